Background: an optimization exercise with open tools, aiming at small area and a short achievable clock period. Do not read the settings as production practice.
Function was checked by simulation only, so behaviour that the tests miss may differ from the original.
Runs are listed by start time; runs that overlapped did not see each other's results, and the first one shown may already differ from the original design.
Not every run is shown, and edits may drop behaviour that the tests do not exercise.

[design/flow/config.mk]
export PLATFORM = sky130hd
export DESIGN_NAME = mips_core
export DESIGN_NICKNAME = mips_core
export VERILOG_FILES = /design/flow/design.v
export SDC_FILE = /design/flow/constraint.sdc
export NUM_CORES = 8
export LEC_CHECK = 0
export CAP_MARGIN = 20
export CORE_MARGIN = 2
export CORE_UTILIZATION = 30
export SETUP_SLACK_MARGIN = 3
export SLEW_MARGIN = 20
[design/flow/constraint.sdc]
create_clock -name core_clock -period 12.5 [get_ports {i_clock}]
set_input_delay 2.5000 -clock core_clock [delete_from_list [all_inputs] [get_ports {i_clock}]]
set_output_delay 2.5000 -clock core_clock [all_outputs]
set_load 0.01 [all_outputs]
[design/flow/design.v]
package mips_pkg;
   localparam int INSTR_W    = 32;
   localparam int DATA_W     = 32;
   localparam int NUM_REGS   = 32;
   localparam int REG_ADDR_W = 5;
   localparam int IMM_W      = 16;
   localparam int PC_W       = 6;
   localparam logic [5:0] OP_RTYPE = 6'd0;
   localparam logic [5:0] OP_BEQZ  = 6'd4;
   localparam logic [5:0] OP_ADDIU = 6'd9;
   localparam logic [5:0] OP_HALT  = 6'd63;
   localparam logic [5:0] FN_ADDU  = 6'h21;
   localparam logic [5:0] FN_SUBU  = 6'h23;
   localparam logic [5:0] FN_AND   = 6'h24;
   localparam logic [5:0] FN_OR    = 6'h25;
   localparam logic [5:0] FN_SLT   = 6'h2a;
   localparam logic [2:0] ALU_ADD = 3'd0;
   localparam logic [2:0] ALU_SUB = 3'd1;
   localparam logic [2:0] ALU_AND = 3'd2;
   localparam logic [2:0] ALU_OR  = 3'd3;
   localparam logic [2:0] ALU_SLT = 3'd4;
endpackage
`timescale 1ns/10ps
import mips_pkg::*;
module instr_fetch
   (
      input  logic               i_clock,
      input  logic               i_arst_n,
      input  logic               i_run,
      input  logic               i_load_en,
      input  logic [PC_W-1:0]    i_load_addr,
      input  logic [INSTR_W-1:0] i_load_data,
      input  logic               i_branch_taken,
      input  logic [PC_W-1:0]    i_branch_target,
      input  logic               i_is_halt,
      output logic [INSTR_W-1:0] o_instr,
      output logic [PC_W-1:0]    o_pc,
      output logic [PC_W-1:0]    o_pc_plus1,
      output logic               o_running,
      output logic               o_halt
   );
   logic [INSTR_W-1:0] imem [0:(2**PC_W)-1];
   logic [PC_W-1:0]    pc;
   logic               halted;
   always_ff @(posedge i_clock) begin
      if (i_load_en && !i_run) begin
         imem[i_load_addr] <= i_load_data;
      end
   end
   assign o_instr    = imem[pc];
   assign o_pc_plus1 = pc + 1'b1;
   assign o_running  = i_run && !halted;
   always_ff @(posedge i_clock or negedge i_arst_n) begin
      if (!i_arst_n) begin
         pc     <= '0;
         halted <= 1'b0;
      end else if (o_running) begin
         if (i_is_halt) begin
            halted <= 1'b1;
         end else if (i_branch_taken) begin
            pc <= i_branch_target;
         end else begin
            pc <= o_pc_plus1;
         end
      end
   end
   assign o_pc   = pc;
   assign o_halt = halted;
endmodule
`timescale 1ns/10ps
import mips_pkg::*;
module decoder
   (
      input  logic [INSTR_W-1:0]    i_instruction,
      output logic [REG_ADDR_W-1:0] o_reg_a,
      output logic [REG_ADDR_W-1:0] o_reg_b,
      output logic [REG_ADDR_W-1:0] o_reg_w,
      output logic [IMM_W-1:0]      o_immediate,
      output logic [2:0]            o_alu_op,
      output logic                  o_use_imm,
      output logic                  o_wr_en,
      output logic                  o_flag_branch,
      output logic                  o_is_halt
   );
   logic [5:0]            opcode;
   logic [5:0]            funct;
   logic [REG_ADDR_W-1:0] rd;
   assign opcode      = i_instruction[31:26];
   assign o_reg_a     = i_instruction[25:21];
   assign o_reg_b     = i_instruction[20:16];
   assign rd          = i_instruction[15:11];
   assign funct       = i_instruction[5:0];
   assign o_immediate = i_instruction[IMM_W-1:0];
   always_comb begin
      o_reg_w       = rd;
      o_alu_op      = ALU_ADD;
      o_use_imm     = 1'b0;
      o_wr_en       = 1'b0;
      o_flag_branch = 1'b0;
      o_is_halt     = 1'b0;
      case (opcode)
         OP_RTYPE: begin
            o_wr_en = 1'b1;
            case (funct)
               FN_ADDU: o_alu_op = ALU_ADD;
               FN_SUBU: o_alu_op = ALU_SUB;
               FN_AND:  o_alu_op = ALU_AND;
               FN_OR:   o_alu_op = ALU_OR;
               FN_SLT:  o_alu_op = ALU_SLT;
               default: o_wr_en  = 1'b0;
            endcase
         end
         OP_ADDIU: begin
            o_reg_w   = o_reg_b;
            o_use_imm = 1'b1;
            o_wr_en   = 1'b1;
         end
         OP_BEQZ: o_flag_branch = 1'b1;
         OP_HALT: o_is_halt     = 1'b1;
         default: ;
      endcase
   end
endmodule
`timescale 1ns/10ps
import mips_pkg::*;
module register_file
   (
      input  logic                  i_clock,
      input  logic                  i_arst_n,
      input  logic [REG_ADDR_W-1:0] i_reg_a,
      input  logic [REG_ADDR_W-1:0] i_reg_b,
      input  logic [REG_ADDR_W-1:0] i_reg_write,
      input  logic [DATA_W-1:0]     i_data_write,
      input  logic                  i_control_write,
      output logic [DATA_W-1:0]     o_data_a,
      output logic [DATA_W-1:0]     o_data_b
   );
   logic [DATA_W-1:0] regs [0:NUM_REGS-1];
   always_ff @(posedge i_clock or negedge i_arst_n) begin
      if (!i_arst_n) begin
         for (int i = 0; i < NUM_REGS; i++) begin
            regs[i] <= '0;
         end
      end else if (i_control_write && (i_reg_write != '0)) begin
         regs[i_reg_write] <= i_data_write;
      end
   end
   assign o_data_a = (i_reg_a == '0) ? '0 : regs[i_reg_a];
   assign o_data_b = (i_reg_b == '0) ? '0 : regs[i_reg_b];
endmodule
`timescale 1ns/10ps
import mips_pkg::*;
module instr_decode
   (
      input  logic                  i_clock,
      input  logic                  i_arst_n,
      input  logic [INSTR_W-1:0]    i_instruction,
      input  logic [PC_W-1:0]       i_pc_plus1,
      input  logic                  i_running,
      input  logic [DATA_W-1:0]     i_wb_data,
      output logic [DATA_W-1:0]     o_data_a,
      output logic [DATA_W-1:0]     o_data_b,
      output logic [DATA_W-1:0]     o_imm_ext,
      output logic                  o_use_imm,
      output logic [2:0]            o_alu_op,
      output logic                  o_wr_en,
      output logic [REG_ADDR_W-1:0] o_wr_reg,
      output logic                  o_branch_taken,
      output logic [PC_W-1:0]       o_branch_target,
      output logic                  o_is_halt
   );
   logic [REG_ADDR_W-1:0] reg_a;
   logic [REG_ADDR_W-1:0] reg_b;
   logic [IMM_W-1:0]      immediate;
   logic                  dec_wr_en;
   logic                  flag_branch;
   decoder u_decoder_1 (
      .i_instruction (i_instruction),
      .o_reg_a       (reg_a),
      .o_reg_b       (reg_b),
      .o_reg_w       (o_wr_reg),
      .o_immediate   (immediate),
      .o_alu_op      (o_alu_op),
      .o_use_imm     (o_use_imm),
      .o_wr_en       (dec_wr_en),
      .o_flag_branch (flag_branch),
      .o_is_halt     (o_is_halt)
   );
   assign o_wr_en = dec_wr_en && i_running;
   register_file u_register_file_1 (
      .i_clock         (i_clock),
      .i_arst_n        (i_arst_n),
      .i_reg_a         (reg_a),
      .i_reg_b         (reg_b),
      .i_reg_write     (o_wr_reg),
      .i_data_write    (i_wb_data),
      .i_control_write (o_wr_en),
      .o_data_a        (o_data_a),
      .o_data_b        (o_data_b)
   );
   assign o_imm_ext = {{(DATA_W-IMM_W){immediate[IMM_W-1]}}, immediate};
   assign o_branch_target = i_pc_plus1 + o_imm_ext[PC_W-1:0];
   assign o_branch_taken  = flag_branch && (o_data_a == '0) && i_running;
endmodule
`timescale 1ns/10ps
import mips_pkg::*;
module execute
   (
      input  logic [DATA_W-1:0] i_data_a,
      input  logic [DATA_W-1:0] i_data_b,
      input  logic [DATA_W-1:0] i_imm_ext,
      input  logic              i_use_imm,
      input  logic [2:0]        i_alu_op,
      output logic [DATA_W-1:0] o_result
   );
   logic [DATA_W-1:0] operand_b;
   logic              less_than;
   assign operand_b = i_use_imm ? i_imm_ext : i_data_b;
   assign less_than = $signed(i_data_a) < $signed(operand_b);
   always_comb begin
      case (i_alu_op)
         ALU_ADD: o_result = i_data_a + operand_b;
         ALU_SUB: o_result = i_data_a - operand_b;
         ALU_AND: o_result = i_data_a & operand_b;
         ALU_OR:  o_result = i_data_a | operand_b;
         ALU_SLT: o_result = {{(DATA_W-1){1'b0}}, less_than};
         default: o_result = '0;
      endcase
   end
endmodule
`timescale 1ns/10ps
import mips_pkg::*;
module mips_core
   (
      input  logic                  i_clock,
      input  logic                  i_arst_n,
      input  logic                  i_run,
      input  logic                  i_load_en,
      input  logic [PC_W-1:0]       i_load_addr,
      input  logic [INSTR_W-1:0]    i_load_data,
      output logic [PC_W-1:0]       o_pc,
      output logic                  o_halt,
      output logic                  o_wb_en,
      output logic [REG_ADDR_W-1:0] o_wb_reg,
      output logic [DATA_W-1:0]     o_wb_data
   );
   logic [INSTR_W-1:0]    instr;
   logic [PC_W-1:0]       pc_plus1;
   logic                  running;
   logic                  branch_taken;
   logic [PC_W-1:0]       branch_target;
   logic                  is_halt;
   logic [DATA_W-1:0]     data_a;
   logic [DATA_W-1:0]     data_b;
   logic [DATA_W-1:0]     imm_ext;
   logic                  use_imm;
   logic [2:0]            alu_op;
   logic                  wr_en;
   logic [REG_ADDR_W-1:0] wr_reg;
   logic [DATA_W-1:0]     wb_data;
   instr_fetch u_instr_fetch_1 (
      .i_clock         (i_clock),
      .i_arst_n        (i_arst_n),
      .i_run           (i_run),
      .i_load_en       (i_load_en),
      .i_load_addr     (i_load_addr),
      .i_load_data     (i_load_data),
      .i_branch_taken  (branch_taken),
      .i_branch_target (branch_target),
      .i_is_halt       (is_halt),
      .o_instr         (instr),
      .o_pc            (o_pc),
      .o_pc_plus1      (pc_plus1),
      .o_running       (running),
      .o_halt          (o_halt)
   );
   instr_decode u_instr_decode_1 (
      .i_clock         (i_clock),
      .i_arst_n        (i_arst_n),
      .i_instruction   (instr),
      .i_pc_plus1      (pc_plus1),
      .i_running       (running),
      .i_wb_data       (wb_data),
      .o_data_a        (data_a),
      .o_data_b        (data_b),
      .o_imm_ext       (imm_ext),
      .o_use_imm       (use_imm),
      .o_alu_op        (alu_op),
      .o_wr_en         (wr_en),
      .o_wr_reg        (wr_reg),
      .o_branch_taken  (branch_taken),
      .o_branch_target (branch_target),
      .o_is_halt       (is_halt)
   );
   execute u_execute_1 (
      .i_data_a  (data_a),
      .i_data_b  (data_b),
      .i_imm_ext (imm_ext),
      .i_use_imm (use_imm),
      .i_alu_op  (alu_op),
      .o_result  (wb_data)
   );
   assign o_wb_en   = wr_en;
   assign o_wb_reg  = wr_reg;
   assign o_wb_data = wb_data;
endmodule
[design/flow/run.sh]
#!/bin/bash
# synth_recipe.tcl (not shown) runs the flow's synth.tcl, then flattens the netlist and writes it again
# the make line also repeats each setting of config.mk as NAME=value (left out here)
make -C /OpenROAD-flow-scripts/flow DESIGN_CONFIG=/design/flow/config.mk WORK_HOME=/design/flow/orfs CLKGATE_MAP_FILE= SYNTH_SCRIPT=/design/flow/synth_recipe.tcl finish
==> run_results.csv, run 1 <==
group,metric,value,unit
synthesis,yosysMostFrequentCell,"edfxtp_1",
critical_path,endpoint_kind,"output port",
global_route,grt_max_degree,152,
clock_tree,clkLatencyLatePin,930,ps
floorplan,dieArea,0.4490,mm2
final_layout,largestRegisters,"u_instr_fetch_1.imem: 2048 flops, u_instr_decode_1.u_register_file_1.regs: 992 flops, u_instr_fetch_1.pc: 6 flops",
floorplan,fp-row-count,244,
route,first_iter_violations,17081,
sta,fin_tns_setup,0,ps
sta,rsz0062_at_grt,"true",
synthesis,synth.top_cell.area_share,46.21,%
route,post_drt_wl_per_cell,36.78,um
critical_path,arrival,9040,ps
critical_path,start_kind,"register",
synthesis,synthTopCellsByCount,"2048 x edfxtp_1, 999 x dfrtp_1, 974 x nor2_1",
critical_path,worst-setup-path-type,"reg2out",
synthesis,syn_inst,9138,
route,via_count,96564,
global_route,grt_pass1_wl,789000,um
placement,gp_congestion,1.024,
floorplan,initial_core_util,30.13,%
global_route,overflow,0,
sta,slew_viol_final,0,
sta,relSlewSlack,18.63,%
floorplan,coreArea,0.4418,mm2
final_layout,drive_gt1_share,28.74,%
outcome,outcome,"finished clean",
critical_path,timing.critical_path.slowest_stage_cell,"mux4_2",
synthesis,yosys.area.top_type,"edfxtp_1",
sta,clock-skew-final,81.21,ps
clock_tree,path_clk_slew,70,ps
route,drt_wl_total,586700,um
critical_path,critical_path.startpoint,"u_instr_fetch_1.pc[0]",
final_layout,max_flop_register,"u_instr_fetch_1.imem",
global_route,grt_pass1_vias,91313,
synthesis,ys_top_cells_by_area,"edfxtp_1 46%, dfrtp_1 19%, mux4_2 10%, a21oi_1 3.2%, nor2_1 2.7%",
worst_hold_path,hp-class,"reg2reg",
sta,fin_crit_sh,92.35,%
route,drc_errors,0,
final_layout,final_util,36.41,%
critical_path,rr_worst_depth,41,
clock_tree,cts_hold_buf,0,
clock_tree,clk_path_buf_depth,4,
worst_hold_path,min_path_cells,2,
clock_tree,cts_made_buffers,310,
synthesis,yosysWarningCount,5,
final_layout,n_fill_cell,41823,
global_route,antenna_found_initial,52,
route,firstDrtPassIters,14,
placement,hpwl,356400,um
route,post_drt_via_cell_ratio,6.054,
critical_path,cpPeakStageDelay,520,ps
worst_hold_path,min_from,"u_instr_decode_1.u_register_file_1.regs[15][16]",
floorplan,die_h,670.1,um
synthesis,synth_nets,9289,
synthesis,synth_flop_cell,"edfxtp_1",
floorplan,num_io_pins,87,
critical_path,crit_required,10000,ps
critical_path,r2r_slack,3650,ps
final_layout,largest_reg_flops,2048,
route,ant_nets,0,
sta,fin_crit,11540,ps
placement,port_buffers,86,
synthesis,synth-async-reset-ratio,32.79,%
clock_tree,cts_max_level,5,
critical_path,r2r_start,"u_instr_fetch_1.pc[0]",
critical_path,crit_top_cell,"buf_4",
sta,max_freq,0.08662,GHz
sta,hold_violations,0,
final_layout,area_delta_synth_final,20.86,%
global_route,grt_usage,25.23,%
synthesis,syn_area,0.1331,mm2
synthesis,ys_seq_area_share,64.99,%
final_layout,nNetsFinal,9925,
synthesis,synth.distinct_cells,106,
clock_tree,cts_tree,"built",
clock_tree,cts_sinks,3047,
run,max_cap_viol_count,0,
critical_path,crit_fanout,15,
clock_tree,cts-root-buf,"clkbuf_16",
sta,setup_violations,0,
synthesis,synth_edf_count,2048,
synthesis,ys_ff_latch,3047,
floorplan,die_w,670.1,um
sta,worstMarginPinSlew,1221,ps
synthesis,syn_avg_cell_area,14.57,um2
## final cells by class
type | instances | area [um2] | area share, %
Antenna cell | 36 | 90.09 | 0.05600
Clock buffer | 401 | 8416 | 5.232
Clock inverter | 148 | 1531 | 0.9520
Inverter | 129 | 598.1 | 0.3718
Multi-Input combinational cell | 5236 | 46080 | 28.65
Sequential cell | 3047 | 86520 | 53.78
Tap cell | 5904 | 7387 | 4.592
Timing Repair Buffer | 1050 | 10240 | 6.366
## layer usage
layer / up-vias / track usage (%) / part of all wire (%)
met5: - / 0 / 0.039
met4: 20 / 14.03 / 7.1
met3: 2143 / 8.754 / 13
met2: 7528 / 36.85 / 43
met1: 49694 / 32.66 / 38
li1: 37179 / - / -
## kinds of logic after synthesis
| logic type | after synthesis | share of synthesized area [%] |
|---|---|---|
| AO/OA/AOI/OAI | 2204 | 10.99 |
| XOR/XNOR | 9 | 0.05923 |
| adder cells (fa/ha/maj) | 109 | 1.042 |
| buffers and inverters | 856 | 3.014 |
| flip-flops | 3047 | 64.99 |
| multiplexers | 978 | 13.45 |
| AND/OR/NAND/NOR | 1935 | 6.459 |
## final timing paths
kind,endpoint
max in group asynchronous,u_instr_decode_1.u_register_file_1.regs[24][8]
worst max-delay path,o_wb_data[31]
worst min-delay path,u_instr_decode_1.u_register_file_1.regs[15][16]
worst max register to register,u_instr_decode_1.u_register_file_1.regs[20][31]
worst min register to register,u_instr_decode_1.u_register_file_1.regs[15][16]
min in group asynchronous,u_instr_decode_1.u_register_file_1.regs[16][25]
## stage by stage
stage,area [um2],std cells,setup slack [ps],hold slack [ps]
global route,160800,15917,757.5,540.4
global placement,144300,14987,399.9,490.2
detailed placement,144400,14989,489.6,494.6
CTS,159700,15867,1146,508.7
finish,160900,15951,956.0,513.1
floorplan,133700,9138,2347,464.2
## layout by cell type (no fill, tap or decap), types with 24 or more instances in the layout
| cell | netlist | final |
|---|---|---|
| mux4_2 | 592 | 593 |
| inv_1 | 126 | 92 |
| buf_6 | 37 | 113 |
| or3_1 | 34 | 32 |
| mux2_2 | 263 | 257 |
| nor2b_1 | 34 | 31 |
| dfrtp_1 | 999 | 993 |
| mux2i_1 | 96 | 94 |
| nand2_1 | 375 | 362 |
| edfxtp_1 | 2048 | 2048 |
| a221oi_1 | 138 | 99 |
| nor2_4 | 0 | 132 |
| nand4_1 | 103 | 103 |
| a222oi_1 | 32 | 32 |
| buf_2 | 161 | 26 |
| o21ai_0 | 214 | 194 |
| clkinv_1 | 2 | 49 |
| nor2_1 | 974 | 823 |
| a21oi_2 | 1 | 39 |
| a22oi_1 | 435 | 421 |
| a21oi_1 | 848 | 804 |
| clkinv_2 | 0 | 42 |
| bufinv_16 | 0 | 24 |
| buf_4 | 28 | 752 |
| o22ai_1 | 35 | 30 |
| ha_1 | 106 | 90 |
| a211oi_1 | 42 | 30 |
| nor3_1 | 73 | 43 |
| nand3_1 | 160 | 154 |
| a32oi_1 | 44 | 43 |
| buf_12 | 7 | 93 |
| clkbuf_1 | 415 | 65 |
| clkbuf_16 | 0 | 317 |
| a22o_1 | 139 | 139 |
| diode_2 | 0 | 36 |
## worst max-delay path, delay by kind of cell, from the launching register on
family / cells / cell delay (ps)
compound gates: 19 / 3480
fa+ha+maj: 1 / 250
buf+inv: 11 / 1780
flops: 1 / 480
mux: 3 / 1310
simple gates: 5 / 810
## repair_timing
action / 4_1_cts / 5_1_grt
setup buffers: 309 / 45
endpoints found under the setup margin: 223 / 32
gates cloned: 20 / 1
resized for setup: 558 / 130
pin swaps: 215 / 89
Power of run 1 is not shown: the default activity estimate is doubtful for this run.
==> run 2, diff against run 1 <==
==> design/flow/design.v (replaced) <==
package mips_pkg;
   localparam int INSTR_W    = 32;
   localparam int DATA_W     = 32;
   localparam int NUM_REGS   = 32;
   localparam int REG_ADDR_W = 5;
   localparam int IMM_W      = 16;
   localparam int PC_W       = 6;
   localparam logic [5:0] OP_RTYPE = 6'd0;
   localparam logic [5:0] OP_BEQZ  = 6'd4;
   localparam logic [5:0] OP_ADDIU = 6'd9;
   localparam logic [5:0] OP_HALT  = 6'd63;
   localparam logic [5:0] FN_ADDU  = 6'h21;
   localparam logic [5:0] FN_SUBU  = 6'h23;
   localparam logic [5:0] FN_AND   = 6'h24;
   localparam logic [5:0] FN_OR    = 6'h25;
   localparam logic [5:0] FN_SLT   = 6'h2a;
   localparam logic [2:0] ALU_ADD = 3'd0;
   localparam logic [2:0] ALU_SUB = 3'd1;
   localparam logic [2:0] ALU_AND = 3'd2;
   localparam logic [2:0] ALU_OR  = 3'd3;
   localparam logic [2:0] ALU_SLT = 3'd4;
endpackage
`timescale 1ns/10ps
import mips_pkg::*;
module instr_fetch
   (
      input  logic               i_clock,
      input  logic               i_we,
      input  logic [PC_W-1:0]    i_waddr,
      input  logic [INSTR_W-1:0] i_wdata,
      input  logic [PC_W-1:0]    i_raddr,
      output logic [INSTR_W-1:0] o_rdata,
      output logic [INSTR_W-1:0] o_word0
   );
   logic [INSTR_W-1:0] imem [0:(2**PC_W)-1];
   logic [(2**PC_W)-1:0] row_we;
   logic [(2**PC_W)-1:0] row_keep;
   always_comb begin
      for (int w = 0; w < 2**PC_W; w++) begin
         row_we[w]   = i_we && (i_waddr == w);
         row_keep[w] = !row_we[w];
      end
   end
   always_ff @(posedge i_clock) begin
      for (int w = 0; w < 2**PC_W; w++) begin
         imem[w] <= (imem[w] & {INSTR_W{row_keep[w]}}) | (i_wdata & {INSTR_W{row_we[w]}});
      end
   end
   assign o_rdata = imem[i_raddr];
   assign o_word0 = imem[0];
endmodule
`timescale 1ns/10ps
import mips_pkg::*;
module decoder
   (
      input  logic [INSTR_W-1:0]    i_instruction,
      output logic [REG_ADDR_W-1:0] o_reg_a,
      output logic [REG_ADDR_W-1:0] o_reg_b,
      output logic [REG_ADDR_W-1:0] o_reg_w,
      output logic                  o_wr_en,
      output logic                  o_use_imm,
      output logic                  o_sub,       
      output logic                  o_sel_and,
      output logic                  o_sel_or,
      output logic                  o_sel_slt,
      output logic                  o_branch,
      output logic                  o_halt
   );
   logic [5:0] opcode;
   logic [5:0] funct;
   logic       rtype;
   logic       addiu;
   assign opcode  = i_instruction[31:26];
   assign funct   = i_instruction[5:0];
   assign o_reg_a = i_instruction[25:21];
   assign o_reg_b = i_instruction[20:16];
   assign rtype = (opcode == OP_RTYPE);
   assign addiu = (opcode == OP_ADDIU);
   assign o_reg_w   = addiu ? i_instruction[20:16] : i_instruction[15:11];
   assign o_use_imm = addiu;
   assign o_sub     = rtype && (funct == FN_SUBU || funct == FN_SLT);
   assign o_sel_and = rtype && (funct == FN_AND);
   assign o_sel_or  = rtype && (funct == FN_OR);
   assign o_sel_slt = rtype && (funct == FN_SLT);
   assign o_wr_en   = addiu || (rtype && (funct == FN_ADDU || funct == FN_SUBU ||
                                          funct == FN_AND  || funct == FN_OR  ||
                                          funct == FN_SLT));
   assign o_branch  = (opcode == OP_BEQZ);
   assign o_halt    = (opcode == OP_HALT);
endmodule
`timescale 1ns/10ps
import mips_pkg::*;
module register_file
   (
      input  logic                  i_clock,
      input  logic                  i_arst_n,
      input  logic                  i_we,
      input  logic [REG_ADDR_W-1:0] i_waddr,
      input  logic [DATA_W-1:0]     i_wdata,
      input  logic                  i_wnonzero,
      input  logic [REG_ADDR_W-1:0] i_raddr_a,
      input  logic [REG_ADDR_W-1:0] i_raddr_b,
      output logic [DATA_W-1:0]     o_rdata_a,
      output logic [DATA_W-1:0]     o_rdata_b,
      output logic                  o_rzero_a
   );
   logic [DATA_W-1:0]   regs [1:NUM_REGS-1];
   logic [NUM_REGS-1:1] nonzero;
   always_ff @(posedge i_clock) begin
      for (int i = 1; i < NUM_REGS; i++) begin
         if (i_we && (i_waddr == i)) begin
            regs[i] <= i_wdata;
         end
      end
   end
   always_ff @(posedge i_clock or negedge i_arst_n) begin
      if (!i_arst_n) begin
         nonzero <= '0;
      end else begin
         for (int i = 1; i < NUM_REGS; i++) begin
            if (i_we && (i_waddr == i)) begin
               nonzero[i] <= i_wnonzero;
            end
         end
      end
   end
   always_comb begin
      o_rdata_a = '0;
      o_rdata_b = '0;
      o_rzero_a = 1'b1;
      for (int i = 1; i < NUM_REGS; i++) begin
         if (i_raddr_a == i && nonzero[i]) begin
            o_rdata_a = o_rdata_a | regs[i];
            o_rzero_a = 1'b0;
         end
         if (i_raddr_b == i && nonzero[i]) begin
            o_rdata_b = o_rdata_b | regs[i];
         end
      end
   end
endmodule
`timescale 1ns/10ps
import mips_pkg::*;
module instr_decode
   (
      input  logic [REG_ADDR_W-1:0] i_reg_a,
      input  logic [REG_ADDR_W-1:0] i_reg_b,
      input  logic [DATA_W-1:0]     i_rdata_a,
      input  logic [DATA_W-1:0]     i_rdata_b,
      input  logic                  i_rzero_a,
      input  logic                  i_fwd_en,
      input  logic [REG_ADDR_W-1:0] i_fwd_reg,
      input  logic [DATA_W-1:0]     i_fwd_data,
      input  logic                  i_fwd_zero,
      input  logic                  i_use_imm,
      input  logic                  i_sub,
      input  logic [IMM_W-1:0]      i_immediate,
      output logic [DATA_W-1:0]     o_op_a,
      output logic [DATA_W-1:0]     o_op_b,
      output logic                  o_a_zero
   );
   logic fwd_a;
   logic fwd_b;
   logic [DATA_W-1:0] data_b;
   assign fwd_a = i_fwd_en && (i_fwd_reg == i_reg_a);
   assign fwd_b = i_fwd_en && (i_fwd_reg == i_reg_b);
   assign o_op_a   = fwd_a ? i_fwd_data : i_rdata_a;
   assign o_a_zero = fwd_a ? i_fwd_zero : i_rzero_a;
   assign data_b   = fwd_b ? i_fwd_data : i_rdata_b;
   assign o_op_b   = (i_use_imm ? {{(DATA_W-IMM_W){i_immediate[IMM_W-1]}}, i_immediate}
                                : data_b) ^ {DATA_W{i_sub}};
endmodule
`timescale 1ns/10ps
import mips_pkg::*;
module execute
   (
      input  logic [DATA_W-1:0] i_op_a,
      input  logic [DATA_W-1:0] i_op_b,
      input  logic              i_sub,
      input  logic              i_sel_and,
      input  logic              i_sel_or,
      input  logic              i_sel_slt,
      output logic [DATA_W-1:0] o_result
   );
   logic [DATA_W-1:0] sum;
   logic              less_than;
   assign sum = i_op_a + i_op_b + {{(DATA_W-1){1'b0}}, i_sub};
   assign less_than = (i_op_a[DATA_W-1] == i_op_b[DATA_W-1]) ? i_op_a[DATA_W-1]
                                                             : sum[DATA_W-1];
   always_comb begin
      if (i_sel_slt)      o_result = {{(DATA_W-1){1'b0}}, less_than};
      else if (i_sel_and) o_result = i_op_a & i_op_b;
      else if (i_sel_or)  o_result = i_op_a | i_op_b;
      else                o_result = sum;
   end
endmodule
`timescale 1ns/10ps
import mips_pkg::*;
module mips_core
   (
      input  logic                  i_clock,
      input  logic                  i_arst_n,
      input  logic                  i_run,
      input  logic                  i_load_en,
      input  logic [PC_W-1:0]       i_load_addr,
      input  logic [INSTR_W-1:0]    i_load_data,
      output logic [PC_W-1:0]       o_pc,
      output logic                  o_halt,
      output logic                  o_wb_en,
      output logic [REG_ADDR_W-1:0] o_wb_reg,
      output logic [DATA_W-1:0]     o_wb_data
   );
   logic [PC_W-1:0]       pc;
   logic                  halted;
   logic                  cur_wr_en;
   logic [REG_ADDR_W-1:0] cur_wr_reg;
   logic [DATA_W-1:0]     cur_op_a;
   logic [DATA_W-1:0]     cur_op_b;
   logic                  cur_sub;
   logic                  cur_sel_and;
   logic                  cur_sel_or;
   logic                  cur_sel_slt;
   logic                  cur_halt;
   logic [PC_W-1:0]       cur_next_pc;    
   logic [DATA_W-1:0] result;
   logic              result_zero;
   logic              wr;
   execute u_execute_1 (
      .i_op_a    (cur_op_a),
      .i_op_b    (cur_op_b),
      .i_sub     (cur_sub),
      .i_sel_and (cur_sel_and),
      .i_sel_or  (cur_sel_or),
      .i_sel_slt (cur_sel_slt),
      .o_result  (result)
   );
   assign result_zero = (result == '0);
   assign wr = cur_wr_en && i_run;
   assign o_pc      = pc;
   assign o_halt    = halted;
   assign o_wb_en   = wr;
   assign o_wb_reg  = cur_wr_reg;
   assign o_wb_data = result;
   always_ff @(posedge i_clock or negedge i_arst_n) begin
      if (!i_arst_n) begin
         pc     <= '0;
         halted <= 1'b0;
      end else if (i_run) begin
         pc <= cur_next_pc;
         if (cur_halt) begin
            halted <= 1'b1;
         end
      end
   end
   logic                  load_we;
   logic [INSTR_W-1:0]    fetch_word;
   logic [INSTR_W-1:0]    word0;
   logic [REG_ADDR_W-1:0] rd_reg_a;
   logic [REG_ADDR_W-1:0] rd_reg_b;
   logic [DATA_W-1:0]     rdata_a;
   logic [DATA_W-1:0]     rdata_b;
   logic                  rzero_a;
   assign load_we = i_load_en && !i_run;
   instr_fetch u_instr_fetch_1 (
      .i_clock (i_clock),
      .i_we    (load_we),
      .i_waddr (i_load_addr),
      .i_wdata (i_load_data),
      .i_raddr (cur_next_pc),
      .o_rdata (fetch_word),
      .o_word0 (word0)
   );
   assign rd_reg_a = i_run ? fetch_word[25:21] : i_load_data[25:21];
   assign rd_reg_b = i_run ? fetch_word[20:16] : i_load_data[20:16];
   register_file u_register_file_1 (
      .i_clock    (i_clock),
      .i_arst_n   (i_arst_n),
      .i_we       (wr),
      .i_waddr    (cur_wr_reg),
      .i_wdata    (result),
      .i_wnonzero (!result_zero),
      .i_raddr_a  (rd_reg_a),
      .i_raddr_b  (rd_reg_b),
      .o_rdata_a  (rdata_a),
      .o_rdata_b  (rdata_b),
      .o_rzero_a  (rzero_a)
   );
   logic                  load_hit;
   logic                  update;
   logic [INSTR_W-1:0]    nxt_instr;
   logic [PC_W-1:0]       nxt_pc;
   logic [REG_ADDR_W-1:0] nxt_reg_a;
   logic [REG_ADDR_W-1:0] nxt_reg_b;
   logic [REG_ADDR_W-1:0] nxt_wr_reg;
   logic                  nxt_wr_en;
   logic                  nxt_use_imm;
   logic                  nxt_sub;
   logic                  nxt_sel_and;
   logic                  nxt_sel_or;
   logic                  nxt_sel_slt;
   logic                  nxt_branch;
   logic                  nxt_halt;
   logic [DATA_W-1:0]     nxt_op_a;
   logic [DATA_W-1:0]     nxt_op_b;
   logic                  nxt_a_zero;
   logic [PC_W-1:0]       nxt_pc_plus1;
   logic [PC_W-1:0]       nxt_next_pc;
   assign load_hit = load_we && (i_load_addr == pc);
   assign update = !i_arst_n || (i_run ? !cur_halt : (load_hit && !halted));
   always_comb begin
      if (!i_arst_n) begin
         nxt_instr = load_hit ? i_load_data : word0;
      end else if (i_run) begin
         nxt_instr = fetch_word;
      end else begin
         nxt_instr = i_load_data;
      end
   end
   assign nxt_pc = (i_run && i_arst_n) ? cur_next_pc : pc;
   decoder u_decoder_1 (
      .i_instruction (nxt_instr),
      .o_reg_a       (nxt_reg_a),
      .o_reg_b       (nxt_reg_b),
      .o_reg_w       (nxt_wr_reg),
      .o_wr_en       (nxt_wr_en),
      .o_use_imm     (nxt_use_imm),
      .o_sub         (nxt_sub),
      .o_sel_and     (nxt_sel_and),
      .o_sel_or      (nxt_sel_or),
      .o_sel_slt     (nxt_sel_slt),
      .o_branch      (nxt_branch),
      .o_halt        (nxt_halt)
   );
   instr_decode u_instr_decode_1 (
      .i_reg_a     (rd_reg_a),
      .i_reg_b     (rd_reg_b),
      .i_rdata_a   (rdata_a),
      .i_rdata_b   (rdata_b),
      .i_rzero_a   (rzero_a),
      .i_fwd_en    (wr && i_arst_n && (cur_wr_reg != '0)),
      .i_fwd_reg   (cur_wr_reg),
      .i_fwd_data  (result),
      .i_fwd_zero  (result_zero),
      .i_use_imm   (nxt_use_imm),
      .i_sub       (nxt_sub),
      .i_immediate (nxt_instr[IMM_W-1:0]),
      .o_op_a      (nxt_op_a),
      .o_op_b      (nxt_op_b),
      .o_a_zero    (nxt_a_zero)
   );
   assign nxt_pc_plus1 = nxt_pc + 1'b1;
   always_comb begin
      if (nxt_halt) begin
         nxt_next_pc = nxt_pc;
      end else if (nxt_branch && nxt_a_zero) begin
         nxt_next_pc = nxt_pc_plus1 + nxt_instr[PC_W-1:0];
      end else begin
         nxt_next_pc = nxt_pc_plus1;
      end
   end
   always_ff @(posedge i_clock) begin
      if (update) begin
         cur_wr_en   <= nxt_wr_en;
         cur_wr_reg  <= nxt_wr_reg;
         cur_op_a    <= nxt_op_a;
         cur_op_b    <= nxt_op_b;
         cur_sub     <= nxt_sub;
         cur_sel_and <= nxt_sel_and;
         cur_sel_or  <= nxt_sel_or;
         cur_sel_slt <= nxt_sel_slt;
         cur_halt    <= nxt_halt;
         cur_next_pc <= nxt_next_pc;
      end
   end
endmodule
==> run 2 against run 1 <==
Compared with the run above:
- still clean on timing, DRC and antenna
- count of clock-buffer cells in the layout decreased by 24
- register-to-register slack improved by 870 ps
- flip-flop and latch count increased by 112
- first-iteration DRC count increased by 41%
- non-clock buffer count decreased by 571
- die area decreased by 4.7%
- synthesized cell count decreased by 9.3%
- global-route usage increased by 1.0 points
- via count decreased by 1.3%
- wire length about the same
- utilization decreased by 1.5 points
==> run_results.csv, run 2 <==
group,metric,value,unit
clock_tree,cts-root-buf,"clkbuf_16",
route,drt_wl_total,586200,um
worst_hold_path,hp-class,"reg2reg",
synthesis,synth-async-reset-ratio,1.203,%
synthesis,syn_inst,8286,
floorplan,coreArea,0.4205,mm2
sta,clock-skew-final,72.46,ps
sta,hold_violations,0,
floorplan,fp-row-count,238,
sta,relSlewSlack,9.148,%
synthesis,yosysMostFrequentCell,"edfxtp_1",
route,firstDrtPassIters,15,
sta,worstMarginPinSlew,1352,ps
critical_path,crit_fanout,35,
global_route,antenna_found_initial,45,
synthesis,ys_ff_latch,3159,
floorplan,initial_core_util,30.15,%
floorplan,die_h,654.1,um
clock_tree,cts_hold_buf,0,
critical_path,worst-setup-path-type,"reg2out",
final_layout,layout_commonest_cell,"edfxtp_1",
clock_tree,clkLatencyLatePin,940,ps
final_layout,layout_common_cells,"3121 x edfxtp_1, 1102 x a22oi_1, 645 x nand3_1, 389 x buf_4, 375 x nand4_1",
route,post_drt_wl_per_cell,40.77,um
global_route,grt_pass1_wl,771100,um
sta,fin_crit_sh,71.06,%
clock_tree,cts_made_buffers,311,
worst_hold_path,min_path_cells,1,
final_layout,drive_gt1_share,13.44,%
synthesis,synth.top_cell.area_share,73.92,%
global_route,grt_pass1_vias,87290,
sta,fin_tns_setup,0,ps
placement,port_buffers,86,
sta,slew_viol_final,0,
critical_path,rr_worst_depth,19,
synthesis,synth_edf_count,3121,
route,post_drt_via_cell_ratio,6.629,
synthesis,ys_top_cells_by_area,"edfxtp_1 74%, a22oi_1 6.5%, nand3_1 2.6%, nand4_1 1.9%, a221oi_1 1.7%",
final_layout,n_fill_cell,39734,
synthesis,syn_avg_cell_area,15.30,um2
synthesis,synthTopCellsByCount,"3121 x edfxtp_1, 1102 x a22oi_1, 646 x nand3_1",
placement,gp_congestion,0.9584,
route,ant_nets,0,
clock_tree,path_clk_slew,60,ps
synthesis,yosys.area.top_type,"edfxtp_1",
synthesis,synth_flop_cell,"edfxtp_1",
synthesis,synth_nets,8401,
sta,fin_crit,8883,ps
critical_path,endpoint_kind,"output port",
global_route,overflow,0,
synthesis,syn_area,0.1268,mm2
clock_tree,clk_path_buf_depth,4,
sta,rsz0062_at_grt,"false",
synthesis,ys_seq_area_share,74.67,%
route,first_iter_violations,24079,
critical_path,start_kind,"register",
synthesis,synth.distinct_cells,90,
clock_tree,cts_tree,"built",
clock_tree,post_cts_buffers,0,
final_layout,area_delta_synth_final,15.68,%
floorplan,dieArea,0.4278,mm2
route,drc_errors,0,
placement,hpwl,302700,um
final_layout,nNetsFinal,8598,
clock_tree,cts_max_level,5,
run,max_cap_viol_count,0,
clock_tree,cts_resized,0,
critical_path,arrival,6380,ps
floorplan,die_w,654.1,um
synthesis,yosysWarningCount,6,
route,via_count,95315,
global_route,grt_max_degree,160,
critical_path,crit_required,10000,ps
sta,setup_violations,0,
sta,max_freq,0.1126,GHz
outcome,outcome,"finished clean",
floorplan,num_io_pins,87,
global_route,grt_usage,26.25,%
clock_tree,cts_sinks,3159,
run 2: cell count changes in the layout (fill, tap and decap cells not counted), sizes merged, moves of 101 or more:
cell    before   now
o21ai      218    78
edfxtp    2048  3121
mux4       615     0
and3        22   145
a22oi      436  1102
mux2       267    20
nand3      163   646
a21oi      849   138
buf       1014   427
a221oi     139   240
dfrtp      999    38
nand2      378   268
nand4      103   375
nor2       976   330
run 2: logic make-up after synthesis:
kind of cell / Yosys count / synth area share, %
compound gates: 2066 / 12.50
xor+xnor: 66 / 0.4559
fa+ha+maj: 73 / 0.7382
mux: 56 / 0.4619
simple gates: 2151 / 8.962
flops: 3159 / 74.67
buf+inv: 715 / 2.214
run 2: stage by stage:
| stage | util, % | instances | hold slack [ps] | instance area (um2) | setup slack, ps |
|---|---|---|---|---|---|
| CTS | 34.87 | 14361 | 571.2 | 146600 | 3737 |
| global route | 34.87 | 14363 | 594.3 | 146600 | 3417 |
| finish | 34.88 | 14379 | 575.9 | 146700 | 3617 |
| detailed placement | 32.58 | 13810 | 539.8 | 137000 | 4485 |
| floorplan | - | 8286 | 456.3 | 126800 | 3862 |
| global placement | 32.56 | 13807 | 558.0 | 136900 | 4517 |
run 2: layer usage:
| metal | part of all wire (%) | GRT usage, % |
|---|---|---|
| met5 | 0.052 | 0.07923 |
| met4 | 8.2 | 16.41 |
| met3 | 18 | 10.58 |
| met2 | 41 | 37.79 |
| met1 | 33 | 32.73 |
run 2: layout make-up:
cell class / count / area [um2] / share of cell area, %
multi-input cells: 4412 / 31130 / 21.22
diodes: 18 / 45.04 / 0.03071
clock inverters: 174 / 1393 / 0.9495
clock buffers: 377 / 8222 / 5.605
flip-flops and latches: 3159 / 94670 / 64.55
inverters: 120 / 452.9 / 0.3088
well taps: 5640 / 7057 / 4.811
repair buffers: 479 / 3705 / 2.526
run 2: worst max-delay path, cell delays in order, from the launching register on:
cell and delay [ps]:
edfxtp_1 440, fa_1 580, inv_1 130, fa_1 220, nor2b_1 70, o31a_1 310
o311ai_1 520, a2111oi_0 320, o31ai_1 730, o21a_1 300, a21o_1 250, o21ai_0 150
xnor2_1 180, o31ai_4 190, buf_4 370, clkdlybuf4s50_1 690
run 2: final timing paths:
check,startpoint,to,slack (ps)
min,cur_halt,halted,580
min in group asynchronous,i_arst_n,u_register_file_1.nonzero[8],1580
max in group asynchronous,i_arst_n,halted,9890
min reg2reg,cur_halt,halted,580
max,cur_op_b[0],o_wb_data[30],3620
max reg2reg,cur_next_pc[5],cur_next_pc[1],4520
Power of run 2 is not shown: the default activity estimate is doubtful for this run.
==> run 3, diff against run 2 <==
==> design/flow/design.v (replaced) <==
package mips_pkg;
   localparam int INSTR_W    = 32;
   localparam int DATA_W     = 32;
   localparam int NUM_REGS   = 32;
   localparam int REG_ADDR_W = 5;
   localparam int IMM_W      = 16;
   localparam int PC_W       = 6;
   localparam logic [5:0] OP_RTYPE = 6'd0;
   localparam logic [5:0] OP_BEQZ  = 6'd4;
   localparam logic [5:0] OP_ADDIU = 6'd9;
   localparam logic [5:0] OP_HALT  = 6'd63;
   localparam logic [5:0] FN_ADDU  = 6'h21;
   localparam logic [5:0] FN_SUBU  = 6'h23;
   localparam logic [5:0] FN_AND   = 6'h24;
   localparam logic [5:0] FN_OR    = 6'h25;
   localparam logic [5:0] FN_SLT   = 6'h2a;
   localparam int IMEM_W = 27;
   localparam logic [2:0] CL_NOP  = 3'd0;
   localparam logic [2:0] CL_ADDU = 3'd1;
   localparam logic [2:0] CL_SUBU = 3'd2;
   localparam logic [2:0] CL_AND  = 3'd3;
   localparam logic [2:0] CL_OR   = 3'd4;
   localparam logic [2:0] CL_SLT  = 3'd5;
   localparam logic [2:0] CL_BEQZ = 3'd6;
   localparam logic [2:0] CL_HALT = 3'd7;
endpackage
module cell_ao22 (input logic a0, b0, a1, b1, output logic y);
   assign y = (a0 & b0) | (a1 & b1);
endmodule
module cell_aoi222 (input logic a0, b0, a1, b1, a2, b2, output logic y);
   assign y = ~((a0 & b0) | (a1 & b1) | (a2 & b2));
endmodule
module cell_nand2 (input logic a, b, output logic y);
   assign y = ~(a & b);
endmodule
module cell_nand3 (input logic a, b, c, output logic y);
   assign y = ~(a & b & c);
endmodule
module cell_nand4 (input logic a, b, c, d, output logic y);
   assign y = ~(a & b & c & d);
endmodule
module cell_nor2 (input logic a, b, output logic y);
   assign y = ~(a | b);
endmodule
module cell_or3 (input logic a, b, c, output logic y);
   assign y = a | b | c;
endmodule
module store_bit
   (
      input  logic i_clock,
      input  logic i_we,
      input  logic i_keep,     
      input  logic i_data,
      output logic o_q
   );
   logic d;
   cell_ao22 u_hold (.a0(o_q), .b0(i_keep), .a1(i_data), .b1(i_we), .y(d));
   always_ff @(posedge i_clock) begin
      o_q <= d;
   end
endmodule
module read64
   (
      input  logic [63:0] i_data,
      input  logic [63:0] i_sel,
      output logic        o_y
   );
   logic [21:0] p;
   logic [5:0]  q;
   logic [2:0]  r;
   for (genvar k = 0; k < 21; k++) begin : g_t
      cell_aoi222 u_t (.a0(i_sel[3*k]),   .b0(i_data[3*k]),
                       .a1(i_sel[3*k+1]), .b1(i_data[3*k+1]),
                       .a2(i_sel[3*k+2]), .b2(i_data[3*k+2]), .y(p[k]));
   end
   cell_nand2 u_t21 (.a(i_sel[63]), .b(i_data[63]), .y(p[21]));
   cell_nand4 u_q0 (.a(p[0]),  .b(p[1]),  .c(p[2]),  .d(p[3]),  .y(q[0]));
   cell_nand4 u_q1 (.a(p[4]),  .b(p[5]),  .c(p[6]),  .d(p[7]),  .y(q[1]));
   cell_nand4 u_q2 (.a(p[8]),  .b(p[9]),  .c(p[10]), .d(p[11]), .y(q[2]));
   cell_nand4 u_q3 (.a(p[12]), .b(p[13]), .c(p[14]), .d(p[15]), .y(q[3]));
   cell_nand3 u_q4 (.a(p[16]), .b(p[17]), .c(p[18]), .y(q[4]));
   cell_nand3 u_q5 (.a(p[19]), .b(p[20]), .c(p[21]), .y(q[5]));
   cell_nor2  u_r0 (.a(q[0]), .b(q[1]), .y(r[0]));
   cell_nor2  u_r1 (.a(q[2]), .b(q[3]), .y(r[1]));
   cell_nor2  u_r2 (.a(q[4]), .b(q[5]), .y(r[2]));
   cell_nand3 u_y  (.a(r[0]), .b(r[1]), .c(r[2]), .y(o_y));
endmodule
module read31
   (
      input  logic [30:0] i_data,
      input  logic [30:0] i_sel,
      output logic        o_y
   );
   logic [10:0] p;
   logic [2:0]  q;
   for (genvar k = 0; k < 10; k++) begin : g_t
      cell_aoi222 u_t (.a0(i_sel[3*k]),   .b0(i_data[3*k]),
                       .a1(i_sel[3*k+1]), .b1(i_data[3*k+1]),
                       .a2(i_sel[3*k+2]), .b2(i_data[3*k+2]), .y(p[k]));
   end
   cell_nand2 u_t10 (.a(i_sel[30]), .b(i_data[30]), .y(p[10]));
   cell_nand4 u_q0 (.a(p[0]), .b(p[1]), .c(p[2]),  .d(p[3]), .y(q[0]));
   cell_nand4 u_q1 (.a(p[4]), .b(p[5]), .c(p[6]),  .d(p[7]), .y(q[1]));
   cell_nand3 u_q2 (.a(p[8]), .b(p[9]), .c(p[10]), .y(q[2]));
   cell_or3   u_y  (.a(q[0]), .b(q[1]), .c(q[2]), .y(o_y));
endmodule
`timescale 1ns/10ps
import mips_pkg::*;
module instr_fetch
   (
      input  logic               i_clock,
      input  logic               i_we,
      input  logic [PC_W-1:0]    i_waddr,
      input  logic [IMEM_W-1:0] i_wdata,
      input  logic [PC_W-1:0]    i_raddr,
      output logic [IMEM_W-1:0] o_rdata,
      output logic [IMEM_W-1:0] o_word0
   );
   localparam int WORDS = 2**PC_W;
   logic [WORDS-1:0][IMEM_W-1:0] imem;
   logic [WORDS-1:0]              row_we;
   logic [WORDS-1:0]              row_keep;
   logic [WORDS-1:0]              row_sel;
   always_comb begin
      for (int w = 0; w < WORDS; w++) begin
         row_we[w]   = i_we && (i_waddr == w);
         row_keep[w] = !row_we[w];
         row_sel[w]  = (i_raddr == w);
      end
   end
   for (genvar w = 0; w < WORDS; w++) begin : g_word
      for (genvar b = 0; b < IMEM_W; b++) begin : g_bit
         store_bit u_bit (
            .i_clock (i_clock),
            .i_we    (row_we[w]),
            .i_keep  (row_keep[w]),
            .i_data  (i_wdata[b]),
            .o_q     (imem[w][b])
         );
      end
   end
   for (genvar b = 0; b < IMEM_W; b++) begin : g_read
      logic [WORDS-1:0] column;
      for (genvar w = 0; w < WORDS; w++) begin : g_col
         assign column[w] = imem[w][b];
      end
      read64 u_read (.i_data(column), .i_sel(row_sel), .o_y(o_rdata[b]));
   end
   assign o_word0 = imem[0];
endmodule
`timescale 1ns/10ps
import mips_pkg::*;
module encoder
   (
      input  logic [INSTR_W-1:0] i_instruction,
      output logic [IMEM_W-1:0]  o_word
   );
   logic [5:0] opcode;
   logic [5:0] funct;
   logic [2:0] cls;
   logic       addiu;
   assign opcode = i_instruction[31:26];
   assign funct  = i_instruction[5:0];
   assign addiu  = (opcode == OP_ADDIU);
   always_comb begin
      cls = CL_NOP;
      case (opcode)
         OP_RTYPE: begin
            case (funct)
               FN_ADDU: cls = CL_ADDU;
               FN_SUBU: cls = CL_SUBU;
               FN_AND:  cls = CL_AND;
               FN_OR:   cls = CL_OR;
               FN_SLT:  cls = CL_SLT;
               default: cls = CL_NOP;
            endcase
         end
         OP_BEQZ: cls = CL_BEQZ;
         OP_HALT: cls = CL_HALT;
         default: cls = CL_NOP;
      endcase
   end
   assign o_word = {addiu, i_instruction[25:11],
                    addiu ? i_instruction[10:8] : cls,
                    i_instruction[7:0]};
endmodule
module decoder
   (
      input  logic [IMEM_W-1:0]     i_word,
      output logic [REG_ADDR_W-1:0] o_reg_a,
      output logic [REG_ADDR_W-1:0] o_reg_b,
      output logic [REG_ADDR_W-1:0] o_reg_w,
      output logic [IMM_W-1:0]      o_immediate,
      output logic                  o_wr_en,
      output logic                  o_use_imm,
      output logic                  o_sub,       
      output logic                  o_sel_and,
      output logic                  o_sel_or,
      output logic                  o_sel_slt,
      output logic                  o_branch,
      output logic                  o_halt
   );
   logic       addiu;
   logic [2:0] cls;
   assign addiu       = i_word[26];
   assign cls         = i_word[10:8];
   assign o_reg_a     = i_word[25:21];
   assign o_reg_b     = i_word[20:16];
   assign o_immediate = i_word[15:0];
   assign o_reg_w   = addiu ? i_word[20:16] : i_word[15:11];
   assign o_use_imm = addiu;
   assign o_sub     = !addiu && (cls == CL_SUBU || cls == CL_SLT);
   assign o_sel_and = !addiu && (cls == CL_AND);
   assign o_sel_or  = !addiu && (cls == CL_OR);
   assign o_sel_slt = !addiu && (cls == CL_SLT);
   assign o_wr_en   = addiu || (cls != CL_NOP && cls != CL_BEQZ && cls != CL_HALT);
   assign o_branch  = !addiu && (cls == CL_BEQZ);
   assign o_halt    = !addiu && (cls == CL_HALT);
endmodule
`timescale 1ns/10ps
import mips_pkg::*;
module register_file
   (
      input  logic                  i_clock,
      input  logic                  i_arst_n,
      input  logic                  i_we,
      input  logic [REG_ADDR_W-1:0] i_waddr,
      input  logic [DATA_W-1:0]     i_wdata,
      input  logic                  i_wnonzero,
      input  logic [REG_ADDR_W-1:0] i_raddr_a,
      input  logic [REG_ADDR_W-1:0] i_raddr_b,
      output logic [DATA_W-1:0]     o_rdata_a,
      output logic [DATA_W-1:0]     o_rdata_b,
      output logic                  o_rzero_a
   );
   localparam int N = NUM_REGS - 1;    
   logic [N-1:0][DATA_W-1:0] regs;
   logic [N-1:0]             nonzero;
   logic [N-1:0]             row_we;
   logic [N-1:0]             row_keep;
   logic [N-1:0]             sel_a;
   logic [N-1:0]             sel_b;
   always_comb begin
      for (int r = 0; r < N; r++) begin
         row_we[r]   = i_we && (i_waddr == r + 1);
         row_keep[r] = !row_we[r];
         sel_a[r]    = (i_raddr_a == r + 1) && nonzero[r];
         sel_b[r]    = (i_raddr_b == r + 1) && nonzero[r];
      end
   end
   always_ff @(posedge i_clock or negedge i_arst_n) begin
      if (!i_arst_n) begin
         nonzero <= '0;
      end else begin
         for (int r = 0; r < N; r++) begin
            if (row_we[r]) begin
               nonzero[r] <= i_wnonzero;
            end
         end
      end
   end
   for (genvar r = 0; r < N; r++) begin : g_reg
      for (genvar b = 0; b < DATA_W; b++) begin : g_bit
         store_bit u_bit (
            .i_clock (i_clock),
            .i_we    (row_we[r]),
            .i_keep  (row_keep[r]),
            .i_data  (i_wdata[b]),
            .o_q     (regs[r][b])
         );
      end
   end
   for (genvar b = 0; b < DATA_W; b++) begin : g_read
      logic [N-1:0] column;
      for (genvar r = 0; r < N; r++) begin : g_col
         assign column[r] = regs[r][b];
      end
      read31 u_read_a (.i_data(column), .i_sel(sel_a), .o_y(o_rdata_a[b]));
      read31 u_read_b (.i_data(column), .i_sel(sel_b), .o_y(o_rdata_b[b]));
   end
   assign o_rzero_a = !(|sel_a);
endmodule
`timescale 1ns/10ps
import mips_pkg::*;
module instr_decode
   (
      input  logic [REG_ADDR_W-1:0] i_reg_a,
      input  logic [REG_ADDR_W-1:0] i_reg_b,
      input  logic [DATA_W-1:0]     i_rdata_a,
      input  logic [DATA_W-1:0]     i_rdata_b,
      input  logic                  i_rzero_a,
      input  logic                  i_fwd_en,
      input  logic [REG_ADDR_W-1:0] i_fwd_reg,
      input  logic [DATA_W-1:0]     i_fwd_data,
      input  logic                  i_fwd_zero,
      input  logic                  i_use_imm,
      input  logic                  i_sub,
      input  logic [IMM_W-1:0]      i_immediate,
      output logic [DATA_W-1:0]     o_op_a,
      output logic [DATA_W-1:0]     o_op_b,
      output logic                  o_a_zero
   );
   logic fwd_a;
   logic fwd_b;
   logic [DATA_W-1:0] data_b;
   assign fwd_a = i_fwd_en && (i_fwd_reg == i_reg_a);
   assign fwd_b = i_fwd_en && (i_fwd_reg == i_reg_b);
   assign o_op_a   = fwd_a ? i_fwd_data : i_rdata_a;
   assign o_a_zero = fwd_a ? i_fwd_zero : i_rzero_a;
   assign data_b   = fwd_b ? i_fwd_data : i_rdata_b;
   assign o_op_b   = (i_use_imm ? {{(DATA_W-IMM_W){i_immediate[IMM_W-1]}}, i_immediate}
                                : data_b) ^ {DATA_W{i_sub}};
endmodule
`timescale 1ns/10ps
import mips_pkg::*;
module execute
   (
      input  logic [DATA_W-1:0] i_op_a,
      input  logic [DATA_W-1:0] i_op_b,
      input  logic              i_sub,
      input  logic              i_sel_and,
      input  logic              i_sel_or,
      input  logic              i_sel_slt,
      output logic [DATA_W-1:0] o_result
   );
   logic [DATA_W-1:0] sum;
   logic [DATA_W:0]   sum_ext;
   logic              less_than;
   assign sum_ext = {i_op_a, 1'b1} + {i_op_b, i_sub};
   assign sum     = sum_ext[DATA_W:1];
   assign less_than = (i_op_a[DATA_W-1] == i_op_b[DATA_W-1]) ? i_op_a[DATA_W-1]
                                                             : sum[DATA_W-1];
   always_comb begin
      if (i_sel_slt)      o_result = {{(DATA_W-1){1'b0}}, less_than};
      else if (i_sel_and) o_result = i_op_a & i_op_b;
      else if (i_sel_or)  o_result = i_op_a | i_op_b;
      else                o_result = sum;
   end
endmodule
`timescale 1ns/10ps
import mips_pkg::*;
module mips_core
   (
      input  logic                  i_clock,
      input  logic                  i_arst_n,
      input  logic                  i_run,
      input  logic                  i_load_en,
      input  logic [PC_W-1:0]       i_load_addr,
      input  logic [INSTR_W-1:0]    i_load_data,
      output logic [PC_W-1:0]       o_pc,
      output logic                  o_halt,
      output logic                  o_wb_en,
      output logic [REG_ADDR_W-1:0] o_wb_reg,
      output logic [DATA_W-1:0]     o_wb_data
   );
   logic [PC_W-1:0]       pc;
   logic                  halted;
   logic                  cur_wr_en;
   logic [REG_ADDR_W-1:0] cur_wr_reg;
   logic [DATA_W-1:0]     cur_result;
   logic                  cur_halt;
   logic [PC_W-1:0]       cur_next_pc;    
   logic wr;
   logic result_zero;
   assign wr          = cur_wr_en && i_run;
   assign result_zero = (cur_result == '0);
   assign o_pc      = pc;
   assign o_halt    = halted;
   assign o_wb_en   = wr;
   assign o_wb_reg  = cur_wr_reg;
   assign o_wb_data = cur_result;
   always_ff @(posedge i_clock or negedge i_arst_n) begin
      if (!i_arst_n) begin
         pc     <= '0;
         halted <= 1'b0;
      end else if (i_run) begin
         pc <= cur_next_pc;
         if (cur_halt) begin
            halted <= 1'b1;
         end
      end
   end
   logic                  load_we;
   logic [IMEM_W-1:0]     load_word;
   logic [IMEM_W-1:0]     fetch_word;
   logic [IMEM_W-1:0]     word0;
   logic [REG_ADDR_W-1:0] rd_reg_a;
   logic [REG_ADDR_W-1:0] rd_reg_b;
   logic [DATA_W-1:0]     rdata_a;
   logic [DATA_W-1:0]     rdata_b;
   logic                  rzero_a;
   assign load_we = i_load_en && !i_run;
   encoder u_encoder_1 (
      .i_instruction (i_load_data),
      .o_word        (load_word)
   );
   instr_fetch u_instr_fetch_1 (
      .i_clock (i_clock),
      .i_we    (load_we),
      .i_waddr (i_load_addr),
      .i_wdata (load_word),
      .i_raddr (cur_next_pc),
      .o_rdata (fetch_word),
      .o_word0 (word0)
   );
   assign rd_reg_a = i_run ? fetch_word[25:21] : i_load_data[25:21];
   assign rd_reg_b = i_run ? fetch_word[20:16] : i_load_data[20:16];
   register_file u_register_file_1 (
      .i_clock    (i_clock),
      .i_arst_n   (i_arst_n),
      .i_we       (wr),
      .i_waddr    (cur_wr_reg),
      .i_wdata    (cur_result),
      .i_wnonzero (!result_zero),
      .i_raddr_a  (rd_reg_a),
      .i_raddr_b  (rd_reg_b),
      .o_rdata_a  (rdata_a),
      .o_rdata_b  (rdata_b),
      .o_rzero_a  (rzero_a)
   );
   logic                  load_hit;
   logic                  update;
   logic [IMEM_W-1:0]     nxt_word;
   logic [PC_W-1:0]       nxt_pc;
   logic [REG_ADDR_W-1:0] nxt_reg_a;
   logic [REG_ADDR_W-1:0] nxt_reg_b;
   logic [REG_ADDR_W-1:0] nxt_wr_reg;
   logic [IMM_W-1:0]      nxt_imm;
   logic                  nxt_wr_en;
   logic                  nxt_use_imm;
   logic                  nxt_sub;
   logic                  nxt_sel_and;
   logic                  nxt_sel_or;
   logic                  nxt_sel_slt;
   logic                  nxt_branch;
   logic                  nxt_halt;
   logic [DATA_W-1:0]     nxt_op_a;
   logic [DATA_W-1:0]     nxt_op_b;
   logic                  nxt_a_zero;
   logic [DATA_W-1:0]     nxt_result;
   logic [PC_W-1:0]       nxt_pc_plus1;
   logic [PC_W-1:0]       nxt_next_pc;
   assign load_hit = load_we && (i_load_addr == pc);
   assign update = !i_arst_n || (i_run ? !cur_halt : (load_hit && !halted));
   always_comb begin
      if (!i_arst_n) begin
         nxt_word = load_hit ? load_word : word0;
      end else if (i_run) begin
         nxt_word = fetch_word;
      end else begin
         nxt_word = load_word;
      end
   end
   assign nxt_pc = (i_run && i_arst_n) ? cur_next_pc : pc;
   decoder u_decoder_1 (
      .i_word        (nxt_word),
      .o_reg_a       (nxt_reg_a),
      .o_reg_b       (nxt_reg_b),
      .o_reg_w       (nxt_wr_reg),
      .o_immediate   (nxt_imm),
      .o_wr_en       (nxt_wr_en),
      .o_use_imm     (nxt_use_imm),
      .o_sub         (nxt_sub),
      .o_sel_and     (nxt_sel_and),
      .o_sel_or      (nxt_sel_or),
      .o_sel_slt     (nxt_sel_slt),
      .o_branch      (nxt_branch),
      .o_halt        (nxt_halt)
   );
   instr_decode u_instr_decode_1 (
      .i_reg_a     (rd_reg_a),
      .i_reg_b     (rd_reg_b),
      .i_rdata_a   (rdata_a),
      .i_rdata_b   (rdata_b),
      .i_rzero_a   (rzero_a),
      .i_fwd_en    (wr && i_arst_n && (cur_wr_reg != '0)),
      .i_fwd_reg   (cur_wr_reg),
      .i_fwd_data  (cur_result),
      .i_fwd_zero  (result_zero),
      .i_use_imm   (nxt_use_imm),
      .i_sub       (nxt_sub),
      .i_immediate (nxt_imm),
      .o_op_a      (nxt_op_a),
      .o_op_b      (nxt_op_b),
      .o_a_zero    (nxt_a_zero)
   );
   execute u_execute_1 (
      .i_op_a    (nxt_op_a),
      .i_op_b    (nxt_op_b),
      .i_sub     (nxt_sub),
      .i_sel_and (nxt_sel_and),
      .i_sel_or  (nxt_sel_or),
      .i_sel_slt (nxt_sel_slt),
      .o_result  (nxt_result)
   );
   assign nxt_pc_plus1 = nxt_pc + 1'b1;
   always_comb begin
      if (nxt_halt) begin
         nxt_next_pc = nxt_pc;
      end else if (nxt_branch && nxt_a_zero) begin
         nxt_next_pc = nxt_pc_plus1 + nxt_imm[PC_W-1:0];
      end else begin
         nxt_next_pc = nxt_pc_plus1;
      end
   end
   always_ff @(posedge i_clock) begin
      if (update) begin
         cur_wr_en   <= nxt_wr_en;
         cur_wr_reg  <= nxt_wr_reg;
         cur_result  <= nxt_result;
         cur_halt    <= nxt_halt;
         cur_next_pc <= nxt_next_pc;
      end
   end
endmodule
--- a/design/flow/config.mk
+++ b/design/flow/config.mk
@@ -7,6 +7,8 @@
 export LEC_CHECK = 0
 export CAP_MARGIN = 20
 export CORE_MARGIN = 2
-export CORE_UTILIZATION = 30
+export CORE_UTILIZATION = 45
 export SETUP_SLACK_MARGIN = 3
 export SLEW_MARGIN = 20
+export SYNTH_HIERARCHICAL = 1
+export SYNTH_MINIMUM_KEEP_SIZE = 0
==> run 3 against run 2 <==
Compared with the run above:
- via count is 3.1% higher
- non-clock buffer count is 20 lower
- fmax is 5.9% lower
- still clean
- flip-flop and latch count is 356 lower
- largest cell class unchanged
- synthesized cell count is 7.0% higher
- sequential share of layout area is 19 points lower
- die area is 44% lower
- register-to-register slack worse by 1500 ps
==> run_results.csv, run 3 <==
group,metric,value,unit
outcome,outcome,"finished clean",
critical_path,cp_num_buf_inv,5,
route,drc_errors,0,
final_layout,n_fill_cell,20487,
final_layout,largestRegisters,"u_instr_fetch_1.g_word.g_bit.u_bit.o_q: 1728 flops, u_register_file_1.g.g_bit.u_bit.o_q: 992 flops, cur_result: 32 flops",
sta,hold_violations,0,
critical_path,timing.critical_path.slowest_stage_cell,"a222oi_1",
sta,worstMarginPinSlew,1274,ps
clock_tree,clk_path_buf_depth,4,
synthesis,syn_avg_cell_area,11.96,um2
critical_path,cp.depth,29,
critical_path,crit_fanout,27,
critical_path,r2r_slack,3060,ps
sta,clock-skew-final,68.84,ps
placement,port_buffers,86,
floorplan,dieArea,0.2395,mm2
clock_tree,clkLatencyLatePin,980,ps
floorplan,initial_core_util,45.17,%
sta,relSlewSlack,15.05,%
synthesis,syn_inst,8867,
final_layout,nNetsFinal,9580,
sta,whs,483.4,ps
floorplan,coreArea,0.2347,mm2
synthesis,yosysWarningCount,12,
clock_tree,cts_made_buffers,308,
critical_path,crit_top_cell,"buf_4",
sta,rsz0062_at_grt,"false",
placement,hpwl,283600,um
critical_path,timing.rr.end,"cur_result[29]",
global_route,grt_usage,38.60,%
clock_tree,path_clk_slew,60,ps
sta,max_freq,0.1059,GHz
clock_tree,cts_tree,"built",
final_layout,multi_input_area,0.04872,mm2
sta,fin_crit,9439,ps
synthesis,synth_nets,8982,
final_layout,drive_gt1_share,12.51,%
floorplan,die_h,489.4,um
final_layout,ff_latch_area,0.05675,mm2
floorplan,num_io_pins,87,
critical_path,endpoint,"cur_result[29]",
global_route,grt_max_degree,68,
final_layout,max_flop_register,"u_instr_fetch_1.g_word.g_bit.u_bit.o_q",
floorplan,fp-row-count,178,
critical_path,arrival,10100,ps
route,firstDrtPassIters,14,
worst_hold_path,hp-class,"reg2reg",
route,post_drt_via_cell_ratio,7.652,
final_layout,area_delta_synth_final,16.37,%
sta,setup_violations,0,
critical_path,crit_required,13160,ps
sta,fin_tns_setup,0,ps
route,via_count,98308,
global_route,antenna_found_initial,28,
global_route,overflow,0,
global_route,grt_pass1_vias,92971,
clock_tree,cts_sinks,2803,
final_layout,layout_common_cells,"2723 x a22o_1, 2720 x dfxtp_1, 1210 x a222oi_1, 392 x buf_4, 314 x clkbuf_16",
floorplan,die_w,489.4,um
global_route,grt_pass1_wl,683600,um
critical_path,critical_path.startpoint,"cur_next_pc[2]",
final_layout,layout_commonest_cell,"a22o_1",
critical_path,cpPeakStageDelay,790,ps
critical_path,rr_worst_depth,29,
clock_tree,cts-root-buf,"clkbuf_16",
sta,fin_crit_sh,75.52,%
final_layout,largest_reg_flops,1728,
critical_path,endpoint_kind,"register",
route,ant_nets,0,
route,drt_wl_total,488000,um
run,max_cap_viol_count,0,
critical_path,crit_family,"simple AND/OR/NAND/NOR gates",
clock_tree,cts_max_level,5,
critical_path,worst-setup-path-type,"reg2reg",
route,post_drt_wl_per_cell,37.99,um
synthesis,syn_area,0.1060,mm2
placement,gp_congestion,0.9815,
route,first_iter_violations,19783,
sta,slew_viol_final,0,
critical_path,r2r_start,"cur_next_pc[2]",
worst_hold_path,min_from,"u_instr_fetch_1.g_word[32].g_bit[22].u_bit.o_q",
critical_path,start_kind,"register",
clock_tree,cts_hold_buf,0,
-- run 3: metal layers --
| layer | track usage, % | part of all wire (%) | vias to the layer above |
|---|---|---|---|
| met5 | 0.2818 | 0.035 | - |
| met4 | 33.63 | 10 | 16 |
| met3 | 9.711 | 11 | 1889 |
| met2 | 56.77 | 42 | 7566 |
| met1 | 46.95 | 36 | 48863 |
| li1 | - | - | 39974 |
-- run 3: worst reg2reg max path: cells and delay by family, from the launching register on --
family	cells	cell delay [ps]
compound gates	8	2620
fa+ha+maj	1	430
xor+xnor	1	210
mux	2	620
flops	1	350
simple gates	12	3820
buf+inv	5	1100
-- run 3: layout make-up --
cell class / instances / area share (%)
Tap cell: 3150 / 3.194
Clock buffer: 434 / 7.155
Clock inverter: 92 / 0.7980
Antenna cell: 16 / 0.03245
Inverter: 124 / 0.3772
Timing Repair Buffer: 459 / 2.963
Sequential cell: 2803 / 46.00
Multi-Input combinational cell: 5769 / 39.48
-- run 3: through the flow --
step                      utilization (%)  worst slack, ps  cells  cell area [um2]
after floorplan                         -             3191   8867           106000
after global placement              48.21             2762  12278           113200
after detailed placement            48.22             2623  12279           113200
after CTS                           52.44             3029  12810           123100
after global routing                52.56             3025  12839           123400
final                               52.56             3061  12847           123400
-- run 3: worst min path at each step --
stage / endpoint / slack (ps) / cells past startpoint
finish: u_instr_fetch_1.g_word[32].g_bit[22].u_bit.o_q / 480 / 1
global route: u_instr_fetch_1.g_word[4].g_bit[18].u_bit.o_q / 490 / 1
CTS: u_instr_fetch_1.g_word[15].g_bit[16].u_bit.o_q / 480 / 1
detailed placement: u_instr_fetch_1.g_word[21].g_bit[5].u_bit.o_q / 470 / 1
global placement: u_instr_fetch_1.g_word[6].g_bit[26].u_bit.o_q / 460 / 1
floorplan: u_instr_fetch_1.g_word[0].g_bit[21].u_bit.o_q / 450 / 1
-- run 3: timing repair --
action	4_1_cts	5_1_grt
setup endpoints to repair	3	20
pin swaps	3	7
resized for setup	9	11
hold endpoints to repair	0	0
setup buffers	5	20
Power of run 3 is not shown: the default activity estimate is doubtful for this run.
==> run 4, diff against run 3 <==
--- a/design/flow/design.v
+++ b/design/flow/design.v
@@ -42,6 +42,30 @@
 module cell_nor2 (input logic a, b, output logic y);
    assign y = ~(a | b);
 endmodule
+module cell_inv (input logic a, output logic y);
+   assign y = ~a;
+endmodule
+module cell_xor2 (input logic a, b, output logic y);
+   assign y = a ^ b;
+endmodule
+module cell_aoi21 (input logic a1, a2, b1, output logic y);
+   assign y = ~((a1 & a2) | b1);
+endmodule
+module cell_oai21 (input logic a1, a2, b1, output logic y);
+   assign y = ~((a1 | a2) & b1);
+endmodule
+module cell_oai22 (input logic a1, a2, b1, b2, output logic y);
+   assign y = ~((a1 | a2) & (b1 | b2));
+endmodule
+module cell_mux2 (input logic a0, a1, s, output logic y);
+   assign y = s ? a1 : a0;
+endmodule
+module cell_a21o (input logic a1, a2, b1, output logic y);
+   assign y = (a1 & a2) | b1;
+endmodule
+module cell_a221o (input logic a1, a2, b1, b2, c1, output logic y);
+   assign y = (a1 & a2) | (b1 & b2) | c1;
+endmodule
 module cell_or3 (input logic a, b, c, output logic y);
    assign y = a | b | c;
 endmodule
@@ -294,7 +318,6 @@
       input  logic [DATA_W-1:0]     i_fwd_data,
       input  logic                  i_fwd_zero,
       input  logic                  i_use_imm,
-      input  logic                  i_sub,
       input  logic [IMM_W-1:0]      i_immediate,
       output logic [DATA_W-1:0]     o_op_a,
       output logic [DATA_W-1:0]     o_op_b,
@@ -308,8 +331,8 @@
    assign o_op_a   = fwd_a ? i_fwd_data : i_rdata_a;
    assign o_a_zero = fwd_a ? i_fwd_zero : i_rzero_a;
    assign data_b   = fwd_b ? i_fwd_data : i_rdata_b;
-   assign o_op_b   = (i_use_imm ? {{(DATA_W-IMM_W){i_immediate[IMM_W-1]}}, i_immediate}
-                                : data_b) ^ {DATA_W{i_sub}};
+   assign o_op_b   = i_use_imm ? {{(DATA_W-IMM_W){i_immediate[IMM_W-1]}}, i_immediate}
+                               : data_b;
 endmodule
 `timescale 1ns/10ps
 import mips_pkg::*;
@@ -323,18 +346,71 @@
       input  logic              i_sel_slt,
       output logic [DATA_W-1:0] o_result
    );
-   logic [DATA_W-1:0] sum;
-   logic [DATA_W:0]   sum_ext;
-   logic              less_than;
-   assign sum_ext = {i_op_a, 1'b1} + {i_op_b, i_sub};
-   assign sum     = sum_ext[DATA_W:1];
-   assign less_than = (i_op_a[DATA_W-1] == i_op_b[DATA_W-1]) ? i_op_a[DATA_W-1]
-                                                             : sum[DATA_W-1];
-   always_comb begin
-      if (i_sel_slt)      o_result = {{(DATA_W-1){1'b0}}, less_than};
-      else if (i_sel_and) o_result = i_op_a & i_op_b;
-      else if (i_sel_or)  o_result = i_op_a | i_op_b;
-      else                o_result = sum;
+   localparam int N      = DATA_W;
+   localparam int LEVELS = 5;    
+   logic [N-1:0] g [0:LEVELS];
+   logic [N-1:0] t [0:LEVELS];
+   logic [N-1:0] p;
+   logic [N-1:0] carry;
+   logic [N-1:0] sum;
+   logic [N-1:0] logic_r;
+   logic         sel_arith;
+   logic         nsel_and;
+   logic         nsel_or;
+   logic [N-1:0] a_x;
+   for (genvar i = 0; i < N; i++) begin : g_l0
+      cell_xor2  u_x (.a(i_op_a[i]), .b(i_sub), .y(a_x[i]));
+      cell_nand2 u_g (.a(a_x[i]), .b(i_op_b[i]), .y(g[0][i]));
+      if (i > 0) begin : g_t
+         cell_nor2 u_t (.a(a_x[i]), .b(i_op_b[i]), .y(t[0][i]));
+      end else begin : g_not
+         assign t[0][i] = 1'b0;
+      end
+   end
+   for (genvar i = 0; i < N; i++) begin : g_p
+      cell_xor2 u_p (.a(i_op_a[i]), .b(i_op_b[i]), .y(p[i]));
+   end
+   for (genvar k = 1; k <= LEVELS; k++) begin : g_lvl
+      localparam int D = 2**(k-1);
+      for (genvar i = 0; i < N; i++) begin : g_bit
+         if (i < D) begin : g_pass
+            cell_inv u_g (.a(g[k-1][i]), .y(g[k][i]));
+            assign t[k][i] = 1'b0;
+         end else if (k % 2 == 1) begin : g_pos
+            cell_oai21 u_g (.a1(t[k-1][i]), .a2(g[k-1][i-D]), .b1(g[k-1][i]), .y(g[k][i]));
+            if (i >= 2*D) begin : g_t
+               cell_nor2 u_t (.a(t[k-1][i]), .b(t[k-1][i-D]), .y(t[k][i]));
+            end else begin : g_not
+               assign t[k][i] = 1'b0;
+            end
+         end else begin : g_neg
+            cell_aoi21 u_g (.a1(t[k-1][i]), .a2(g[k-1][i-D]), .b1(g[k-1][i]), .y(g[k][i]));
+            if (i >= 2*D) begin : g_t
+               cell_nand2 u_t (.a(t[k-1][i]), .b(t[k-1][i-D]), .y(t[k][i]));
+            end else begin : g_not
+               assign t[k][i] = 1'b0;
+            end
+         end
+      end
+   end
+   assign carry = {g[LEVELS][N-2:0], 1'b0};
+   for (genvar i = 0; i < N; i++) begin : g_sum
+      cell_xor2 u_s (.a(p[i]), .b(carry[i]), .y(sum[i]));
+   end
+   logic slt_carry;
+   logic early0;
+   assign slt_carry = i_sel_slt && !p[N-1];
+   assign sel_arith = !(i_sel_and || i_sel_or || i_sel_slt);
+   assign nsel_and  = !i_sel_and;
+   assign nsel_or   = !i_sel_or;
+   logic or0_n;
+   cell_nor2  u_or0  (.a(a_x[0]), .b(i_op_b[0]), .y(or0_n));
+   cell_oai22 u_l0   (.a1(nsel_and), .a2(g[0][0]), .b1(nsel_or), .b2(or0_n), .y(logic_r[0]));
+   assign early0 = (sel_arith && p[0]) || logic_r[0] || (i_sel_slt && p[N-1] && i_op_a[N-1]);
+   cell_a21o  u_r0   (.a1(slt_carry), .a2(carry[N-1]), .b1(early0), .y(o_result[0]));
+   for (genvar i = 1; i < N; i++) begin : g_res
+      cell_oai22 u_l (.a1(nsel_and), .a2(g[0][i]), .b1(nsel_or), .b2(t[0][i]), .y(logic_r[i]));
+      cell_a21o  u_r (.a1(sum[i]), .a2(sel_arith), .b1(logic_r[i]), .y(o_result[i]));
    end
 endmodule
 `timescale 1ns/10ps
@@ -478,7 +554,6 @@
       .i_fwd_data  (cur_result),
       .i_fwd_zero  (result_zero),
       .i_use_imm   (nxt_use_imm),
-      .i_sub       (nxt_sub),
       .i_immediate (nxt_imm),
       .o_op_a      (nxt_op_a),
       .o_op_b      (nxt_op_b),
==> design/flow/flow/run.sh (new file) <==
#!/bin/bash
set -euo pipefail
MARGIN=7
bash standard.sh synth > log_synth.txt 2>&1
sed -e "s/SETUP_SLACK_MARGIN=[^ ]*/SETUP_SLACK_MARGIN=${MARGIN}/" standard.sh > layout.sh
export BUFFER_PORTS_ARGS="-buffer_cell sky130_fd_sc_hd__buf_4"
bash layout.sh floorplan > log_floorplan.txt 2>&1
bash layout.sh place > log_place.txt 2>&1
bash layout.sh cts > log_cts.txt 2>&1
bash layout.sh route > log_route.txt 2>&1
bash layout.sh finish > log_finish.txt 2>&1
==> design/flow/standard.sh (new file) <==
#!/bin/bash
# synth_recipe.tcl (not shown) runs the flow's synth.tcl, then flattens the netlist and writes it again
# the make line also repeats each setting of config.mk as NAME=value (left out here)
make -C /OpenROAD-flow-scripts/flow DESIGN_CONFIG=/design/flow/config.mk WORK_HOME=/design/flow/orfs CLKGATE_MAP_FILE= SYNTH_SCRIPT=/design/flow/synth_recipe.tcl "${@:-finish}"
--- a/design/flow/config.mk
+++ b/design/flow/config.mk
@@ -7,7 +7,9 @@
 export LEC_CHECK = 0
 export CAP_MARGIN = 20
 export CORE_MARGIN = 2
-export CORE_UTILIZATION = 45
+export CORE_UTILIZATION = 50
+export CTS_CLUSTER_DIAMETER = 60
+export CTS_CLUSTER_SIZE = 20
 export SETUP_SLACK_MARGIN = 3
 export SLEW_MARGIN = 20
 export SYNTH_HIERARCHICAL = 1
removed: design/flow/run.sh
==> run 4 against run 3 <==
Compared with the run above:
- critical path depth decreased by 3
- synthesized cell count is 0.38% lower
- still clean
- final cell count fell by 2.8%
- area after synthesis fell by 0.35%
- die area down 10%
- sequential share of layout area fell by 0.22 points
- fmax is 26% higher
- setup slack improved by 1900 ps
==> run_results.csv, run 4 <==
group,metric,value,unit
final_layout,max_flop_register,"u_instr_fetch_1.g_word.g_bit.u_bit.o_q",
route,post_drt_via_cell_ratio,8.090,
global_route,grt_usage,43.54,%
critical_path,arrival,8160,ps
route,ant_nets,0,
global_route,grt_pass1_vias,92895,
floorplan,fp-row-count,168,
final_layout,largest_reg_flops,1728,
critical_path,rr_worst_depth,26,
sta,hold_violations,0,
clock_tree,cts_tree,"built",
global_route,grt_max_degree,73,
critical_path,crit_required,13140,ps
global_route,grt_pass1_wl,693500,um
route,wl_met2,198700,um
synthesis,synth_nets,8883,
sta,fin_crit_sh,60.15,%
final_layout,drive_gt1_share,17.09,%
sta,slew_viol_final,0,
final_layout,layout_common_cells,"2723 x a22o_1, 2720 x dfxtp_1, 1207 x a222oi_1, 459 x buf_4, 244 x nand4_1",
synthesis,syn_inst,8833,
critical_path,cpPeakStageDelay,670,ps
worst_hold_path,hp-class,"reg2reg",
sta,rsz0062_at_grt,"true",
synthesis,syn_area,0.1057,mm2
route,drc_errors,0,
floorplan,die_w,463.7,um
outcome,outcome,"finished clean",
final_layout,nNetsFinal,9571,
clock_tree,cts_made_buffers,190,
route,wl_met3,85660,um
global_route,antenna_found_initial,49,
sta,fin_crit,7519,ps
critical_path,timing.critical_path.slowest_stage_cell,"nand4_1",
route,top_layer_used,"met5",
final_layout,largestRegisters,"u_instr_fetch_1.g_word.g_bit.u_bit.o_q: 1728 flops, u_register_file_1.g.g_bit.u_bit.o_q: 992 flops, cur_result: 32 flops",
sta,setup_violations,0,
floorplan,num_io_pins,87,
final_layout,n_fill_cell,17370,
route,post_drt_wl_per_cell,40.65,um
clock_tree,path_clk_slew,80,ps
placement,hpwl,281000,um
floorplan,dieArea,0.2150,mm2
critical_path,worst-setup-path-type,"reg2reg",
clock_tree,cts-root-buf,"clkbuf_16",
synthesis,yosysWarningCount,15,
run,max_cap_viol_count,0,
clock_tree,cts_sinks,2803,
route,drt_wl_total,507500,um
critical_path,crit_fanout,27,
floorplan,die_h,463.7,um
worst_hold_path,min_path_cells,1,
placement,gp_congestion,1.043,
route,wl_met1,197000,um
floorplan,coreArea,0.2098,mm2
sta,relSlewSlack,10.36,%
critical_path,endpoint_kind,"register",
synthesis,syn_avg_cell_area,11.96,um2
sta,fin_tns_setup,0,ps
sta,max_freq,0.1330,GHz
placement,port_buffers,86,
critical_path,start_kind,"register",
route,firstDrtPassIters,15,
final_layout,layout_commonest_cell,"a22o_1",
clock_tree,cts_max_level,4,
floorplan,initial_core_util,50.37,%
route,via_count,100996,
clock_tree,clkLatencyLatePin,910,ps
route,first_iter_violations,23521,
global_route,overflow,0,
clock_tree,clk_path_buf_depth,3,
sta,clock-skew-final,40.66,ps
sta,worstMarginPinSlew,1335,ps
final_layout,area_delta_synth_final,17.34,%
run 4: metrics by stage:
stage | cells | utilization (%) | hold slack, ps | setup slack [ps] | cell area, um2
final | 12484 | 59.10 | 488.3 | 4981 | 124000
after global routing | 12468 | 59.08 | 497.7 | 5121 | 123900
after CTS | 12369 | 58.23 | 488.9 | 5597 | 122200
after detailed placement | 11898 | 53.47 | 469.0 | 3859 | 112200
after global placement | 11896 | 53.45 | 464.5 | 3920 | 112100
after floorplan | 8833 | - | 454.5 | 4981 | 105800
run 4: worst max-delay path, delay by kind of cell, from the launching register on:
family                    cells  cell delay (ps)
xor gates and xnor gates      1              170
muxes                         3              890
DFF                           1              500
and+or+nand+nor              11             3440
buffers and inverters         4              750
AOI/OAI and AO/OA             7             1490
run 4: final timing paths:
path                                                           startpoint                                             end  slack [ps]
setup / recovery                                           cur_next_pc[0]                                  cur_result[29]        4980
hold / removal             u_instr_fetch_1.g_word[55].g_bit[10].u_bit.o_q  u_instr_fetch_1.g_word[55].g_bit[10].u_bit.o_q         490
setup reg to reg                                           cur_next_pc[0]                                  cur_result[29]        4980
hold reg to reg            u_instr_fetch_1.g_word[55].g_bit[10].u_bit.o_q  u_instr_fetch_1.g_word[55].g_bit[10].u_bit.o_q         490
max in group asynchronous                                        i_arst_n                                          halted        9620
min in group asynchronous                                        i_arst_n                   u_register_file_1.nonzero[18]        1720
run 4: layout make-up:
type / instances / area (um2) / area share [%]
inverter: 91 / 345.3 / 0.2785
antenna: 28 / 70.07 / 0.05651
clock buffer: 220 / 5076 / 4.094
tap: 2805 / 3510 / 2.831
sequential: 2803 / 56750 / 45.78
multi-input combinational: 5813 / 50510 / 40.74
clock inverter: 102 / 1343 / 1.083
timing repair buffer: 622 / 6371 / 5.139
run 4: what timing repair did:
item / 4_1_cts / 5_1_grt
pin swaps: 245 / 194
gates resized for setup: 479 / 160
hold buffers: 0 / 0
cloned: 25 / 26
setup buffers: 124 / 59
endpoints found under the setup margin: 57 / 39
run 4: routing by layer:
metal  global-route usage (%)  vias to the layer above
li1                         -                    39987
met1                    59.41                    50553
met2                    58.05                     8893
met3                    20.28                     1535
met4                    18.69                       28
met5                    1.270                        -
Power of run 4 is not shown: the default activity estimate is doubtful for this run.
==> run 5, diff against run 4 <==
--- a/design/flow/design.v
+++ b/design/flow/design.v
@@ -318,6 +318,7 @@
       input  logic [DATA_W-1:0]     i_fwd_data,
       input  logic                  i_fwd_zero,
       input  logic                  i_use_imm,
+      input  logic                  i_sub,
       input  logic [IMM_W-1:0]      i_immediate,
       output logic [DATA_W-1:0]     o_op_a,
       output logic [DATA_W-1:0]     o_op_b,
@@ -328,7 +329,7 @@
    logic [DATA_W-1:0] data_b;
    assign fwd_a = i_fwd_en && (i_fwd_reg == i_reg_a);
    assign fwd_b = i_fwd_en && (i_fwd_reg == i_reg_b);
-   assign o_op_a   = fwd_a ? i_fwd_data : i_rdata_a;
+   assign o_op_a   = (fwd_a ? i_fwd_data : i_rdata_a) ^ {DATA_W{i_sub}};
    assign o_a_zero = fwd_a ? i_fwd_zero : i_rzero_a;
    assign data_b   = fwd_b ? i_fwd_data : i_rdata_b;
    assign o_op_b   = i_use_imm ? {{(DATA_W-IMM_W){i_immediate[IMM_W-1]}}, i_immediate}
@@ -338,7 +339,7 @@
 import mips_pkg::*;
 module execute
    (
-      input  logic [DATA_W-1:0] i_op_a,
+      input  logic [DATA_W-1:0] i_op_ax,
       input  logic [DATA_W-1:0] i_op_b,
       input  logic              i_sub,
       input  logic              i_sel_and,
@@ -358,8 +359,9 @@
    logic         nsel_and;
    logic         nsel_or;
    logic [N-1:0] a_x;
+   logic [N-1:0] axb;
+   assign a_x = i_op_ax;
    for (genvar i = 0; i < N; i++) begin : g_l0
-      cell_xor2  u_x (.a(i_op_a[i]), .b(i_sub), .y(a_x[i]));
       cell_nand2 u_g (.a(a_x[i]), .b(i_op_b[i]), .y(g[0][i]));
       if (i > 0) begin : g_t
          cell_nor2 u_t (.a(a_x[i]), .b(i_op_b[i]), .y(t[0][i]));
@@ -368,7 +370,8 @@
       end
    end
    for (genvar i = 0; i < N; i++) begin : g_p
-      cell_xor2 u_p (.a(i_op_a[i]), .b(i_op_b[i]), .y(p[i]));
+      cell_xor2 u_q (.a(a_x[i]), .b(i_op_b[i]), .y(axb[i]));
+      cell_xor2 u_p (.a(axb[i]), .b(i_sub), .y(p[i]));
    end
    for (genvar k = 1; k <= LEVELS; k++) begin : g_lvl
       localparam int D = 2**(k-1);
@@ -406,7 +409,8 @@
    logic or0_n;
    cell_nor2  u_or0  (.a(a_x[0]), .b(i_op_b[0]), .y(or0_n));
    cell_oai22 u_l0   (.a1(nsel_and), .a2(g[0][0]), .b1(nsel_or), .b2(or0_n), .y(logic_r[0]));
-   assign early0 = (sel_arith && p[0]) || logic_r[0] || (i_sel_slt && p[N-1] && i_op_a[N-1]);
+   assign early0 = (sel_arith && p[0]) || logic_r[0] ||
+                   (i_sel_slt && p[N-1] && (a_x[N-1] ^ i_sub));
    cell_a21o  u_r0   (.a1(slt_carry), .a2(carry[N-1]), .b1(early0), .y(o_result[0]));
    for (genvar i = 1; i < N; i++) begin : g_res
       cell_oai22 u_l (.a1(nsel_and), .a2(g[0][i]), .b1(nsel_or), .b2(t[0][i]), .y(logic_r[i]));
@@ -433,18 +437,33 @@
    logic                  halted;
    logic                  cur_wr_en;
    logic [REG_ADDR_W-1:0] cur_wr_reg;
-   logic [DATA_W-1:0]     cur_result;
+   logic [DATA_W-1:0]     cur_op_a;       
+   logic [DATA_W-1:0]     cur_op_b;
+   logic                  cur_sub;
+   logic                  cur_sel_and;
+   logic                  cur_sel_or;
+   logic                  cur_sel_slt;
    logic                  cur_halt;
    logic [PC_W-1:0]       cur_next_pc;    
-   logic wr;
-   logic result_zero;
+   logic              wr;
+   logic [DATA_W-1:0] result;
+   logic              result_zero;
+   execute u_execute_1 (
+      .i_op_ax   (cur_op_a),
+      .i_op_b    (cur_op_b),
+      .i_sub     (cur_sub),
+      .i_sel_and (cur_sel_and),
+      .i_sel_or  (cur_sel_or),
+      .i_sel_slt (cur_sel_slt),
+      .o_result  (result)
+   );
    assign wr          = cur_wr_en && i_run;
-   assign result_zero = (cur_result == '0);
+   assign result_zero = (result == '0);
    assign o_pc      = pc;
    assign o_halt    = halted;
    assign o_wb_en   = wr;
    assign o_wb_reg  = cur_wr_reg;
-   assign o_wb_data = cur_result;
+   assign o_wb_data = result;
    always_ff @(posedge i_clock or negedge i_arst_n) begin
       if (!i_arst_n) begin
          pc     <= '0;
@@ -486,7 +505,7 @@
       .i_arst_n   (i_arst_n),
       .i_we       (wr),
       .i_waddr    (cur_wr_reg),
-      .i_wdata    (cur_result),
+      .i_wdata    (result),
       .i_wnonzero (!result_zero),
       .i_raddr_a  (rd_reg_a),
       .i_raddr_b  (rd_reg_b),
@@ -513,7 +532,6 @@
    logic [DATA_W-1:0]     nxt_op_a;
    logic [DATA_W-1:0]     nxt_op_b;
    logic                  nxt_a_zero;
-   logic [DATA_W-1:0]     nxt_result;
    logic [PC_W-1:0]       nxt_pc_plus1;
    logic [PC_W-1:0]       nxt_next_pc;
    assign load_hit = load_we && (i_load_addr == pc);
@@ -551,23 +569,15 @@
       .i_rzero_a   (rzero_a),
       .i_fwd_en    (wr && i_arst_n && (cur_wr_reg != '0)),
       .i_fwd_reg   (cur_wr_reg),
-      .i_fwd_data  (cur_result),
+      .i_fwd_data  (result),
       .i_fwd_zero  (result_zero),
       .i_use_imm   (nxt_use_imm),
+      .i_sub       (nxt_sub),
       .i_immediate (nxt_imm),
       .o_op_a      (nxt_op_a),
       .o_op_b      (nxt_op_b),
       .o_a_zero    (nxt_a_zero)
    );
-   execute u_execute_1 (
-      .i_op_a    (nxt_op_a),
-      .i_op_b    (nxt_op_b),
-      .i_sub     (nxt_sub),
-      .i_sel_and (nxt_sel_and),
-      .i_sel_or  (nxt_sel_or),
-      .i_sel_slt (nxt_sel_slt),
-      .o_result  (nxt_result)
-   );
    assign nxt_pc_plus1 = nxt_pc + 1'b1;
    always_comb begin
       if (nxt_halt) begin
@@ -582,7 +592,12 @@
       if (update) begin
          cur_wr_en   <= nxt_wr_en;
          cur_wr_reg  <= nxt_wr_reg;
-         cur_result  <= nxt_result;
+         cur_op_a    <= nxt_op_a;
+         cur_op_b    <= nxt_op_b;
+         cur_sub     <= nxt_sub;
+         cur_sel_and <= nxt_sel_and;
+         cur_sel_or  <= nxt_sel_or;
+         cur_sel_slt <= nxt_sel_slt;
          cur_halt    <= nxt_halt;
          cur_next_pc <= nxt_next_pc;
       end
==> run 5 against run 4 <==
Compared with the run above:
- final cell count up 5.1%
- via count is 5.3% higher
- sequential share of layout area shrank 1.4 points
- area after synthesis grew 2.0%
- first-iteration DRC count increased by 14%
- critical path depth is 3 lower
- flip-flop and latch count up 36
- global-route usage increased by 1.4 points
- design area increased by 5.1%
- synthesized cell count increased by 3.4%
- setup slack better by 1200 ps
- die area increased by 2.0%
- largest cell class unchanged
- highest routed layer unchanged
==> run_results.csv, run 5 <==
group,metric,value,unit
sta,fin_tns_setup,0,ps
clock_tree,cts_max_level,4,
sta,max_freq,0.1594,GHz
sta,setup_violations,0,
floorplan,dieArea,0.2193,mm2
critical_path,path_cells,"buf_6, buf_6, nand4b_1, buf_4, buf_4, nor2_2, buf_6, buf_12, buf_4, a222oi_1, nand4_1, nor2_1, nand3_2, mux2_4, nor2b_4, and3_4, buf_12, buf_8, a222oi_1, nand4_1, or3_1, nor2_1, a211oi_1",
final_layout,largestRegisters,"u_instr_fetch_1.g_word.g_bit.u_bit.o_q: 1728 flops, u_register_file_1.g.g_bit.u_bit.o_q: 992 flops",
global_route,grt_pass1_wl,718200,um
clock_tree,cts_made_buffers,195,
global_route,overflow,0,
final_layout,area_delta_synth_final,20.94,%
synthesis,synth_nets,9185,
sta,hold_violations,0,
critical_path,crit_required,13120,ps
floorplan,coreArea,0.2144,mm2
sta,slew_viol_final,0,
route,first_iter_violations,26823,
synthesis,syn_inst,9135,
route,drt_wl_total,539000,um
critical_path,crit_fanout,12,
synthesis,syn_area,0.1078,mm2
sta,fin_crit_sh,50.20,%
route,post_drt_via_cell_ratio,8.105,
floorplan,fp-row-count,170,
placement,port_buffers,86,
critical_path,arrival,6890,ps
clock_tree,clk_path_buf_depth,3,
final_layout,layout_commonest_cell,"a22o_1",
final_layout,nNetsFinal,10137,
critical_path,start_kind,"register",
sta,worstMarginPinSlew,1285,ps
clock_tree,cts_sinks,2839,
synthesis,yosysWarningCount,15,
global_route,grt_max_degree,111,
final_layout,drive_gt1_share,19.18,%
route,drc_errors,0,
global_route,grt_pass1_vias,94086,
sta,fin_crit,6275,ps
sta,clock-skew-final,47.00,ps
outcome,outcome,"finished clean",
clock_tree,cts-root-buf,"clkbuf_16",
global_route,grt_usage,44.92,%
floorplan,die_h,468.3,um
route,via_count,106375,
floorplan,initial_core_util,50.27,%
sta,rsz0062_at_grt,"true",
route,ant_nets,0,
global_route,antenna_found_initial,55,
clock_tree,clkLatencyLatePin,900,ps
worst_hold_path,hp-class,"reg2reg",
critical_path,endpoint_kind,"register",
sta,relSlewSlack,14.36,%
route,post_drt_wl_per_cell,41.07,um
route,firstDrtPassIters,20,
critical_path,worst-setup-path-type,"reg2reg",
clock_tree,path_clk_slew,80,ps
synthesis,syn_avg_cell_area,11.80,um2
final_layout,largest_reg_flops,1728,
run,max_cap_viol_count,0,
clock_tree,cts_tree,"built",
critical_path,cpPeakStageDelay,840,ps
placement,gp_congestion,1.021,
final_layout,max_flop_register,"u_instr_fetch_1.g_word.g_bit.u_bit.o_q",
final_layout,layout_common_cells,"2723 x a22o_1, 2720 x dfxtp_1, 1207 x a222oi_1, 623 x buf_4, 280 x nand2_1",
floorplan,num_io_pins,87,
floorplan,die_w,468.3,um
critical_path,timing.critical_path.slowest_stage_cell,"nand4_1",
placement,hpwl,287000,um
[run 5: final timing paths]
kind	startpoint	to	slack (ps)	cells past startpoint
max	cur_next_pc[2]	cur_op_b[24]	6230	23
max reg2reg	cur_next_pc[2]	cur_op_b[24]	6230	23
min reg2reg	u_instr_fetch_1.g_word[42].g_bit[0].u_bit.o_q	u_instr_fetch_1.g_word[42].g_bit[0].u_bit.o_q	490	1
min in group asynchronous	i_arst_n	u_register_file_1.nonzero[11]	1620	1
max in group asynchronous	i_arst_n	halted	9900	2
min	u_instr_fetch_1.g_word[42].g_bit[0].u_bit.o_q	u_instr_fetch_1.g_word[42].g_bit[0].u_bit.o_q	490	1
[run 5: cell type report]
class / count / area [um2]
antenna: 59 / 147.6
clock buffer: 224 / 5216
clock inverter: 113 / 1419
fill: 17246 / 84050
inverter: 89 / 342.8
multi-input combinational: 6038 / 51600
sequential: 2839 / 57840
tap: 2838 / 3551
timing repair buffer: 924 / 10240
[run 5: timing repair]
item                                    4_1_cts  5_1_grt
cloned                                       53       32
pin swaps                                   271      411
gates resized for setup                     574      365
hold buffers                                  0        0
endpoints found under the setup margin      227      163
setup buffers                               198      228
[run 5: stage by stage]
stage / std cells / area (um2) / hold slack [ps] / setup slack [ps] / utilization, %
after floorplan: 9135 / 107900 / 454.5 / 5822 / -
after global placement: 12215 / 114200 / 464.2 / 5141 / 53.24
after detailed placement: 12216 / 114200 / 469.0 / 5032 / 53.26
after CTS: 12804 / 126000 / 489.2 / 6824 / 58.78
after global routing: 13093 / 130300 / 497.1 / 6276 / 60.76
final: 13124 / 130400 / 487.7 / 6225 / 60.80
[run 5: routing by layer]
metal	share of wire, %	track usage, %
met1	38	60.78
met2	38	58.70
met3	18	23.54
met4	5.7	18.90
met5	0.21	0.7905
[run 5: critical path: cells and delay by family, from the launching register on]
kind / cells / cell delay [ps]
flops: 1 / 420
compound gates: 3 / 820
buf+inv: 9 / 1250
mux: 1 / 330
simple gates: 10 / 3140
Power of run 5 is not shown: the default activity estimate is doubtful for this run.
==> run 6, diff against run 5 <==
--- a/design/flow/design.v
+++ b/design/flow/design.v
@@ -136,7 +136,8 @@
       input  logic               i_we,
       input  logic [PC_W-1:0]    i_waddr,
       input  logic [IMEM_W-1:0] i_wdata,
-      input  logic [PC_W-1:0]    i_raddr,
+      input  logic [7:0]         i_raddr_hi,
+      input  logic [7:0]         i_raddr_lo,
       output logic [IMEM_W-1:0] o_rdata,
       output logic [IMEM_W-1:0] o_word0
    );
@@ -149,7 +150,7 @@
       for (int w = 0; w < WORDS; w++) begin
          row_we[w]   = i_we && (i_waddr == w);
          row_keep[w] = !row_we[w];
-         row_sel[w]  = (i_raddr == w);
+         row_sel[w]  = i_raddr_hi[w / 8] && i_raddr_lo[w % 8];
       end
    end
    for (genvar w = 0; w < WORDS; w++) begin : g_word
@@ -445,6 +446,8 @@
    logic                  cur_sel_slt;
    logic                  cur_halt;
    logic [PC_W-1:0]       cur_next_pc;    
+   logic [7:0]            cur_fetch_hi;   
+   logic [7:0]            cur_fetch_lo;   
    logic              wr;
    logic [DATA_W-1:0] result;
    logic              result_zero;
@@ -494,7 +497,8 @@
       .i_we    (load_we),
       .i_waddr (i_load_addr),
       .i_wdata (load_word),
-      .i_raddr (cur_next_pc),
+      .i_raddr_hi (cur_fetch_hi),
+      .i_raddr_lo (cur_fetch_lo),
       .o_rdata (fetch_word),
       .o_word0 (word0)
    );
@@ -600,6 +604,10 @@
          cur_sel_slt <= nxt_sel_slt;
          cur_halt    <= nxt_halt;
          cur_next_pc <= nxt_next_pc;
+         for (int i = 0; i < 8; i++) begin
+            cur_fetch_hi[i] <= (nxt_next_pc[5:3] == i);
+            cur_fetch_lo[i] <= (nxt_next_pc[2:0] == i);
+         end
       end
    end
 endmodule
--- a/design/flow/config.mk
+++ b/design/flow/config.mk
@@ -7,7 +7,7 @@
 export LEC_CHECK = 0
 export CAP_MARGIN = 20
 export CORE_MARGIN = 2
-export CORE_UTILIZATION = 50
+export CORE_UTILIZATION = 45
 export CTS_CLUSTER_DIAMETER = 60
 export CTS_CLUSTER_SIZE = 20
 export SETUP_SLACK_MARGIN = 3
==> run 6 against run 5 <==
Compared with the run above:
- still clean
- count of clock-buffer cells in the layout grew 4
- via count shrank 1.9%
- setup slack improved by 440 ps
- global-route usage down 6.0 points
- worst hold slack worse by 0.89 ps
- synthesized cell count up 0.22%
- largest cell class unchanged
- highest routed layer unchanged
==> run_results.csv, run 6 <==
group,metric,value,unit
outcome,outcome,"finished clean",
final_layout,layout_commonest_cell,"a22o_1",
route,drt_wl_total,523700,um
floorplan,dieArea,0.2449,mm2
sta,rsz0062_at_grt,"true",
critical_path,endpoint_kind,"register",
placement,hpwl,288700,um
route,drc_errors,0,
clock_tree,path_clk_slew,90,ps
synthesis,syn_avg_cell_area,11.84,um2
global_route,grt_pass1_vias,93213,
placement,gp_congestion,1.005,
critical_path,r2r_start,"cur_fetch_lo[6]",
synthesis,synth_nets,9204,
global_route,antenna_found_initial,43,
sta,clock-skew-final,49.83,ps
global_route,overflow,0,
clock_tree,cts-root-buf,"clkbuf_16",
route,via_count,104399,
floorplan,die_h,494.9,um
synthesis,syn_inst,9155,
clock_tree,clk_path_buf_depth,3,
floorplan,num_io_pins,87,
final_layout,layout_common_cells,"2723 x a22o_1, 2720 x dfxtp_1, 1207 x a222oi_1, 515 x buf_4, 286 x nand2_1",
global_route,grt_pass1_wl,703800,um
global_route,grt_usage,38.95,%
worst_hold_path,min_to,"u_instr_fetch_1.g_word[55].g_bit[19].u_bit.o_q",
placement,port_buffers,86,
clock_tree,cts_hold_buf,0,
critical_path,r2r_slack,6660,ps
critical_path,start_kind,"register",
clock_tree,cts_max_level,4,
critical_path,rr_worst_depth,19,
floorplan,die_w,494.9,um
sta,slew_viol_final,0,
synthesis,syn_area,0.1084,mm2
final_layout,largestRegisters,"u_instr_fetch_1.g_word.g_bit.u_bit.o_q: 1728 flops, u_register_file_1.g.g_bit.u_bit.o_q: 992 flops",
run,max_cap_viol_count,0,
synthesis,yosysWarningCount,15,
placement,place_area,0.1152,mm2
sta,worstMarginPinSlew,1323,ps
critical_path,worst-setup-path-type,"reg2reg",
floorplan,fp-row-count,180,
worst_hold_path,min_from,"u_instr_fetch_1.g_word[55].g_bit[19].u_bit.o_q",
final_layout,drive_gt1_share,16.82,%
route,post_drt_via_cell_ratio,7.839,
sta,fin_crit_sh,46.69,%
final_layout,max_flop_register,"u_instr_fetch_1.g_word.g_bit.u_bit.o_q",
route,first_iter_violations,25366,
final_layout,nNetsFinal,9994,
route,firstDrtPassIters,15,
sta,fin_tns_setup,0,ps
final_layout,n_fill_cell,20614,
critical_path,crit_fanout,10,
clock_tree,cts_tree,"built",
final_layout,final_cells,13318,
critical_path,timing.rr.end,"cur_op_a[17]",
floorplan,coreArea,0.2401,mm2
sta,setup_violations,0,
sta,hold_violations,0,
critical_path,crit_required,13130,ps
route,post_drt_wl_per_cell,39.32,um
sta,max_freq,0.1713,GHz
critical_path,arrival,6470,ps
sta,fin_crit,5836,ps
global_route,grt_max_degree,101,
sta,relSlewSlack,11.68,%
final_layout,final_area,0.1290,mm2
clock_tree,cts_sinks,2855,
clock_tree,clkLatencyLatePin,930,ps
final_layout,largest_reg_flops,1728,
final_layout,area_delta_synth_final,18.96,%
floorplan,initial_core_util,45.16,%
worst_hold_path,min_path_cells,1,
placement,dp.cells,12599,
worst_hold_path,hp-class,"reg2reg",
clock_tree,cts_made_buffers,195,
route,ant_nets,0,
## run 6: through the flow
stage | hold slack [ps] | worst slack (ps) | utilization [%]
finish | 486.8 | 6664 | 53.72
global route | 497.9 | 6719 | 53.70
CTS | 489.0 | 6823 | 52.20
detailed placement | 469.0 | 5194 | 47.97
global placement | 464.2 | 5167 | 47.95
floorplan | 454.5 | 5725 | -
## run 6: what timing repair did
| action | 4_1_cts | 5_1_grt |
|---|---|---|
| pin swaps | 145 | 359 |
| gates resized for setup | 463 | 378 |
| setup endpoints to repair | 119 | 115 |
| setup buffers | 135 | 122 |
| cloned | 29 | 45 |
## run 6: how the worst max path moves through the flow
stage,from,to,slack (ps),cells after the start
global route,cur_op_b[6],o_wb_data[31],6720,11
detailed placement,i_load_data[23],cur_fetch_hi[4],5190,14
floorplan,i_load_data[27],cur_fetch_hi[0],5720,11
CTS,cur_op_b[23],o_wb_data[31],6820,10
finish,cur_fetch_lo[6],cur_op_a[17],6660,19
global placement,i_load_data[0],cur_op_a[22],5170,13
## run 6: cell type report
type                            instances  area (um2)  area share, %
Sequential cell                      2855       58320          45.21
Timing Repair Buffer                  756        8488          6.581
Multi-Input combinational cell       6039       51160          39.66
Antenna cell                           54       135.1         0.1048
Clock buffer                          228        5219          4.046
Timing Repair inverter                  1       8.758       0.006790
Tap cell                             3185        3985          3.090
Inverter                               97       381.6         0.2959
Clock inverter                        103        1291          1.001
## run 6: routing by layer
layer,track usage [%],up-vias,share of wire [%]
met5,0,-,0.048
met4,13.58,20,4.6
met3,17.12,1441,17
met2,51.87,8733,39
met1,55.10,52796,40
li1,-,41409,-
## run 6: worst max-delay path, stage by stage (launching register included)
cell,delay (ps)
edfxtp_1,420
buf_4,150
buf_4,140
and2_4,150
buf_12,150
a222oi_1,410
nand4_1,460
nor2_4,360
nand3_2,100
mux2_4,320
and2b_4,210
and2_4,180
and3_4,230
buf_12,180
a222oi_1,370
nand4_1,680
or3_4,630
nor2b_1,140
o22ai_1,160
nand3_1,100
Power of run 6 is not shown: the default activity estimate is doubtful for this run.
==> run 7, diff against run 6 <==
--- a/design/flow/design.v
+++ b/design/flow/design.v
@@ -346,7 +346,8 @@
       input  logic              i_sel_and,
       input  logic              i_sel_or,
       input  logic              i_sel_slt,
-      output logic [DATA_W-1:0] o_result
+      output logic [DATA_W-1:0] o_result,
+      output logic [DATA_W-1:0] o_result_port    
    );
    localparam int N      = DATA_W;
    localparam int LEVELS = 5;    
@@ -413,9 +414,11 @@
    assign early0 = (sel_arith && p[0]) || logic_r[0] ||
                    (i_sel_slt && p[N-1] && (a_x[N-1] ^ i_sub));
    cell_a21o  u_r0   (.a1(slt_carry), .a2(carry[N-1]), .b1(early0), .y(o_result[0]));
+   cell_a21o  u_o0   (.a1(slt_carry), .a2(carry[N-1]), .b1(early0), .y(o_result_port[0]));
    for (genvar i = 1; i < N; i++) begin : g_res
       cell_oai22 u_l (.a1(nsel_and), .a2(g[0][i]), .b1(nsel_or), .b2(t[0][i]), .y(logic_r[i]));
       cell_a21o  u_r (.a1(sum[i]), .a2(sel_arith), .b1(logic_r[i]), .y(o_result[i]));
+      cell_a21o  u_o (.a1(sum[i]), .a2(sel_arith), .b1(logic_r[i]), .y(o_result_port[i]));
    end
 endmodule
 `timescale 1ns/10ps
@@ -450,6 +453,7 @@
    logic [7:0]            cur_fetch_lo;   
    logic              wr;
    logic [DATA_W-1:0] result;
+   logic [DATA_W-1:0] result_port;
    logic              result_zero;
    execute u_execute_1 (
       .i_op_ax   (cur_op_a),
@@ -458,7 +462,8 @@
       .i_sel_and (cur_sel_and),
       .i_sel_or  (cur_sel_or),
       .i_sel_slt (cur_sel_slt),
-      .o_result  (result)
+      .o_result      (result),
+      .o_result_port (result_port)
    );
    assign wr          = cur_wr_en && i_run;
    assign result_zero = (result == '0);
@@ -466,7 +471,7 @@
    assign o_halt    = halted;
    assign o_wb_en   = wr;
    assign o_wb_reg  = cur_wr_reg;
-   assign o_wb_data = result;
+   assign o_wb_data = result_port;
    always_ff @(posedge i_clock or negedge i_arst_n) begin
       if (!i_arst_n) begin
          pc     <= '0;
--- a/design/flow/flow/run.sh
+++ b/design/flow/flow/run.sh
@@ -1,6 +1,6 @@
 #!/bin/bash
 set -euo pipefail
-MARGIN=7
+MARGIN=6.85
 bash standard.sh synth > log_synth.txt 2>&1
 sed -e "s/SETUP_SLACK_MARGIN=[^ ]*/SETUP_SLACK_MARGIN=${MARGIN}/" standard.sh > layout.sh
 export BUFFER_PORTS_ARGS="-buffer_cell sky130_fd_sc_hd__buf_4"
--- a/design/flow/config.mk
+++ b/design/flow/config.mk
@@ -10,6 +10,7 @@
 export CORE_UTILIZATION = 45
 export CTS_CLUSTER_DIAMETER = 60
 export CTS_CLUSTER_SIZE = 20
+export PLACE_DENSITY = 0.5
 export SETUP_SLACK_MARGIN = 3
 export SLEW_MARGIN = 20
 export SYNTH_HIERARCHICAL = 1
==> run 7 against run 6 <==
Compared with the run above:
- first-iteration DRC count is 5.5% lower
- global-route usage grew 1.6 points
- via count decreased by 1.4%
- fmax fell by 6.6%
- critical path type unchanged
- flip-flop and latch count is the same
- die area rose by 0.22%
- still clean
- utilization fell by 0.66 points
- setup slack got worse by 420 ps
==> run_results.csv, run 7 <==
group,metric,value,unit
outcome,outcome,"finished clean",
final_layout,area_delta_synth_final,17.35,%
final_layout,layout_commonest_cell,"a22o_1",
global_route,grt_pass1_vias,92244,
critical_path,r2r_start,"cur_fetch_hi[5]",
critical_path,crit_required,13120,ps
global_route,grt_usage,40.59,%
final_layout,max_flop_register,"u_instr_fetch_1.g_word.g_bit.u_bit.o_q",
clock_tree,cts_sinks,2855,
final_layout,drive_gt1_share,16.09,%
run,max_cap_viol_count,0,
worst_hold_path,min_path_cells,1,
synthesis,syn_area,0.1087,mm2
route,firstDrtPassIters,17,
clock_tree,path_clk_slew,90,ps
sta,relSlewSlack,17.58,%
sta,worstMarginPinSlew,1233,ps
floorplan,fp-row-count,180,
sta,hold_violations,0,
critical_path,timing.rr.end,"cur_op_a[5]",
final_layout,largestRegisters,"u_instr_fetch_1.g_word.g_bit.u_bit.o_q: 1728 flops, u_register_file_1.g.g_bit.u_bit.o_q: 992 flops",
synthesis,syn_inst,9187,
critical_path,arrival,6880,ps
sta,fin_crit,6252,ps
route,ant_nets,0,
route,post_drt_wl_per_cell,40.53,um
sta,slew_viol_final,0,
floorplan,die_h,495.4,um
floorplan,die_w,495.4,um
final_layout,final_cells,13276,
critical_path,start_kind,"register",
floorplan,initial_core_util,45.22,%
global_route,antenna_found_initial,33,
sta,fin_crit_sh,50.02,%
final_layout,ff_latch_area,0.05832,mm2
placement,hpwl,305300,um
clock_tree,clkLatencyLatePin,900,ps
route,drc_errors,0,
floorplan,dieArea,0.2454,mm2
placement,dp.cells,12627,
synthesis,synth_nets,9236,
global_route,overflow,0,
route,via_count,102902,
critical_path,r2r_slack,6250,ps
clock_tree,cts_made_buffers,200,
critical_path,worst-setup-path-type,"reg2reg",
sta,fin_tns_setup,0,ps
floorplan,coreArea,0.2403,mm2
clock_tree,cts_max_level,4,
sta,clock-skew-final,59.62,ps
route,post_drt_via_cell_ratio,7.751,
final_layout,largest_reg_flops,1728,
worst_hold_path,hp-class,"reg2reg",
global_route,grt_pass1_wl,726800,um
global_route,grt_max_degree,116,
final_layout,nNetsFinal,9949,
critical_path,crit_fanout,8,
placement,port_buffers,86,
route,first_iter_violations,23975,
final_layout,multi_input_area,0.05116,mm2
worst_hold_path,min_from,"u_instr_fetch_1.g_word[30].g_bit[14].u_bit.o_q",
synthesis,yosysWarningCount,15,
sta,setup_slack,6248,ps
critical_path,endpoint_kind,"register",
sta,max_freq,0.1599,GHz
placement,place_area,0.1155,mm2
synthesis,syn_avg_cell_area,11.83,um2
worst_hold_path,min_to,"u_instr_fetch_1.g_word[30].g_bit[14].u_bit.o_q",
floorplan,num_io_pins,87,
sta,setup_violations,0,
critical_path,rr_worst_depth,18,
final_layout,n_fill_cell,20729,
final_layout,final_area,0.1275,mm2
placement,gp_congestion,0.9719,
clock_tree,cts-root-buf,"clkbuf_16",
clock_tree,cts_hold_buf,0,
clock_tree,cts_tree,"built",
clock_tree,clk_path_buf_depth,3,
route,drt_wl_total,538100,um
sta,rsz0062_at_grt,"true",
final_layout,layout_common_cells,"2723 x a22o_1, 2720 x dfxtp_1, 1207 x a222oi_1, 527 x buf_4, 269 x nand2_1",
placement,dp_slack,4853,ps
-- run 7: cell count changes in the layout (fill, tap and decap cells not counted), sizes merged --
cell / previous run / this run
buf: 696 / 649
mux2: 55 / 54
inv: 140 / 138
clkinv: 44 / 45
and3: 67 / 71
bufbuf: 24 / 4
clkinvlp: 8 / 15
bufinv: 9 / 18
a21o: 38 / 70
clkbuf: 264 / 255
a31o: 2 / 1
diode: 54 / 39
-- run 7: final cells by class --
cell class | instances | area share (%)
Inverter | 97 | 0.2953
Antenna cell | 39 | 0.07654
Clock inverter | 119 | 1.267
Clock buffer | 235 | 4.260
Sequential cell | 2855 | 45.73
Multi-Input combinational cell | 6073 | 40.12
Timing Repair Buffer | 673 | 5.122
Tap cell | 3185 | 3.125
-- run 7: through the flow --
step | utilization [%] | hold slack [ps]
finish | 53.06 | 488.5
global route | 53.04 | 497.0
CTS | 51.89 | 489.7
detailed placement | 48.05 | 469.1
global placement | 48.04 | 464.3
floorplan | - | 454.5
-- run 7: worst max-delay path by stage --
stage / start / to
5_1_grt: cur_fetch_lo[3] / cur_op_a[13]
3_3_place_gp: i_load_data[27] / cur_op_a[31]
2_1_floorplan: i_load_data[27] / cur_fetch_hi[0]
6_report: cur_fetch_hi[5] / cur_op_a[5]
3_5_place_dp: i_load_data[27] / cur_op_a[25]
4_1_cts: cur_fetch_hi[3] / cur_op_b[5]
-- run 7: metal layers --
| layer | track usage [%] | wire (um) |
|---|---|---|
| met1 | 57.82 | 220900 |
| met2 | 54.41 | 211100 |
| met3 | 16.91 | 84950 |
| met4 | 13.54 | 20310 |
| met5 | 1.037 | 782 |
-- run 7: critical path, cell delays in order (launching register included) --
cell and delay, ps:
edfxtp_1 550, and2_4 270, buf_12 140, buf_4 150, buf_4 140, a222oi_1 440
nand4_1 480, nor2_4 330, nand3_1 110, mux2_4 350, and3b_2 290, and3_4 250
buf_12 160, a222oi_1 300, nand4_1 910, or3_4 760, nor2b_4 140, o22ai_2 100
nand2_1 70
-- run 7: repair_timing --
item	in CTS	in global routing
resized for setup	309	256
gates cloned	18	25
setup buffers	71	141
setup endpoints to repair	114	107
pin swaps	107	375
Power of run 7 is not shown: the default activity estimate is doubtful for this run.
==> run 8, diff against run 7 <==
--- a/design/flow/design.v
+++ b/design/flow/design.v
@@ -27,6 +27,9 @@
 module cell_ao22 (input logic a0, b0, a1, b1, output logic y);
    assign y = (a0 & b0) | (a1 & b1);
 endmodule
+module cell_aoi22 (input logic a0, b0, a1, b1, output logic y);
+   assign y = ~((a0 & b0) | (a1 & b1));
+endmodule
 module cell_aoi222 (input logic a0, b0, a1, b1, a2, b2, output logic y);
    assign y = ~((a0 & b0) | (a1 & b1) | (a2 & b2));
 endmodule
@@ -39,6 +42,9 @@
 module cell_nand4 (input logic a, b, c, d, output logic y);
    assign y = ~(a & b & c & d);
 endmodule
+module cell_and2 (input logic a, b, output logic y);
+   assign y = a & b;
+endmodule
 module cell_nor2 (input logic a, b, output logic y);
    assign y = ~(a | b);
 endmodule
@@ -109,10 +115,10 @@
    cell_nor2  u_r2 (.a(q[4]), .b(q[5]), .y(r[2]));
    cell_nand3 u_y  (.a(r[0]), .b(r[1]), .c(r[2]), .y(o_y));
 endmodule
-module read31
+module read32
    (
-      input  logic [30:0] i_data,
-      input  logic [30:0] i_sel,
+      input  logic [31:0] i_data,
+      input  logic [31:0] i_sel,
       output logic        o_y
    );
    logic [10:0] p;
@@ -122,7 +128,7 @@
                        .a1(i_sel[3*k+1]), .b1(i_data[3*k+1]),
                        .a2(i_sel[3*k+2]), .b2(i_data[3*k+2]), .y(p[k]));
    end
-   cell_nand2 u_t10 (.a(i_sel[30]), .b(i_data[30]), .y(p[10]));
+   cell_aoi22 u_t10 (.a0(i_sel[30]), .b0(i_data[30]), .a1(i_sel[31]), .b1(i_data[31]), .y(p[10]));
    cell_nand4 u_q0 (.a(p[0]), .b(p[1]), .c(p[2]),  .d(p[3]), .y(q[0]));
    cell_nand4 u_q1 (.a(p[4]), .b(p[5]), .c(p[6]),  .d(p[7]), .y(q[1]));
    cell_nand3 u_q2 (.a(p[8]), .b(p[9]), .c(p[10]), .y(q[2]));
@@ -252,6 +258,7 @@
       input  logic [REG_ADDR_W-1:0] i_waddr,
       input  logic [DATA_W-1:0]     i_wdata,
       input  logic                  i_wnonzero,
+      input  logic                  i_fwd_en,    
       input  logic [REG_ADDR_W-1:0] i_raddr_a,
       input  logic [REG_ADDR_W-1:0] i_raddr_b,
       output logic [DATA_W-1:0]     o_rdata_a,
@@ -265,12 +272,16 @@
    logic [N-1:0]             row_keep;
    logic [N-1:0]             sel_a;
    logic [N-1:0]             sel_b;
+   logic                     fwd_a;
+   logic                     fwd_b;
+   assign fwd_a = i_fwd_en && (i_waddr == i_raddr_a) && (i_raddr_a != '0);
+   assign fwd_b = i_fwd_en && (i_waddr == i_raddr_b) && (i_raddr_b != '0);
    always_comb begin
       for (int r = 0; r < N; r++) begin
          row_we[r]   = i_we && (i_waddr == r + 1);
          row_keep[r] = !row_we[r];
-         sel_a[r]    = (i_raddr_a == r + 1) && nonzero[r];
-         sel_b[r]    = (i_raddr_b == r + 1) && nonzero[r];
+         sel_a[r]    = (i_raddr_a == r + 1) && nonzero[r] && !row_we[r];
+         sel_b[r]    = (i_raddr_b == r + 1) && nonzero[r] && !row_we[r];
       end
    end
    always_ff @(posedge i_clock or negedge i_arst_n) begin
@@ -300,41 +311,28 @@
       for (genvar r = 0; r < N; r++) begin : g_col
          assign column[r] = regs[r][b];
       end
-      read31 u_read_a (.i_data(column), .i_sel(sel_a), .o_y(o_rdata_a[b]));
-      read31 u_read_b (.i_data(column), .i_sel(sel_b), .o_y(o_rdata_b[b]));
+      read32 u_read_a (.i_data({i_wdata[b], column}), .i_sel({fwd_a, sel_a}), .o_y(o_rdata_a[b]));
+      read32 u_read_b (.i_data({i_wdata[b], column}), .i_sel({fwd_b, sel_b}), .o_y(o_rdata_b[b]));
    end
-   assign o_rzero_a = !(|sel_a);
+   logic [NUM_REGS-1:0] nonzero_0;
+   assign nonzero_0 = {nonzero, 1'b0};
+   assign o_rzero_a = fwd_a ? !i_wnonzero : !nonzero_0[i_raddr_a];
 endmodule
 `timescale 1ns/10ps
 import mips_pkg::*;
 module instr_decode
    (
-      input  logic [REG_ADDR_W-1:0] i_reg_a,
-      input  logic [REG_ADDR_W-1:0] i_reg_b,
       input  logic [DATA_W-1:0]     i_rdata_a,
       input  logic [DATA_W-1:0]     i_rdata_b,
-      input  logic                  i_rzero_a,
-      input  logic                  i_fwd_en,
-      input  logic [REG_ADDR_W-1:0] i_fwd_reg,
-      input  logic [DATA_W-1:0]     i_fwd_data,
-      input  logic                  i_fwd_zero,
       input  logic                  i_use_imm,
       input  logic                  i_sub,
       input  logic [IMM_W-1:0]      i_immediate,
       output logic [DATA_W-1:0]     o_op_a,
-      output logic [DATA_W-1:0]     o_op_b,
-      output logic                  o_a_zero
+      output logic [DATA_W-1:0]     o_op_b
    );
-   logic fwd_a;
-   logic fwd_b;
-   logic [DATA_W-1:0] data_b;
-   assign fwd_a = i_fwd_en && (i_fwd_reg == i_reg_a);
-   assign fwd_b = i_fwd_en && (i_fwd_reg == i_reg_b);
-   assign o_op_a   = (fwd_a ? i_fwd_data : i_rdata_a) ^ {DATA_W{i_sub}};
-   assign o_a_zero = fwd_a ? i_fwd_zero : i_rzero_a;
-   assign data_b   = fwd_b ? i_fwd_data : i_rdata_b;
-   assign o_op_b   = i_use_imm ? {{(DATA_W-IMM_W){i_immediate[IMM_W-1]}}, i_immediate}
-                               : data_b;
+   assign o_op_a = i_rdata_a ^ {DATA_W{i_sub}};
+   assign o_op_b = i_use_imm ? {{(DATA_W-IMM_W){i_immediate[IMM_W-1]}}, i_immediate}
+                             : i_rdata_b;
 endmodule
 `timescale 1ns/10ps
 import mips_pkg::*;
@@ -516,6 +514,7 @@
       .i_waddr    (cur_wr_reg),
       .i_wdata    (result),
       .i_wnonzero (!result_zero),
+      .i_fwd_en   (wr && i_arst_n),
       .i_raddr_a  (rd_reg_a),
       .i_raddr_b  (rd_reg_b),
       .o_rdata_a  (rdata_a),
@@ -571,48 +570,55 @@
       .o_halt        (nxt_halt)
    );
    instr_decode u_instr_decode_1 (
-      .i_reg_a     (rd_reg_a),
-      .i_reg_b     (rd_reg_b),
       .i_rdata_a   (rdata_a),
       .i_rdata_b   (rdata_b),
-      .i_rzero_a   (rzero_a),
-      .i_fwd_en    (wr && i_arst_n && (cur_wr_reg != '0)),
-      .i_fwd_reg   (cur_wr_reg),
-      .i_fwd_data  (result),
-      .i_fwd_zero  (result_zero),
       .i_use_imm   (nxt_use_imm),
       .i_sub       (nxt_sub),
       .i_immediate (nxt_imm),
       .o_op_a      (nxt_op_a),
-      .o_op_b      (nxt_op_b),
-      .o_a_zero    (nxt_a_zero)
+      .o_op_b      (nxt_op_b)
    );
+   assign nxt_a_zero = rzero_a;
    assign nxt_pc_plus1 = nxt_pc + 1'b1;
+   logic [PC_W-1:0] seq_pc;
+   logic [PC_W-1:0] tgt_pc;
+   logic            taken;
+   logic [21:0]     seq_code;    
+   logic [21:0]     tgt_code;
+   logic [21:0]     nxt_code;
+   assign seq_pc = nxt_halt ? nxt_pc : nxt_pc_plus1;
+   assign tgt_pc = nxt_pc_plus1 + nxt_imm[PC_W-1:0];
    always_comb begin
-      if (nxt_halt) begin
-         nxt_next_pc = nxt_pc;
-      end else if (nxt_branch && nxt_a_zero) begin
-         nxt_next_pc = nxt_pc_plus1 + nxt_imm[PC_W-1:0];
-      end else begin
-         nxt_next_pc = nxt_pc_plus1;
-      end
-   end
-   always_ff @(posedge i_clock) begin
-      if (update) begin
-         cur_wr_en   <= nxt_wr_en;
-         cur_wr_reg  <= nxt_wr_reg;
-         cur_op_a    <= nxt_op_a;
-         cur_op_b    <= nxt_op_b;
-         cur_sub     <= nxt_sub;
-         cur_sel_and <= nxt_sel_and;
-         cur_sel_or  <= nxt_sel_or;
-         cur_sel_slt <= nxt_sel_slt;
-         cur_halt    <= nxt_halt;
-         cur_next_pc <= nxt_next_pc;
-         for (int i = 0; i < 8; i++) begin
-            cur_fetch_hi[i] <= (nxt_next_pc[5:3] == i);
-            cur_fetch_lo[i] <= (nxt_next_pc[2:0] == i);
-         end
-      end
+      for (int i = 0; i < 8; i++) begin
+         seq_code[i]     = (seq_pc[2:0] == i);
+         seq_code[8 + i] = (seq_pc[5:3] == i);
+         tgt_code[i]     = (tgt_pc[2:0] == i);
+         tgt_code[8 + i] = (tgt_pc[5:3] == i);
+      end
+      seq_code[21:16] = seq_pc;
+      tgt_code[21:16] = tgt_pc;
+   end
+   cell_and2 u_taken (.a(nxt_branch), .b(nxt_a_zero), .y(taken));
+   for (genvar i = 0; i < 22; i++) begin : g_next
+      cell_mux2 u_sel (.a0(seq_code[i]), .a1(tgt_code[i]), .s(taken), .y(nxt_code[i]));
+   end
+   assign nxt_next_pc = nxt_code[21:16];
+   localparam int STATE_W = 1 + REG_ADDR_W + 2*DATA_W + 5 + PC_W + 16;
+   logic [STATE_W-1:0] nxt_state;
+   logic [STATE_W-1:0] cur_state;
+   logic               keep;
+   assign nxt_state = {nxt_wr_en, nxt_wr_reg, nxt_op_a, nxt_op_b, nxt_sub, nxt_sel_and,
+                       nxt_sel_or, nxt_sel_slt, nxt_halt, nxt_next_pc, nxt_code[15:0]};
+   assign {cur_wr_en, cur_wr_reg, cur_op_a, cur_op_b, cur_sub, cur_sel_and,
+           cur_sel_or, cur_sel_slt, cur_halt, cur_next_pc, cur_fetch_hi, cur_fetch_lo} = cur_state;
+   assign keep = !update;
+   for (genvar i = 0; i < STATE_W; i++) begin : g_state
+      store_bit u_bit (
+         .i_clock (i_clock),
+         .i_we    (update),
+         .i_keep  (keep),
+         .i_data  (nxt_state[i]),
+         .o_q     (cur_state[i])
+      );
    end
 endmodule
--- a/design/flow/flow/run.sh
+++ b/design/flow/flow/run.sh
@@ -1,6 +1,6 @@
 #!/bin/bash
 set -euo pipefail
-MARGIN=6.85
+MARGIN=7
 bash standard.sh synth > log_synth.txt 2>&1
 sed -e "s/SETUP_SLACK_MARGIN=[^ ]*/SETUP_SLACK_MARGIN=${MARGIN}/" standard.sh > layout.sh
 export BUFFER_PORTS_ARGS="-buffer_cell sky130_fd_sc_hd__buf_4"
--- a/design/flow/config.mk
+++ b/design/flow/config.mk
@@ -10,7 +10,6 @@
 export CORE_UTILIZATION = 45
 export CTS_CLUSTER_DIAMETER = 60
 export CTS_CLUSTER_SIZE = 20
-export PLACE_DENSITY = 0.5
 export SETUP_SLACK_MARGIN = 3
 export SLEW_MARGIN = 20
 export SYNTH_HIERARCHICAL = 1
==> run 8 against run 7 <==
Compared with the run above:
- first-iteration DRC count down 11%
- clock skew decreased by 18 ps
- fmax up 6.2%
- synthesized cell count decreased by 1.7%
- final cell count down 2.3%
- utilization increased by 0.17 points
- sequential share of layout area shrank 0.44 points
- count of clock-buffer cells in the layout is 12 lower
- global-route usage decreased by 1.8 points
- flip-flop and latch count unchanged
- largest cell class unchanged
- highest routed layer unchanged
==> run_results.csv, run 8 <==
group,metric,value,unit
global_route,grt_usage,38.76,%
route,via_count,100602,
floorplan,num_io_pins,87,
critical_path,endpoint_kind,"register",
final_layout,multi_input_area,0.05302,mm2
synthesis,syn_avg_cell_area,11.98,um2
global_route,grt_pass1_wl,700600,um
route,post_drt_via_cell_ratio,7.752,
clock_tree,cts_max_level,4,
floorplan,dieArea,0.2443,mm2
route,ant_nets,0,
sta,max_freq,0.1699,GHz
critical_path,cpPeakStageDelay,710,ps
placement,gp_congestion,0.9740,
critical_path,rr_worst_depth,18,
critical_path,worst-setup-path-type,"reg2reg",
clock_tree,cts_made_buffers,193,
critical_path,critical_path.startpoint,"g_state[1].u_bit.o_q",
sta,fin_tns_setup,0,ps
critical_path,crit_fanout,32,
sta,relSlewSlack,16.96,%
placement,dp_slack,4896,ps
sta,rsz0062_at_grt,"true",
clock_tree,cts_sinks,2855,
final_layout,layout_commonest_cell,"a22o_1",
final_layout,n_fill_cell,20403,
clock_tree,clk_path_buf_depth,3,
global_route,overflow,0,
sta,clock-skew-final,41.97,ps
synthesis,yosysWarningCount,15,
global_route,antenna_found_initial,20,
final_layout,ff_latch_area,0.05751,mm2
route,drc_errors,0,
sta,setup_slack,6614,ps
clock_tree,path_clk_slew,80,ps
final_layout,layout_common_cells,"2817 x a22o_1, 2749 x dfxtp_1, 1207 x a222oi_1, 444 x buf_4, 244 x nand4_1",
final_layout,area_delta_synth_final,17.39,%
final_layout,drive_gt1_share,16.87,%
sta,fin_crit,5886,ps
placement,hpwl,285300,um
sta,worstMarginPinSlew,1240,ps
outcome,outcome,"finished clean",
synthesis,syn_inst,9030,
synthesis,synth_nets,9080,
floorplan,coreArea,0.2385,mm2
sta,slew_viol_final,0,
critical_path,timing.rr.end,"g_state[82].u_bit.o_q",
global_route,grt_pass1_vias,94944,
final_layout,largestRegisters,"u_instr_fetch_1.g_word.g_bit.u_bit.o_q: 1728 flops, u_register_file_1.g.g_bit.u_bit.o_q: 992 flops, g_state.u_bit.o_q: 97 flops",
critical_path,r2r_slack,6610,ps
clock_tree,cts-root-buf,"clkbuf_16",
run,max_cap_viol_count,0,
critical_path,arrival,6670,ps
global_route,grt_max_degree,73,
route,firstDrtPassIters,12,
critical_path,start_kind,"register",
route,post_drt_wl_per_cell,39.12,um
clock_tree,cts_hold_buf,0,
critical_path,r2r_start,"g_state[1].u_bit.o_q",
floorplan,initial_core_util,45.34,%
clock_tree,clkLatencyLatePin,920,ps
critical_path,endpoint,"g_state[82].u_bit.o_q",
route,drt_wl_total,507700,um
final_layout,largest_reg_flops,1728,
sta,hold_violations,0,
sta,whs,487.3,ps
sta,setup_violations,0,
critical_path,crit_required,13290,ps
final_layout,max_flop_register,"u_instr_fetch_1.g_word.g_bit.u_bit.o_q",
critical_path,path_cells,"buf_12, and2_4, buf_12, a222oi_1, nand4_1, nor2_4, nand3_1, mux2_4, nand2_8, nor2_1, nand2_1, nor2_4, buf_6, a222oi_1, nand4_1, or3_1, xor2_1, a22o_1",
clock_tree,cts_tree,"built",
floorplan,fp-row-count,179,
floorplan,die_w,494.3,um
route,first_iter_violations,21425,
synthesis,syn_area,0.1082,mm2
sta,fin_crit_sh,47.09,%
floorplan,die_h,494.3,um
worst_hold_path,hp-class,"reg2reg",
final_layout,nNetsFinal,9717,
critical_path,timing.critical_path.slowest_stage_cell,"a222oi_1",
placement,port_buffers,86,
final_layout,final_util,53.23,%
run 8: how the worst min path moves through the flow:
stage | startpoint | endpoint | cells past startpoint
finish | u_instr_fetch_1.g_word[58].g_bit[20].u_bit.o_q | u_instr_fetch_1.g_word[58].g_bit[20].u_bit.o_q | 1
CTS | u_instr_fetch_1.g_word[48].g_bit[5].u_bit.o_q | u_instr_fetch_1.g_word[48].g_bit[5].u_bit.o_q | 1
floorplan | g_state[22].u_bit.o_q | halted | 2
global placement | u_instr_fetch_1.g_word[24].g_bit[11].u_bit.o_q | u_instr_fetch_1.g_word[24].g_bit[11].u_bit.o_q | 1
global route | u_instr_fetch_1.g_word[27].g_bit[14].u_bit.o_q | u_instr_fetch_1.g_word[27].g_bit[14].u_bit.o_q | 1
detailed placement | u_instr_fetch_1.g_word[39].g_bit[10].u_bit.o_q | u_instr_fetch_1.g_word[39].g_bit[10].u_bit.o_q | 1
run 8: what timing repair did:
item | 4_1_cts | 5_1_grt
pin swaps | 88 | 222
setup buffers | 29 | 98
gates resized for setup | 389 | 276
endpoints found under the setup margin | 125 | 109
gates cloned | 10 | 26
run 8: layout make-up:
| class | instances | share of cell area (%) |
|---|---|---|
| flip-flops and latches | 2855 | 45.30 |
| multi-input cells | 5963 | 41.76 |
| repair buffers | 568 | 4.358 |
| clock buffers | 223 | 4.036 |
| well taps | 3167 | 3.121 |
| clock inverters | 102 | 1.132 |
| inverters | 85 | 0.2602 |
| diodes | 13 | 0.02562 |
| repair inverters | 1 | 0.005913 |
run 8: per-layer routing:
metal / share of wire (%) / vias to the layer above / GRT usage [%] / wire length, um
met1: 36 / 49846 / 47.93 / 182700
met2: 42 / 8093 / 57.02 / 214100
met4: 9.7 / 21 / 32.15 / 49350
li1: - / 40715 / - / -
met3: 12 / 1927 / 9.483 / 61270
met5: 0.044 / - / 0.05871 / 222
run 8: metrics by stage:
step / instances / instance area [um2]
after floorplan: 9030 / 109200
after global placement: 12474 / 115800
after detailed placement: 12474 / 115800
after CTS: 12838 / 124300
after global routing: 12969 / 126900
final: 12977 / 127000
run 8: critical path, delay by kind of cell (launching register included):
family / cells / cell delay [ps]
AOI/OAI and AO/OA: 3 / 1320
xor gates and xnor gates: 1 / 160
buffers and inverters: 3 / 560
DFF: 1 / 380
muxes: 1 / 440
and+or+nand+nor: 10 / 2880
Power of run 8 is not shown: the default activity estimate is doubtful for this run.
==> run 9, diff against run 8 <==
--- a/design/flow/design.v
+++ b/design/flow/design.v
@@ -254,11 +254,11 @@
    (
       input  logic                  i_clock,
       input  logic                  i_arst_n,
-      input  logic                  i_we,
+      input  logic                  i_we,        
+      input  logic                  i_go,        
       input  logic [REG_ADDR_W-1:0] i_waddr,
       input  logic [DATA_W-1:0]     i_wdata,
       input  logic                  i_wnonzero,
-      input  logic                  i_fwd_en,    
       input  logic [REG_ADDR_W-1:0] i_raddr_a,
       input  logic [REG_ADDR_W-1:0] i_raddr_b,
       output logic [DATA_W-1:0]     o_rdata_a,
@@ -268,20 +268,26 @@
    localparam int N = NUM_REGS - 1;    
    logic [N-1:0][DATA_W-1:0] regs;
    logic [N-1:0]             nonzero;
-   logic [N-1:0]             row_we;
+   logic [N-1:0]             row_hit;     
+   logic [N-1:0]             row_we;      
    logic [N-1:0]             row_keep;
+   logic [N-1:0]             row_open;    
    logic [N-1:0]             sel_a;
    logic [N-1:0]             sel_b;
    logic                     fwd_a;
    logic                     fwd_b;
-   assign fwd_a = i_fwd_en && (i_waddr == i_raddr_a) && (i_raddr_a != '0);
-   assign fwd_b = i_fwd_en && (i_waddr == i_raddr_b) && (i_raddr_b != '0);
+   assign fwd_a = i_go && i_arst_n && i_we && (i_waddr == i_raddr_a) && (i_raddr_a != '0);
+   assign fwd_b = i_go && i_arst_n && i_we && (i_waddr == i_raddr_b) && (i_raddr_b != '0);
+   for (genvar r = 0; r < N; r++) begin : g_row
+      cell_and2  u_we   (.a(row_hit[r]), .b(i_go), .y(row_we[r]));
+      cell_nand2 u_open (.a(row_hit[r]), .b(i_go), .y(row_open[r]));
+   end
    always_comb begin
       for (int r = 0; r < N; r++) begin
-         row_we[r]   = i_we && (i_waddr == r + 1);
-         row_keep[r] = !row_we[r];
-         sel_a[r]    = (i_raddr_a == r + 1) && nonzero[r] && !row_we[r];
-         sel_b[r]    = (i_raddr_b == r + 1) && nonzero[r] && !row_we[r];
+         row_hit[r]  = i_we && (i_waddr == r + 1);
+         row_keep[r] = row_open[r];
+         sel_a[r]    = (i_raddr_a == r + 1) && nonzero[r] && row_open[r];
+         sel_b[r]    = (i_raddr_b == r + 1) && nonzero[r] && row_open[r];
       end
    end
    always_ff @(posedge i_clock or negedge i_arst_n) begin
@@ -449,7 +455,6 @@
    logic [PC_W-1:0]       cur_next_pc;    
    logic [7:0]            cur_fetch_hi;   
    logic [7:0]            cur_fetch_lo;   
-   logic              wr;
    logic [DATA_W-1:0] result;
    logic [DATA_W-1:0] result_port;
    logic              result_zero;
@@ -463,11 +468,10 @@
       .o_result      (result),
       .o_result_port (result_port)
    );
-   assign wr          = cur_wr_en && i_run;
    assign result_zero = (result == '0);
    assign o_pc      = pc;
    assign o_halt    = halted;
-   assign o_wb_en   = wr;
+   cell_and2 u_wb_en (.a(cur_wr_en), .b(i_run), .y(o_wb_en));
    assign o_wb_reg  = cur_wr_reg;
    assign o_wb_data = result_port;
    always_ff @(posedge i_clock or negedge i_arst_n) begin
@@ -510,11 +514,11 @@
    register_file u_register_file_1 (
       .i_clock    (i_clock),
       .i_arst_n   (i_arst_n),
-      .i_we       (wr),
+      .i_we       (cur_wr_en),
+      .i_go       (i_run),
       .i_waddr    (cur_wr_reg),
       .i_wdata    (result),
       .i_wnonzero (!result_zero),
-      .i_fwd_en   (wr && i_arst_n),
       .i_raddr_a  (rd_reg_a),
       .i_raddr_b  (rd_reg_b),
       .o_rdata_a  (rdata_a),
--- a/design/flow/flow/run.sh
+++ b/design/flow/flow/run.sh
@@ -4,6 +4,7 @@
 bash standard.sh synth > log_synth.txt 2>&1
 sed -e "s/SETUP_SLACK_MARGIN=[^ ]*/SETUP_SLACK_MARGIN=${MARGIN}/" standard.sh > layout.sh
 export BUFFER_PORTS_ARGS="-buffer_cell sky130_fd_sc_hd__buf_4"
+export PRE_IO_PLACEMENT_TCL="$PWD/flow/io.tcl"
 bash layout.sh floorplan > log_floorplan.txt 2>&1
 bash layout.sh place > log_place.txt 2>&1
 bash layout.sh cts > log_cts.txt 2>&1
==> design/flow/flow/io.tcl (new file) <==
# Keep i_run and o_wb_en, the ends of the one path from an input straight to
# an output, next to each other on the die's edge.
set_io_pin_constraint -pin_names {i_run o_wb_en} -group -order
--- a/design/flow/config.mk
+++ b/design/flow/config.mk
@@ -7,7 +7,7 @@
 export LEC_CHECK = 0
 export CAP_MARGIN = 20
 export CORE_MARGIN = 2
-export CORE_UTILIZATION = 45
+export CORE_UTILIZATION = 52
 export CTS_CLUSTER_DIAMETER = 60
 export CTS_CLUSTER_SIZE = 20
 export SETUP_SLACK_MARGIN = 3
==> run 9 against run 8 <==
Compared with the run above:
- still clean on timing, DRC and antenna
- utilization is 7.1 points higher
- design area down 1.5%
- clock skew up 3.6 ps
- area after synthesis increased by 0.32%
- register-to-register slack better by 160 ps
- largest cell class unchanged
==> run_results.csv, run 9 <==
group,metric,value,unit
clock_tree,cts-root-buf,"clkbuf_16",
critical_path,cp_num_buf_inv,2,
sta,fin_crit_sh,45.78,%
critical_path,timing.critical_path.slowest_stage_cell,"a222oi_1",
synthesis,syn_area,0.1085,mm2
sta,fin_tns_setup,0,ps
final_layout,nNetsFinal,9710,
floorplan,die_w,460.8,um
critical_path,path_cells,"and2_4, buf_12, a222oi_1, nand4_1, nor2_4, nand3_4, mux2_4, nor2b_1, nand2_2, nor4_4, buf_6, a222oi_1, nand4_1, or3_1, xor2_1, a22o_1",
global_route,grt_pass1_wl,709100,um
global_route,antenna_found_initial,29,
critical_path,crit_required,13290,ps
clock_tree,clk_path_buf_depth,3,
sta,rsz0062_at_grt,"true",
route,drt_wl_total,517100,um
sta,fin_crit,5723,ps
clock_tree,cts_max_level,4,
final_layout,multi_input_area,0.05222,mm2
clock_tree,cts_sinks,2855,
floorplan,coreArea,0.2073,mm2
synthesis,synth_nets,9093,
sta,slew_viol_final,0,
clock_tree,path_clk_slew,80,ps
clock_tree,clkLatencyLatePin,900,ps
synthesis,yosysWarningCount,15,
global_route,grt_usage,45.58,%
route,first_iter_violations,22913,
sta,relSlewSlack,10.70,%
route,firstDrtPassIters,12,
final_layout,layout_commonest_cell,"a22o_1",
placement,port_buffers,86,
run,max_cap_viol_count,0,
route,post_drt_via_cell_ratio,8.108,
final_layout,n_fill_cell,16945,
floorplan,dieArea,0.2123,mm2
critical_path,r2r_slack,6780,ps
critical_path,arrival,6510,ps
critical_path,endpoint_kind,"register",
floorplan,die_h,460.8,um
synthesis,syn_avg_cell_area,12.00,um2
sta,max_freq,0.1747,GHz
sta,hold_violations,0,
floorplan,initial_core_util,52.35,%
final_layout,layout_common_cells,"2818 x a22o_1, 2745 x dfxtp_1, 1207 x a222oi_1, 437 x buf_4, 245 x nand4_1",
global_route,grt_pass1_vias,94515,
sta,clock-skew-final,45.57,ps
final_layout,ff_latch_area,0.05750,mm2
placement,gp_congestion,0.9718,
outcome,outcome,"finished clean",
critical_path,crit_fanout,32,
final_layout,largest_reg_flops,1728,
critical_path,worst-setup-path-type,"reg2reg",
worst_hold_path,hp-class,"reg2reg",
final_layout,max_flop_register,"u_instr_fetch_1.g_word.g_bit.u_bit.o_q",
placement,dp_slack,5020,ps
critical_path,crit_family,"simple AND/OR/NAND/NOR gates",
sta,whs,487.8,ps
critical_path,cpPeakStageDelay,730,ps
placement,hpwl,299400,um
floorplan,fp-row-count,167,
synthesis,syn_inst,9043,
route,drc_errors,0,
final_layout,largestRegisters,"u_instr_fetch_1.g_word.g_bit.u_bit.o_q: 1728 flops, u_register_file_1.g.g_bit.u_bit.o_q: 992 flops, g_state.u_bit.o_q: 97 flops",
final_layout,drive_gt1_share,15.99,%
sta,setup_violations,0,
global_route,grt_max_degree,68,
critical_path,start_kind,"register",
route,via_count,102095,
route,post_drt_wl_per_cell,41.07,um
clock_tree,cts_made_buffers,188,
floorplan,num_io_pins,87,
sta,worstMarginPinSlew,1339,ps
route,ant_nets,0,
global_route,overflow,0,
sta,setup_slack,6778,ps
final_layout,area_delta_synth_final,15.29,%
clock_tree,cts_tree,"built",
run 9: layout make-up:
type | count | share of cell area [%]
Tap cell | 2788 | 2.789
Clock buffer | 225 | 4.051
Inverter | 50 | 0.1620
Sequential cell | 2855 | 45.96
Antenna cell | 13 | 0.02601
Multi-Input combinational cell | 6010 | 41.75
Timing Repair Buffer | 555 | 4.276
Clock inverter | 96 | 0.9852
run 9: routing by layer:
metal	GRT usage, %	vias to the layer above	wire length [um]
met3	15.57	1963	73230
met1	57.46	50739	188700
li1	-	40697	-
met2	64.94	8662	212500
met4	32.21	34	42320
met5	0	-	295
run 9: path summary, 6_finish.rpt:
check	from	to	depth (start not counted)
max in group asynchronous	i_arst_n	u_register_file_1.nonzero[12]	2
hold reg to reg	g_state[22].u_bit.o_q	halted	2
setup / recovery	g_state[10].u_bit.o_q	g_state[71].u_bit.o_q	16
setup reg to reg	g_state[10].u_bit.o_q	g_state[71].u_bit.o_q	16
hold / removal	g_state[22].u_bit.o_q	halted	2
min in group asynchronous	i_arst_n	u_register_file_1.nonzero[3]	1
run 9: per-stage QoR:
| step | area [um2] | std cells | util, % |
|---|---|---|---|
| floorplan | 109000 | 9043 | - |
| global placement | 115400 | 12121 | 55.68 |
| detailed placement | 115400 | 12121 | 55.68 |
| CTS | 123200 | 12492 | 59.45 |
| global route | 125100 | 12580 | 60.33 |
| finish | 125100 | 12592 | 60.35 |
run 9: repair_timing:
| action | CTS | global route |
|---|---|---|
| pin swaps | 78 | 89 |
| hold buffers | 0 | 0 |
| hold endpoints to repair | 0 | 0 |
| resized for setup | 280 | 228 |
| endpoints found under the setup margin | 112 | 110 |
| setup buffers | 35 | 65 |
| cloned | 15 | 18 |
run 9: worst reg2reg max path, stage by stage, from the launching register on:
cell	delay, ps
dfxtp_4	370
and2_4	190
buf_12	150
a222oi_1	740
nand4_1	580
nor2_4	500
nand3_4	220
mux2_4	400
nor2b_1	180
nand2_2	180
nor4_4	70
buf_6	230
a222oi_1	410
nand4_1	470
or3_1	550
xor2_1	180
a22o_1	220
Power of run 9 is not shown: the default activity estimate is doubtful for this run.
==> run 10, diff against run 9 <==
--- a/design/flow/design.v
+++ b/design/flow/design.v
@@ -134,6 +134,24 @@
    cell_nand3 u_q2 (.a(p[8]), .b(p[9]), .c(p[10]), .y(q[2]));
    cell_or3   u_y  (.a(q[0]), .b(q[1]), .c(q[2]), .y(o_y));
 endmodule
+module read33
+   (
+      input  logic [32:0] i_data,
+      input  logic [32:0] i_sel,
+      output logic        o_y
+   );
+   logic [10:0] p;
+   logic [2:0]  q;
+   for (genvar k = 0; k < 11; k++) begin : g_t
+      cell_aoi222 u_t (.a0(i_sel[3*k]),   .b0(i_data[3*k]),
+                       .a1(i_sel[3*k+1]), .b1(i_data[3*k+1]),
+                       .a2(i_sel[3*k+2]), .b2(i_data[3*k+2]), .y(p[k]));
+   end
+   cell_nand4 u_q0 (.a(p[0]), .b(p[1]), .c(p[2]),  .d(p[3]), .y(q[0]));
+   cell_nand4 u_q1 (.a(p[4]), .b(p[5]), .c(p[6]),  .d(p[7]), .y(q[1]));
+   cell_nand3 u_q2 (.a(p[8]), .b(p[9]), .c(p[10]), .y(q[2]));
+   cell_or3   u_y  (.a(q[0]), .b(q[1]), .c(q[2]), .y(o_y));
+endmodule
 `timescale 1ns/10ps
 import mips_pkg::*;
 module instr_fetch
@@ -259,6 +277,8 @@
       input  logic [REG_ADDR_W-1:0] i_waddr,
       input  logic [DATA_W-1:0]     i_wdata,
       input  logic                  i_wnonzero,
+      input  logic                  i_imm_en,    
+      input  logic [DATA_W-1:0]     i_imm,
       input  logic [REG_ADDR_W-1:0] i_raddr_a,
       input  logic [REG_ADDR_W-1:0] i_raddr_b,
       output logic [DATA_W-1:0]     o_rdata_a,
@@ -277,7 +297,8 @@
    logic                     fwd_a;
    logic                     fwd_b;
    assign fwd_a = i_go && i_arst_n && i_we && (i_waddr == i_raddr_a) && (i_raddr_a != '0);
-   assign fwd_b = i_go && i_arst_n && i_we && (i_waddr == i_raddr_b) && (i_raddr_b != '0);
+   assign fwd_b = i_go && i_arst_n && i_we && (i_waddr == i_raddr_b) && (i_raddr_b != '0) &&
+                  !i_imm_en;
    for (genvar r = 0; r < N; r++) begin : g_row
       cell_and2  u_we   (.a(row_hit[r]), .b(i_go), .y(row_we[r]));
       cell_nand2 u_open (.a(row_hit[r]), .b(i_go), .y(row_open[r]));
@@ -287,7 +308,7 @@
          row_hit[r]  = i_we && (i_waddr == r + 1);
          row_keep[r] = row_open[r];
          sel_a[r]    = (i_raddr_a == r + 1) && nonzero[r] && row_open[r];
-         sel_b[r]    = (i_raddr_b == r + 1) && nonzero[r] && row_open[r];
+         sel_b[r]    = (i_raddr_b == r + 1) && nonzero[r] && row_open[r] && !i_imm_en;
       end
    end
    always_ff @(posedge i_clock or negedge i_arst_n) begin
@@ -318,7 +339,8 @@
          assign column[r] = regs[r][b];
       end
       read32 u_read_a (.i_data({i_wdata[b], column}), .i_sel({fwd_a, sel_a}), .o_y(o_rdata_a[b]));
-      read32 u_read_b (.i_data({i_wdata[b], column}), .i_sel({fwd_b, sel_b}), .o_y(o_rdata_b[b]));
+      read33 u_read_b (.i_data({i_imm[b], i_wdata[b], column}), .i_sel({i_imm_en, fwd_b, sel_b}),
+                       .o_y(o_rdata_b[b]));
    end
    logic [NUM_REGS-1:0] nonzero_0;
    assign nonzero_0 = {nonzero, 1'b0};
@@ -330,15 +352,12 @@
    (
       input  logic [DATA_W-1:0]     i_rdata_a,
       input  logic [DATA_W-1:0]     i_rdata_b,
-      input  logic                  i_use_imm,
       input  logic                  i_sub,
-      input  logic [IMM_W-1:0]      i_immediate,
       output logic [DATA_W-1:0]     o_op_a,
       output logic [DATA_W-1:0]     o_op_b
    );
    assign o_op_a = i_rdata_a ^ {DATA_W{i_sub}};
-   assign o_op_b = i_use_imm ? {{(DATA_W-IMM_W){i_immediate[IMM_W-1]}}, i_immediate}
-                             : i_rdata_b;
+   assign o_op_b = i_rdata_b;
 endmodule
 `timescale 1ns/10ps
 import mips_pkg::*;
@@ -494,6 +513,8 @@
    logic [DATA_W-1:0]     rdata_a;
    logic [DATA_W-1:0]     rdata_b;
    logic                  rzero_a;
+   logic [IMM_W-1:0]      nxt_imm;        
+   logic                  nxt_use_imm;
    assign load_we = i_load_en && !i_run;
    encoder u_encoder_1 (
       .i_instruction (i_load_data),
@@ -519,6 +540,8 @@
       .i_waddr    (cur_wr_reg),
       .i_wdata    (result),
       .i_wnonzero (!result_zero),
+      .i_imm_en   (nxt_use_imm),
+      .i_imm      ({{(DATA_W-IMM_W){nxt_imm[IMM_W-1]}}, nxt_imm}),
       .i_raddr_a  (rd_reg_a),
       .i_raddr_b  (rd_reg_b),
       .o_rdata_a  (rdata_a),
@@ -532,9 +555,7 @@
    logic [REG_ADDR_W-1:0] nxt_reg_a;
    logic [REG_ADDR_W-1:0] nxt_reg_b;
    logic [REG_ADDR_W-1:0] nxt_wr_reg;
-   logic [IMM_W-1:0]      nxt_imm;
    logic                  nxt_wr_en;
-   logic                  nxt_use_imm;
    logic                  nxt_sub;
    logic                  nxt_sel_and;
    logic                  nxt_sel_or;
@@ -576,9 +597,7 @@
    instr_decode u_instr_decode_1 (
       .i_rdata_a   (rdata_a),
       .i_rdata_b   (rdata_b),
-      .i_use_imm   (nxt_use_imm),
       .i_sub       (nxt_sub),
-      .i_immediate (nxt_imm),
       .o_op_a      (nxt_op_a),
       .o_op_b      (nxt_op_b)
    );
--- a/design/flow/config.mk
+++ b/design/flow/config.mk
@@ -8,8 +8,8 @@
 export CAP_MARGIN = 20
 export CORE_MARGIN = 2
 export CORE_UTILIZATION = 52
-export CTS_CLUSTER_DIAMETER = 60
-export CTS_CLUSTER_SIZE = 20
+export CTS_CLUSTER_DIAMETER = 90
+export CTS_CLUSTER_SIZE = 22
 export SETUP_SLACK_MARGIN = 3
 export SLEW_MARGIN = 20
 export SYNTH_HIERARCHICAL = 1
==> run 10 against run 9 <==
Compared with the run above:
- final cell count decreased by 1.9%
- sequential share of layout area rose by 1.1 points
- design area down 2.3%
- count of clock-buffer cells in the layout down 55
- die area is 0.36% lower
- critical path type unchanged
==> run_results.csv, run 10 <==
group,metric,value,unit
sta,worstMarginPinSlew,1305,ps
clock_tree,cts_hold_buf,0,
floorplan,coreArea,0.2069,mm2
sta,whs,489.6,ps
outcome,outcome,"finished clean",
placement,port_buffers,86,
placement,place_area,0.1148,mm2
critical_path,rr_worst_depth,17,
worst_hold_path,hp-class,"reg2reg",
worst_hold_path,min_path_cells,1,
global_route,grt_pass1_vias,92895,
run,max_cap_viol_count,0,
final_layout,area_delta_synth_final,13.06,%
synthesis,syn_area,0.1081,mm2
floorplan,initial_core_util,52.26,%
route,first_iter_violations,22374,
sta,fin_crit_sh,46.80,%
critical_path,arrival,6610,ps
floorplan,num_io_pins,87,
critical_path,endpoint_kind,"register",
clock_tree,cts_made_buffers,151,
clock_tree,cts_max_level,4,
worst_hold_path,min_to,"u_instr_fetch_1.g_word[1].g_bit[23].u_bit.o_q",
critical_path,r2r_slack,6650,ps
placement,gp_congestion,1.019,
sta,setup_violations,0,
final_layout,final_area,0.1222,mm2
critical_path,path_cells,"and2_1, buf_4, a222oi_1, nand4_1, nor2_4, nand3_4, mux2_4, nand3b_1, buf_6, nor3_4, buf_12, buf_4, a222oi_1, nand4_1, or3_1, xor2_1, a22o_1",
floorplan,die_w,460.0,um
global_route,grt_max_degree,71,
global_route,grt_pass1_wl,690200,um
critical_path,r2r_start,"g_state[6].u_bit.o_q",
route,drt_wl_total,501200,um
sta,clock-skew-final,44.10,ps
floorplan,die_h,460.0,um
route,drc_errors,0,
clock_tree,cts-root-buf,"clkbuf_16",
final_layout,layout_common_cells,"2818 x a22o_1, 2750 x dfxtp_1, 1239 x a222oi_1, 445 x buf_4, 245 x nand4_1",
critical_path,cpPeakStageDelay,760,ps
synthesis,syn_inst,9041,
sta,hold_violations,0,
route,firstDrtPassIters,17,
sta,slew_viol_final,0,
floorplan,fp-row-count,167,
clock_tree,cts_sinks,2855,
final_layout,nNetsFinal,9642,
sta,setup_slack,6650,ps
synthesis,syn_avg_cell_area,11.96,um2
critical_path,timing.rr.end,"g_state[89].u_bit.o_q",
final_layout,largestRegisters,"u_instr_fetch_1.g_word.g_bit.u_bit.o_q: 1728 flops, u_register_file_1.g.g_bit.u_bit.o_q: 992 flops, g_state.u_bit.o_q: 97 flops",
sta,relSlewSlack,12.61,%
route,via_count,100254,
critical_path,start_kind,"register",
sta,fin_tns_setup,0,ps
global_route,overflow,0,
global_route,antenna_found_initial,30,
placement,hpwl,291100,um
final_layout,max_flop_register,"u_instr_fetch_1.g_word.g_bit.u_bit.o_q",
clock_tree,clk_path_buf_depth,3,
critical_path,crit_required,13260,ps
critical_path,timing.critical_path.slowest_stage_cell,"nand4_1",
clock_tree,path_clk_slew,90,ps
floorplan,dieArea,0.2116,mm2
clock_tree,cts_tree,"built",
critical_path,crit_fanout,27,
sta,max_freq,0.1709,GHz
clock_tree,clkLatencyLatePin,880,ps
final_layout,layout_commonest_cell,"a22o_1",
final_layout,drive_gt1_share,14.07,%
sta,rsz0062_at_grt,"true",
critical_path,worst-setup-path-type,"reg2reg",
synthesis,yosysWarningCount,15,
placement,dp_slack,5162,ps
route,ant_nets,0,
sta,fin_crit,5850,ps
route,post_drt_wl_per_cell,40.58,um
worst_hold_path,min_from,"u_instr_fetch_1.g_word[1].g_bit[23].u_bit.o_q",
route,post_drt_via_cell_ratio,8.118,
synthesis,synth_nets,9091,
final_layout,largest_reg_flops,1728,
global_route,grt_usage,44.48,%
-- run 10: changes by cell type in the layout (fill, tap and decap cells not counted), sizes merged, moves of 8 or more --
cell	before	now
a22oi	65	33
clkinvlp	12	4
clkinv	34	7
mux2	121	82
buf	527	536
clkbuf	247	185
inv	84	58
bufinv	16	1
a222oi	1207	1239
-- run 10: metal layers --
metal	up-vias	routed length [um]	global-route usage [%]
li1	40440	-	-
met1	49843	183800	56.58
met2	8232	204300	62.06
met3	1713	69050	15.27
met4	26	43480	32.79
met5	-	539	0.9414
-- run 10: critical path, delay by kind of cell (launching register included) --
family          cells  cell delay, ps
buf+inv             4             760
flops               1             470
simple gates        8            2850
xor+xnor            1             170
compound gates      3            1100
mux                 1             320
-- run 10: cell type report --
class	count	area, um2
Fill cell	17156	84630
Antenna cell	20	50.05
Clock buffer	170	4016
Inverter	53	217.7
Multi-Input combinational cell	5976	51600
Tap cell	2704	3383
Clock inverter	17	216.5
Timing Repair Buffer	555	5244
Sequential cell	2855	57500
-- run 10: worst max path at each step --
| stage | startpoint | to | slack, ps | cells after the start |
|---|---|---|---|---|
| 6_report | g_state[6].u_bit.o_q | g_state[89].u_bit.o_q | 6650 | 17 |
| 2_1_floorplan | i_load_data[27] | g_state[12].u_bit.o_q | 5710 | 13 |
| 3_5_place_dp | i_run | g_state[80].u_bit.o_q | 5160 | 12 |
| 4_1_cts | g_state[0].u_bit.o_q | g_state[80].u_bit.o_q | 6940 | 17 |
| 5_1_grt | g_state[3].u_bit.o_q | g_state[73].u_bit.o_q | 6870 | 17 |
| 3_3_place_gp | i_run | g_state[36].u_bit.o_q | 5130 | 16 |
-- run 10: stage by stage --
stage	util [%]	std cells
3_3_place_gp	55.49	12003
5_1_grt	59.07	12340
2_1_floorplan	-	9041
6_report	59.09	12350
3_5_place_dp	55.50	12004
4_1_cts	58.04	12215
-- run 10: repair_timing --
action,in CTS,in global routing
setup endpoints to repair,115,113
setup buffers,19,92
pin swaps,41,79
resized for setup,232,252
gates cloned,5,18
hold endpoints to repair,0,0
Power of run 10 is not shown: the default activity estimate is doubtful for this run.
==> run 11, diff against run 10 <==
--- a/design/flow/design.v
+++ b/design/flow/design.v
@@ -72,6 +72,9 @@
 module cell_a221o (input logic a1, a2, b1, b2, c1, output logic y);
    assign y = (a1 & a2) | (b1 & b2) | c1;
 endmodule
+module cell_or2 (input logic a, b, output logic y);
+   assign y = a | b;
+endmodule
 module cell_or3 (input logic a, b, c, output logic y);
    assign y = a | b | c;
 endmodule
@@ -152,6 +155,30 @@
    cell_nand3 u_q2 (.a(p[8]), .b(p[9]), .c(p[10]), .y(q[2]));
    cell_or3   u_y  (.a(q[0]), .b(q[1]), .c(q[2]), .y(o_y));
 endmodule
+module read64_fast
+   (
+      input  logic [63:0] i_data,
+      input  logic [63:0] i_sel,
+      output logic        o_y
+   );
+   logic [63:0] p;
+   logic [15:0] q;
+   logic [7:0]  r;
+   logic [1:0]  t;
+   for (genvar k = 0; k < 64; k++) begin : g_t
+      cell_nand2 u_t (.a(i_sel[k]), .b(i_data[k]), .y(p[k]));
+   end
+   for (genvar k = 0; k < 16; k++) begin : g_q
+      cell_nand4 u_q (.a(p[4*k]), .b(p[4*k+1]), .c(p[4*k+2]), .d(p[4*k+3]), .y(q[k]));
+   end
+   for (genvar k = 0; k < 8; k++) begin : g_r
+      cell_nor2 u_r (.a(q[2*k]), .b(q[2*k+1]), .y(r[k]));
+   end
+   for (genvar k = 0; k < 2; k++) begin : g_s
+      cell_nand4 u_s (.a(r[4*k]), .b(r[4*k+1]), .c(r[4*k+2]), .d(r[4*k+3]), .y(t[k]));
+   end
+   cell_or2 u_y (.a(t[0]), .b(t[1]), .y(o_y));
+endmodule
 `timescale 1ns/10ps
 import mips_pkg::*;
 module instr_fetch
@@ -193,7 +220,11 @@
       for (genvar w = 0; w < WORDS; w++) begin : g_col
          assign column[w] = imem[w][b];
       end
-      read64 u_read (.i_data(column), .i_sel(row_sel), .o_y(o_rdata[b]));
+      if (b >= 16 && b <= 25) begin : g_fast
+         read64_fast u_read (.i_data(column), .i_sel(row_sel), .o_y(o_rdata[b]));
+      end else begin : g_small
+         read64 u_read (.i_data(column), .i_sel(row_sel), .o_y(o_rdata[b]));
+      end
    end
    assign o_word0 = imem[0];
 endmodule
==> run 11 against run 10 <==
Compared with the run above:
- critical path type unchanged
- design area grew 0.17%
- die area up 1.1%
- via count up 2.4%
- highest routed layer unchanged
- non-clock buffer count fell by 66
- first-iteration DRC count up 3.5%
- flip-flop and latch count unchanged
- count of clock-buffer cells in the layout up 4
- synthesized cell count rose by 6.5%
- setup slack gained 120 ps
- register-to-register slack better by 120 ps
- utilization down 0.61 points
- worst hold slack got worse by 0.77 ps
- still clean on timing, DRC and antenna
==> run_results.csv, run 11 <==
group,metric,value,unit
outcome,outcome,"finished clean",
clock_tree,cts_sinks,2855,
sta,slew_viol_final,0,
clock_tree,cts_made_buffers,153,
final_layout,largestRegisters,"u_instr_fetch_1.g_word.g_bit.u_bit.o_q: 1728 flops, u_register_file_1.g.g_bit.u_bit.o_q: 992 flops, g_state.u_bit.o_q: 97 flops",
synthesis,syn_inst,9631,
final_layout,area_delta_synth_final,11.97,%
floorplan,fp-row-count,168,
critical_path,critical_path.startpoint,"g_state[3].u_bit.o_q",
placement,port_buffers,86,
floorplan,dieArea,0.2140,mm2
floorplan,initial_core_util,52.23,%
floorplan,coreArea,0.2094,mm2
final_layout,drive_gt1_share,12.53,%
clock_tree,clk_path_buf_depth,3,
route,firstDrtPassIters,15,
sta,hold_violations,0,
clock_tree,cts-root-buf,"clkbuf_16",
global_route,grt_pass1_vias,94933,
synthesis,syn_avg_cell_area,11.35,um2
clock_tree,path_clk_slew,90,ps
route,first_iter_violations,23156,
route,via_count,102620,
critical_path,start_kind,"register",
run,max_cap_viol_count,0,
critical_path,crit_required,13230,ps
global_route,grt_usage,44.94,%
critical_path,arrival,6460,ps
route,drc_errors,0,
final_layout,layout_commonest_cell,"a22o_1",
synthesis,synth_nets,9681,
final_layout,max_flop_register,"u_instr_fetch_1.g_word.g_bit.u_bit.o_q",
synthesis,yosysWarningCount,15,
critical_path,r2r_start,"g_state[3].u_bit.o_q",
floorplan,die_h,462.6,um
critical_path,worst-setup-path-type,"reg2reg",
clock_tree,cts_max_level,4,
sta,relSlewSlack,11.48,%
clock_tree,clkLatencyLatePin,870,ps
route,ant_nets,0,
route,drt_wl_total,511200,um
placement,hpwl,301100,um
critical_path,crit_fanout,32,
global_route,antenna_found_initial,21,
sta,rsz0062_at_grt,"true",
sta,fin_crit_sh,45.85,%
sta,worstMarginPinSlew,1328,ps
critical_path,endpoint_kind,"register",
final_layout,nNetsFinal,10169,
floorplan,num_io_pins,87,
clock_tree,cts_tree,"built",
route,post_drt_via_cell_ratio,7.905,
sta,fin_tns_setup,0,ps
global_route,grt_pass1_wl,712000,um
synthesis,syn_area,0.1093,mm2
floorplan,die_w,462.6,um
sta,fin_crit,5732,ps
sta,max_freq,0.1745,GHz
worst_hold_path,min_from,"u_instr_fetch_1.g_word[26].g_bit[13].u_bit.o_q",
worst_hold_path,hp-class,"reg2reg",
final_layout,final_util,58.48,%
global_route,overflow,0,
sta,setup_violations,0,
final_layout,layout_common_cells,"2818 x a22o_1, 2771 x dfxtp_1, 1029 x a222oi_1, 866 x nand2_1, 436 x buf_4",
placement,gp_congestion,0.9789,
route,post_drt_wl_per_cell,39.38,um
sta,clock-skew-final,48.57,ps
final_layout,largest_reg_flops,1728,
global_route,grt_max_degree,81,
run 11: cell type report:
| cell class | instances | area, um2 |
|---|---|---|
| repair buffers | 489 | 4149 |
| repair inverters | 1 | 8.758 |
| well taps | 2805 | 3510 |
| clock buffers | 174 | 4086 |
| fillers | 17627 | 86930 |
| flip-flops and latches | 2855 | 57430 |
| inverters | 53 | 216.5 |
| diodes | 19 | 47.55 |
| multi-input cells | 6566 | 52720 |
| clock inverters | 20 | 264.0 |
run 11: final timing paths:
check | end | slack [ps] | depth (start not counted)
max | g_state[55].u_bit.o_q | 6770 | 17
min | u_instr_fetch_1.g_word[26].g_bit[13].u_bit.o_q | 490 | 1
max reg2reg | g_state[55].u_bit.o_q | 6770 | 17
min reg2reg | u_instr_fetch_1.g_word[26].g_bit[13].u_bit.o_q | 490 | 1
max in group asynchronous | halted | 10350 | 2
min in group asynchronous | u_register_file_1.nonzero[2] | 1540 | 1
run 11: worst max-delay path, stage by stage (launching register included):
cell	delay [ps]
dfxtp_1	440
buf_4	260
and2_1	160
buf_4	250
nand2_1	120
nand4_1	90
nor2_1	650
nand4_1	460
or2_1	430
mux2_2	420
nor2b_4	210
nand2_4	130
nor4_4	40
buf_4	320
a222oi_1	550
nand4_1	340
or3_1	450
a22o_1	200
run 11: per-layer routing:
metal	vias up	global-route usage, %	part of all wire [%]
li1	41481	-	-
met2	8611	61.82	40
met3	1676	15.77	14
met5	-	0.02228	0.015
met1	50840	58.54	38
met4	12	31.23	8.1
run 11: through the flow:
stage               area [um2]  std cells  hold slack (ps)  setup slack [ps]
floorplan               110000       9631            435.9              5714
global placement        116300      12716            464.1              4673
detailed placement      116400      12721            469.0              4780
CTS                     121700      12937            488.0              6931
global route            122400      12971            498.3              6913
finish                  122400      12982            488.8              6768
run 11: repair_timing:
item / CTS / global route
gates resized for setup: 194 / 139
hold buffers: 0 / 0
gates cloned: 8 / 3
pin swaps: 23 / 50
endpoints found under the setup margin: 117 / 110
setup buffers: 14 / 23
Power of run 11 is not shown: the default activity estimate is doubtful for this run.
==> run 12, diff against run 11 <==
==> design/flow/flow/run.sh (replaced) <==
#!/bin/bash
set -euo pipefail
MARGIN=7
bash standard.sh synth > log_synth.txt 2>&1
sed -e "s/SETUP_SLACK_MARGIN=[^ ]*/SETUP_SLACK_MARGIN=${MARGIN}/" standard.sh > layout.sh
export BUFFER_PORTS_ARGS="-buffer_cell sky130_fd_sc_hd__buf_4"
export PRE_IO_PLACEMENT_TCL="$PWD/flow/io.tcl"
bash standard.sh floorplan > log_floorplan.txt 2>&1
bash layout.sh place > log_place.txt 2>&1
bash layout.sh cts > log_cts.txt 2>&1
bash layout.sh route > log_route.txt 2>&1
bash layout.sh finish > log_finish.txt 2>&1
==> run 12 against run 11 <==
Compared with the run above:
- still clean on timing, DRC and antenna
- sequential share of layout area up 0.18 points
- count of clock-buffer cells in the layout decreased by 8
- first-iteration DRC count down 1.2%
- highest routed layer unchanged
==> run_results.csv, run 12 <==
group,metric,value,unit
placement,port_buffers,86,
critical_path,arrival,6460,ps
sta,clock-skew-final,25.72,ps
sta,relSlewSlack,13.54,%
global_route,grt_pass1_vias,95449,
final_layout,largest_reg_flops,1728,
clock_tree,cts_sinks,2855,
synthesis,syn_inst,9631,
floorplan,die_h,462.6,um
sta,rsz0062_at_grt,"true",
critical_path,timing.critical_path.slowest_stage_cell,"dfxtp_2",
placement,gp_congestion,0.9885,
critical_path,r2r_start,"g_state[4].u_bit.o_q",
global_route,grt_usage,44.57,%
final_layout,layout_commonest_cell,"a22o_1",
clock_tree,cts_max_level,4,
critical_path,start_kind,"register",
route,post_drt_wl_per_cell,39.25,um
clock_tree,cts_made_buffers,152,
floorplan,fp-row-count,168,
route,ant_nets,0,
final_layout,area_delta_synth_final,11.51,%
sta,slew_viol_final,0,
floorplan,coreArea,0.2094,mm2
floorplan,dieArea,0.2140,mm2
critical_path,timing.rr.end,"g_state[80].u_bit.o_q",
synthesis,synth_nets,9681,
critical_path,rr_worst_depth,16,
critical_path,endpoint,"g_state[80].u_bit.o_q",
final_layout,multi_input_area,0.05236,mm2
placement,hpwl,298500,um
clock_tree,cts_hold_buf,0,
final_layout,largestRegisters,"u_instr_fetch_1.g_word.g_bit.u_bit.o_q: 1728 flops, u_register_file_1.g.g_bit.u_bit.o_q: 992 flops, g_state.u_bit.o_q: 97 flops",
critical_path,endpoint_kind,"register",
critical_path,crit_fanout,32,
route,firstDrtPassIters,17,
sta,hold_violations,0,
critical_path,crit_top_cell,"nand4_1",
sta,fin_crit,5724,ps
floorplan,num_io_pins,87,
sta,fin_crit_sh,45.79,%
critical_path,cp_num_buf_inv,2,
clock_tree,cts-root-buf,"clkbuf_16",
critical_path,crit_family,"simple AND/OR/NAND/NOR gates",
critical_path,cp.depth,16,
final_layout,max_flop_register,"u_instr_fetch_1.g_word.g_bit.u_bit.o_q",
route,first_iter_violations,22885,
critical_path,worst-setup-path-type,"reg2reg",
clock_tree,path_clk_slew,90,ps
final_layout,layout_common_cells,"2818 x a22o_1, 2766 x dfxtp_1, 1029 x a222oi_1, 858 x nand2_1, 420 x buf_4",
route,drt_wl_total,509100,um
route,post_drt_via_cell_ratio,7.909,
global_route,overflow,0,
critical_path,crit_required,13240,ps
final_layout,nNetsFinal,10157,
route,drc_errors,0,
floorplan,initial_core_util,52.23,%
global_route,grt_pass1_wl,707100,um
critical_path,cpPeakStageDelay,530,ps
synthesis,yosysWarningCount,15,
clock_tree,clkLatencyLatePin,860,ps
worst_hold_path,hp-class,"reg2reg",
synthesis,syn_avg_cell_area,11.35,um2
outcome,outcome,"finished clean",
critical_path,r2r_slack,6780,ps
synthesis,syn_area,0.1093,mm2
clock_tree,clk_path_buf_depth,3,
run,max_cap_viol_count,0,
final_layout,drive_gt1_share,12.79,%
sta,fin_tns_setup,0,ps
route,via_count,102579,
critical_path,path_cells,"and2_1, buf_4, nand2_1, nand4_1, nor2_1, nand4_1, or2_4, mux2_4, or3b_4, nor4_2, bufbuf_16, a222oi_1, nand4_1, or3_4, xor2_1, a22o_1",
global_route,antenna_found_initial,27,
final_layout,ff_latch_area,0.05741,mm2
clock_tree,cts_tree,"built",
critical_path,critical_path.startpoint,"g_state[4].u_bit.o_q",
floorplan,die_w,462.6,um
sta,max_freq,0.1747,GHz
final_layout,n_fill_cell,17824,
sta,setup_violations,0,
global_route,grt_max_degree,75,
sta,worstMarginPinSlew,1297,ps
-- run 12: cell types whose count changed in the layout (fill, tap and decap cells not counted), moves of 9 or more --
cell     change
dfxtp_4     -10
buf_6        +9
nor2_2      +15
and2_2      +16
buf_4       -16
dfxtp_2     +15
nor3_2      +46
nor3_4      -46
nor2_1      -13
nand2_2      +9
nor4_2      +11
and2_1      -11
nor4_4      -11
-- run 12: layout make-up --
cell class              instances  share of cell area, %
diodes                         23                0.04720
clock buffers                 166                  3.248
clock inverters                23                 0.2237
inverters                      53                 0.1785
multi-input cells            6565                  42.94
flip-flops and latches       2855                  47.08
well taps                    2805                  2.878
repair buffers                479                  3.393
repair inverters                1               0.007183
-- run 12: tightest hold or removal path, cell delays in order (launching register included) --
cell	delay, ps
dfxtp_1	340
nand2_1	70
nand2_1	50
-- run 12: worst min path at each step --
stage	start	end	slack, ps	cells after the start
floorplan	g_state[22].u_bit.o_q	halted	440	2
global placement	u_instr_fetch_1.g_word[39].g_bit[6].u_bit.o_q	u_instr_fetch_1.g_word[39].g_bit[6].u_bit.o_q	460	1
detailed placement	u_instr_fetch_1.g_word[48].g_bit[1].u_bit.o_q	u_instr_fetch_1.g_word[48].g_bit[1].u_bit.o_q	470	1
CTS	g_state[22].u_bit.o_q	halted	490	2
global route	u_instr_fetch_1.g_word[54].g_bit[22].u_bit.o_q	u_instr_fetch_1.g_word[54].g_bit[22].u_bit.o_q	500	1
finish	g_state[22].u_bit.o_q	halted	480	2
-- run 12: stage by stage --
stage / util [%] / cell area, um2 / hold WS [ps] / worst slack [ps] / instances
floorplan: - / 109400 / 435.9 / 3157 / 9631
global placement: 55.28 / 115700 / 464.3 / 4981 / 12703
detailed placement: 55.30 / 115800 / 469.0 / 4853 / 12704
CTS: 57.75 / 120900 / 485.2 / 6851 / 12906
global route: 58.22 / 121900 / 499.3 / 6795 / 12950
finish: 58.24 / 121900 / 480.8 / 6776 / 12970
-- run 12: routing by layer --
| metal | up-vias | wire length (um) | part of all wire, % | track usage [%] |
|---|---|---|---|---|
| met5 | - | 138 | 0.027 | 0.1337 |
| met4 | 22 | 47200 | 9.3 | 34.68 |
| met3 | 1878 | 66460 | 13 | 13.23 |
| met2 | 8502 | 208700 | 41 | 63.19 |
| met1 | 50699 | 186600 | 37 | 56.57 |
| li1 | 41478 | - | - | - |
-- run 12: timing repair --
action,4_1_cts,5_1_grt
resized for setup,203,155
setup buffers,8,30
pin swaps,29,51
endpoints found under the setup margin,108,109
hold endpoints to repair,0,0
cloned,5,9
Power of run 12 is not shown: the default activity estimate is doubtful for this run.
==> run 13, diff against run 12 <==
--- a/design/flow/design.v
+++ b/design/flow/design.v
@@ -125,17 +125,13 @@
       output logic        o_y
    );
    logic [10:0] p;
-   logic [2:0]  q;
    for (genvar k = 0; k < 10; k++) begin : g_t
       cell_aoi222 u_t (.a0(i_sel[3*k]),   .b0(i_data[3*k]),
                        .a1(i_sel[3*k+1]), .b1(i_data[3*k+1]),
                        .a2(i_sel[3*k+2]), .b2(i_data[3*k+2]), .y(p[k]));
    end
    cell_aoi22 u_t10 (.a0(i_sel[30]), .b0(i_data[30]), .a1(i_sel[31]), .b1(i_data[31]), .y(p[10]));
-   cell_nand4 u_q0 (.a(p[0]), .b(p[1]), .c(p[2]),  .d(p[3]), .y(q[0]));
-   cell_nand4 u_q1 (.a(p[4]), .b(p[5]), .c(p[6]),  .d(p[7]), .y(q[1]));
-   cell_nand3 u_q2 (.a(p[8]), .b(p[9]), .c(p[10]), .y(q[2]));
-   cell_or3   u_y  (.a(q[0]), .b(q[1]), .c(q[2]), .y(o_y));
+   or11_n u_or (.i_n(p), .o_y(o_y));
 endmodule
 module read33
    (
@@ -144,16 +140,27 @@
       output logic        o_y
    );
    logic [10:0] p;
-   logic [2:0]  q;
    for (genvar k = 0; k < 11; k++) begin : g_t
       cell_aoi222 u_t (.a0(i_sel[3*k]),   .b0(i_data[3*k]),
                        .a1(i_sel[3*k+1]), .b1(i_data[3*k+1]),
                        .a2(i_sel[3*k+2]), .b2(i_data[3*k+2]), .y(p[k]));
    end
-   cell_nand4 u_q0 (.a(p[0]), .b(p[1]), .c(p[2]),  .d(p[3]), .y(q[0]));
-   cell_nand4 u_q1 (.a(p[4]), .b(p[5]), .c(p[6]),  .d(p[7]), .y(q[1]));
-   cell_nand3 u_q2 (.a(p[8]), .b(p[9]), .c(p[10]), .y(q[2]));
-   cell_or3   u_y  (.a(q[0]), .b(q[1]), .c(q[2]), .y(o_y));
+   or11_n u_or (.i_n(p), .o_y(o_y));
+endmodule
+module or11_n
+   (
+      input  logic [10:0] i_n,
+      output logic        o_y
+   );
+   logic [3:0] q;
+   logic [1:0] r;
+   cell_nand3 u_q0 (.a(i_n[0]), .b(i_n[1]), .c(i_n[2]),  .y(q[0]));
+   cell_nand3 u_q1 (.a(i_n[3]), .b(i_n[4]), .c(i_n[5]),  .y(q[1]));
+   cell_nand3 u_q2 (.a(i_n[6]), .b(i_n[7]), .c(i_n[8]),  .y(q[2]));
+   cell_nand2 u_q3 (.a(i_n[9]), .b(i_n[10]), .y(q[3]));
+   cell_nor2  u_r0 (.a(q[0]), .b(q[1]), .y(r[0]));
+   cell_nor2  u_r1 (.a(q[2]), .b(q[3]), .y(r[1]));
+   cell_nand2 u_y  (.a(r[0]), .b(r[1]), .y(o_y));
 endmodule
 module read64_fast
    (
@@ -220,7 +227,7 @@
       for (genvar w = 0; w < WORDS; w++) begin : g_col
          assign column[w] = imem[w][b];
       end
-      if (b >= 16 && b <= 25) begin : g_fast
+      if (b >= 16 && b <= 26) begin : g_fast
          read64_fast u_read (.i_data(column), .i_sel(row_sel), .o_y(o_rdata[b]));
       end else begin : g_small
          read64 u_read (.i_data(column), .i_sel(row_sel), .o_y(o_rdata[b]));
==> run 13 against run 12 <==
Compared with the run above:
- via count decreased by 0.31%
- global-route usage decreased by 0.60 points
- sequential share of layout area shrank 0.10 points
- count of clock-buffer cells in the layout unchanged
- die area increased by 0.48%
- largest cell class unchanged
- final cell count grew 1.6%
- synthesized cell count increased by 2.6%
- wire length shrank 1.7%
- fmax up 0.71%
- highest routed layer unchanged
- utilization about the same
- register-to-register slack better by 40 ps
==> run_results.csv, run 13 <==
group,metric,value,unit
outcome,outcome,"finished clean",
critical_path,cp_num_buf_inv,2,
sta,max_freq,0.1760,GHz
placement,hpwl,300300,um
global_route,grt_pass1_wl,703200,um
global_route,grt_max_degree,75,
floorplan,dieArea,0.2150,mm2
global_route,overflow,0,
route,drt_wl_total,500500,um
sta,fin_crit_sh,45.47,%
final_layout,final_util,58.21,%
critical_path,worst-setup-path-type,"reg2reg",
critical_path,start_kind,"register",
final_layout,largest_reg_flops,1728,
sta,worstMarginPinSlew,1260,ps
sta,clock-skew-final,41.13,ps
final_layout,nNetsFinal,10379,
route,first_iter_violations,22229,
floorplan,initial_core_util,52.37,%
sta,fin_crit,5683,ps
global_route,antenna_found_initial,28,
sta,setup_slack,6817,ps
critical_path,timing.critical_path.slowest_stage_cell,"or3b_2",
clock_tree,cts_tree,"built",
clock_tree,cts_made_buffers,152,
route,post_drt_wl_per_cell,37.96,um
global_route,grt_pass1_vias,94912,
critical_path,arrival,6420,ps
clock_tree,cts_sinks,2855,
route,post_drt_via_cell_ratio,7.757,
clock_tree,cts-root-buf,"clkbuf_16",
clock_tree,clkLatencyLatePin,870,ps
clock_tree,cts_max_level,4,
floorplan,fp-row-count,168,
final_layout,largestRegisters,"u_instr_fetch_1.g_word.g_bit.u_bit.o_q: 1728 flops, u_register_file_1.g.g_bit.u_bit.o_q: 992 flops, g_state.u_bit.o_q: 97 flops",
clock_tree,path_clk_slew,100,ps
final_layout,area_delta_synth_final,11.14,%
floorplan,die_h,463.7,um
synthesis,syn_inst,9882,
synthesis,syn_avg_cell_area,11.12,um2
synthesis,yosysWarningCount,15,
worst_hold_path,hp-class,"reg2reg",
critical_path,crit_required,13240,ps
sta,rsz0062_at_grt,"true",
floorplan,die_w,463.7,um
run,max_cap_viol_count,0,
floorplan,num_io_pins,87,
floorplan,coreArea,0.2098,mm2
critical_path,path_cells,"and2_2, buf_4, nand2_1, nand4_1, nor2_1, nand4_1, or2_1, mux2_4, or3b_2, nor3_2, buf_4, a222oi_1, nand3_1, nor2_4, nand2_1, xor2_1, a22o_1",
synthesis,syn_area,0.1099,mm2
route,firstDrtPassIters,14,
synthesis,synth_nets,9932,
placement,dp_slack,4705,ps
route,drc_errors,0,
critical_path,crit_fanout,32,
final_layout,drive_gt1_share,11.81,%
placement,port_buffers,86,
route,via_count,102264,
final_layout,n_fill_cell,17833,
final_layout,layout_common_cells,"2818 x a22o_1, 2800 x dfxtp_1, 1061 x nand2_1, 1008 x a222oi_1, 414 x buf_4",
sta,fin_tns_setup,0,ps
route,ant_nets,0,
sta,slew_viol_final,0,
sta,hold_violations,0,
placement,gp_congestion,1.015,
critical_path,crit_family,"simple AND/OR/NAND/NOR gates",
clock_tree,clk_path_buf_depth,3,
sta,relSlewSlack,15.81,%
critical_path,cpPeakStageDelay,570,ps
final_layout,layout_commonest_cell,"a22o_1",
final_layout,max_flop_register,"u_instr_fetch_1.g_word.g_bit.u_bit.o_q",
critical_path,endpoint_kind,"register",
global_route,grt_usage,43.96,%
sta,setup_violations,0,
-- run 13: cell count changes in the layout (fill, tap and decap cells not counted), moves of 26 or more --
cell	change
dfxtp_1	+34
dfxtp_2	-34
nand2_1	+203
nand3_1	+111
nand4_1	-114
nor2_1	+109
nor2_4	+26
or3_1	-62
-- run 13: layout make-up --
class	count	area, um2	share of cell area [%]
antenna	17	42.54	0.03484
clock buffer	166	3993	3.270
clock inverter	20	266.5	0.2183
inverter	53	205.2	0.1680
multi-input combinational	6813	52890	43.32
sequential	2855	57370	46.98
tap	2805	3510	2.874
timing repair buffer	454	3831	3.138
-- run 13: path summary, 6_finish.rpt --
kind                                  startpoint                       endpoint  slack [ps]  cells after the start
min in group asynchronous               i_arst_n  u_register_file_1.nonzero[17]        1520                      1
min                        g_state[22].u_bit.o_q                         halted         480                      2
min reg2reg                g_state[22].u_bit.o_q                         halted         480                      2
max reg2reg                g_state[12].u_bit.o_q          g_state[65].u_bit.o_q        6820                     17
max in group asynchronous               i_arst_n                         halted       10450                      2
max                        g_state[12].u_bit.o_q          g_state[65].u_bit.o_q        6820                     17
-- run 13: timing repair --
item | CTS | global route
resized for setup | 173 | 142
setup buffers | 7 | 9
setup endpoints to repair | 102 | 106
pin swaps | 6 | 27
gates cloned | 3 | 2
hold buffers | 0 | 0
hold endpoints to repair | 0 | 0
-- run 13: worst register-to-register path: stages, from the launching register on --
cell      delay (ps)
dfxtp_1          510
and2_2           310
buf_4            290
nand2_1          140
nand4_1          130
nor2_1           550
nand4_1          420
or2_1            390
mux2_4           410
or3b_2           570
nor3_2           250
buf_4            550
a222oi_1         250
nand3_1          160
nor2_4            80
nand2_1          230
xor2_1           110
a22o_1           210
-- run 13: through the flow --
step,instances,instance area [um2],hold WS (ps)
3_5_place_dp,12959,116400,468.6
2_1_floorplan,9882,109900,435.9
5_1_grt,13176,122100,499.7
6_report,13183,122100,482.7
3_3_place_gp,12957,116400,464.6
4_1_cts,13155,121400,480.8
-- run 13: layer usage --
metal | up-vias | wire (um) | global-route usage (%)
li1 | 41884 | - | -
met1 | 50485 | 183000 | 55.69
met2 | 8207 | 210800 | 64.27
met3 | 1674 | 63170 | 11.92
met4 | 14 | 43330 | 32.07
met5 | - | 87 | 0
Power of run 13 is not shown: the default activity estimate is doubtful for this run.
==> run 14, diff against run 13 <==
--- a/design/flow/flow/run.sh
+++ b/design/flow/flow/run.sh
@@ -1,6 +1,6 @@
 #!/bin/bash
 set -euo pipefail
-MARGIN=7
+MARGIN=6.95
 bash standard.sh synth > log_synth.txt 2>&1
 sed -e "s/SETUP_SLACK_MARGIN=[^ ]*/SETUP_SLACK_MARGIN=${MARGIN}/" standard.sh > layout.sh
 export BUFFER_PORTS_ARGS="-buffer_cell sky130_fd_sc_hd__buf_4"
--- a/design/flow/config.mk
+++ b/design/flow/config.mk
@@ -9,7 +9,7 @@
 export CORE_MARGIN = 2
 export CORE_UTILIZATION = 52
 export CTS_CLUSTER_DIAMETER = 90
-export CTS_CLUSTER_SIZE = 22
+export CTS_CLUSTER_SIZE = 25
 export SETUP_SLACK_MARGIN = 3
 export SLEW_MARGIN = 20
 export SYNTH_HIERARCHICAL = 1
==> run 14 against run 13 <==
Compared with the run above:
- still clean on timing, DRC and antenna
- final cell count about the same
- flip-flop and latch count unchanged
- wire length about the same
- design area down 0.15%
- die area unchanged
- highest routed layer unchanged
==> run_results.csv, run 14 <==
group,metric,value,unit
placement,place_area,0.1164,mm2
global_route,grt_pass1_vias,94981,
run,max_cap_viol_count,0,
final_layout,max_flop_register,"u_instr_fetch_1.g_word.g_bit.u_bit.o_q",
placement,port_buffers,86,
synthesis,yosysWarningCount,15,
placement,gp_congestion,1.015,
sta,rsz0062_at_grt,"true",
placement,hpwl,300300,um
critical_path,arrival,6490,ps
critical_path,worst-setup-path-type,"reg2reg",
worst_hold_path,hp-class,"reg2reg",
final_layout,drive_gt1_share,11.40,%
final_layout,layout_commonest_cell,"a22o_1",
synthesis,syn_area,0.1099,mm2
floorplan,coreArea,0.2098,mm2
global_route,overflow,0,
global_route,grt_usage,43.94,%
sta,slew_viol_final,0,
floorplan,die_w,463.7,um
critical_path,critical_path.startpoint,"g_state[12].u_bit.o_q",
sta,hold_violations,0,
clock_tree,cts_hold_buf,0,
floorplan,fp-row-count,168,
sta,worstMarginPinSlew,1292,ps
final_layout,largest_reg_flops,1728,
clock_tree,cts_max_level,4,
critical_path,crit_required,13220,ps
floorplan,die_h,463.7,um
critical_path,start_kind,"register",
route,drc_errors,0,
sta,max_freq,0.1733,GHz
sta,fin_crit_sh,46.18,%
sta,setup_slack,6728,ps
route,post_drt_wl_per_cell,37.91,um
synthesis,syn_inst,9882,
clock_tree,cts_tree,"built",
sta,fin_crit,5772,ps
critical_path,r2r_start,"g_state[12].u_bit.o_q",
sta,fin_tns_setup,0,ps
final_layout,area_delta_synth_final,10.97,%
sta,setup_violations,0,
critical_path,endpoint_kind,"register",
clock_tree,path_clk_slew,90,ps
global_route,antenna_found_initial,26,
route,drt_wl_total,500000,um
sta,whs,490.2,ps
worst_hold_path,min_from,"u_instr_fetch_1.g_word[49].g_bit[14].u_bit.o_q",
route,via_count,102284,
synthesis,synth_nets,9932,
route,first_iter_violations,22305,
placement,dp_slack,4705,ps
clock_tree,cts_sinks,2855,
clock_tree,clkLatencyLatePin,850,ps
global_route,grt_max_degree,75,
route,ant_nets,0,
sta,relSlewSlack,13.88,%
clock_tree,cts-root-buf,"clkbuf_16",
clock_tree,clk_path_buf_depth,3,
final_layout,nNetsFinal,10360,
sta,clock-skew-final,31.61,ps
global_route,grt_pass1_wl,703300,um
outcome,outcome,"finished clean",
route,firstDrtPassIters,28,
final_layout,final_area,0.1219,mm2
final_layout,layout_common_cells,"2818 x a22o_1, 2801 x dfxtp_1, 1064 x nand2_1, 1008 x a222oi_1, 414 x buf_4",
route,post_drt_via_cell_ratio,7.756,
synthesis,syn_avg_cell_area,11.12,um2
clock_tree,cts_made_buffers,141,
floorplan,num_io_pins,87,
critical_path,crit_fanout,32,
floorplan,dieArea,0.2150,mm2
floorplan,initial_core_util,52.37,%
final_layout,largestRegisters,"u_instr_fetch_1.g_word.g_bit.u_bit.o_q: 1728 flops, u_register_file_1.g.g_bit.u_bit.o_q: 992 flops, g_state.u_bit.o_q: 97 flops",
[run 14: final timing paths]
kind | end | slack (ps) | depth (start not counted)
max | g_state[60].u_bit.o_q | 6730 | 18
min | u_instr_fetch_1.g_word[49].g_bit[14].u_bit.o_q | 490 | 1
max reg2reg | g_state[60].u_bit.o_q | 6730 | 18
min reg2reg | u_instr_fetch_1.g_word[49].g_bit[14].u_bit.o_q | 490 | 1
max in group asynchronous | pc[3] | 10400 | 2
min in group asynchronous | u_register_file_1.nonzero[8] | 1530 | 1
[run 14: critical path, cell delays in order, from the launching register on]
cell,delay [ps]
dfxtp_1,520
and2_2,300
buf_4,300
nand2_1,130
nand4_1,130
nor2_1,570
nand4_1,220
or2_1,360
mux2_4,450
nand2b_2,350
or2_2,410
nor4_2,240
buf_4,500
a222oi_1,150
nand3_1,280
nor2_1,110
nand2_1,250
xor2_1,110
a22o_1,210
[run 14: per-layer routing]
layer / GRT usage (%) / vias up / routed length (um)
li1: - / 41877 / -
met1: 55.74 / 50454 / 182500
met2: 64.20 / 8229 / 210300
met3: 11.74 / 1710 / 63330
met4: 32.23 / 14 / 43700
met5: 0 / - / 107
[run 14: repair_timing]
action / 4_1_cts / 5_1_grt
pin swaps: 5 / 16
setup endpoints to repair: 100 / 100
setup buffers: 4 / 5
gates resized for setup: 160 / 106
endpoints found under the hold margin: 0 / 0
cloned: 3 / 1
[run 14: cell type report]
| class | instances | area, um2 |
|---|---|---|
| Fill cell | 17836 | 87860 |
| Inverter | 53 | 205.2 |
| Clock buffer | 163 | 3841 |
| Sequential cell | 2855 | 57370 |
| Clock inverter | 33 | 464.2 |
| Multi-Input combinational cell | 6813 | 52780 |
| Antenna cell | 20 | 50.05 |
| Timing Repair Buffer | 446 | 3709 |
| Tap cell | 2805 | 3510 |
[run 14: per-stage QoR]
step	cells	utilization [%]
2_1_floorplan	9882	-
3_3_place_gp	12957	55.47
3_5_place_dp	12959	55.49
4_1_cts	13162	57.87
5_1_grt	13178	58.11
6_report	13188	58.12
Power of run 14 is not shown: the default activity estimate is doubtful for this run.
==> run 15, diff against run 14 <==
--- a/design/flow/flow/run.sh
+++ b/design/flow/flow/run.sh
@@ -1,6 +1,6 @@
 #!/bin/bash
 set -euo pipefail
-MARGIN=6.95
+MARGIN=7.6
 bash standard.sh synth > log_synth.txt 2>&1
 sed -e "s/SETUP_SLACK_MARGIN=[^ ]*/SETUP_SLACK_MARGIN=${MARGIN}/" standard.sh > layout.sh
 export BUFFER_PORTS_ARGS="-buffer_cell sky130_fd_sc_hd__buf_4"
--- a/design/flow/config.mk
+++ b/design/flow/config.mk
@@ -9,7 +9,7 @@
 export CORE_MARGIN = 2
 export CORE_UTILIZATION = 52
 export CTS_CLUSTER_DIAMETER = 90
-export CTS_CLUSTER_SIZE = 25
+export CTS_CLUSTER_SIZE = 22
 export SETUP_SLACK_MARGIN = 3
 export SLEW_MARGIN = 20
 export SYNTH_HIERARCHICAL = 1
==> run 15 against run 14 <==
Compared with the run above:
- fmax is 6.1% higher
- flip-flop and latch count stayed put
- global-route usage up 1.4 points
- sequential share of layout area is 2.2 points lower
- register-to-register slack improved by 440 ps
- area after synthesis did not move
- worst hold slack lost 9.0 ps
- wire length is 3.6% higher
- synthesized cell count is the same
- final cell count grew 1.7%
- critical endpoint is now o_wb_en
- clock skew is 9.4 ps higher
- still clean on timing, DRC and antenna
==> run_results.csv, run 15 <==
group,metric,value,unit
outcome,outcome,"finished clean",
final_layout,multi_input_area,0.05530,mm2
sta,max_freq,0.1839,GHz
route,post_drt_via_cell_ratio,7.793,
placement,port_buffers,86,
sta,clock-skew-final,41.03,ps
floorplan,fp-row-count,168,
clock_tree,cts_tree,"built",
final_layout,ff_latch_area,0.05749,mm2
final_layout,drive_gt1_share,17.09,%
sta,relSlewSlack,17.42,%
critical_path,start_kind,"primary input",
synthesis,syn_avg_cell_area,11.12,um2
sta,slew_viol_final,0,
sta,worstMarginPinSlew,1239,ps
placement,gp_congestion,1.015,
synthesis,yosysWarningCount,15,
final_layout,nNetsFinal,10609,
critical_path,worst-setup-path-type,"in2out",
sta,fin_crit_sh,43.50,%
final_layout,area_delta_synth_final,16.62,%
critical_path,crit_required,10000,ps
clock_tree,clkLatencyLatePin,870,ps
synthesis,synth_nets,9932,
run,max_cap_viol_count,0,
global_route,overflow,0,
route,ant_nets,0,
route,first_iter_violations,23421,
global_route,antenna_found_initial,28,
clock_tree,path_clk_slew,100,ps
route,drt_wl_total,517900,um
floorplan,die_h,463.7,um
sta,fin_crit,5438,ps
final_layout,layout_common_cells,"2818 x a22o_1, 2753 x dfxtp_1, 1012 x nand2_1, 1008 x a222oi_1, 442 x buf_4",
global_route,grt_pass1_vias,97000,
synthesis,syn_area,0.1099,mm2
route,wl_met2,214100,um
route,drc_errors,0,
clock_tree,cts_max_level,4,
route,firstDrtPassIters,17,
placement,hpwl,300300,um
clock_tree,cts_made_buffers,152,
route,wl_met3,69210,um
final_layout,n_fill_cell,17196,
route,wl_met1,186100,um
worst_hold_path,hp-class,"reg2reg",
final_layout,largestRegisters,"u_instr_fetch_1.g_word.g_bit.u_bit.o_q: 1728 flops, u_register_file_1.g.g_bit.u_bit.o_q: 992 flops, g_state.u_bit.o_q: 97 flops",
route,top_layer_used,"met5",
critical_path,crit_fanout,3,
floorplan,num_io_pins,87,
global_route,grt_pass1_wl,722800,um
sta,fin_tns_setup,0,ps
route,via_count,104529,
floorplan,dieArea,0.2150,mm2
critical_path,endpoint_kind,"output port",
sta,rsz0062_at_grt,"true",
sta,setup_violations,0,
final_layout,max_flop_register,"u_instr_fetch_1.g_word.g_bit.u_bit.o_q",
sta,hold_violations,0,
global_route,grt_usage,45.32,%
critical_path,arrival,2940,ps
final_layout,layout_commonest_cell,"a22o_1",
synthesis,syn_inst,9882,
clock_tree,clk_path_buf_depth,3,
clock_tree,cts-root-buf,"clkbuf_16",
clock_tree,cts_sinks,2855,
floorplan,coreArea,0.2098,mm2
final_layout,largest_reg_flops,1728,
floorplan,die_w,463.7,um
global_route,grt_max_degree,75,
clock_tree,cts_hold_buf,0,
floorplan,initial_core_util,52.37,%
route,post_drt_wl_per_cell,38.61,um
-- run 15: changes by cell type in the layout (fill, tap and decap cells not counted), sizes merged, moves of 4 or more --
| cell | change |
|---|---|
| buf | +220 |
| bufbuf | +10 |
| bufinv | -4 |
| clkbuf | +8 |
| inv | -4 |
-- run 15: metrics by stage --
step | area [um2] | instances | util [%] | hold slack [ps] | setup WS, ps
final | 128100 | 13413 | 61.08 | 481.2 | 7062
after CTS | 126300 | 13333 | 60.23 | 480.8 | 7066
after detailed placement | 116400 | 12959 | 55.49 | 468.6 | 4705
after floorplan | 109900 | 9882 | - | 435.9 | 3157
after global routing | 128100 | 13402 | 61.06 | 499.7 | 7071
after global placement | 116400 | 12957 | 55.47 | 464.6 | 4971
-- run 15: final cells by class --
class,count,area share [%]
repair buffers,681,5.698
clock inverters,20,0.2080
well taps,2805,2.739
inverters,53,0.1719
diodes,17,0.03320
clock buffers,166,3.116
multi-input cells,6816,43.16
flip-flops and latches,2855,44.87
-- run 15: repair_timing --
action | CTS | global route
resized for setup | 895 | 265
setup buffers | 145 | 56
cloned | 43 | 6
pin swaps | 255 | 224
endpoints found under the setup margin | 222 | 122
-- run 15: final timing paths --
check / start / to / slack, ps / cells after the start
worst max-delay path: i_run / o_wb_en / 7060 / 3
worst min-delay path: g_state[22].u_bit.o_q / halted / 480 / 2
worst min register to register: g_state[22].u_bit.o_q / halted / 480 / 2
max in group asynchronous: i_arst_n / halted / 10440 / 2
min in group asynchronous: i_arst_n / u_register_file_1.nonzero[7] / 1520 / 1
worst max register to register: g_state[3].u_bit.o_q / g_state[50].u_bit.o_q / 7170 / 18
-- run 15: layer usage --
metal / track usage [%] / vias up
met3: 13.91 / 1931
li1: - / 42394
met4: 35.18 / 24
met5: 0 / -
met1: 56.53 / 51601
met2: 65.13 / 8579
-- run 15: worst max-delay path, stage by stage --
cell and delay (ps):
buf_16 90, and2_4 210, buf_6 120
Power of run 15 is not shown: the default activity estimate is doubtful for this run.
==> run 16, diff against run 15 <==
--- a/design/flow/flow/run.sh
+++ b/design/flow/flow/run.sh
@@ -1,6 +1,6 @@
 #!/bin/bash
 set -euo pipefail
-MARGIN=7.6
+MARGIN=7.2
 bash standard.sh synth > log_synth.txt 2>&1
 sed -e "s/SETUP_SLACK_MARGIN=[^ ]*/SETUP_SLACK_MARGIN=${MARGIN}/" standard.sh > layout.sh
 export BUFFER_PORTS_ARGS="-buffer_cell sky130_fd_sc_hd__buf_4"
==> run 16 against run 15 <==
Compared with the run above:
- clock skew rose by 1.5 ps
- utilization fell by 2.1 points
- still clean on timing, DRC and antenna
- count of clock-buffer cells in the layout did not move
- register-to-register slack got worse by 140 ps
- via count fell by 1.7%
- first-iteration DRC count fell by 5.7%
- non-clock buffer count fell by 190
==> run_results.csv, run 16 <==
group,metric,value,unit
placement,dp.cells,12959,
clock_tree,cts_hold_buf,0,
clock_tree,cts-root-buf,"clkbuf_16",
final_layout,multi_input_area,0.05379,mm2
sta,fin_crit,5471,ps
floorplan,dieArea,0.2150,mm2
final_layout,largest_reg_flops,1728,
synthesis,yosysWarningCount,15,
final_layout,layout_common_cells,"2818 x a22o_1, 2762 x dfxtp_1, 1045 x nand2_1, 1008 x a222oi_1, 412 x buf_4",
final_layout,n_fill_cell,17707,
sta,rsz0062_at_grt,"true",
global_route,grt_pass1_wl,705400,um
route,firstDrtPassIters,22,
final_layout,drive_gt1_share,13.77,%
clock_tree,cts_max_level,4,
sta,slew_viol_final,0,
synthesis,syn_avg_cell_area,11.12,um2
critical_path,path_cells,"and2_2, buf_4, nand2_1, nand4_1, nor2_4, nand4_1, or2_1, mux2_4, inv_2, nor2_1, nand2_2, nor3_2, buf_4, a222oi_1, nand3_1, nor2_4, nand2_1, xor2_1, a22o_1",
route,drc_errors,0,
floorplan,die_w,463.7,um
placement,hpwl,300300,um
critical_path,crit_required,13240,ps
critical_path,r2r_slack,7030,ps
critical_path,cp_num_buf_inv,3,
placement,gp_congestion,1.015,
floorplan,die_h,463.7,um
run,max_cap_viol_count,0,
synthesis,synth_nets,9932,
placement,port_buffers,86,
final_layout,final_cells,13223,
route,post_drt_wl_per_cell,38.09,um
final_layout,area_delta_synth_final,12.58,%
global_route,grt_pass1_vias,95318,
clock_tree,cts_made_buffers,152,
outcome,outcome,"finished clean",
critical_path,endpoint_kind,"register",
sta,hold_violations,0,
final_layout,max_flop_register,"u_instr_fetch_1.g_word.g_bit.u_bit.o_q",
sta,max_freq,0.1828,GHz
clock_tree,clkLatencyLatePin,870,ps
critical_path,cpPeakStageDelay,490,ps
global_route,grt_max_degree,75,
floorplan,coreArea,0.2098,mm2
critical_path,start_kind,"register",
worst_hold_path,hp-class,"reg2reg",
global_route,antenna_found_initial,28,
clock_tree,clk_path_buf_depth,3,
sta,clock-skew-final,42.56,ps
critical_path,arrival,6210,ps
sta,fin_crit_sh,43.77,%
critical_path,crit_family,"simple AND/OR/NAND/NOR gates",
synthesis,syn_area,0.1099,mm2
route,post_drt_via_cell_ratio,7.769,
final_layout,layout_commonest_cell,"a22o_1",
clock_tree,cts_sinks,2855,
sta,relSlewSlack,14.55,%
critical_path,crit_fanout,32,
floorplan,initial_core_util,52.37,%
route,drt_wl_total,503700,um
final_layout,ff_latch_area,0.05744,mm2
global_route,overflow,0,
final_layout,largestRegisters,"u_instr_fetch_1.g_word.g_bit.u_bit.o_q: 1728 flops, u_register_file_1.g.g_bit.u_bit.o_q: 992 flops, g_state.u_bit.o_q: 97 flops",
sta,fin_tns_setup,0,ps
critical_path,worst-setup-path-type,"reg2reg",
sta,worstMarginPinSlew,1282,ps
sta,setup_violations,0,
synthesis,syn_inst,9882,
floorplan,fp-row-count,168,
final_layout,nNetsFinal,10417,
critical_path,timing.critical_path.slowest_stage_cell,"dfxtp_2",
clock_tree,cts_tree,"built",
global_route,grt_usage,44.11,%
clock_tree,path_clk_slew,100,ps
route,via_count,102726,
floorplan,num_io_pins,87,
route,first_iter_violations,22085,
route,ant_nets,0,
-- run 16: worst paths after layout --
path	endpoint	startpoint	cells after the start
hold reg to reg	halted	g_state[22].u_bit.o_q	2
setup reg to reg	g_state[83].u_bit.o_q	g_state[2].u_bit.o_q	19
hold / removal	halted	g_state[22].u_bit.o_q	2
min in group asynchronous	u_register_file_1.nonzero[13]	i_arst_n	1
setup / recovery	g_state[83].u_bit.o_q	g_state[2].u_bit.o_q	19
max in group asynchronous	pc[3]	i_arst_n	2
-- run 16: worst min-delay path: stages, from the launching register on --
cell	delay [ps]
dfxtp_1	330
nand2_1	70
nand2_1	50
-- run 16: per-stage QoR --
step | worst slack, ps | utilization, % | instance area, um2 | hold slack (ps)
floorplan | 3157 | - | 109900 | 435.9
finish | 7029 | 58.96 | 123700 | 478.5
global route | 7080 | 58.95 | 123700 | 499.7
global placement | 4971 | 55.47 | 116400 | 464.6
detailed placement | 4705 | 55.49 | 116400 | 468.6
CTS | 7066 | 58.21 | 122100 | 480.8
-- run 16: repair_timing --
item,CTS,global route
cloned,6,3
gates resized for setup,335,298
endpoints found under the setup margin,124,112
pin swaps,14,71
setup buffers,18,32
-- run 16: area by class of cell --
cell class | instances | area share [%]
clock buffer | 166 | 3.228
antenna | 19 | 0.03844
clock inverter | 20 | 0.2155
inverter | 53 | 0.1679
sequential | 2855 | 46.44
timing repair buffer | 491 | 3.578
tap | 2805 | 2.838
multi-input combinational | 6814 | 43.49
-- run 16: layer usage --
layer	part of all wire, %	global-route usage, %
met5	0.013	0
met4	8.6	32.78
met3	13	11.77
met2	42	64.15
met1	36	56.06
Power of run 16 is not shown: the default activity estimate is doubtful for this run.
==> run 17, diff against run 16 <==
--- a/design/flow/flow/run.sh
+++ b/design/flow/flow/run.sh
@@ -1,6 +1,6 @@
 #!/bin/bash
 set -euo pipefail
-MARGIN=7.2
+MARGIN=7.3
 bash standard.sh synth > log_synth.txt 2>&1
 sed -e "s/SETUP_SLACK_MARGIN=[^ ]*/SETUP_SLACK_MARGIN=${MARGIN}/" standard.sh > layout.sh
 export BUFFER_PORTS_ARGS="-buffer_cell sky130_fd_sc_hd__buf_4"
--- a/design/flow/config.mk
+++ b/design/flow/config.mk
@@ -7,7 +7,7 @@
 export LEC_CHECK = 0
 export CAP_MARGIN = 20
 export CORE_MARGIN = 2
-export CORE_UTILIZATION = 52
+export CORE_UTILIZATION = 50
 export CTS_CLUSTER_DIAMETER = 90
 export CTS_CLUSTER_SIZE = 22
 export SETUP_SLACK_MARGIN = 3
==> run 17 against run 16 <==
Compared with the run above:
- count of clock-buffer cells in the layout fell by 2
- via count down 0.97%
- critical endpoint is now o_wb_en
- die area is 4.0% higher
- critical path depth shrank 16
- utilization decreased by 1.8 points
- synthesized cell count unchanged
- final cell count grew 0.92%
==> run_results.csv, run 17 <==
group,metric,value,unit
outcome,outcome,"finished clean",
clock_tree,cts_hold_buf,0,
route,via_count,101731,
clock_tree,cts_tree,"built",
sta,fin_tns_setup,0,ps
synthesis,syn_area,0.1099,mm2
final_layout,n_fill_cell,18786,
final_layout,area_delta_synth_final,14.04,%
final_layout,final_util,57.19,%
final_layout,largestRegisters,"u_instr_fetch_1.g_word.g_bit.u_bit.o_q: 1728 flops, u_register_file_1.g.g_bit.u_bit.o_q: 992 flops, g_state.u_bit.o_q: 97 flops",
placement,port_buffers,86,
critical_path,crit_required,10000,ps
synthesis,syn_inst,9882,
sta,worstMarginPinSlew,1274,ps
sta,whs,488.5,ps
clock_tree,clk_path_buf_depth,3,
floorplan,dieArea,0.2235,mm2
worst_hold_path,min_to,"u_instr_fetch_1.g_word[35].g_bit[22].u_bit.o_q",
final_layout,nNetsFinal,10473,
route,drc_errors,0,
critical_path,timing.rr.end,"g_state[56].u_bit.o_q",
critical_path,arrival,2960,ps
floorplan,die_h,472.8,um
floorplan,initial_core_util,50.15,%
placement,place_area,0.1164,mm2
floorplan,coreArea,0.2191,mm2
run,max_cap_viol_count,0,
route,ant_nets,0,
global_route,grt_pass1_vias,95009,
global_route,antenna_found_initial,25,
placement,hpwl,299600,um
critical_path,crit_fanout,3,
critical_path,rr_worst_depth,18,
sta,fin_crit_sh,43.66,%
synthesis,yosysWarningCount,15,
final_layout,layout_common_cells,"2818 x a22o_1, 2751 x dfxtp_1, 1026 x nand2_1, 1008 x a222oi_1, 424 x buf_4",
route,post_drt_via_cell_ratio,7.624,
critical_path,r2r_start,"g_state[15].u_bit.o_q",
sta,max_freq,0.1832,GHz
final_layout,final_area,0.1253,mm2
sta,rsz0062_at_grt,"true",
worst_hold_path,min_path_cells,1,
sta,clock-skew-final,45.99,ps
final_layout,largest_reg_flops,1728,
route,firstDrtPassIters,15,
clock_tree,cts_made_buffers,152,
clock_tree,clkLatencyLatePin,880,ps
clock_tree,cts-root-buf,"clkbuf_16",
synthesis,synth_nets,9932,
global_route,grt_usage,42.41,%
worst_hold_path,min_from,"u_instr_fetch_1.g_word[35].g_bit[22].u_bit.o_q",
final_layout,ff_latch_area,0.05751,mm2
sta,relSlewSlack,15.10,%
global_route,grt_max_degree,90,
route,first_iter_violations,19402,
placement,gp_congestion,1.006,
worst_hold_path,hp-class,"reg2reg",
sta,fin_crit,5457,ps
sta,hold_violations,0,
final_layout,drive_gt1_share,15.27,%
clock_tree,path_clk_slew,90,ps
route,post_drt_wl_per_cell,37.71,um
floorplan,fp-row-count,172,
critical_path,endpoint_kind,"output port",
route,drt_wl_total,503200,um
critical_path,worst-setup-path-type,"in2out",
synthesis,syn_avg_cell_area,11.12,um2
sta,slew_viol_final,0,
final_layout,multi_input_area,0.05457,mm2
clock_tree,cts_sinks,2855,
floorplan,num_io_pins,87,
final_layout,layout_commonest_cell,"a22o_1",
critical_path,r2r_slack,7220,ps
global_route,grt_pass1_wl,703000,um
critical_path,start_kind,"primary input",
clock_tree,cts_max_level,4,
final_layout,max_flop_register,"u_instr_fetch_1.g_word.g_bit.u_bit.o_q",
floorplan,die_w,472.8,um
sta,setup_violations,0,
global_route,overflow,0,
==> run 17: stage by stage <==
stage | worst slack, ps | std cells
6_report | 7043 | 13344
5_1_grt | 7050 | 13331
4_1_cts | 7033 | 13275
3_5_place_dp | 4617 | 13024
3_3_place_gp | 4836 | 13023
2_1_floorplan | 3157 | 9882
==> run 17: layout make-up <==
type | instances | area share, %
flip-flops and latches | 2855 | 45.90
multi-input cells | 6816 | 43.56
repair buffers | 544 | 4.025
clock buffers | 164 | 3.207
well taps | 2871 | 2.867
clock inverters | 23 | 0.2327
inverters | 53 | 0.1728
diodes | 17 | 0.03395
repair inverters | 1 | 0.006990
==> run 17: what timing repair did <==
action | in CTS | in global routing
setup endpoints to repair | 120 | 116
setup buffers | 53 | 46
endpoints found under the hold margin | 0 | 0
gates cloned | 11 | 6
resized for setup | 602 | 280
pin swaps | 102 | 126
==> run 17: worst max-delay path by stage <==
stage | from | to | cells past startpoint
2_1_floorplan | i_load_data[27] | g_state[15].u_bit.o_q | 14
3_3_place_gp | i_run | g_state[47].u_bit.o_q | 17
3_5_place_dp | i_run | g_state[46].u_bit.o_q | 17
4_1_cts | i_run | o_wb_en | 3
5_1_grt | i_run | o_wb_en | 3
6_report | i_run | o_wb_en | 3
==> run 17: critical path: stages <==
cell	delay, ps
buf_16	110
and2_4	200
buf_6	130
==> run 17: metal layers <==
| metal | routed length, um | GRT usage [%] | share of wire (%) | up-vias |
|---|---|---|---|---|
| met5 | 90 | 0 | 0.018 | - |
| met4 | 45900 | 33.33 | 9.1 | 14 |
| met3 | 56290 | 10.41 | 11 | 1652 |
| met2 | 215400 | 63.19 | 43 | 7395 |
| met1 | 185500 | 52.51 | 37 | 50560 |
| li1 | - | - | - | 42110 |
Power of run 17 is not shown: the default activity estimate is doubtful for this run.
==> run 18, diff against run 17 <==
--- a/design/flow/flow/run.sh
+++ b/design/flow/flow/run.sh
@@ -1,6 +1,6 @@
 #!/bin/bash
 set -euo pipefail
-MARGIN=7.3
+MARGIN=7.4
 bash standard.sh synth > log_synth.txt 2>&1
 sed -e "s/SETUP_SLACK_MARGIN=[^ ]*/SETUP_SLACK_MARGIN=${MARGIN}/" standard.sh > layout.sh
 export BUFFER_PORTS_ARGS="-buffer_cell sky130_fd_sc_hd__buf_4"
--- a/design/flow/config.mk
+++ b/design/flow/config.mk
@@ -7,7 +7,7 @@
 export LEC_CHECK = 0
 export CAP_MARGIN = 20
 export CORE_MARGIN = 2
-export CORE_UTILIZATION = 50
+export CORE_UTILIZATION = 52
 export CTS_CLUSTER_DIAMETER = 90
 export CTS_CLUSTER_SIZE = 22
 export SETUP_SLACK_MARGIN = 3
==> run 18 against run 17 <==
Compared with the run above:
- register-to-register slack worse by 80 ps
- global-route usage is 2.2 points higher
- still clean
- non-clock buffer count is 73 higher
==> run_results.csv, run 18 <==
group,metric,value,unit
clock_tree,path_clk_slew,100,ps
route,firstDrtPassIters,22,
final_layout,drive_gt1_share,16.06,%
critical_path,r2r_slack,7140,ps
critical_path,worst-setup-path-type,"in2out",
final_layout,n_fill_cell,17435,
clock_tree,cts-root-buf,"clkbuf_16",
critical_path,cp.depth,3,
clock_tree,clk_path_buf_depth,3,
floorplan,initial_core_util,52.37,%
final_layout,largest_reg_flops,1728,
synthesis,syn_inst,9882,
critical_path,timing.critical_path.slowest_stage_cell,"and2_4",
floorplan,fp-row-count,168,
sta,fin_tns_setup,0,ps
floorplan,num_io_pins,87,
critical_path,arrival,2920,ps
route,drc_errors,0,
route,post_drt_wl_per_cell,38.45,um
clock_tree,clkLatencyLatePin,870,ps
final_layout,max_flop_register,"u_instr_fetch_1.g_word.g_bit.u_bit.o_q",
route,via_count,103998,
critical_path,cp_num_buf_inv,2,
sta,relSlewSlack,16.23,%
clock_tree,cts_hold_buf,0,
sta,worstMarginPinSlew,1257,ps
final_layout,layout_common_cells,"2818 x a22o_1, 2755 x dfxtp_1, 1015 x nand2_1, 1008 x a222oi_1, 436 x buf_4",
final_layout,area_delta_synth_final,15.15,%
sta,fin_crit,5424,ps
outcome,outcome,"finished clean",
global_route,grt_max_degree,75,
sta,fin_crit_sh,43.39,%
floorplan,die_w,463.7,um
placement,hpwl,300300,um
sta,hold_violations,0,
global_route,grt_pass1_vias,96063,
floorplan,die_h,463.7,um
global_route,grt_usage,44.61,%
floorplan,coreArea,0.2098,mm2
global_route,grt_pass1_wl,712900,um
critical_path,crit_fanout,3,
global_route,antenna_found_initial,32,
synthesis,syn_avg_cell_area,11.12,um2
run,max_cap_viol_count,0,
route,first_iter_violations,22841,
global_route,overflow,0,
final_layout,multi_input_area,0.05486,mm2
placement,port_buffers,86,
worst_hold_path,min_to,"halted",
critical_path,path_cells,"buf_16, and2_4, buf_6",
final_layout,largestRegisters,"u_instr_fetch_1.g_word.g_bit.u_bit.o_q: 1728 flops, u_register_file_1.g.g_bit.u_bit.o_q: 992 flops, g_state.u_bit.o_q: 97 flops",
clock_tree,cts_made_buffers,152,
critical_path,crit_family,"buffers and inverters",
critical_path,endpoint_kind,"output port",
final_layout,nNetsFinal,10546,
final_layout,ff_latch_area,0.05748,mm2
floorplan,dieArea,0.2150,mm2
sta,setup_violations,0,
worst_hold_path,min_path_cells,2,
synthesis,yosysWarningCount,15,
route,post_drt_via_cell_ratio,7.791,
worst_hold_path,hp-class,"reg2reg",
route,ant_nets,0,
critical_path,timing.rr.end,"g_state[90].u_bit.o_q",
route,drt_wl_total,513300,um
clock_tree,cts_sinks,2855,
sta,rsz0062_at_grt,"true",
critical_path,r2r_start,"g_state[7].u_bit.o_q",
placement,gp_congestion,1.015,
critical_path,cpPeakStageDelay,170,ps
sta,clock-skew-final,42.68,ps
critical_path,crit_required,10000,ps
synthesis,synth_nets,9932,
sta,max_freq,0.1844,GHz
critical_path,rr_worst_depth,19,
critical_path,start_kind,"primary input",
worst_hold_path,min_from,"g_state[22].u_bit.o_q",
clock_tree,cts_tree,"built",
clock_tree,cts_max_level,4,
synthesis,syn_area,0.1099,mm2
final_layout,layout_commonest_cell,"a22o_1",
sta,slew_viol_final,0,
run 18: area by class of cell:
cell class / instances / share of cell area (%)
Sequential cell: 2855 / 45.44
Multi-Input combinational cell: 6817 / 43.36
Timing Repair Buffer: 617 / 4.858
Clock buffer: 166 / 3.156
Tap cell: 2805 / 2.774
Clock inverter: 20 / 0.2107
Inverter: 53 / 0.1721
Antenna cell: 15 / 0.02967
run 18: tightest hold or removal path, cell delays in order, from the launching register on:
cell     delay (ps)
dfxtp_1         340
nand2_1          70
nand2_1          60
run 18: metrics by stage:
stage                     std cells  setup WS (ps)  hold slack (ps)  area (um2)  utilization, %
after floorplan                9882           3157            435.9      109900               -
after global placement        12957           4971            464.6      116400           55.47
after detailed placement      12959           4705            468.6      116400           55.49
after CTS                     13252           7066            480.8      124300           59.23
after global routing          13339           7072            499.7      126500           60.29
final                         13348           7076            483.4      126500           60.31
run 18: worst max-delay path by stage:
stage                     startpoint                    end  slack [ps]
2_1_floorplan        i_load_data[27]  g_state[15].u_bit.o_q        3160
3_3_place_gp                   i_run  g_state[49].u_bit.o_q        4970
3_5_place_dp                   i_run  g_state[50].u_bit.o_q        4700
4_1_cts                        i_run                o_wb_en        7070
5_1_grt        g_state[32].u_bit.o_q          o_wb_data[15]        7070
6_report                       i_run                o_wb_en        7080
run 18: repair_timing:
| action | in CTS | in global routing |
|---|---|---|
| endpoints found under the setup margin | 126 | 118 |
| hold endpoints to repair | 0 | 0 |
| gates cloned | 17 | 17 |
| gates resized for setup | 665 | 333 |
| setup buffers | 90 | 63 |
| pin swaps | 133 | 196 |
run 18: layer usage:
layer	global-route usage (%)	part of all wire [%]	vias to the layer above
met5	0	0.026	-
met4	33.93	9.0	16
met3	12.84	13	1808
met2	64.42	42	8372
met1	56.17	36	51548
li1	-	-	42254
Power of run 18 is not shown: the default activity estimate is doubtful for this run.
==> run 19, diff against run 18 <==
--- a/design/flow/config.mk
+++ b/design/flow/config.mk
@@ -7,7 +7,7 @@
 export LEC_CHECK = 0
 export CAP_MARGIN = 20
 export CORE_MARGIN = 2
-export CORE_UTILIZATION = 52
+export CORE_UTILIZATION = 50
 export CTS_CLUSTER_DIAMETER = 90
 export CTS_CLUSTER_SIZE = 22
 export SETUP_SLACK_MARGIN = 3
==> run 19 against run 18 <==
Compared with the run above:
- utilization is 2.4 points lower
- die area is 4.0% higher
- sequential share of layout area is 0.064 points lower
- synthesized cell count stayed put
- count of clock-buffer cells in the layout is 2 lower
- highest routed layer unchanged
- flip-flop and latch count stayed put
- fmax is 0.61% lower
- final cell count is 0.37% higher
- first-iteration DRC count is 14% lower
- via count is 1.4% lower
- setup slack worse by 33 ps
- critical path depth stayed put
==> run_results.csv, run 19 <==
group,metric,value,unit
sta,worstMarginPinSlew,1267,ps
route,firstDrtPassIters,17,
critical_path,endpoint_kind,"output port",
clock_tree,cts_max_level,4,
critical_path,r2r_start,"g_state[15].u_bit.o_q",
critical_path,timing.rr.end,"g_state[55].u_bit.o_q",
sta,fin_tns_setup,0,ps
sta,rsz0062_at_grt,"true",
floorplan,initial_core_util,50.15,%
critical_path,start_kind,"primary input",
synthesis,syn_avg_cell_area,11.12,um2
critical_path,rr_worst_depth,18,
final_layout,area_delta_synth_final,15.39,%
placement,port_buffers,86,
outcome,outcome,"finished clean",
final_layout,largest_reg_flops,1728,
critical_path,crit_fanout,3,
sta,fin_crit_sh,43.66,%
synthesis,syn_inst,9882,
critical_path,timing.critical_path.slowest_stage_cell,"and2_4",
route,post_drt_via_cell_ratio,7.652,
route,drt_wl_total,509700,um
final_layout,layout_commonest_cell,"a22o_1",
final_layout,nNetsFinal,10526,
route,ant_nets,0,
floorplan,die_w,472.8,um
final_layout,n_fill_cell,18627,
clock_tree,cts-root-buf,"clkbuf_16",
clock_tree,clk_path_buf_depth,3,
global_route,overflow,0,
final_layout,final_cells,13397,
clock_tree,clkLatencyLatePin,880,ps
sta,relSlewSlack,15.51,%
floorplan,num_io_pins,87,
run,max_cap_viol_count,0,
final_layout,drive_gt1_share,16.09,%
final_layout,layout_common_cells,"2818 x a22o_1, 2751 x dfxtp_1, 1024 x nand2_1, 1008 x a222oi_1, 428 x buf_4",
clock_tree,cts_hold_buf,0,
final_layout,largestRegisters,"u_instr_fetch_1.g_word.g_bit.u_bit.o_q: 1728 flops, u_register_file_1.g.g_bit.u_bit.o_q: 992 flops, g_state.u_bit.o_q: 97 flops",
clock_tree,path_clk_slew,90,ps
sta,clock-skew-final,50.21,ps
sta,whs,485.8,ps
sta,max_freq,0.1832,GHz
route,via_count,102511,
worst_hold_path,hp-class,"reg2reg",
critical_path,arrival,2960,ps
critical_path,crit_required,10000,ps
critical_path,critical_path.startpoint,"i_run",
synthesis,syn_area,0.1099,mm2
floorplan,coreArea,0.2191,mm2
critical_path,path_cells,"buf_16, and2_4, buf_6",
sta,hold_violations,0,
final_layout,max_flop_register,"u_instr_fetch_1.g_word.g_bit.u_bit.o_q",
route,first_iter_violations,19664,
global_route,grt_max_degree,90,
floorplan,fp-row-count,172,
placement,gp_congestion,1.006,
sta,slew_viol_final,0,
synthesis,yosysWarningCount,15,
route,drc_errors,0,
clock_tree,cts_sinks,2855,
critical_path,worst-setup-path-type,"in2out",
global_route,grt_usage,42.50,%
synthesis,synth_nets,9932,
route,post_drt_wl_per_cell,38.04,um
global_route,antenna_found_initial,24,
floorplan,die_h,472.8,um
placement,dp.cells,13024,
critical_path,endpoint,"o_wb_en",
clock_tree,cts_made_buffers,152,
sta,setup_violations,0,
critical_path,cpPeakStageDelay,200,ps
sta,fin_crit,5457,ps
critical_path,r2r_slack,7270,ps
global_route,grt_pass1_vias,95131,
floorplan,dieArea,0.2235,mm2
placement,hpwl,299600,um
clock_tree,cts_tree,"built",
global_route,grt_pass1_wl,704600,um
run 19: cell type report:
type                            count  area (um2)  area share, %
Multi-Input combinational cell   6817       55090          43.46
Tap cell                         2871        3592          2.834
Sequential cell                  2855       57520          45.37
Timing Repair Buffer              596        5973          4.712
Clock buffer                      164        4018          3.169
Antenna cell                       17       42.54        0.03356
Timing Repair inverter              1       8.758       0.006909
Inverter                           53       234.0         0.1846
Clock inverter                     23       291.5         0.2300
run 19: what timing repair did:
| action | 4_1_cts | 5_1_grt |
|---|---|---|
| pin swaps | 158 | 238 |
| endpoints found under the setup margin | 128 | 118 |
| setup buffers | 71 | 60 |
| cloned | 13 | 25 |
| resized for setup | 730 | 315 |
run 19: metal layers:
layer  share of wire, %  global-route usage [%]
met5              0.032                       0
met1                 37                   52.72
met2                 43                   63.40
met4                9.2                   33.36
met3                 11                   10.19
run 19: worst min path at each step:
stage	to	cells after the start	start
final	halted	2	g_state[22].u_bit.o_q
after global placement	u_instr_fetch_1.g_word[51].g_bit[0].u_bit.o_q	1	u_instr_fetch_1.g_word[51].g_bit[0].u_bit.o_q
after CTS	halted	2	g_state[22].u_bit.o_q
after global routing	u_instr_fetch_1.g_word[18].g_bit[23].u_bit.o_q	1	u_instr_fetch_1.g_word[18].g_bit[23].u_bit.o_q
after floorplan	halted	2	g_state[22].u_bit.o_q
after detailed placement	u_instr_fetch_1.g_word[36].g_bit[15].u_bit.o_q	1	u_instr_fetch_1.g_word[36].g_bit[15].u_bit.o_q
run 19: metrics by stage:
stage | setup WS (ps) | util, % | instance area [um2]
3_3_place_gp | 4836 | 53.14 | 116400
3_5_place_dp | 4617 | 53.15 | 116400
2_1_floorplan | 3157 | - | 109900
4_1_cts | 7033 | 56.80 | 124400
5_1_grt | 7047 | 57.85 | 126700
6_report | 7043 | 57.86 | 126800
run 19: worst max-delay path: cells and delay by family:
family	cells	cell delay (ps)
and+or+nand+nor	1	200
buffers and inverters	2	240
Power of run 19 is not shown: the default activity estimate is doubtful for this run.

afterwards: timing with drivers on the ports:
How much do the figures lean on ideal ports? The routed layouts below were timed once more, with nothing changed but the port constraints.
Step 1 (the two cells are an assumption about what drives the block):
set clk [get_ports {i_clock}]
set_driving_cell -lib_cell sky130_fd_sc_hd__clkbuf_16 $clk
set_driving_cell -lib_cell sky130_fd_sc_hd__buf_2 [delete_from_list [all_inputs] $clk]
Step 2 times the ports against the registers' clock, not the clock port: input delays grow and output delays shrink by t, the midpoint of the rising clock arrivals with the driver on.
Slacks: ideal ports / drivers / drivers and shift; pairs: ideal ports / drivers.
| run | t, ns | slack for setup (ns) | worst setup path after step 2 | worst register clock-pin slew, ns | pins driven straight from the clock port |
|---|---|---|---|---|---|
| run 1 | 0.984 | 0.956 / 0.864 / 1.848 | register to output | 0.07 / 0.07 | 1 |
| run 2 | 1.012 | 3.617 / 3.495 / 3.929 | input to register | 0.07 / 0.07 | 1 |
| run 3 | 1.049 | 3.061 / 3.061 / 2.480 | input to register | 0.07 / 0.07 | 1 |
| run 4 | 0.992 | 4.981 / 4.981 / 4.200 | input to register | 0.10 / 0.10 | 1 |
| run 5 | 0.968 | 6.225 / 6.225 / 5.415 | input to register | 0.10 / 0.10 | 1 |
| run 6 | 1.010 | 6.664 / 6.613 / 5.693 | input to register | 0.09 / 0.09 | 1 |
| run 7 | 0.966 | 6.248 / 6.248 / 5.718 | input to register | 0.09 / 0.09 | 1 |
| run 8 | 0.986 | 6.614 / 6.614 / 5.812 | input to register | 0.09 / 0.09 | 1 |
| run 9 | 0.982 | 6.778 / 6.578 / 5.778 | input to register | 0.09 / 0.09 | 1 |
| run 10 | 0.959 | 6.650 / 6.650 / 5.866 | input to register | 0.10 / 0.10 | 1 |
| run 11 | 0.951 | 6.768 / 6.768 / 5.945 | input to register | 0.10 / 0.10 | 1 |
| run 12 | 0.939 | 6.776 / 6.736 / 5.899 | input to register | 0.10 / 0.10 | 1 |
| run 13 | 0.946 | 6.817 / 6.719 / 5.773 | input to register | 0.10 / 0.10 | 1 |
| run 14 | 0.937 | 6.728 / 6.623 / 5.865 | input to register | 0.11 / 0.11 | 1 |
| run 15 | 0.950 | 7.062 / 6.691 / 6.033 | input to register | 0.10 / 0.10 | 1 |
| run 16 | 0.950 | 7.029 / 6.718 / 5.981 | input to register | 0.11 / 0.11 | 1 |
| run 17 | 0.944 | 7.043 / 6.705 / 6.017 | input to register | 0.10 / 0.10 | 1 |
| run 18 | 0.946 | 7.076 / 6.723 / 6.084 | input to register | 0.11 / 0.11 | 1 |
| run 19 | 0.942 | 7.043 / 6.705 / 6.023 | input to register | 0.10 / 0.10 | 1 |
After both steps every run listed still meets setup and hold. For run 16, which loses most, drivers alone change the setup slack by -0.311 ns; drivers and shift together by -1.048 ns.
